Context: an optimization exercise on an open-source flow, tuned for small area, a short achievable clock period and few clock cycles per item. The choices shown serve that exercise and are no tape-out recipe.
Only simulation tests tie the RTL to the original design; equivalence was not proved.
Order is by start time. A run may have started before the one above it ended, and the first run may already hold edits.
The series may have gaps, and a smaller design here may also do less where the tests do not look.

--- config.mk ---
export PLATFORM = sky130hd
export DESIGN_NAME = step_sequencer_with_key_debounce_top
export DESIGN_NICKNAME = step_sequencer_with_key_debounce_top
export VERILOG_FILES = /design/flow/design.v
export SDC_FILE = /design/flow/constraint.sdc
export NUM_CORES = 4
export LEC_CHECK = 0
export CAP_MARGIN = 20
export CORE_MARGIN = 2
export CORE_UTILIZATION = 40
export SLEW_MARGIN = 20
--- constraint.sdc ---
create_clock -name core_clock -period 10.0 [get_ports {clock}]
set_input_delay 2.0000 -clock core_clock [delete_from_list [all_inputs] [get_ports {clock}]]
set_output_delay 2.0000 -clock core_clock [all_outputs]
set_load 0.01 [all_outputs]
--- design.v ---
package sqd_pkg;
   localparam int STEPS = 16;
   localparam int STEP_W = 4;
   localparam int KEY_W = 16;
   localparam int LEN_W = 16;
   localparam int CH_W = 3;
   localparam int NOTE_W = 7;
   localparam int NOTE_VALUES = 128;
   localparam int CV_W = 12;
   localparam int CV_MAX = 4095;
   localparam int NOTE_TOP = 119;
   localparam int COUNT_W = 8;
   localparam int CSR_DATA_W = 16;
   localparam int DEFAULT_CHANNELS = 8;
   localparam int DEFAULT_SETTLE_READS = 5;
   localparam logic [LEN_W-1:0] RESET_STEP_LENGTH = 16'd600;
   localparam logic [KEY_W-1:0] SCAN_IDLE = 16'hffff;
   typedef enum logic [1:0] {
      MODE_SCAN  = 2'd0,
      MODE_TICK  = 2'd1,
      MODE_WRITE = 2'd2
   } mode_type;
   typedef enum logic [1:0] {
      CSR_STEP_LENGTH  = 2'd0,
      CSR_RUN_ENABLE   = 2'd1,
      CSR_EDIT_CHANNEL = 2'd2
   } csr_index_type;
   typedef struct packed {
      logic [1:0] mode;
      logic [KEY_W-1:0] scan_bits;
      logic [CH_W-1:0] wr_channel;
      logic [STEP_W-1:0] wr_step;
      logic [NOTE_W-1:0] wr_note;
      logic wr_enabled;
   } req_item_type;
   typedef struct packed {
      logic advanced;
      logic [STEP_W-1:0] step_index;
      logic [CV_W-1:0] cv_first;
      logic [CV_W-1:0] cv_second;
      logic gate_first;
      logic gate_second;
      logic gate_drum;
      logic [STEPS-1:0] led_mask;
      logic [KEY_W-1:0] keys_down;
   } rsp_item_type;
endpackage
module sqd_cv_rom (
   input  logic [sqd_pkg::NOTE_W-1:0] note,
   output logic [sqd_pkg::CV_W-1:0] cv
);
   always_comb begin
      case (note)
         7'd0: cv = 12'd0;
         7'd1: cv = 12'd34;
         7'd2: cv = 12'd68;
         7'd3: cv = 12'd103;
         7'd4: cv = 12'd137;
         7'd5: cv = 12'd172;
         7'd6: cv = 12'd206;
         7'd7: cv = 12'd240;
         7'd8: cv = 12'd275;
         7'd9: cv = 12'd309;
         7'd10: cv = 12'd344;
         7'd11: cv = 12'd378;
         7'd12: cv = 12'd412;
         7'd13: cv = 12'd447;
         7'd14: cv = 12'd481;
         7'd15: cv = 12'd516;
         7'd16: cv = 12'd550;
         7'd17: cv = 12'd585;
         7'd18: cv = 12'd619;
         7'd19: cv = 12'd653;
         7'd20: cv = 12'd688;
         7'd21: cv = 12'd722;
         7'd22: cv = 12'd757;
         7'd23: cv = 12'd791;
         7'd24: cv = 12'd825;
         7'd25: cv = 12'd860;
         7'd26: cv = 12'd894;
         7'd27: cv = 12'd929;
         7'd28: cv = 12'd963;
         7'd29: cv = 12'd997;
         7'd30: cv = 12'd1032;
         7'd31: cv = 12'd1066;
         7'd32: cv = 12'd1101;
         7'd33: cv = 12'd1135;
         7'd34: cv = 12'd1170;
         7'd35: cv = 12'd1204;
         7'd36: cv = 12'd1238;
         7'd37: cv = 12'd1273;
         7'd38: cv = 12'd1307;
         7'd39: cv = 12'd1342;
         7'd40: cv = 12'd1376;
         7'd41: cv = 12'd1410;
         7'd42: cv = 12'd1445;
         7'd43: cv = 12'd1479;
         7'd44: cv = 12'd1514;
         7'd45: cv = 12'd1548;
         7'd46: cv = 12'd1582;
         7'd47: cv = 12'd1617;
         7'd48: cv = 12'd1651;
         7'd49: cv = 12'd1686;
         7'd50: cv = 12'd1720;
         7'd51: cv = 12'd1755;
         7'd52: cv = 12'd1789;
         7'd53: cv = 12'd1823;
         7'd54: cv = 12'd1858;
         7'd55: cv = 12'd1892;
         7'd56: cv = 12'd1927;
         7'd57: cv = 12'd1961;
         7'd58: cv = 12'd1995;
         7'd59: cv = 12'd2030;
         7'd60: cv = 12'd2064;
         7'd61: cv = 12'd2099;
         7'd62: cv = 12'd2133;
         7'd63: cv = 12'd2167;
         7'd64: cv = 12'd2202;
         7'd65: cv = 12'd2236;
         7'd66: cv = 12'd2271;
         7'd67: cv = 12'd2305;
         7'd68: cv = 12'd2340;
         7'd69: cv = 12'd2374;
         7'd70: cv = 12'd2408;
         7'd71: cv = 12'd2443;
         7'd72: cv = 12'd2477;
         7'd73: cv = 12'd2512;
         7'd74: cv = 12'd2546;
         7'd75: cv = 12'd2580;
         7'd76: cv = 12'd2615;
         7'd77: cv = 12'd2649;
         7'd78: cv = 12'd2684;
         7'd79: cv = 12'd2718;
         7'd80: cv = 12'd2752;
         7'd81: cv = 12'd2787;
         7'd82: cv = 12'd2821;
         7'd83: cv = 12'd2856;
         7'd84: cv = 12'd2890;
         7'd85: cv = 12'd2925;
         7'd86: cv = 12'd2959;
         7'd87: cv = 12'd2993;
         7'd88: cv = 12'd3028;
         7'd89: cv = 12'd3062;
         7'd90: cv = 12'd3097;
         7'd91: cv = 12'd3131;
         7'd92: cv = 12'd3165;
         7'd93: cv = 12'd3200;
         7'd94: cv = 12'd3234;
         7'd95: cv = 12'd3269;
         7'd96: cv = 12'd3303;
         7'd97: cv = 12'd3337;
         7'd98: cv = 12'd3372;
         7'd99: cv = 12'd3406;
         7'd100: cv = 12'd3441;
         7'd101: cv = 12'd3475;
         7'd102: cv = 12'd3510;
         7'd103: cv = 12'd3544;
         7'd104: cv = 12'd3578;
         7'd105: cv = 12'd3613;
         7'd106: cv = 12'd3647;
         7'd107: cv = 12'd3682;
         7'd108: cv = 12'd3716;
         7'd109: cv = 12'd3750;
         7'd110: cv = 12'd3785;
         7'd111: cv = 12'd3819;
         7'd112: cv = 12'd3854;
         7'd113: cv = 12'd3888;
         7'd114: cv = 12'd3922;
         7'd115: cv = 12'd3957;
         7'd116: cv = 12'd3991;
         7'd117: cv = 12'd4026;
         7'd118: cv = 12'd4060;
         7'd119: cv = 12'd4095;
         7'd120: cv = 12'd4095;
         7'd121: cv = 12'd4095;
         7'd122: cv = 12'd4095;
         7'd123: cv = 12'd4095;
         7'd124: cv = 12'd4095;
         7'd125: cv = 12'd4095;
         7'd126: cv = 12'd4095;
         7'd127: cv = 12'd4095;
         default: cv = 12'd4095;
      endcase
   end
endmodule
module step_sequencer_with_key_debounce_top #(
   parameter int CHANNELS = sqd_pkg::DEFAULT_CHANNELS,
   parameter int SETTLE_READS = sqd_pkg::DEFAULT_SETTLE_READS
) (
   input  logic clock,
   input  logic reset,
   input  logic req_valid,
   output logic req_ready,
   input  logic [1:0] req_mode,
   input  logic [sqd_pkg::KEY_W-1:0] req_scan_bits,
   input  logic [sqd_pkg::CH_W-1:0] req_wr_channel,
   input  logic [sqd_pkg::STEP_W-1:0] req_wr_step,
   input  logic [sqd_pkg::NOTE_W-1:0] req_wr_note,
   input  logic req_wr_enabled,
   output logic rsp_valid,
   input  logic rsp_ready,
   output logic rsp_advanced,
   output logic [sqd_pkg::STEP_W-1:0] rsp_step_index,
   output logic [sqd_pkg::CV_W-1:0] rsp_cv_first,
   output logic [sqd_pkg::CV_W-1:0] rsp_cv_second,
   output logic rsp_gate_first,
   output logic rsp_gate_second,
   output logic rsp_gate_drum,
   output logic [sqd_pkg::STEPS-1:0] rsp_led_mask,
   output logic [sqd_pkg::KEY_W-1:0] rsp_keys_down,
   input  logic csr_valid,
   output logic csr_ready,
   input  logic [1:0] csr_index,
   input  logic [sqd_pkg::CSR_DATA_W-1:0] csr_data
);
   localparam int STEPS = sqd_pkg::STEPS;
   localparam int LEN_W = sqd_pkg::LEN_W;
   localparam int KEY_W = sqd_pkg::KEY_W;
   localparam int NOTE_W = sqd_pkg::NOTE_W;
   localparam logic [sqd_pkg::COUNT_W-1:0] SETTLE_LAST = sqd_pkg::COUNT_W'(SETTLE_READS - 1);
   logic [LEN_W-1:0] step_length_ff;
   logic run_enable_ff;
   logic [sqd_pkg::CH_W-1:0] edit_channel_ff;
   logic [STEPS-1:0] rows_ff [CHANNELS];
   logic [NOTE_W-1:0] notes0_ff [STEPS];
   logic [NOTE_W-1:0] notes1_ff [STEPS];
   logic [sqd_pkg::STEP_W-1:0] step_ff;
   logic [LEN_W-1:0] elapsed_ff;
   logic [KEY_W-1:0] last_scan_ff;
   logic [sqd_pkg::COUNT_W-1:0] count_ff;
   logic [KEY_W-1:0] settled_ff;
   logic advanced_ff;
   logic valid_ff;
   logic accept;
   logic is_scan, is_tick, is_write;
   logic same_scan, settle;
   logic [STEPS-1:0] step_hot;
   logic [STEPS-1:0] wr_hot;
   assign csr_ready = 1'b1;
   assign req_ready = !valid_ff || rsp_ready;
   assign accept = req_valid && req_ready;
   assign is_scan = (req_mode == 2'd0);
   assign is_tick = (req_mode == 2'd1);
   assign is_write = (req_mode == 2'd2);
   assign same_scan = (req_scan_bits == last_scan_ff);
   assign settle = is_scan && same_scan && (count_ff == SETTLE_LAST);
   assign wr_hot = STEPS'(1) << req_wr_step;
   logic [LEN_W:0] diff0;
   logic [LEN_W-1:0] diff1, elapsed_inc;
   logic over0, over1, advance;
   logic [LEN_W-1:0] elapsed_next;
   assign diff0 = {1'b0, elapsed_ff} - {1'b0, step_length_ff};
   assign diff1 = diff0[LEN_W-1:0] + 1'b1;
   assign elapsed_inc = elapsed_ff + 1'b1;
   assign over0 = !diff0[LEN_W] && (diff0[LEN_W-1:0] != '0);
   assign over1 = !diff0[LEN_W] && (elapsed_ff != '1);
   assign advance = run_enable_ff && (is_tick ? over1 : over0);
   always_comb begin
      if (advance) elapsed_next = is_tick ? diff1 : diff0[LEN_W-1:0];
      else elapsed_next = is_tick ? elapsed_inc : elapsed_ff;
   end
   always_ff @(posedge clock) begin
      if (reset) begin
         step_length_ff <= sqd_pkg::RESET_STEP_LENGTH;
         run_enable_ff <= 1'b1;
         edit_channel_ff <= '0;
      end else if (csr_valid) begin
         case (csr_index)
            2'd0: step_length_ff <= csr_data[LEN_W-1:0];
            2'd1: run_enable_ff <= csr_data[0];
            2'd2: edit_channel_ff <= csr_data[sqd_pkg::CH_W-1:0];
            default: begin
            end
         endcase
      end
   end
   always_ff @(posedge clock) begin
      if (reset) begin
         valid_ff <= 1'b0;
      end else if (accept) begin
         valid_ff <= 1'b1;
      end else if (rsp_ready) begin
         valid_ff <= 1'b0;
      end
   end
   always_ff @(posedge clock) begin
      if (reset) begin
         step_ff <= '0;
         elapsed_ff <= '0;
         last_scan_ff <= sqd_pkg::SCAN_IDLE;
         count_ff <= '0;
         settled_ff <= '0;
         advanced_ff <= 1'b0;
      end else if (accept) begin
         advanced_ff <= advance;
         if (advance) step_ff <= step_ff + 1'b1;
         elapsed_ff <= elapsed_next;
         if (is_scan) begin
            if (same_scan) begin
               count_ff <= count_ff + 1'b1;
            end else begin
               last_scan_ff <= req_scan_bits;
               count_ff <= '0;
            end
         end
         if (settle) settled_ff <= ~req_scan_bits;
      end
   end
   for (genvar c = 0; c < CHANNELS; c++) begin : g_row
      logic wr_row, settle_row;
      assign wr_row = accept && is_write && (32'(req_wr_channel) == c);
      assign settle_row = accept && settle && (32'(edit_channel_ff) == c);
      always_ff @(posedge clock) begin
         if (reset) begin
            rows_ff[c] <= '0;
         end else begin
            for (int s = 0; s < STEPS; s++) begin
               if (wr_row && wr_hot[s]) rows_ff[c][s] <= req_wr_enabled;
               else if (settle_row) rows_ff[c][s] <= rows_ff[c][s] ^ (settled_ff[s] & req_scan_bits[s]);
            end
         end
      end
   end
   logic [NOTE_W-1:0] note_wdata;
   logic note_wr0, note_wr1;
   assign note_wdata = reset ? '0 : req_wr_note;
   assign note_wr0 = reset || (accept && is_write && (req_wr_channel == 3'd0));
   assign note_wr1 = reset || (accept && is_write && (req_wr_channel == 3'd1));
   always_ff @(posedge clock) begin
      for (int s = 0; s < STEPS; s++) begin
         if (note_wr0 && (reset || wr_hot[s])) notes0_ff[s] <= note_wdata;
         if (note_wr1 && (reset || wr_hot[s])) notes1_ff[s] <= note_wdata;
      end
   end
   assign step_hot = STEPS'(1) << step_ff;
   assign rsp_valid = valid_ff;
   assign rsp_advanced = advanced_ff;
   assign rsp_step_index = step_ff;
   assign rsp_gate_drum = step_ff[0];
   assign rsp_gate_first = rows_ff[0][step_ff];
   assign rsp_gate_second = rows_ff[1][step_ff];
   assign rsp_led_mask = rows_ff[edit_channel_ff] ^ step_hot;
   assign rsp_keys_down = settled_ff;
   sqd_cv_rom u_cv_first (.note(notes0_ff[step_ff]), .cv(rsp_cv_first));
   sqd_cv_rom u_cv_second (.note(notes1_ff[step_ff]), .cv(rsp_cv_second));
endmodule
--- run.sh ---
#!/bin/bash
# synth_recipe.tcl (not shown) runs the flow's synth.tcl, then flattens the netlist and writes it again
# the make line also repeats each setting of config.mk as NAME=value (left out here)
make -C /OpenROAD-flow-scripts/flow DESIGN_CONFIG=/design/flow/config.mk WORK_HOME=/design/flow/orfs CLKGATE_MAP_FILE= SYNTH_SCRIPT=/design/flow/synth_recipe.tcl finish
==> results of run 1 <==
-- stage by stage --
stage / setup slack, ns / utilization / instance area, um2 / std cells / hold slack, ns
2_1_floorplan: 3.33 / - / 26200 / 2941 / 0.436
3_3_place_gp: 2.57 / 0.433 / 28000 / 3739 / 0.448
3_5_place_dp: 2.40 / 0.433 / 28000 / 3739 / 0.456
4_1_cts: 1.74 / 0.456 / 29500 / 3829 / 0.464
5_1_grt: 1.24 / 0.457 / 29500 / 3831 / 0.480
6_report: 1.61 / 0.457 / 29500 / 3832 / 0.462
-- sequential cells by signal, indices dropped and copies added, names as in the netlist --
register,cells
rows_ff,128
notes0_ff,112
notes1_ff,112
elapsed_ff,16
last_scan_ff,16
settled_ff,16
step_length_ff,16
count_ff,8
step_ff,4
edit_channel_ff,3
advanced_ff,1
run_enable_ff,1
valid_ff,1
-- critical path: cells and delay by family, from the launching register on --
kind / cells / cell delay (ns)
buffers and inverters: 3 / 1.41
adder cells (fa/ha/maj): 2 / 1.29
AND/OR/NAND/NOR: 5 / 1.22
flip-flops: 1 / 0.76
AO/OA/AOI/OAI: 4 / 0.63
multiplexers: 1 / 0.48
-- cell families after synthesis --
| kind of cell | count (synthesis) | synth area share |
|---|---|---|
| adder cells (fa/ha/maj) | 59 | 0.0283 |
| other | 1 | 0.000143 |
| AND/OR/NAND/NOR | 1141 | 0.196 |
| AO/OA/AOI/OAI | 733 | 0.199 |
| flip-flops | 434 | 0.417 |
| buffers and inverters | 297 | 0.0481 |
| XOR/XNOR | 189 | 0.0632 |
| multiplexers | 87 | 0.0477 |
-- path summary, 6_finish.rpt --
path / from / end / slack [ns] / cells after the start
max: step_ff[0] / rsp_cv_second[1] / 1.61 / 15
min: step_length_ff[12] / step_length_ff[12] / 0.46 / 2
max reg2reg: last_scan_ff[14] / rows_ff[6][14] / 5.62 / 9
min reg2reg: step_length_ff[12] / step_length_ff[12] / 0.46 / 2
-- cell usage in the layout (no fill, tap or decap), types with 19 or more instances in the layout --
cell type,instances
nand2b_1,22
a22oi_1,52
xnor2_1,79
o21ai_0,75
clkdlybuf4s50_1,119
nand2_1,347
inv_1,58
ha_1,52
nor2_1,323
mux2i_1,44
a211oi_1,77
clkbuf_16,49
o211ai_1,27
mux4_2,26
a221oi_1,59
o22ai_1,19
edfxtp_1,224
nand3_1,116
dfxtp_1,205
xor2_1,110
nor2b_1,20
nor3_1,180
buf_4,56
a21oi_1,204
-- routing by layer --
metal	global-route usage	vias to the layer above
met3	0.0358	217
met1	0.357	11652
met5	0	-
li1	-	10850
met4	0.0964	0
met2	0.425	1232
-- area by class of cell --
cell class              instances  area (um2)
repair buffers                178        1650
clock buffers                  73        1380
flip-flops and latches        434       10900
fillers                      6148       35100
clock inverters                17         113
diodes                          1        2.50
multi-input cells            2210       14100
well taps                     855        1070
inverters                      64         240
==> summary.md, run 1 <==
| Metric | Value |
|---|---|
| Final WL | `91200 um` |
| Max layer used | `met4` |
| Number of distinct library cells after synthesis | `107` |
| RSZ-0062 raised after global routing | `false` |
| Syn Inst Count | `2941` |
| Die H | `260 um` |
| Post-synth EDFFs | `224` |
| Synth Warn # | `8` |
| Layout Area Growth over Synthesis | `12.6%` |
| Final Cycle Share | `0.839` |
| I/O Buffers | `121` |
| Commonest cells in the synthesized netlist | `347 x nand2_1, 328 x nor2_1, 224 x edfxtp_1` |
| Sequential share of the synthesized area | `0.417` |
| Clock Skew | `0.0114 ns` |
| Status | `timing/DRC/antenna clean` |
| Cts hold-fix bufs | `0` |
| CTS tree | `built` |
| Gpl congestion | `0.916` |
| Mapped Nets | `3054` |
| Clock Tree Root | `clkbuf_16` |
| Top cell type by total area after synthesis | `edfxtp_1` |
| DR pass1 iterations | `8` |
| Max-cap viol count | `0` |
| HP Class | `reg -> reg` |
| Most frequent cell after synthesis | `nand2_1` |
| Detailed-routing wirelength on met1 | `39200 um` |
| Max clock buf depth | `3` |
| Nets | `3050` |
| Fin crit period | `8.39 ns` |
| Largest cells by area after synthesis | `edfxtp_1 26%, dfxtp_1 16%, nand2_1 5.0%` |
| CP Data Required Time | `8.00 ns` |
| Total GRT Usage | `0.262` |
| Setup TNS | `0 ns` |
| Met3 WL post-DR | `6640 um` |
| Die Wd | `260 um` |
| DRT iter0 DRCs | `3011` |
| Initial antenna violation count | `0` |
| Die area | `0.0676 mm2` |
| Met2 wire len | `42000 um` |
| Crit start category | `flip-flop` |
| Post-synthesis area per instance | `8.91 um2` |
| First-pass GRT wire length | `139000 um` |
| Setup bufs post-CTS | `0` |
| Worst-Skew Late Latency | `0.60 ns` |
| Rows | `93` |
| Via count | `23951` |
| Starting density of the core | `0.406` |
| Cells along the critical path | `ha_2, buf_4, a22o_1, a221oi_1, mux4_2, nand2_1, inv_1, ha_1, nor2_1, nand2_1, a21oi_1, nor4_1, a41oi_1, nand4_1, clkdlybuf4s50_1` |
| Core Area | `0.0646 mm2` |
| Mapped cell area | `0.0262 mm2` |
| Post_cts resized | `0` |
| # setup viols final | `0` |
| Final Slew Violations | `0` |
| CTS buffer count | `49` |
| Largest net degree at the start of global routing | `86` |
| Post-synthesis async set-or-reset flop share | `0` |
| GRT overflow | `0` |
| DP Wirelength | `61800 um` |
| Clock slew seen by the registers of the worst setup and hold paths | `0.06 ns` |
| Worst slew margin relative to its limit | `0.254` |
| Synthesized flop and latch total | `434` |
| Crit path top cell by count | `nand2_1` |
| DRT antenna net count | `0` |
| Critical path's slowest cell | `dfxtp_1` |
| Vias per cell | `6.25` |
| CTS sink cnt | `434` |
| Final number of hold-violating endpoints | `0` |
| Drt drc | `0` |
| I/O pins | `123` |
| Share of the synthesized area in the top cell type | `0.257` |
| Vias in the first global route | `22927` |
| Worst-Margin Slew | `1.11 ns` |
| H-tree Lvls | `2` |
| WS Path Type | `reg -> out` |
| Arrival time at the worst endpoint | `6.39 ns` |
| Layout cell share with drive strength beyond 1 | `0.0806` |
| WL per Instance | `23.8 um` |
| Crit Path Max Fanout | `26` |
| Crit-path max cell delay | `0.76 ns` |
| FMAX | `0.119 GHz` |
| Primary FF master, synth | `edfxtp_1` |
| Crit. End Element | `output port` |
Testbench counts, summed over its fixed seeds: cycles 19,232, items 19,200.
Power of run 1 is not shown: the default activity estimate is doubtful for this run.
==> inputs of run 2 (changes only) <==
==> design.v (replaced) <==
package sqd_pkg;
   localparam int STEPS = 16;
   localparam int STEP_W = 4;
   localparam int KEY_W = 16;
   localparam int LEN_W = 16;
   localparam int CH_W = 3;
   localparam int NOTE_W = 7;
   localparam int NOTE_VALUES = 128;
   localparam int CV_W = 12;
   localparam int CV_MAX = 4095;
   localparam int NOTE_TOP = 119;
   localparam int COUNT_W = 8;
   localparam int CSR_DATA_W = 16;
   localparam int DEFAULT_CHANNELS = 8;
   localparam int DEFAULT_SETTLE_READS = 5;
   localparam logic [LEN_W-1:0] RESET_STEP_LENGTH = 16'd600;
   localparam logic [KEY_W-1:0] SCAN_IDLE = 16'hffff;
   typedef enum logic [1:0] {
      MODE_SCAN  = 2'd0,
      MODE_TICK  = 2'd1,
      MODE_WRITE = 2'd2
   } mode_type;
   typedef enum logic [1:0] {
      CSR_STEP_LENGTH  = 2'd0,
      CSR_RUN_ENABLE   = 2'd1,
      CSR_EDIT_CHANNEL = 2'd2
   } csr_index_type;
   typedef struct packed {
      logic [1:0] mode;
      logic [KEY_W-1:0] scan_bits;
      logic [CH_W-1:0] wr_channel;
      logic [STEP_W-1:0] wr_step;
      logic [NOTE_W-1:0] wr_note;
      logic wr_enabled;
   } req_item_type;
   typedef struct packed {
      logic advanced;
      logic [STEP_W-1:0] step_index;
      logic [CV_W-1:0] cv_first;
      logic [CV_W-1:0] cv_second;
      logic gate_first;
      logic gate_second;
      logic gate_drum;
      logic [STEPS-1:0] led_mask;
      logic [KEY_W-1:0] keys_down;
   } rsp_item_type;
endpackage
module sqd_cv_rom (
   input  logic [sqd_pkg::NOTE_W-1:0] note,
   output logic [sqd_pkg::CV_W-1:0] cv
);
   logic [5:0] q;
   logic sat;
   always_comb begin
      case (note)
         7'd0: q = 6'd0;
         7'd1: q = 6'd0;
         7'd2: q = 6'd0;
         7'd3: q = 6'd1;
         7'd4: q = 6'd1;
         7'd5: q = 6'd2;
         7'd6: q = 6'd2;
         7'd7: q = 6'd2;
         7'd8: q = 6'd3;
         7'd9: q = 6'd3;
         7'd10: q = 6'd4;
         7'd11: q = 6'd4;
         7'd12: q = 6'd4;
         7'd13: q = 6'd5;
         7'd14: q = 6'd5;
         7'd15: q = 6'd6;
         7'd16: q = 6'd6;
         7'd17: q = 6'd7;
         7'd18: q = 6'd7;
         7'd19: q = 6'd7;
         7'd20: q = 6'd8;
         7'd21: q = 6'd8;
         7'd22: q = 6'd9;
         7'd23: q = 6'd9;
         7'd24: q = 6'd9;
         7'd25: q = 6'd10;
         7'd26: q = 6'd10;
         7'd27: q = 6'd11;
         7'd28: q = 6'd11;
         7'd29: q = 6'd11;
         7'd30: q = 6'd12;
         7'd31: q = 6'd12;
         7'd32: q = 6'd13;
         7'd33: q = 6'd13;
         7'd34: q = 6'd14;
         7'd35: q = 6'd14;
         7'd36: q = 6'd14;
         7'd37: q = 6'd15;
         7'd38: q = 6'd15;
         7'd39: q = 6'd16;
         7'd40: q = 6'd16;
         7'd41: q = 6'd16;
         7'd42: q = 6'd17;
         7'd43: q = 6'd17;
         7'd44: q = 6'd18;
         7'd45: q = 6'd18;
         7'd46: q = 6'd18;
         7'd47: q = 6'd19;
         7'd48: q = 6'd19;
         7'd49: q = 6'd20;
         7'd50: q = 6'd20;
         7'd51: q = 6'd21;
         7'd52: q = 6'd21;
         7'd53: q = 6'd21;
         7'd54: q = 6'd22;
         7'd55: q = 6'd22;
         7'd56: q = 6'd23;
         7'd57: q = 6'd23;
         7'd58: q = 6'd23;
         7'd59: q = 6'd24;
         7'd60: q = 6'd24;
         7'd61: q = 6'd25;
         7'd62: q = 6'd25;
         7'd63: q = 6'd25;
         7'd64: q = 6'd26;
         7'd65: q = 6'd26;
         7'd66: q = 6'd27;
         7'd67: q = 6'd27;
         7'd68: q = 6'd28;
         7'd69: q = 6'd28;
         7'd70: q = 6'd28;
         7'd71: q = 6'd29;
         7'd72: q = 6'd29;
         7'd73: q = 6'd30;
         7'd74: q = 6'd30;
         7'd75: q = 6'd30;
         7'd76: q = 6'd31;
         7'd77: q = 6'd31;
         7'd78: q = 6'd32;
         7'd79: q = 6'd32;
         7'd80: q = 6'd32;
         7'd81: q = 6'd33;
         7'd82: q = 6'd33;
         7'd83: q = 6'd34;
         7'd84: q = 6'd34;
         7'd85: q = 6'd35;
         7'd86: q = 6'd35;
         7'd87: q = 6'd35;
         7'd88: q = 6'd36;
         7'd89: q = 6'd36;
         7'd90: q = 6'd37;
         7'd91: q = 6'd37;
         7'd92: q = 6'd37;
         7'd93: q = 6'd38;
         7'd94: q = 6'd38;
         7'd95: q = 6'd39;
         7'd96: q = 6'd39;
         7'd97: q = 6'd39;
         7'd98: q = 6'd40;
         7'd99: q = 6'd40;
         7'd100: q = 6'd41;
         7'd101: q = 6'd41;
         7'd102: q = 6'd42;
         7'd103: q = 6'd42;
         7'd104: q = 6'd42;
         7'd105: q = 6'd43;
         7'd106: q = 6'd43;
         7'd107: q = 6'd44;
         7'd108: q = 6'd44;
         7'd109: q = 6'd44;
         7'd110: q = 6'd45;
         7'd111: q = 6'd45;
         7'd112: q = 6'd46;
         7'd113: q = 6'd46;
         7'd114: q = 6'd46;
         7'd115: q = 6'd47;
         7'd116: q = 6'd47;
         7'd117: q = 6'd48;
         7'd118: q = 6'd48;
         7'd119: q = 6'd49;
         7'd120: q = 6'd0;
         7'd121: q = 6'd0;
         7'd122: q = 6'd0;
         7'd123: q = 6'd0;
         7'd124: q = 6'd0;
         7'd125: q = 6'd0;
         7'd126: q = 6'd0;
         7'd127: q = 6'd0;
         default: q = 6'd0;
      endcase
   end
   assign sat = (note >= 7'd120);
   assign cv = ({note, 5'b0} + {4'b0, note, 1'b0} + {6'b0, q}) | {12{sat}};
endmodule
module step_sequencer_with_key_debounce_top #(
   parameter int CHANNELS = sqd_pkg::DEFAULT_CHANNELS,
   parameter int SETTLE_READS = sqd_pkg::DEFAULT_SETTLE_READS
) (
   input  logic clock,
   input  logic reset,
   input  logic req_valid,
   output logic req_ready,
   input  logic [1:0] req_mode,
   input  logic [sqd_pkg::KEY_W-1:0] req_scan_bits,
   input  logic [sqd_pkg::CH_W-1:0] req_wr_channel,
   input  logic [sqd_pkg::STEP_W-1:0] req_wr_step,
   input  logic [sqd_pkg::NOTE_W-1:0] req_wr_note,
   input  logic req_wr_enabled,
   output logic rsp_valid,
   input  logic rsp_ready,
   output logic rsp_advanced,
   output logic [sqd_pkg::STEP_W-1:0] rsp_step_index,
   output logic [sqd_pkg::CV_W-1:0] rsp_cv_first,
   output logic [sqd_pkg::CV_W-1:0] rsp_cv_second,
   output logic rsp_gate_first,
   output logic rsp_gate_second,
   output logic rsp_gate_drum,
   output logic [sqd_pkg::STEPS-1:0] rsp_led_mask,
   output logic [sqd_pkg::KEY_W-1:0] rsp_keys_down,
   input  logic csr_valid,
   output logic csr_ready,
   input  logic [1:0] csr_index,
   input  logic [sqd_pkg::CSR_DATA_W-1:0] csr_data
);
   localparam int STEPS = sqd_pkg::STEPS;
   localparam int LEN_W = sqd_pkg::LEN_W;
   localparam int KEY_W = sqd_pkg::KEY_W;
   localparam int NOTE_W = sqd_pkg::NOTE_W;
   localparam logic [sqd_pkg::COUNT_W-1:0] SETTLE_LAST = sqd_pkg::COUNT_W'(SETTLE_READS - 1);
   logic move;
   logic accept;
   sqd_pkg::req_item_type port_req, skid_req, s0_req;
   logic skid_valid, s0_valid;
   assign csr_ready = 1'b1;
   assign req_ready = !skid_valid;
   assign accept = req_valid && !skid_valid;
   assign port_req = {req_mode, req_scan_bits, req_wr_channel, req_wr_step, req_wr_note,
                      req_wr_enabled};
   always_ff @(posedge clock) begin
      if (reset) begin
         skid_valid <= 1'b0;
         s0_valid <= 1'b0;
      end else if (move) begin
         skid_valid <= 1'b0;
         s0_valid <= skid_valid || accept;
      end else if (accept) begin
         skid_valid <= 1'b1;
      end
   end
   always_ff @(posedge clock) begin
      if (!move && !skid_valid) skid_req <= port_req;
      if (move) s0_req <= skid_valid ? skid_req : port_req;
   end
   logic [LEN_W-1:0] step_length_ff;
   logic run_enable_ff;
   logic [sqd_pkg::CH_W-1:0] edit_channel_ff;
   logic [STEPS-1:0] rows_ff [CHANNELS];
   logic [NOTE_W-1:0] notes0_ff [STEPS];
   logic [NOTE_W-1:0] notes1_ff [STEPS];
   logic [sqd_pkg::STEP_W-1:0] step_ff;
   logic [LEN_W-1:0] elapsed_ff;
   logic [KEY_W-1:0] last_scan_ff;
   logic [sqd_pkg::COUNT_W-1:0] count_ff;
   logic [KEY_W-1:0] settled_ff;
   logic advanced_ff;
   logic pend_ff;
   logic apply;
   logic is_scan, is_tick, is_write;
   logic same_scan, settle;
   logic [STEPS-1:0] wr_hot;
   assign apply = move && s0_valid;
   assign is_scan = (s0_req.mode == 2'd0);
   assign is_tick = (s0_req.mode == 2'd1);
   assign is_write = (s0_req.mode == 2'd2);
   assign same_scan = (s0_req.scan_bits == last_scan_ff);
   assign settle = is_scan && same_scan && (count_ff == SETTLE_LAST);
   assign wr_hot = STEPS'(1) << s0_req.wr_step;
   logic [LEN_W:0] diff0;
   logic [LEN_W-1:0] diff1, elapsed_inc;
   logic over0, over1, advance;
   logic [LEN_W-1:0] elapsed_next;
   assign diff0 = {1'b0, elapsed_ff} - {1'b0, step_length_ff};
   assign diff1 = diff0[LEN_W-1:0] + 1'b1;
   assign elapsed_inc = elapsed_ff + 1'b1;
   assign over0 = !diff0[LEN_W] && (diff0[LEN_W-1:0] != '0);
   assign over1 = !diff0[LEN_W] && (elapsed_ff != '1);
   assign advance = run_enable_ff && (is_tick ? over1 : over0);
   always_comb begin
      if (advance) elapsed_next = is_tick ? diff1 : diff0[LEN_W-1:0];
      else elapsed_next = is_tick ? elapsed_inc : elapsed_ff;
   end
   always_ff @(posedge clock) begin
      if (reset) begin
         step_length_ff <= sqd_pkg::RESET_STEP_LENGTH;
         run_enable_ff <= 1'b1;
         edit_channel_ff <= '0;
      end else if (csr_valid) begin
         case (csr_index)
            2'd0: step_length_ff <= csr_data[LEN_W-1:0];
            2'd1: run_enable_ff <= csr_data[0];
            2'd2: edit_channel_ff <= csr_data[sqd_pkg::CH_W-1:0];
            default: begin
            end
         endcase
      end
   end
   always_ff @(posedge clock) begin
      if (reset) begin
         step_ff <= '0;
         elapsed_ff <= '0;
         last_scan_ff <= sqd_pkg::SCAN_IDLE;
         count_ff <= '0;
         settled_ff <= '0;
         advanced_ff <= 1'b0;
      end else if (apply) begin
         advanced_ff <= advance;
         if (advance) step_ff <= step_ff + 1'b1;
         elapsed_ff <= elapsed_next;
         if (is_scan) begin
            if (same_scan) begin
               count_ff <= count_ff + 1'b1;
            end else begin
               last_scan_ff <= s0_req.scan_bits;
               count_ff <= '0;
            end
         end
         if (settle) settled_ff <= ~s0_req.scan_bits;
      end
   end
   for (genvar c = 0; c < CHANNELS; c++) begin : g_row
      logic wr_row, settle_row;
      assign wr_row = apply && is_write && (32'(s0_req.wr_channel) == c);
      assign settle_row = apply && settle && (32'(edit_channel_ff) == c);
      always_ff @(posedge clock) begin
         if (reset) begin
            rows_ff[c] <= '0;
         end else begin
            for (int s = 0; s < STEPS; s++) begin
               if (wr_row && wr_hot[s]) rows_ff[c][s] <= s0_req.wr_enabled;
               else if (settle_row) rows_ff[c][s] <= rows_ff[c][s] ^ (settled_ff[s] & s0_req.scan_bits[s]);
            end
         end
      end
   end
   logic [NOTE_W-1:0] note_wdata;
   logic note_wr0, note_wr1;
   assign note_wdata = reset ? '0 : s0_req.wr_note;
   assign note_wr0 = reset || (apply && is_write && (s0_req.wr_channel == 3'd0));
   assign note_wr1 = reset || (apply && is_write && (s0_req.wr_channel == 3'd1));
   always_ff @(posedge clock) begin
      for (int s = 0; s < STEPS; s++) begin
         if (note_wr0 && (reset || wr_hot[s])) notes0_ff[s] <= note_wdata;
         if (note_wr1 && (reset || wr_hot[s])) notes1_ff[s] <= note_wdata;
      end
   end
   sqd_pkg::rsp_item_type result, rsp_ff;
   logic rsp_valid_ff;
   logic [sqd_pkg::CV_W-1:0] cv_first, cv_second;
   assign move = !rsp_valid_ff || rsp_ready;
   sqd_cv_rom u_cv_first (.note(notes0_ff[step_ff]), .cv(cv_first));
   sqd_cv_rom u_cv_second (.note(notes1_ff[step_ff]), .cv(cv_second));
   always_comb begin
      result.advanced = advanced_ff;
      result.step_index = step_ff;
      result.cv_first = cv_first;
      result.cv_second = cv_second;
      result.gate_first = rows_ff[0][step_ff];
      result.gate_second = rows_ff[1][step_ff];
      result.gate_drum = step_ff[0];
      result.led_mask = rows_ff[edit_channel_ff] ^ (STEPS'(1) << step_ff);
      result.keys_down = settled_ff;
   end
   always_ff @(posedge clock) begin
      if (reset) begin
         pend_ff <= 1'b0;
         rsp_valid_ff <= 1'b0;
      end else if (move) begin
         pend_ff <= s0_valid;
         rsp_valid_ff <= pend_ff;
      end
      if (move) rsp_ff <= result;
   end
   assign rsp_valid = rsp_valid_ff;
   assign rsp_advanced = rsp_ff.advanced;
   assign rsp_step_index = rsp_ff.step_index;
   assign rsp_cv_first = rsp_ff.cv_first;
   assign rsp_cv_second = rsp_ff.cv_second;
   assign rsp_gate_first = rsp_ff.gate_first;
   assign rsp_gate_second = rsp_ff.gate_second;
   assign rsp_gate_drum = rsp_ff.gate_drum;
   assign rsp_led_mask = rsp_ff.led_mask;
   assign rsp_keys_down = rsp_ff.keys_down;
endmodule
--- a/config.mk
+++ b/config.mk
@@ -9,3 +9,5 @@
 export CORE_MARGIN = 2
-export CORE_UTILIZATION = 40
+export CORE_UTILIZATION = 65
+export SETUP_SLACK_MARGIN = 5
 export SLEW_MARGIN = 20
+export TNS_END_PERCENT = 100
==> run 2 against run 1 <==
Net effect: still clean on timing, DRC and antenna; synthesized cell count shrank 2.9%; non-clock buffer count grew 94; wire length rose by 2.0%; worst hold slack got worse by 0.0071 ns; sequential cell count grew 132; cell count fell by 5.1%; count of clock-buffer cells in the layout up 2; core utilization grew 32 points; critical path type is now reg -> reg; highest routed layer unchanged.
==> summary.md, run 2 <==
| Metric | Value |
|---|---|
| RSZ-0062 raised after global routing | `true` |
| Worst-Skew Late Latency | `0.64 ns (+0.04 ns)` |
| Syn Inst Count | `2857 (-2.9%)` |
| Synth Warn # | `8 (unchanged)` |
| Layout Area Growth over Synthesis | `19.0%` |
| WL per Instance | `25.6 um (+7.5%)` |
| Post-synthesis async set-or-reset flop share | `0 (unchanged)` |
| Top cell type by total area after synthesis | `edfxtp_1` |
| Post-synthesis adder-cell area fraction | `0.0326 (+0.00434)` |
| I/O pins | `123 (unchanged)` |
| Post-synthesis mux area share | `0.0492 (+0.00146)` |
| CTS tree | `built` |
| Cts hold-fix bufs | `0 (unchanged)` |
| Ant diodes | `0 (-1)` |
| Arrival time at the worst endpoint | `5.82 ns (-0.57 ns)` |
| Worst-Margin Slew | `1.09 ns (-0.0275 ns)` |
| Nets | `3126 (+2.5%)` |
| DRT iter0 DRCs | `3965 (+32%)` |
| Commonest non-fill, non-tap cell in the layout | `nand2_1` |
| Critical path's slowest cell | `a311oi_1` |
| Share of the synthesized area in the top cell type | `0.368 (+0.112)` |
| Crit path top cell by count | `o21ai_2` |
| Commonest cells in the synthesized netlist | `380 x nand2_1, 353 x edfxtp_1, 278 x nor2_1` |
| Clock slew seen by the registers of the worst setup and hold paths | `0.06 ns (about the same)` |
| DP Wirelength | `55100 um (-11%)` |
| Xor/xnor share of the synthesized area | `0.0347 (-0.0285)` |
| Total GRT Usage | `0.377 (+0.115)` |
| Layout cell share with drive strength beyond 1 | `0.154 (+0.0738)` |
| Primary FF master, synth | `edfxtp_1` |
| Vias in the first global route | `23346 (+1.8%)` |
| Crit start category | `flip-flop` |
| I/O Buffers | `121 (unchanged)` |
| Clock Skew | `0.0326 ns (+0.0212 ns)` |
| Largest net degree at the start of global routing | `111 (+29%)` |
| Post-synthesis area per instance | `10.1 um2 (+13%)` |
| Final Slew Violations | `0 (unchanged)` |
| Worst slew margin relative to its limit | `0.272 (+0.0184)` |
| DRT antenna net count | `0 (unchanged)` |
| Mapped cell area | `0.0288 mm2 (+9.8%)` |
| Final Cycle Share | `0.547 (-0.292)` |
| Via count | `25103 (+4.8%)` |
| FMAX | `0.183 GHz (+53%)` |
| Number of distinct library cells after synthesis | `90 (-16%)` |
| Crit. End Element | `flip-flop` |
| H-tree Lvls | `2 (unchanged)` |
| Clock Tree Root | `clkbuf_16` |
| Top reg by flops | `rows_ff` |
| Synthesized flop and latch total | `566 (+30%)` |
| Mapped Nets | `2985 (-2.3%)` |
| Layout Utilization | `0.780 (+0.323)` |
| Fin crit period | `5.47 ns (-2.92 ns)` |
| First-pass GRT wire length | `136000 um (-2.5%)` |
| Filler cells | `2861 (-53%)` |
| Hold slack final | `0.455 ns (-0.00707 ns)` |
| Largest cells by area after synthesis | `edfxtp_1 37%, dfxtp_1 15%, nand2_1 5.0%` |
| # setup viols final | `0 (unchanged)` |
| CP Data Required Time | `10.35 ns (+2.35 ns)` |
| Crit Path Max Fanout | `7 (-73%)` |
| HP Class | `reg -> reg` |
| Vias per cell | `6.90 (+10%)` |
| Largest family of logic cells by synthesized area | `compound AO/OA/AOI/OAI gates` |
| Status | `timing/DRC/antenna clean` |
| Max-cap viol count | `0 (unchanged)` |
| Max clock buf depth | `3 (unchanged)` |
| Reg area | `0.0149 mm2 (+36%)` |
| Most frequent cells in the layout | `375 x nand2_1, 353 x edfxtp_1, 261 x nor2_1` |
| Largest register FFs | `128 (unchanged)` |
| Rows | `77 (-17%)` |
| Multi-input gate area | `0.0136 mm2 (-3.6%)` |
| CTS buffer count | `56 (+14%)` |
| Largest regs | `rows_ff: 128 flops, notes0_ff: 112 flops, notes1_ff: 112 flops` |
| Sequential share of the synthesized area | `0.516 (+0.0993)` |
| DR pass1 iterations | `8 (unchanged)` |
| Die Wd | `214 um (-18%)` |
| GRT overflow | `0 (unchanged)` |
| Crit-path max cell delay | `0.42 ns (-0.34 ns)` |
| Compound-Gate Fraction of Synth Area | `0.166 (-0.0338)` |
| Final WL | `93100 um (+2.0%)` |
| CTS sink cnt | `566 (+30%)` |
| Core Area | `0.0439 mm2 (-32%)` |
| WS Path Type | `reg -> reg` |
| Initial antenna violation count | `0 (unchanged)` |
| Gpl congestion | `0.993 (+8.4%)` |
| Starting density of the core | `0.655 (+0.249)` |
| Post-synth EDFFs | `353 (+58%)` |
| Post-synthesis simple-gate area fraction | `0.163 (-0.0330)` |
| Setup TNS | `0 ns (unchanged)` |
| Drt drc | `0 (unchanged)` |
| Most frequent cell after synthesis | `nand2_1` |
| Final number of hold-violating endpoints | `0 (unchanged)` |
| Die H | `214 um (-18%)` |
| Die area | `0.0460 mm2 (-32%)` |
[run 2: changes by cell type in the layout (fill, tap and decap cells not counted), moves of 61 or more]
cell	change
o21ai_0	+75
a311oi_1	+69
buf_4	+61
a21oi_1	-93
or3_1	+73
edfxtp_1	+129
nor2_1	-62
nor3_1	-159
[run 2: metrics by stage]
stage	std cells	area, um2	setup slack, ns
4_1_cts	3580	33300	4.85
2_1_floorplan	2857	28900	4.92
6_report	3636	34300	4.53
5_1_grt	3636	34300	4.43
3_5_place_dp	3407	30300	3.42
3_3_place_gp	3407	30300	3.57
[run 2: kinds of logic (layout without fill, tap and decap cells)]
logic type                 after synthesis  after routing
other                                    1              1
xor gates and xnor gates               114            114
buffers and inverters                  277            461
adders and majority gates               72             72
DFF                                    566            566
muxes                                  116            116
and+or+nand+nor                       1020           1022
AOI/OAI and AO/OA                      691            692
[run 2: routing by layer]
metal / share of wire / GRT usage / routed length [um] / vias to the layer above
met5: 0 / 0 / 0 / -
met4: 0.056 / 0.184 / 5220 / 0
met3: 0.10 / 0.0590 / 9710 / 372
met2: 0.46 / 0.596 / 43000 / 1843
met1: 0.38 / 0.514 / 35100 / 11971
li1: - / - / - / 10917
[run 2: critical path: cells and delay by family, from the launching register on]
family / cells / cell delay [ns]
AOI/OAI and AO/OA: 11 / 2.09
xor gates and xnor gates: 1 / 0.14
adders and majority gates: 4 / 1.03
buffers and inverters: 6 / 0.79
DFF: 1 / 0.38
and+or+nand+nor: 6 / 0.78
[run 2: final timing paths]
kind                            slack (ns)                from            endpoint  cells past startpoint
worst max-delay path                  4.53          step_ff[0]          rsp_ff[45]                     28
worst min-delay path                  0.46  step_length_ff[15]  step_length_ff[15]                      2
worst max register to register        4.53          step_ff[0]          rsp_ff[45]                     28
worst min register to register        0.46  step_length_ff[15]  step_length_ff[15]                      2
[run 2: cell type report]
class / count / share of cell area
inverter: 78 / 0.0108
timing repair inverter: 7 / 0.00146
sequential: 566 / 0.434
tap: 592 / 0.0216
timing repair buffer: 272 / 0.0807
clock buffer: 75 / 0.0448
multi-input combinational: 2017 / 0.397
clock inverter: 29 / 0.00906
[run 2: repair_timing]
action / in CTS / in global routing
setup buffers: 59 / 46
pin swaps: 35 / 65
gates resized for setup: 113 / 95
endpoints found under the setup margin: 373 / 55
cloned: 10 / 8
Testbench counts for the RTL of run 2, summed over its fixed seeds: cycles 19,296, items 19,200.
Power of run 2 is not shown: the default activity estimate is doubtful for this run.
==> inputs of run 3 (changes only) <==
--- a/design.v
+++ b/design.v
@@ -224,26 +224,2 @@
    localparam logic [sqd_pkg::COUNT_W-1:0] SETTLE_LAST = sqd_pkg::COUNT_W'(SETTLE_READS - 1);
-   logic move;
-   logic accept;
-   sqd_pkg::req_item_type port_req, skid_req, s0_req;
-   logic skid_valid, s0_valid;
-   assign csr_ready = 1'b1;
-   assign req_ready = !skid_valid;
-   assign accept = req_valid && !skid_valid;
-   assign port_req = {req_mode, req_scan_bits, req_wr_channel, req_wr_step, req_wr_note,
-                      req_wr_enabled};
-   always_ff @(posedge clock) begin
-      if (reset) begin
-         skid_valid <= 1'b0;
-         s0_valid <= 1'b0;
-      end else if (move) begin
-         skid_valid <= 1'b0;
-         s0_valid <= skid_valid || accept;
-      end else if (accept) begin
-         skid_valid <= 1'b1;
-      end
-   end
-   always_ff @(posedge clock) begin
-      if (!move && !skid_valid) skid_req <= port_req;
-      if (move) s0_req <= skid_valid ? skid_req : port_req;
-   end
    logic [LEN_W-1:0] step_length_ff;
@@ -260,14 +236,17 @@
    logic advanced_ff;
-   logic pend_ff;
-   logic apply;
+   logic valid_ff;
+   logic accept;
    logic is_scan, is_tick, is_write;
    logic same_scan, settle;
+   logic [STEPS-1:0] step_hot;
    logic [STEPS-1:0] wr_hot;
-   assign apply = move && s0_valid;
-   assign is_scan = (s0_req.mode == 2'd0);
-   assign is_tick = (s0_req.mode == 2'd1);
-   assign is_write = (s0_req.mode == 2'd2);
-   assign same_scan = (s0_req.scan_bits == last_scan_ff);
+   assign csr_ready = 1'b1;
+   assign req_ready = !valid_ff || rsp_ready;
+   assign accept = req_valid && req_ready;
+   assign is_scan = (req_mode == 2'd0);
+   assign is_tick = (req_mode == 2'd1);
+   assign is_write = (req_mode == 2'd2);
+   assign same_scan = (req_scan_bits == last_scan_ff);
    assign settle = is_scan && same_scan && (count_ff == SETTLE_LAST);
-   assign wr_hot = STEPS'(1) << s0_req.wr_step;
+   assign wr_hot = STEPS'(1) << req_wr_step;
    logic [LEN_W:0] diff0;
@@ -303,2 +282,11 @@
       if (reset) begin
+         valid_ff <= 1'b0;
+      end else if (accept) begin
+         valid_ff <= 1'b1;
+      end else if (rsp_ready) begin
+         valid_ff <= 1'b0;
+      end
+   end
+   always_ff @(posedge clock) begin
+      if (reset) begin
          step_ff <= '0;
@@ -309,3 +297,3 @@
          advanced_ff <= 1'b0;
-      end else if (apply) begin
+      end else if (accept) begin
          advanced_ff <= advance;
@@ -317,3 +305,3 @@
             end else begin
-               last_scan_ff <= s0_req.scan_bits;
+               last_scan_ff <= req_scan_bits;
                count_ff <= '0;
@@ -321,3 +309,3 @@
          end
-         if (settle) settled_ff <= ~s0_req.scan_bits;
+         if (settle) settled_ff <= ~req_scan_bits;
       end
@@ -326,4 +314,4 @@
       logic wr_row, settle_row;
-      assign wr_row = apply && is_write && (32'(s0_req.wr_channel) == c);
-      assign settle_row = apply && settle && (32'(edit_channel_ff) == c);
+      assign wr_row = accept && is_write && (32'(req_wr_channel) == c);
+      assign settle_row = accept && settle && (32'(edit_channel_ff) == c);
       always_ff @(posedge clock) begin
@@ -333,4 +321,4 @@
             for (int s = 0; s < STEPS; s++) begin
-               if (wr_row && wr_hot[s]) rows_ff[c][s] <= s0_req.wr_enabled;
-               else if (settle_row) rows_ff[c][s] <= rows_ff[c][s] ^ (settled_ff[s] & s0_req.scan_bits[s]);
+               if (wr_row && wr_hot[s]) rows_ff[c][s] <= req_wr_enabled;
+               else if (settle_row) rows_ff[c][s] <= rows_ff[c][s] ^ (settled_ff[s] & req_scan_bits[s]);
             end
@@ -341,5 +329,5 @@
    logic note_wr0, note_wr1;
-   assign note_wdata = reset ? '0 : s0_req.wr_note;
-   assign note_wr0 = reset || (apply && is_write && (s0_req.wr_channel == 3'd0));
-   assign note_wr1 = reset || (apply && is_write && (s0_req.wr_channel == 3'd1));
+   assign note_wdata = reset ? '0 : req_wr_note;
+   assign note_wr0 = reset || (accept && is_write && (req_wr_channel == 3'd0));
+   assign note_wr1 = reset || (accept && is_write && (req_wr_channel == 3'd1));
    always_ff @(posedge clock) begin
@@ -350,39 +338,13 @@
    end
-   sqd_pkg::rsp_item_type result, rsp_ff;
-   logic rsp_valid_ff;
-   logic [sqd_pkg::CV_W-1:0] cv_first, cv_second;
-   assign move = !rsp_valid_ff || rsp_ready;
-   sqd_cv_rom u_cv_first (.note(notes0_ff[step_ff]), .cv(cv_first));
-   sqd_cv_rom u_cv_second (.note(notes1_ff[step_ff]), .cv(cv_second));
-   always_comb begin
-      result.advanced = advanced_ff;
-      result.step_index = step_ff;
-      result.cv_first = cv_first;
-      result.cv_second = cv_second;
-      result.gate_first = rows_ff[0][step_ff];
-      result.gate_second = rows_ff[1][step_ff];
-      result.gate_drum = step_ff[0];
-      result.led_mask = rows_ff[edit_channel_ff] ^ (STEPS'(1) << step_ff);
-      result.keys_down = settled_ff;
-   end
-   always_ff @(posedge clock) begin
-      if (reset) begin
-         pend_ff <= 1'b0;
-         rsp_valid_ff <= 1'b0;
-      end else if (move) begin
-         pend_ff <= s0_valid;
-         rsp_valid_ff <= pend_ff;
-      end
-      if (move) rsp_ff <= result;
-   end
-   assign rsp_valid = rsp_valid_ff;
-   assign rsp_advanced = rsp_ff.advanced;
-   assign rsp_step_index = rsp_ff.step_index;
-   assign rsp_cv_first = rsp_ff.cv_first;
-   assign rsp_cv_second = rsp_ff.cv_second;
-   assign rsp_gate_first = rsp_ff.gate_first;
-   assign rsp_gate_second = rsp_ff.gate_second;
-   assign rsp_gate_drum = rsp_ff.gate_drum;
-   assign rsp_led_mask = rsp_ff.led_mask;
-   assign rsp_keys_down = rsp_ff.keys_down;
+   assign step_hot = STEPS'(1) << step_ff;
+   assign rsp_valid = valid_ff;
+   assign rsp_advanced = advanced_ff;
+   assign rsp_step_index = step_ff;
+   assign rsp_gate_drum = step_ff[0];
+   assign rsp_gate_first = rows_ff[0][step_ff];
+   assign rsp_gate_second = rows_ff[1][step_ff];
+   assign rsp_led_mask = rows_ff[edit_channel_ff] ^ step_hot;
+   assign rsp_keys_down = settled_ff;
+   sqd_cv_rom u_cv_first (.note(notes0_ff[step_ff]), .cv(rsp_cv_first));
+   sqd_cv_rom u_cv_second (.note(notes1_ff[step_ff]), .cv(rsp_cv_second));
 endmodule
==> run 3 against run 2 <==
Net effect: still clean; non-clock buffer count is 41 higher; fmax down 29%; synthesized cell count shrank 7.5%.
==> summary.md, run 3 <==
| Metric | Value |
|---|---|
| Status | `timing/DRC/antenna clean` |
| # setup viols final | `0 (unchanged)` |
| Final WL | `85400 um (-8.2%)` |
| DRT iter0 DRCs | `3554 (-10%)` |
| End of the worst hold path | `step_length_ff[5]` |
| Top reg by flops | `rows_ff` |
| Max clock buf depth | `3 (unchanged)` |
| Die H | `197 um (-8.0%)` |
| Final number of hold-violating endpoints | `0 (unchanged)` |
| WS Path Type | `reg -> out` |
| Layout cell share with drive strength beyond 1 | `0.178 (+0.0234)` |
| Clock Tree Root | `clkbuf_16` |
| Top cell type by total area after synthesis | `edfxtp_1` |
| Rows | `70 (-9.1%)` |
| Total GRT Usage | `0.425 (+0.0471)` |
| DRT antenna net count | `0 (unchanged)` |
| Largest regs | `rows_ff: 128 flops, notes0_ff: 112 flops, notes1_ff: 112 flops` |
| Syn Inst Count | `2644 (-7.5%)` |
| Hold_sp | `step_length_ff[5]` |
| Via count | `23275 (-7.3%)` |
| Vias per cell | `6.99 (+1.2%)` |
| Clock Skew | `0.0211 ns (-0.0115 ns)` |
| Dpl cells | `3094 (-9.2%)` |
| Post-synth EDFFs | `224 (-37%)` |
| Most frequent cells in the layout | `356 x nand2_1, 336 x nor2_1, 224 x edfxtp_1` |
| Sequential share of the synthesized area | `0.450 (-0.0664)` |
| Largest net degree at the start of global routing | `103 (-7.2%)` |
| Number of distinct library cells after synthesis | `88 (-2.2%)` |
| Crit start category | `flip-flop` |
| Primary FF master, synth | `edfxtp_1` |
| CTS tree | `built` |
| Mapped cell area | `0.0243 mm2 (-16%)` |
| Setup TNS | `0 ns (unchanged)` |
| Post-synthesis async set-or-reset flop share | `0 (unchanged)` |
| Worst-Margin Slew | `1.20 ns (+0.116 ns)` |
| Die Wd | `197 um (-8.0%)` |
| R2R Setup Slk | `5.90 ns (+1.37 ns)` |
| FMAX | `0.129 GHz (-29%)` |
| Largest cells by area after synthesis | `edfxtp_1 28%, dfxtp_1 17%, nand2_1 5.6%` |
| I/O Buffers | `121 (unchanged)` |
| Crit. End Element | `output port` |
| Die area | `0.0389 mm2 (-15%)` |
| Hold path depth | `2 (unchanged)` |
| Commonest non-fill, non-tap cell in the layout | `nand2_1` |
| Clock slew seen by the registers of the worst setup and hold paths | `0.06 ns (about the same)` |
| Nets | `2957 (-5.4%)` |
| Share of the synthesized area in the top cell type | `0.277 (-0.0913)` |
| Mapped Nets | `2772 (-7.1%)` |
| Final Slew Violations | `0 (unchanged)` |
| Crit Path Max Fanout | `15 (+8)` |
| Crit-path max cell delay | `0.38 ns (-0.04 ns)` |
| Synth Warn # | `8 (unchanged)` |
| Reg2reg path depth | `13 (-54%)` |
| Drt drc | `0 (unchanged)` |
| WL per Instance | `25.6 um (+0.15%)` |
| RSZ-0062 raised after global routing | `true` |
| Filler cells | `2247 (-21%)` |
| Largest register FFs | `128 (unchanged)` |
| Layout Area Growth over Synthesis | `22.0%` |
| Starting density of the core | `0.662 (+0.00664)` |
| Reg2reg end | `elapsed_ff[12]` |
| CTS sink cnt | `434 (-23%)` |
| Vias in the first global route | `22378 (-4.1%)` |
| Hold slack final | `0.458 ns (+0.00303 ns)` |
| Final WS setup | `2.26 ns (-2.27 ns)` |
| HP Class | `reg -> reg` |
| Commonest cells in the synthesized netlist | `365 x nand2_1, 356 x nor2_1, 224 x edfxtp_1` |
| First-pass GRT wire length | `127000 um (-6.2%)` |
| Worst flop-to-flop path startpoint | `elapsed_ff[0]` |
| Gpl congestion | `0.961 (-3.3%)` |
| Synthesized flop and latch total | `434 (-23%)` |
| Post-synthesis area per instance | `9.19 um2 (-8.8%)` |
| CTS buffer count | `45 (-20%)` |
| Most frequent cell after synthesis | `nand2_1` |
| Pre-CTS setup slack | `1.41 ns (-2.01 ns)` |
| Worst slew margin relative to its limit | `0.198 (-0.0743)` |
| DR pass1 iterations | `9 (+1)` |
| Non-filler cells, final | `3332 (-8.4%)` |
| CP Data Required Time | `8.00 ns (-2.35 ns)` |
| GRT overflow | `0 (unchanged)` |
| I/O pins | `123 (unchanged)` |
| Final Cycle Share | `0.774 (+0.227)` |
| H-tree Lvls | `2 (unchanged)` |
| Initial antenna violation count | `1 (+1)` |
| Arrival time at the worst endpoint | `5.74 ns (-0.08 ns)` |
| Worst-Skew Late Latency | `0.60 ns (-0.04 ns)` |
| Critical path's slowest cell | `dfxtp_4` |
| DP Wirelength | `50100 um (-9.2%)` |
| Core Area | `0.0367 mm2 (-16%)` |
| Max-cap viol count | `0 (unchanged)` |
| Fin crit period | `7.74 ns (+2.27 ns)` |
==> run 3: cell count changes after synthesis, moves of 15 or more <==
cell      delta
mux2_2      -27
or3_1       -83
o21ai_0     -99
xnor2_1     +96
a311oi_1    -82
nand2_1     -15
mux2i_1     -19
edfxtp_1   -129
a211oi_1    +92
nand3_1     +29
a21oi_1     -30
nor2_1      +78
clkbuf_1    -32
==> run 3: worst max-delay path, delay by kind of cell (launching register included) <==
family                     cells  cell delay, ns
adders and majority gates      5            1.19
xor gates and xnor gates       1            0.16
muxes                          2            0.57
AOI/OAI and AO/OA              8            1.05
buffers and inverters          8            0.99
DFF                            1            0.38
and+or+nand+nor                6            0.81
==> run 3: routing by layer <==
layer	vias up	part of all wire	GRT usage
li1	9986	-	-
met4	0	0.065	0.255
met3	406	0.13	0.0859
met1	10955	0.36	0.552
met2	1928	0.45	0.659
met5	-	0	0
==> run 3: area by class of cell <==
| class | count | area [um2] | share of cell area |
|---|---|---|---|
| flip-flops and latches | 434 | 11000 | 0.369 |
| multi-input cells | 1959 | 13300 | 0.448 |
| repair inverters | 2 | 13.8 | 0.000464 |
| well taps | 468 | 586 | 0.0198 |
| inverters | 74 | 329 | 0.0111 |
| diodes | 1 | 2.50 | 0.0000844 |
| clock inverters | 15 | 180 | 0.00608 |
| clock buffers | 66 | 1270 | 0.0430 |
| repair buffers | 313 | 3030 | 0.102 |
==> run 3: what timing repair did <==
| item | CTS | global route |
|---|---|---|
| setup buffers | 104 | 42 |
| gates cloned | 7 | 3 |
| gates resized for setup | 197 | 117 |
| endpoints found under the setup margin | 169 | 103 |
| pin swaps | 52 | 58 |
| hold buffers | 0 | 0 |
==> run 3: worst max-delay path by stage <==
stage	from	end	slack, ns	cells past startpoint
floorplan	step_ff[1]	rsp_cv_second[10]	2.99	34
global placement	step_ff[0]	rsp_cv_second[10]	1.51	24
detailed placement	step_ff[0]	rsp_cv_first[10]	1.41	25
CTS	step_ff[1]	rsp_cv_first[10]	2.47	30
global route	step_ff[1]	rsp_cv_first[10]	2.06	30
finish	step_ff[1]	rsp_cv_first[10]	2.26	30
==> run 3: kinds of logic (layout without fill, tap and decap cells) <==
kind of cell | after synthesis | in the layout | synth area share
multiplexers | 75 | 75 | 0.0425
XOR/XNOR | 197 | 197 | 0.0710
adder cells (fa/ha/maj) | 72 | 72 | 0.0386
AND/OR/NAND/NOR | 1012 | 1013 | 0.181
other | 1 | 2 | 0.000154
flip-flops | 434 | 434 | 0.450
AO/OA/AOI/OAI | 600 | 601 | 0.175
buffers and inverters | 253 | 470 | 0.0421
==> run 3: through the flow <==
stage	instance area, um2	utilization
final	29600	0.808
after global routing	29600	0.808
after CTS	28900	0.787
after detailed placement	25900	0.707
after global placement	25900	0.707
after floorplan	24700	-
Testbench counts for the RTL of run 3, summed over its fixed seeds: cycles 19,232, items 19,200.
Power of run 3 is not shown: the default activity estimate is doubtful for this run.
==> inputs of run 4 (changes only) <==
==> design.v (replaced) <==
package sqd_pkg;
   localparam int STEPS = 16;
   localparam int STEP_W = 4;
   localparam int KEY_W = 16;
   localparam int LEN_W = 16;
   localparam int CH_W = 3;
   localparam int NOTE_W = 7;
   localparam int NOTE_VALUES = 128;
   localparam int CV_W = 12;
   localparam int CV_MAX = 4095;
   localparam int NOTE_TOP = 119;
   localparam int COUNT_W = 8;
   localparam int CSR_DATA_W = 16;
   localparam int DEFAULT_CHANNELS = 8;
   localparam int DEFAULT_SETTLE_READS = 5;
   localparam logic [LEN_W-1:0] RESET_STEP_LENGTH = 16'd600;
   localparam logic [KEY_W-1:0] SCAN_IDLE = 16'hffff;
   typedef enum logic [1:0] {
      MODE_SCAN  = 2'd0,
      MODE_TICK  = 2'd1,
      MODE_WRITE = 2'd2
   } mode_type;
   typedef enum logic [1:0] {
      CSR_STEP_LENGTH  = 2'd0,
      CSR_RUN_ENABLE   = 2'd1,
      CSR_EDIT_CHANNEL = 2'd2
   } csr_index_type;
   typedef struct packed {
      logic [1:0] mode;
      logic [KEY_W-1:0] scan_bits;
      logic [CH_W-1:0] wr_channel;
      logic [STEP_W-1:0] wr_step;
      logic [NOTE_W-1:0] wr_note;
      logic wr_enabled;
   } req_item_type;
   typedef struct packed {
      logic advanced;
      logic [STEP_W-1:0] step_index;
      logic [CV_W-1:0] cv_first;
      logic [CV_W-1:0] cv_second;
      logic gate_first;
      logic gate_second;
      logic gate_drum;
      logic [STEPS-1:0] led_mask;
      logic [KEY_W-1:0] keys_down;
   } rsp_item_type;
endpackage
module sqd_cv_rom (
   input  logic [sqd_pkg::NOTE_W-1:0] note,
   output logic [sqd_pkg::CV_W-1:0] cv
);
   function automatic logic [128*9-1:0] low_table();
      logic [128*9-1:0] t;
      logic [31:0] v;
      for (int n = 0; n < 128; n++) begin
         v = (n * 4095) / 119;
         if (v > 4095) v = 4095;
         v = v - 32 * n;
         t[n*9 +: 9] = v[8:0];
      end
      low_table = t;
   endfunction
   localparam logic [128*9-1:0] LOW = low_table();
   logic [8:0] low;
   assign low = LOW[note*9 +: 9];
   assign cv = {note + {3'b0, low[8:5]}, low[4:0]};
endmodule
module step_sequencer_with_key_debounce_top #(
   parameter int CHANNELS = sqd_pkg::DEFAULT_CHANNELS,
   parameter int SETTLE_READS = sqd_pkg::DEFAULT_SETTLE_READS
) (
   input  logic clock,
   input  logic reset,
   input  logic req_valid,
   output logic req_ready,
   input  logic [1:0] req_mode,
   input  logic [sqd_pkg::KEY_W-1:0] req_scan_bits,
   input  logic [sqd_pkg::CH_W-1:0] req_wr_channel,
   input  logic [sqd_pkg::STEP_W-1:0] req_wr_step,
   input  logic [sqd_pkg::NOTE_W-1:0] req_wr_note,
   input  logic req_wr_enabled,
   output logic rsp_valid,
   input  logic rsp_ready,
   output logic rsp_advanced,
   output logic [sqd_pkg::STEP_W-1:0] rsp_step_index,
   output logic [sqd_pkg::CV_W-1:0] rsp_cv_first,
   output logic [sqd_pkg::CV_W-1:0] rsp_cv_second,
   output logic rsp_gate_first,
   output logic rsp_gate_second,
   output logic rsp_gate_drum,
   output logic [sqd_pkg::STEPS-1:0] rsp_led_mask,
   output logic [sqd_pkg::KEY_W-1:0] rsp_keys_down,
   input  logic csr_valid,
   output logic csr_ready,
   input  logic [1:0] csr_index,
   input  logic [sqd_pkg::CSR_DATA_W-1:0] csr_data
);
   localparam int STEPS = sqd_pkg::STEPS;
   localparam int STEP_W = sqd_pkg::STEP_W;
   localparam int LEN_W = sqd_pkg::LEN_W;
   localparam int KEY_W = sqd_pkg::KEY_W;
   localparam int NOTE_W = sqd_pkg::NOTE_W;
   localparam int CH_W = sqd_pkg::CH_W;
   localparam logic [sqd_pkg::COUNT_W-1:0] SETTLE_LAST = sqd_pkg::COUNT_W'(SETTLE_READS - 1);
   function automatic logic [1:0] compare(input logic [LEN_W-1:0] a, input logic [LEN_W-1:0] b);
      logic [LEN_W-1:0] gt, eq;
      gt = a & ~b;
      eq = ~(a ^ b);
      for (int w = 1; w < LEN_W; w = w * 2) begin
         for (int i = 0; i + w < LEN_W; i = i + 2 * w) begin
            gt[i] = gt[i + w] | (eq[i + w] & gt[i]);
            eq[i] = eq[i + w] & eq[i];
         end
      end
      compare = {gt[0], eq[0]};
   endfunction
   logic move;
   logic accept;
   logic [1:0] skid_mode, s0_mode;
   logic [KEY_W-1:0] port_pay, skid_pay, s0_pay;
   logic skid_valid, s0_valid;
   assign csr_ready = 1'b1;
   assign req_ready = !skid_valid;
   assign accept = req_valid && !skid_valid;
   assign port_pay = (req_mode == 2'd0) ? req_scan_bits
                                        : {1'b0, req_wr_channel, req_wr_step, req_wr_note, req_wr_enabled};
   always_ff @(posedge clock) begin
      if (reset) begin
         skid_valid <= 1'b0;
         s0_valid <= 1'b0;
      end else if (move) begin
         skid_valid <= 1'b0;
         s0_valid <= skid_valid || accept;
      end else if (accept) begin
         skid_valid <= 1'b1;
      end
   end
   always_ff @(posedge clock) begin
      if (!move && !skid_valid) begin
         skid_mode <= req_mode;
         skid_pay <= port_pay;
      end
      if (move) begin
         s0_mode <= skid_valid ? skid_mode : req_mode;
         s0_pay <= skid_valid ? skid_pay : port_pay;
      end
   end
   logic [KEY_W-1:0] s0_scan_bits;
   logic [CH_W-1:0] s0_wr_channel;
   logic [STEP_W-1:0] s0_wr_step;
   logic [NOTE_W-1:0] s0_wr_note;
   logic s0_wr_enabled;
   assign s0_scan_bits = s0_pay;
   assign {s0_wr_channel, s0_wr_step, s0_wr_note, s0_wr_enabled} = s0_pay[14:0];
   logic [LEN_W-1:0] step_length_ff;
   logic run_enable_ff;
   logic [CH_W-1:0] edit_channel_ff;
   logic [STEPS-1:0] rows_ff [CHANNELS];
   logic [NOTE_W-1:0] notes0_ff [STEPS];
   logic [NOTE_W-1:0] notes1_ff [STEPS];
   logic [STEP_W-1:0] step_ff;
   logic [LEN_W-1:0] elapsed_ff;
   logic [KEY_W-1:0] last_scan_ff;
   logic [sqd_pkg::COUNT_W-1:0] count_ff;
   logic [KEY_W-1:0] settled_ff;
   logic advanced_ff;
   logic [NOTE_W-1:0] cur0_ff, cur1_ff;
   logic pend_ff;
   logic apply;
   logic is_scan, is_tick, is_write;
   logic same_scan, settle;
   logic [STEPS-1:0] wr_hot;
   assign apply = move && s0_valid;
   assign is_scan = (s0_mode == 2'd0);
   assign is_tick = (s0_mode == 2'd1);
   assign is_write = (s0_mode == 2'd2);
   assign same_scan = (s0_scan_bits == last_scan_ff);
   assign settle = is_scan && same_scan && (count_ff == SETTLE_LAST);
   assign wr_hot = STEPS'(1) << s0_wr_step;
   logic [1:0] cmp;
   logic over0, over1, advance;
   logic [LEN_W-1:0] diff0, diff1, elapsed_inc, elapsed_next;
   assign cmp = compare(elapsed_ff, step_length_ff);
   assign over0 = cmp[1];
   assign over1 = (cmp[1] || cmp[0]) && (elapsed_ff != '1);
   assign advance = run_enable_ff && (is_tick ? over1 : over0);
   assign diff0 = elapsed_ff - step_length_ff;
   assign diff1 = diff0 + 1'b1;
   assign elapsed_inc = elapsed_ff + 1'b1;
   always_comb begin
      if (advance) elapsed_next = is_tick ? diff1 : diff0;
      else elapsed_next = is_tick ? elapsed_inc : elapsed_ff;
   end
   always_ff @(posedge clock) begin
      if (reset) begin
         step_length_ff <= sqd_pkg::RESET_STEP_LENGTH;
         run_enable_ff <= 1'b1;
         edit_channel_ff <= '0;
      end else if (csr_valid) begin
         case (csr_index)
            2'd0: step_length_ff <= csr_data[LEN_W-1:0];
            2'd1: run_enable_ff <= csr_data[0];
            2'd2: edit_channel_ff <= csr_data[CH_W-1:0];
            default: begin
            end
         endcase
      end
   end
   logic [STEP_W-1:0] step_plus1;
   assign step_plus1 = step_ff + 1'b1;
   always_ff @(posedge clock) begin
      if (reset) begin
         step_ff <= '0;
         elapsed_ff <= '0;
         last_scan_ff <= sqd_pkg::SCAN_IDLE;
         count_ff <= '0;
         settled_ff <= '0;
         advanced_ff <= 1'b0;
      end else if (apply) begin
         advanced_ff <= advance;
         if (advance) step_ff <= step_plus1;
         elapsed_ff <= elapsed_next;
         if (is_scan) begin
            if (same_scan) begin
               count_ff <= count_ff + 1'b1;
            end else begin
               last_scan_ff <= s0_scan_bits;
               count_ff <= '0;
            end
         end
         if (settle) settled_ff <= ~s0_scan_bits;
      end
   end
   logic [STEPS-1:0] row_col;
   logic row_bit_write, row_bit_flip;
   assign row_col = is_write ? wr_hot : (settled_ff & s0_scan_bits);
   assign row_bit_write = !reset && is_write && s0_wr_enabled;
   assign row_bit_flip = !reset && !is_write;
   for (genvar c = 0; c < CHANNELS; c++) begin : g_row
      logic row_en;
      assign row_en = reset || (apply && ((is_write && (32'(s0_wr_channel) == c))
                                          || (settle && (32'(edit_channel_ff) == c))));
      always_ff @(posedge clock) begin
         for (int s = 0; s < STEPS; s++) begin
            if (row_en && (reset || row_col[s]))
               rows_ff[c][s] <= row_bit_write || (row_bit_flip && !rows_ff[c][s]);
         end
      end
   end
   logic [NOTE_W-1:0] cur0_next, cur1_next;
   logic hit_here, hit_next;
   assign hit_here = is_write && (s0_wr_step == step_ff);
   assign hit_next = is_write && (s0_wr_step == step_plus1);
   always_comb begin
      if (advance) begin
         cur0_next = (hit_next && s0_wr_channel == 3'd0) ? s0_wr_note : notes0_ff[step_plus1];
         cur1_next = (hit_next && s0_wr_channel == 3'd1) ? s0_wr_note : notes1_ff[step_plus1];
      end else begin
         cur0_next = (hit_here && s0_wr_channel == 3'd0) ? s0_wr_note : cur0_ff;
         cur1_next = (hit_here && s0_wr_channel == 3'd1) ? s0_wr_note : cur1_ff;
      end
   end
   always_ff @(posedge clock) begin
      if (reset) begin
         cur0_ff <= '0;
         cur1_ff <= '0;
      end else if (apply) begin
         cur0_ff <= cur0_next;
         cur1_ff <= cur1_next;
      end
   end
   logic [NOTE_W-1:0] note_wdata;
   logic note_wr0, note_wr1;
   assign note_wdata = reset ? '0 : s0_wr_note;
   assign note_wr0 = reset || (apply && is_write && (s0_wr_channel == 3'd0));
   assign note_wr1 = reset || (apply && is_write && (s0_wr_channel == 3'd1));
   always_ff @(posedge clock) begin
      for (int s = 0; s < STEPS; s++) begin
         if (note_wr0 && (reset || wr_hot[s])) notes0_ff[s] <= note_wdata;
         if (note_wr1 && (reset || wr_hot[s])) notes1_ff[s] <= note_wdata;
      end
   end
   sqd_pkg::rsp_item_type result, rsp_ff;
   logic rsp_valid_ff;
   logic [sqd_pkg::CV_W-1:0] cv_first, cv_second;
   assign move = !rsp_valid_ff || rsp_ready;
   sqd_cv_rom u_cv_first (.note(cur0_ff), .cv(cv_first));
   sqd_cv_rom u_cv_second (.note(cur1_ff), .cv(cv_second));
   always_comb begin
      result.advanced = advanced_ff;
      result.step_index = step_ff;
      result.cv_first = cv_first;
      result.cv_second = cv_second;
      result.gate_first = rows_ff[0][step_ff];
      result.gate_second = rows_ff[1][step_ff];
      result.gate_drum = step_ff[0];
      result.led_mask = rows_ff[edit_channel_ff] ^ (STEPS'(1) << step_ff);
      result.keys_down = settled_ff;
   end
   always_ff @(posedge clock) begin
      if (reset) begin
         pend_ff <= 1'b0;
         rsp_valid_ff <= 1'b0;
      end else if (move) begin
         pend_ff <= s0_valid;
         rsp_valid_ff <= pend_ff;
      end
      if (move) rsp_ff <= result;
   end
   assign rsp_valid = rsp_valid_ff;
   assign rsp_advanced = rsp_ff.advanced;
   assign rsp_step_index = rsp_ff.step_index;
   assign rsp_cv_first = rsp_ff.cv_first;
   assign rsp_cv_second = rsp_ff.cv_second;
   assign rsp_gate_first = rsp_ff.gate_first;
   assign rsp_gate_second = rsp_ff.gate_second;
   assign rsp_gate_drum = rsp_ff.gate_drum;
   assign rsp_led_mask = rsp_ff.led_mask;
   assign rsp_keys_down = rsp_ff.keys_down;
endmodule
==> flow/run.sh (new file) <==
#!/bin/bash
# Standard layout, with timing repair aiming past the clock period: repair_timing keeps
# working until every path has 7 ns of setup slack at the 10 ns clock.
set -euo pipefail
export SETUP_SLACK_MARGIN=7
bash standard.sh > standard.log 2>&1
==> standard.sh (new file) <==
#!/bin/bash
# synth_recipe.tcl (not shown) runs the flow's synth.tcl, then flattens the netlist and writes it again
# the make line also repeats each setting of config.mk as NAME=value (left out here)
make -C /OpenROAD-flow-scripts/flow DESIGN_CONFIG=/design/flow/config.mk WORK_HOME=/design/flow/orfs CLKGATE_MAP_FILE= SYNTH_SCRIPT=/design/flow/synth_recipe.tcl "${@:-finish}"
--- a/config.mk
+++ b/config.mk
@@ -10,3 +10,2 @@
 export CORE_UTILIZATION = 65
-export SETUP_SLACK_MARGIN = 5
 export SLEW_MARGIN = 20
removed: run.sh
==> run 4 against run 3 <==
Net effect: still clean; via count about the same; core utilization up 3.0 points; synthesized cell count is 2.8% lower; non-clock buffer count increased by 6; register-to-register slack improved by 0.80 ns.
==> summary.md, run 4 <==
| Metric | Value |
|---|---|
| Status | `timing/DRC/antenna clean` |
| Sequential share of the synthesized area | `0.557 (+0.107)` |
| Clock slew seen by the registers of the worst setup and hold paths | `0.06 ns (about the same)` |
| Hold slack final | `0.455 ns (-0.00372 ns)` |
| Drt drc | `0 (unchanged)` |
| Most frequent cells in the layout | `451 x edfxtp_1, 181 x nor2_1, 172 x o21ai_0` |
| Synth Warn # | `4 (-4)` |
| Critical path's slowest cell | `nor3_4` |
| DRT iter0 DRCs | `3466 (-2.5%)` |
| Commonest non-fill, non-tap cell in the layout | `edfxtp_1` |
| Post-synthesis async set-or-reset flop share | `0 (unchanged)` |
| FMAX | `0.292 GHz (+130%)` |
| Cts hold-fix bufs | `0 (unchanged)` |
| Syn Inst Count | `2570 (-2.8%)` |
| Final Cycle Share | `0.343 (-0.431)` |
| Reg2reg end | `rows_ff[2][7]` |
| Rows | `75 (+7.1%)` |
| WS Path Type | `in -> reg` |
| Crit. End Element | `flip-flop` |
| DR pass1 iterations | `9 (unchanged)` |
| Crit start category | `input port` |
| CTS buffer count | `56 (+24%)` |
| Total GRT Usage | `0.363 (-0.0618)` |
| Crit-path max cell delay | `0.23 ns (-0.15 ns)` |
| Max clock buf depth | `3 (unchanged)` |
| H-tree Lvls | `2 (unchanged)` |
| I/O Buffers | `121 (unchanged)` |
| Core Area | `0.0421 mm2 (+15%)` |
| Worst flop-to-flop path startpoint | `s0_pay[10]` |
| Die Wd | `211 um (+7.0%)` |
| Setup TNS | `0 ns (unchanged)` |
| Largest regs | `rows_ff: 128 flops, notes0_ff: 112 flops, notes1_ff: 112 flops` |
| Number of distinct library cells after synthesis | `92 (+4.5%)` |
| Top cell type by total area after synthesis | `edfxtp_1` |
| Initial antenna violation count | `2 (+1)` |
| Nets | `2861 (-3.2%)` |
| Starting density of the core | `0.662 (about the same)` |
| Cells along the critical path | `buf_6, nand2b_4, nand2_8, nor3_4, nand2_2, nor3_4, buf_12, buf_4, buf_8, a221oi_4, buf_4, buf_6, nor2_1` |
| Buffers & Inverters on Critical Path | `6 (-2)` |
| Share of the synthesized area in the top cell type | `0.486 (+0.209)` |
| Worst-Margin Slew | `1.15 ns (-0.0558 ns)` |
| Mapped Nets | `2689 (-3.0%)` |
| Layout Area Growth over Synthesis | `26.5%` |
| Largest cells by area after synthesis | `edfxtp_1 49%, dfxtp_1 7.1%, nor2_1 4.4%` |
| Via count | `23273 (-0.0086%)` |
| GRT overflow | `0 (unchanged)` |
| CTS sink cnt | `550 (+27%)` |
| Fin crit period | `3.43 ns (-4.31 ns)` |
| Die area | `0.0446 mm2 (+14%)` |
| Reg2reg path depth | `11 (-2)` |
| R2R Setup Slk | `6.70 ns (+0.80 ns)` |
| CP Depth | `13 (-57%)` |
| HP Class | `reg -> reg` |
| Most frequent cell after synthesis | `edfxtp_1` |
| Clock Skew | `0.0287 ns (+0.00760 ns)` |
| Final number of hold-violating endpoints | `0 (unchanged)` |
| Primary FF master, synth | `edfxtp_1` |
| WL per Instance | `26.0 um (+1.3%)` |
| CP Data Required Time | `10.34 ns (+2.34 ns)` |
| Post-synth EDFFs | `451 (+100%)` |
| Delay-heaviest family, CP | `simple AND/OR/NAND/NOR gates` |
| Clock Tree Root | `clkbuf_16` |
| Synthesized flop and latch total | `550 (+27%)` |
| Filler cells | `2190 (-2.5%)` |
| Largest register FFs | `128 (unchanged)` |
| Layout cell share with drive strength beyond 1 | `0.275 (+0.0970)` |
| # setup viols final | `0 (unchanged)` |
| Crit path from | `rsp_ready` |
| Non-filler cells, final | `3329 (-0.090%)` |
| Die H | `211 um (+7.0%)` |
| Vias in the first global route | `21102 (-5.7%)` |
| DP Wirelength | `48000 um (-4.2%)` |
| Final Slew Violations | `0 (unchanged)` |
| Mapped cell area | `0.0279 mm2 (+15%)` |
| Gpl congestion | `0.903 (-6.0%)` |
| DRT antenna net count | `0 (unchanged)` |
| Worst slew margin relative to its limit | `0.236 (+0.0380)` |
| Max-cap viol count | `0 (unchanged)` |
| CTS tree | `built` |
| First-pass GRT wire length | `124000 um (-2.1%)` |
| Crit Path Max Fanout | `8 (-7)` |
| Top reg by flops | `rows_ff` |
| Arrival time at the worst endpoint | `3.77 ns (-1.97 ns)` |
| Worst Setup EP | `rows_ff[2][7]` |
| Commonest cells in the synthesized netlist | `451 x edfxtp_1, 328 x nor2_1, 218 x o21ai_0` |
| Vias per cell | `6.99 (about the same)` |
| Final WL | `86400 um (+1.2%)` |
| Dpl cells | `3050 (-1.4%)` |
| Worst-Skew Late Latency | `0.64 ns (+0.04 ns)` |
| RSZ-0062 raised after global routing | `true` |
| Post-synthesis area per instance | `10.9 um2 (+18%)` |
| I/O pins | `123 (unchanged)` |
| Largest net degree at the start of global routing | `129 (+25%)` |
## run 4: cell types whose count changed after synthesis, moves of 67 or more
cell / previous run / this run
o21ai_0: 69 / 218
dfxtp_1: 210 / 99
a21oi_1: 95 / 162
edfxtp_1: 224 / 451
nand2_1: 365 / 163
nand3_1: 123 / 34
a211oi_1: 159 / 57
xnor2_1: 127 / 28
## run 4: what timing repair did
action	in CTS	in global routing
pin swaps	45	57
endpoints found under the setup margin	959	654
setup buffers	85	68
gates resized for setup	555	190
cloned	13	7
## run 4: worst min-delay path by stage
stage | from | to | slack, ns | depth (start not counted)
4_1_cts | advanced_ff | rsp_ff[63] | 0.46 | 0
6_report | step_length_ff[11] | step_length_ff[11] | 0.45 | 2
2_1_floorplan | step_ff[3] | rsp_ff[62] | 0.40 | 0
3_5_place_dp | advanced_ff | rsp_ff[63] | 0.43 | 0
5_1_grt | advanced_ff | rsp_ff[63] | 0.48 | 0
3_3_place_gp | step_length_ff[11] | step_length_ff[11] | 0.44 | 2
## run 4: cells by family (layout without fill, tap and decap cells)
logic type,after synthesis,after routing,synth area share
compound gates,754,756,0.177
xor+xnor,76,76,0.0247
fa+ha+maj,63,63,0.0291
buf+inv,267,482,0.0388
flops,550,550,0.557
mux,100,100,0.0465
other cells,1,3,0.000134
simple gates,759,760,0.127
## run 4: cell type report
cell class                 count  area (um2)  area share
antenna                        2        5.00    0.000142
timing repair buffer         319        3460      0.0982
tap                          539         674      0.0191
clock buffer                  71        1500      0.0424
inverter                      58         253     0.00716
sequential                   550       15600       0.441
timing repair inverter         1        5.00    0.000142
clock inverter                33         475      0.0135
multi-input combinational   1756       13300       0.378
## run 4: stage by stage
stage / area, um2 / setup slack (ns) / utilization
2_1_floorplan: 28900 / 5.90 / -
3_3_place_gp: 29700 / 4.52 / 0.706
3_5_place_dp: 29700 / 4.43 / 0.706
4_1_cts: 33700 / 6.70 / 0.799
5_1_grt: 35300 / 6.52 / 0.837
6_report: 35300 / 6.57 / 0.837
## run 4: routing by layer
metal  vias to the layer above  GRT usage  share of wire
met5                         -          0        0.00012
met3                       311     0.0668           0.13
li1                       9959          -              -
met4                         2      0.140          0.044
met1                     11220      0.526           0.38
met2                      1781      0.547           0.45
## run 4: tightest hold or removal path, stage by stage (launching register included)
cell,delay [ns]
dfxtp_1,0.31
nand2_1,0.05
a21oi_1,0.05
Testbench counts for the RTL of run 4, summed over its fixed seeds: cycles 19,296, items 19,200.
Power of run 4 is not shown: the default activity estimate is doubtful for this run.
==> inputs of run 5 (changes only) <==
==> flow/run.sh (replaced) <==
#!/bin/bash
# Standard layout with three changes to how it is made:
#  - timing repair aims past the clock period: repair_timing works until every path has
#    6.6 ns of setup slack at the 10 ns clock;
#  - every port still gets its own buffer, but the smallest one (buf_1);
#  - clock tree sinks are clustered up to 25 per leaf buffer, with no dummy loads.
set -euo pipefail
export SETUP_SLACK_MARGIN=6.6
export BUFFER_PORTS_ARGS="-buffer_cell sky130_fd_sc_hd__buf_1"
export CTS_ARGS="-sink_clustering_enable -repair_clock_nets -sink_clustering_size 25 -sink_clustering_max_diameter 60 -dont_use_dummy_load"
bash standard.sh > standard.log 2>&1
==> run 5 against run 4 <==
Net effect: worst hold slack worse by 0.0038 ns; die area is the same; count of clock-buffer cells in the layout decreased by 31; cell area shrank 14%; synthesized area did not move; still clean on timing, DRC and antenna; sequential cell count is the same; global-route usage shrank 2.8 points; first-iteration DRC count fell by 22%; worst setup slack improved by 0.0091 ns; sequential share of layout area is 6.8 points higher; non-clock buffer count is 144 lower.
==> summary.md, run 5 <==
| Metric | Value |
|---|---|
| R2R Setup Slk | `6.68 ns (-0.02 ns)` |
| Most frequent cells in the layout | `451 x edfxtp_1, 260 x nor2_1, 218 x o21ai_0` |
| WS Path Type | `in -> reg` |
| Share of the synthesized area in the top cell type | `0.486 (unchanged)` |
| Number of distinct library cells after synthesis | `92 (unchanged)` |
| Hold path depth | `2 (unchanged)` |
| Ant diodes | `0 (-2)` |
| Nets | `2700 (-5.6%)` |
| I/O Buffers | `121 (unchanged)` |
| Synthesized flop and latch total | `550 (unchanged)` |
| Most frequent cell after synthesis | `edfxtp_1` |
| Final Cycle Share | `0.342 (-0.000913)` |
| Top reg by flops | `rows_ff` |
| End of the worst hold path | `step_length_ff[8]` |
| Total GRT Usage | `0.334 (-0.0284)` |
| Detailed-routing wirelength on met1 | `30800 um (-5.2%)` |
| Die area | `0.0446 mm2 (unchanged)` |
| Mapped cell area | `0.0279 mm2 (unchanged)` |
| Largest register FFs | `128 (unchanged)` |
| Core Area | `0.0421 mm2 (unchanged)` |
| Hold_sp | `step_length_ff[8]` |
| Crit. End Element | `flip-flop` |
| Post-synthesis area per instance | `10.9 um2 (unchanged)` |
| CTS buffer count | `40 (-29%)` |
| Mapped Nets | `2689 (unchanged)` |
| Gpl congestion | `0.941 (+4.2%)` |
| Cts hold-fix bufs | `0 (unchanged)` |
| HP Class | `reg -> reg` |
| Initial antenna violation count | `0 (-2)` |
| Starting density of the core | `0.662 (unchanged)` |
| Clock slew seen by the registers of the worst setup and hold paths | `0.07 ns (about the same)` |
| Largest regs | `rows_ff: 128 flops, notes0_ff: 112 flops, notes1_ff: 112 flops` |
| FMAX | `0.292 GHz (+0.27%)` |
| Post-synthesis async set-or-reset flop share | `0 (unchanged)` |
| Reg2reg end | `rsp_ff[29]` |
| WL per Instance | `24.1 um (-7.0%)` |
| Critical path's slowest cell | `a31o_2` |
| I/O pins | `123 (unchanged)` |
| Synth Warn # | `4 (unchanged)` |
| Largest cells by area after synthesis | `edfxtp_1 49%, dfxtp_1 7.1%, nor2_1 4.4%` |
| Sequential share of the synthesized area | `0.557 (unchanged)` |
| Met2 wire len | `34400 um (-11%)` |
| DRT iter0 DRCs | `2694 (-22%)` |
| Commonest non-fill, non-tap cell in the layout | `edfxtp_1` |
| Arrival time at the worst endpoint | `3.74 ns (-0.03 ns)` |
| Fin crit period | `3.42 ns (-0.00913 ns)` |
| Status | `timing/DRC/antenna clean` |
| Drt drc | `0 (unchanged)` |
| CTS tree | `built` |
| Clock Tree Root | `clkbuf_16` |
| Commonest cells in the synthesized netlist | `451 x edfxtp_1, 328 x nor2_1, 218 x o21ai_0` |
| DP Wirelength | `48800 um (+1.7%)` |
| CP Data Required Time | `10.32 ns (-0.02 ns)` |
| Die Wd | `211 um (unchanged)` |
| Final Slew Violations | `0 (unchanged)` |
| # setup viols final | `0 (unchanged)` |
| Max clock buf depth | `3 (unchanged)` |
| Met3 WL post-DR | `7830 um (-31%)` |
| Max layer used | `met4` |
| Largest net degree at the start of global routing | `129 (unchanged)` |
| Worst slew margin relative to its limit | `0.213 (-0.0231)` |
| Layout Utilization | `0.723 (-0.114)` |
| Die H | `211 um (unchanged)` |
| RSZ-0062 raised after global routing | `true` |
| GRT overflow | `0 (unchanged)` |
| Worst flop-to-flop path startpoint | `edit_channel_ff[0]` |
| Syn Inst Count | `2570 (unchanged)` |
| Max-cap viol count | `0 (unchanged)` |
| Worst-Skew Late Latency | `0.61 ns (-0.03 ns)` |
| Cells along the critical path | `buf_1, nand2b_4, buf_4, and2_1, and3_4, a31o_2, a31oi_4, clkbuf_16, nor2_1` |
| Layout cell share with drive strength beyond 1 | `0.131 (-0.144)` |
| Layout Area Growth over Synthesis | `9.31%` |
| Vias per cell | `6.84 (-2.2%)` |
| Setup TNS | `0 ns (unchanged)` |
| First-pass GRT wire length | `114000 um (-8.0%)` |
| DR pass1 iterations | `6 (-3)` |
| Vias in the first global route | `19762 (-6.4%)` |
| Via count | `21320 (-8.4%)` |
| DRT antenna net count | `0 (unchanged)` |
| Final WL | `75300 um (-13%)` |
| Post-synth EDFFs | `451 (unchanged)` |
| CTS sink cnt | `550 (unchanged)` |
| Crit Path Max Fanout | `8 (unchanged)` |
| Crit start category | `input port` |
| Final number of hold-violating endpoints | `0 (unchanged)` |
| Crit-path max cell delay | `0.28 ns (+0.05 ns)` |
| Top cell type by total area after synthesis | `edfxtp_1` |
| Rows | `75 (unchanged)` |
| Primary FF master, synth | `edfxtp_1` |
| H-tree Lvls | `2 (unchanged)` |
| Clock Skew | `0.0699 ns (+0.0412 ns)` |
| Reg2reg path depth | `7 (-4)` |
| Worst-Margin Slew | `1.18 ns (+0.0346 ns)` |
| Hold slack final | `0.451 ns (-0.00384 ns)` |
[run 5: through the flow]
stage	instances	cell area [um2]	setup slack [ns]
final	3118	30500	6.58
after global routing	3118	30500	6.44
after CTS	3101	30100	6.61
after detailed placement	3050	28900	5.15
after global placement	3050	28900	5.25
after floorplan	2570	28500	5.89
[run 5: routing by layer]
layer | vias up | global-route usage
met1 | 10299 | 0.483
li1 | 9556 | -
met4 | 0 | 0.105
met5 | - | 0
met3 | 166 | 0.0610
met2 | 1299 | 0.518
[run 5: worst max-delay path by stage]
stage                          start             end  slack, ns  depth (start not counted)
final                      rsp_ready   rows_ff[7][2]       6.58                          9
after detailed placement   rsp_ready  rows_ff[0][10]       5.15                          7
after CTS                 step_ff[3]      cur0_ff[5]       6.61                          7
after global routing      cur1_ff[1]      rsp_ff[46]       6.44                         15
after global placement     rsp_ready   rows_ff[0][7]       5.25                          7
after floorplan            rsp_ready   rows_ff[7][9]       5.89                         10
[run 5: logic make-up after synthesis]
kind of cell / Yosys count / synth area share
muxes: 100 / 0.0465
adders and majority gates: 63 / 0.0291
DFF: 550 / 0.557
xor gates and xnor gates: 76 / 0.0247
and+or+nand+nor: 759 / 0.127
AOI/OAI and AO/OA: 754 / 0.177
buffers and inverters: 267 / 0.0388
other: 1 / 0.000134
[run 5: layout make-up]
type / count / area, um2
inverters: 58 / 228
well taps: 539 / 674
fillers: 3018 / 11700
clock buffers: 40 / 1000
repair buffers: 175 / 1010
multi-input cells: 1756 / 12000
flip-flops and latches: 550 / 15500
[run 5: critical path, delay by kind of cell]
kind	cells	cell delay, ns
AND/OR/NAND/NOR	4	0.70
buffers and inverters	3	0.48
AO/OA/AOI/OAI	2	0.54
[run 5: what timing repair did]
item	4_1_cts	5_1_grt
setup buffers	9	14
resized for setup	27	68
setup endpoints to repair	734	376
pin swaps	6	4
cloned	2	3
Power of run 5 is not shown: the default activity estimate is doubtful for this run.
==> inputs of run 6 (changes only) <==
--- a/design.v
+++ b/design.v
@@ -121,2 +121,6 @@
    logic skid_valid, s0_valid;
+   logic [1:0] next_mode;
+   logic [KEY_W-1:0] next_pay;
+   logic next_same, s0_same, last_scan_moves;
+   logic state_reset;
    assign csr_ready = 1'b1;
@@ -143,4 +147,5 @@
       if (move) begin
-         s0_mode <= skid_valid ? skid_mode : req_mode;
-         s0_pay <= skid_valid ? skid_pay : port_pay;
+         s0_mode <= next_mode;
+         s0_pay <= next_pay;
+         s0_same <= next_same;
       end
@@ -148,2 +153,10 @@
    logic [KEY_W-1:0] s0_scan_bits;
+   assign next_mode = skid_valid ? skid_mode : req_mode;
+   assign next_pay = skid_valid ? skid_pay : port_pay;
+   assign last_scan_moves = s0_valid && (s0_mode == 2'd0) && !s0_same;
+   always_comb begin
+      if (state_reset) next_same = (next_pay == sqd_pkg::SCAN_IDLE);
+      else if (last_scan_moves) next_same = (next_pay == s0_pay);
+      else next_same = (next_pay == last_scan_ff);
+   end
    logic [CH_W-1:0] s0_wr_channel;
@@ -154,2 +167,3 @@
    assign {s0_wr_channel, s0_wr_step, s0_wr_note, s0_wr_enabled} = s0_pay[14:0];
+   always_ff @(posedge clock) state_reset <= reset;
    logic [LEN_W-1:0] step_length_ff;
@@ -176,3 +190,3 @@
    assign is_write = (s0_mode == 2'd2);
-   assign same_scan = (s0_scan_bits == last_scan_ff);
+   assign same_scan = s0_same;
    assign settle = is_scan && same_scan && (count_ff == SETTLE_LAST);
@@ -211,3 +225,3 @@
    always_ff @(posedge clock) begin
-      if (reset) begin
+      if (state_reset) begin
          step_ff <= '0;
@@ -236,7 +250,7 @@
    assign row_col = is_write ? wr_hot : (settled_ff & s0_scan_bits);
-   assign row_bit_write = !reset && is_write && s0_wr_enabled;
-   assign row_bit_flip = !reset && !is_write;
+   assign row_bit_write = !state_reset && is_write && s0_wr_enabled;
+   assign row_bit_flip = !state_reset && !is_write;
    for (genvar c = 0; c < CHANNELS; c++) begin : g_row
       logic row_en;
-      assign row_en = reset || (apply && ((is_write && (32'(s0_wr_channel) == c))
+      assign row_en = state_reset || (apply && ((is_write && (32'(s0_wr_channel) == c))
                                           || (settle && (32'(edit_channel_ff) == c))));
@@ -244,3 +258,3 @@
          for (int s = 0; s < STEPS; s++) begin
-            if (row_en && (reset || row_col[s]))
+            if (row_en && (state_reset || row_col[s]))
                rows_ff[c][s] <= row_bit_write || (row_bit_flip && !rows_ff[c][s]);
@@ -263,3 +277,3 @@
    always_ff @(posedge clock) begin
-      if (reset) begin
+      if (state_reset) begin
          cur0_ff <= '0;
@@ -273,9 +287,9 @@
    logic note_wr0, note_wr1;
-   assign note_wdata = reset ? '0 : s0_wr_note;
-   assign note_wr0 = reset || (apply && is_write && (s0_wr_channel == 3'd0));
-   assign note_wr1 = reset || (apply && is_write && (s0_wr_channel == 3'd1));
+   assign note_wdata = state_reset ? '0 : s0_wr_note;
+   assign note_wr0 = state_reset || (apply && is_write && (s0_wr_channel == 3'd0));
+   assign note_wr1 = state_reset || (apply && is_write && (s0_wr_channel == 3'd1));
    always_ff @(posedge clock) begin
       for (int s = 0; s < STEPS; s++) begin
-         if (note_wr0 && (reset || wr_hot[s])) notes0_ff[s] <= note_wdata;
-         if (note_wr1 && (reset || wr_hot[s])) notes1_ff[s] <= note_wdata;
+         if (note_wr0 && (state_reset || wr_hot[s])) notes0_ff[s] <= note_wdata;
+         if (note_wr1 && (state_reset || wr_hot[s])) notes1_ff[s] <= note_wdata;
       end
==> flow/run.sh (replaced) <==
#!/bin/bash
# Standard layout with three changes to how it is made:
#  - timing repair aims past the clock period: repair_timing works until every path has
#    6.8 ns of setup slack at the 10 ns clock;
#  - every port still gets its own buffer, but the smallest one (buf_1);
#  - the clock tree uses clkbuf_8 buffers, clustering up to 14 sinks per leaf buffer,
#    with no dummy loads.
set -euo pipefail
export SETUP_SLACK_MARGIN=6.8
export BUFFER_PORTS_ARGS="-buffer_cell sky130_fd_sc_hd__buf_1"
export CTS_ARGS="-sink_clustering_enable -repair_clock_nets -sink_clustering_size 14 -sink_clustering_max_diameter 60 -dont_use_dummy_load -buf_list sky130_fd_sc_hd__clkbuf_8"
bash standard.sh > standard.log 2>&1
==> run 6 against run 5 <==
Net effect: wire length rose by 4.2%; count of clock-buffer cells in the layout rose by 6; largest cell class unchanged; still clean; critical path type is now reg -> out; global-route usage rose by 0.70 points; synthesized cell count rose by 3.8%; worst setup slack improved by 0.075 ns.
==> summary.md, run 6 <==
| Metric | Value |
|---|---|
| Status | `timing/DRC/antenna clean` |
| Number of distinct library cells after synthesis | `96 (+4.3%)` |
| Crit start category | `flip-flop` |
| Primary FF master, synth | `edfxtp_1` |
| Vias in the first global route | `20377 (+3.1%)` |
| DRT iter0 DRCs | `3316 (+23%)` |
| Sequential share of the synthesized area | `0.548 (-0.00844)` |
| Met1 Track Usage GR | `0.493 (+0.0101)` |
| DP Wirelength | `48800 um (about the same)` |
| Nets | `2863 (+6.0%)` |
| GRT busiest layer | `met2` |
| Arrival time at the worst endpoint | `1.35 ns (-2.39 ns)` |
| Post-synthesis adder-cell area fraction | `0.0268 (-0.00229)` |
| Xor/xnor share of the synthesized area | `0.0255 (+0.000869)` |
| Synth Warn # | `4 (unchanged)` |
| Crit Path Max Fanout | `1 (-7)` |
| Setup TNS | `0 ns (unchanged)` |
| RSZ-0062 raised after global routing | `true` |
| Max-cap viol count | `0 (unchanged)` |
| WL per Instance | `23.5 um (-2.5%)` |
| Initial antenna violation count | `0 (unchanged)` |
| Grt met3 use | `0.0571 (-0.00389)` |
| Most frequent cell after synthesis | `edfxtp_1` |
| Worst slew margin relative to its limit | `0.193 (-0.0204)` |
| Share of the synthesized area in the top cell type | `0.478 (-0.00784)` |
| Commonest cells in the synthesized netlist | `452 x edfxtp_1, 337 x nor2_1, 242 x o21ai_0` |
| WS Path Type | `reg -> out` |
| Compound-Gate Fraction of Synth Area | `0.173 (-0.00461)` |
| Fin crit period | `3.35 ns (-0.0751 ns)` |
| Post-synthesis simple-gate area fraction | `0.129 (+0.00243)` |
| Mapped Nets | `2783 (+3.5%)` |
| Rows | `76 (+1.3%)` |
| CTS tree | `built` |
| Die area | `0.0454 mm2 (+1.8%)` |
| Starting density of the core | `0.659 (-0.00239)` |
| Largest family of logic cells by synthesized area | `compound AO/OA/AOI/OAI gates` |
| First-pass GRT wire length | `118000 um (+3.5%)` |
| Delay-heaviest family, CP | `flip-flops` |
| CTS sink cnt | `552 (+0.36%)` |
| Clock slew seen by the registers of the worst setup and hold paths | `0.09 ns (+0.02 ns)` |
| CP Data Required Time | `8.00 ns (-2.32 ns)` |
| Largest cells by area after synthesis | `edfxtp_1 48%, dfxtp_1 7.0%, nor2_1 4.5%` |
| Clock Tree Root | `clkbuf_8` |
| Layout Area Growth over Synthesis | `12.0%` |
| Core Area | `0.0431 mm2 (+2.2%)` |
| Post-synthesis mux area share | `0.0572 (+0.0107)` |
| Largest regs | `rows_ff: 128 flops, notes0_ff: 112 flops, notes1_ff: 112 flops` |
| Total GRT Usage | `0.341 (+0.00705)` |
| Post-synthesis async set-or-reset flop share | `0 (unchanged)` |
| Synthesized flop and latch total | `552 (+0.36%)` |
| H-tree Lvls | `2 (unchanged)` |
| Mapped cell area | `0.0284 mm2 (+1.9%)` |
| R2R Setup Slk | `6.77 ns (+0.09 ns)` |
| Syn Inst Count | `2668 (+3.8%)` |
| Die Wd | `213 um (+0.91%)` |
| Post-synthesis area per instance | `10.6 um2 (-1.9%)` |
| Drt drc | `0 (unchanged)` |
| Critical path's slowest cell | `edfxtp_1` |
| Crit-path max cell delay | `0.47 ns (+0.19 ns)` |
| # setup viols final | `0 (unchanged)` |
| Top reg by flops | `rows_ff` |
| FMAX | `0.299 GHz (+2.2%)` |
| Hold slack final | `0.450 ns (-0.000425 ns)` |
| Most frequent cells in the layout | `452 x edfxtp_1, 247 x nor2_1, 242 x o21ai_0` |
| Cells along the critical path | `clkbuf_2` |
| Worst-Skew Late Latency | `0.71 ns (+0.10 ns)` |
| Ant diodes | `0 (unchanged)` |
| Worst-Margin Slew | `1.21 ns (+0.0249 ns)` |
| Max clock buf depth | `3 (unchanged)` |
| I/O Buffers | `121 (unchanged)` |
| Final WL | `78400 um (+4.2%)` |
| Commonest non-fill, non-tap cell in the layout | `edfxtp_1` |
| Largest register FFs | `128 (unchanged)` |
| Met2 GRT Util | `0.530 (+0.0116)` |
| Top cell type by total area after synthesis | `edfxtp_1` |
| Buffers & Inverters on Critical Path | `1 (-2)` |
| Final Cycle Share | `0.335 (-0.00751)` |
| DR pass1 iterations | `6 (unchanged)` |
| I/O pins | `123 (unchanged)` |
| Die H | `213 um (+0.91%)` |
| Final number of hold-violating endpoints | `0 (unchanged)` |
| Clock Skew | `0.129 ns (+0.0591 ns)` |
| DRT antenna net count | `0 (unchanged)` |
| Gpl congestion | `0.883 (-6.2%)` |
| GRT overflow | `0 (unchanged)` |
| Layout cell share with drive strength beyond 1 | `0.177 (+0.0467)` |
| Largest net degree at the start of global routing | `134 (+3.9%)` |
| Post-synth EDFFs | `452 (+0.22%)` |
| Final Slew Violations | `0 (unchanged)` |
| Via count | `22143 (+3.9%)` |
| Vias per cell | `6.65 (-2.8%)` |
| HP Class | `reg -> reg` |
| Crit. End Element | `output port` |
| CTS buffer count | `46 (+15%)` |
-- run 6: cell count changes after synthesis, sizes merged, moves of 19 or more --
cell	previous run	this run
nand2b	38	18
nand3	36	59
a22oi	94	43
o21ai	219	247
nand3b	6	26
a31oi	21	40
a211o	29	7
nand2	164	211
-- run 6: cells by family after synthesis --
family,after synthesis
and+or+nand+nor,803
AOI/OAI and AO/OA,755
DFF,552
buffers and inverters,289
muxes,127
xor gates and xnor gates,82
adders and majority gates,59
other,1
-- run 6: metrics by stage --
step / cells / utilization / worst slack, ns / cell area, um2
global route: 3331 / 0.738 / 6.60 / 31800
floorplan: 2668 / - / 5.91 / 28900
global placement: 3202 / 0.686 / 5.00 / 29600
finish: 3331 / 0.738 / 6.65 / 31800
CTS: 3288 / 0.720 / 6.65 / 31000
detailed placement: 3202 / 0.686 / 4.92 / 29600
-- run 6: layout make-up --
type,instances,area [um2]
clock buffer,46,633
fill,3090,11300
inverter,75,324
multi-input combinational,1830,12800
sequential,552,15600
tap,585,732
timing repair buffer,238,1700
timing repair inverter,5,38.8
-- run 6: per-layer routing --
metal | vias to the layer above | routed length [um]
li1 | 10023 | -
met1 | 10753 | 32000
met2 | 1198 | 36300
met3 | 169 | 7530
met4 | 0 | 2570
met5 | - | 0
-- run 6: worst paths after layout --
check                              startpoint          endpoint  cells past startpoint
worst max register to register     step_ff[1]        cur0_ff[6]                     12
worst max-delay path                rsp_ff[7]  rsp_keys_down[7]                      1
worst min register to register  settled_ff[7]         rsp_ff[7]                      0
worst min-delay path            settled_ff[7]         rsp_ff[7]                      0
-- run 6: what timing repair did --
item                                    CTS  global route
gates cloned                             12             1
endpoints found under the setup margin  434           270
hold buffers                              0             0
setup buffers                            28            40
pin swaps                                19            18
endpoints found under the hold margin     0             0
resized for setup                        96           116
Testbench counts for the RTL of run 6, summed over its fixed seeds: cycles 19,296, items 19,200.
Power of run 6 is not shown: the default activity estimate is doubtful for this run.
==> inputs of run 7 (changes only) <==
==> design.v: back to that of run 4 <==
--- a/flow/run.sh
+++ b/flow/run.sh
@@ -3,3 +3,3 @@
 #  - timing repair aims past the clock period: repair_timing works until every path has
-#    6.8 ns of setup slack at the 10 ns clock;
+#    6.6 ns of setup slack at the 10 ns clock;
 #  - every port still gets its own buffer, but the smallest one (buf_1);
@@ -8,3 +8,3 @@
 set -euo pipefail
-export SETUP_SLACK_MARGIN=6.8
+export SETUP_SLACK_MARGIN=6.6
 export BUFFER_PORTS_ARGS="-buffer_cell sky130_fd_sc_hd__buf_1"
==> run 7 against run 6 <==
Net effect: first-iteration DRC count is 22% lower; die area is 1.8% lower; critical path depth is 7 higher; register-to-register slack worse by 0.02 ns; critical path type is now in -> reg; sequential cell count is 2 lower; cell area is 4.8% lower; core utilization is 2.0 points lower; synthesized cell count is 3.7% lower; highest routed layer unchanged; still clean.
==> summary.md, run 7 <==
| Metric | Value |
|---|---|
| Most frequent cell after synthesis | `edfxtp_1` |
| Final number of hold-violating endpoints | `0 (unchanged)` |
| Mapped Nets | `2689 (-3.4%)` |
| # setup viols final | `0 (unchanged)` |
| Core Area | `0.0421 mm2 (-2.2%)` |
| Final WL | `75700 um (-3.5%)` |
| Crit start category | `input port` |
| Final Cycle Share | `0.336 (+0.00117)` |
| CTS sink cnt | `550 (-0.36%)` |
| Arrival time at the worst endpoint | `3.74 ns (+2.39 ns)` |
| Die area | `0.0446 mm2 (-1.8%)` |
| I/O Buffers | `121 (unchanged)` |
| Die H | `211 um (-0.90%)` |
| Clock slew seen by the registers of the worst setup and hold paths | `0.09 ns (about the same)` |
| WL per Instance | `24.1 um (+2.3%)` |
| Drt drc | `0 (unchanged)` |
| Commonest non-fill, non-tap cell in the layout | `edfxtp_1` |
| Post-synth EDFFs | `451 (-0.22%)` |
| Top reg by flops | `rows_ff` |
| Layout cell share with drive strength beyond 1 | `0.141 (-0.0367)` |
| Fin crit period | `3.36 ns (+0.0117 ns)` |
| GRT overflow | `0 (unchanged)` |
| Rows | `75 (-1.3%)` |
| Critical path's slowest cell | `and3_1` |
| DP Wirelength | `48800 um (about the same)` |
| Sequential share of the synthesized area | `0.557 (+0.00844)` |
| Top cell type by total area after synthesis | `edfxtp_1` |
| Crit. End Element | `flip-flop` |
| RSZ-0062 raised after global routing | `true` |
| CTS tree | `built` |
| Mapped cell area | `0.0279 mm2 (-1.8%)` |
| Vias per cell | `6.81 (+2.5%)` |
| Gpl congestion | `0.941 (+6.6%)` |
| I/O pins | `123 (unchanged)` |
| Cells along the critical path | `buf_6, nand2b_4, and2_1, and3_1, a31o_2, a31oi_4, clkbuf_16, nor2_1` |
| Commonest cells in the synthesized netlist | `451 x edfxtp_1, 328 x nor2_1, 218 x o21ai_0` |
| Max-cap viol count | `0 (unchanged)` |
| Final WS setup | `6.64 ns (-0.0117 ns)` |
| Syn Inst Count | `2570 (-3.7%)` |
| Pre-CTS setup slack | `5.15 ns (+0.231 ns)` |
| Post-synthesis async set-or-reset flop share | `0 (unchanged)` |
| Setup TNS | `0 ns (unchanged)` |
| Number of distinct library cells after synthesis | `92 (-4.2%)` |
| HP Class | `reg -> reg` |
| Via count | `21406 (-3.3%)` |
| Worst-Skew Late Latency | `0.70 ns (about the same)` |
| Starting density of the core | `0.662 (+0.00239)` |
| Synth Warn # | `4 (unchanged)` |
| Largest net degree at the start of global routing | `129 (-3.7%)` |
| Largest regs | `rows_ff: 128 flops, notes0_ff: 112 flops, notes1_ff: 112 flops` |
| CTS buffer count | `49 (+6.5%)` |
| Die Wd | `211 um (-0.90%)` |
| Nets | `2724 (-4.9%)` |
| DRT iter0 DRCs | `2592 (-22%)` |
| Worst slew margin relative to its limit | `0.318 (+0.125)` |
| Cts hold-fix bufs | `0 (unchanged)` |
| Layout Utilization | `0.718 (-0.0200)` |
| Initial antenna violation count | `0 (unchanged)` |
| DRT antenna net count | `0 (unchanged)` |
| Max clock buf depth | `3 (unchanged)` |
| Synthesized flop and latch total | `550 (-0.36%)` |
| Total GRT Usage | `0.334 (-0.00733)` |
| WS Path Type | `in -> reg` |
| Final Slew Violations | `0 (unchanged)` |
| Clock Skew | `0.102 ns (-0.0272 ns)` |
| Status | `timing/DRC/antenna clean` |
| Clock Tree Root | `clkbuf_8` |
| DR pass1 iterations | `7 (+1)` |
| Primary FF master, synth | `edfxtp_1` |
| Post-synthesis area per instance | `10.9 um2 (+1.9%)` |
| Largest cells by area after synthesis | `edfxtp_1 49%, dfxtp_1 7.1%, nor2_1 4.4%` |
| Crit Path Max Fanout | `8 (+7)` |
| Delay-heaviest family, CP | `simple AND/OR/NAND/NOR gates` |
| Most frequent cells in the layout | `451 x edfxtp_1, 264 x nor2_1, 218 x o21ai_0` |
| Ant diodes | `0 (unchanged)` |
| Largest register FFs | `128 (unchanged)` |
| Worst-Margin Slew | `1.02 ns (-0.182 ns)` |
| FMAX | `0.298 GHz (-0.35%)` |
| Non-filler cells, final | `3142 (-5.7%)` |
| Vias in the first global route | `19776 (-2.9%)` |
| Crit-path max cell delay | `0.32 ns (-0.15 ns)` |
| CP Data Required Time | `10.39 ns (+2.39 ns)` |
| Buffers & Inverters on Critical Path | `2 (+1)` |
| Layout Area Growth over Synthesis | `8.55%` |
| First-pass GRT wire length | `115000 um (-3.3%)` |
| Dpl cells | `3050 (-4.7%)` |
| Share of the synthesized area in the top cell type | `0.486 (+0.00784)` |
| H-tree Lvls | `2 (unchanged)` |
run 7: cell count changes in the layout (fill, tap and decap cells not counted), sizes merged, moves of 22 or more:
cell	previous run	this run
clkbuf	76	54
nand2	211	164
a211o	7	29
a22oi	43	94
nand2b	18	42
nand3	59	36
o21ai	247	219
buf	206	184
run 7: repair_timing:
action                     CTS  global route
setup endpoints to repair  545           540
pin swaps                    6             5
setup buffers                8            29
resized for setup           28            68
gates cloned                 3             3
run 7: through the flow:
stage	hold slack, ns	cell area (um2)
after floorplan	0.403	28500
after global placement	0.443	28900
after detailed placement	0.448	28900
after CTS	0.458	29700
after global routing	0.485	30300
final	0.456	30300
run 7: logic make-up after synthesis:
logic type	synth area share
DFF	0.557
and+or+nand+nor	0.127
buffers and inverters	0.0388
muxes	0.0465
xor gates and xnor gates	0.0247
adders and majority gates	0.0291
other	0.000134
AOI/OAI and AO/OA	0.177
run 7: worst register-to-register path: cells and delay by family, from the launching register on:
family | cells | cell delay (ns)
xor gates and xnor gates | 1 | 0.15
DFF | 1 | 0.36
and+or+nand+nor | 3 | 0.72
adders and majority gates | 2 | 0.64
AOI/OAI and AO/OA | 4 | 1.15
buffers and inverters | 2 | 0.17
run 7: final timing paths:
| check | slack [ns] | startpoint | depth (start not counted) | to |
|---|---|---|---|---|
| worst min-delay path | 0.46 | step_length_ff[8] | 2 | step_length_ff[8] |
| worst max register to register | 6.75 | elapsed_ff[0] | 12 | elapsed_ff[15] |
| worst max-delay path | 6.64 | rsp_ready | 8 | rows_ff[7][5] |
| worst min register to register | 0.46 | step_length_ff[8] | 2 | step_length_ff[8] |
run 7: layout make-up:
cell class                      count  area [um2]
Sequential cell                   550       15500
Clock buffer                       49         674
Inverter                           58         235
Multi-Input combinational cell   1757       12000
Fill cell                        3074       11900
Tap cell                          539         674
Timing Repair Buffer              189        1140
run 7: layer usage:
| layer | GRT usage | vias up | routed length, um |
|---|---|---|---|
| met4 | 0.124 | 0 | 2820 |
| met1 | 0.482 | 10350 | 30900 |
| li1 | - | 9594 | - |
| met3 | 0.0592 | 200 | 7950 |
| met5 | 0 | - | 0 |
| met2 | 0.512 | 1262 | 34000 |
Testbench counts for the RTL of run 7, summed over its fixed seeds: cycles 19,296, items 19,200.
Power of run 7 is not shown: the default activity estimate is doubtful for this run.
==> inputs of run 8 (changes only) <==
--- a/design.v
+++ b/design.v
@@ -138,3 +138,3 @@
    always_ff @(posedge clock) begin
-      if (!move && !skid_valid) begin
+      if (!skid_valid) begin
          skid_mode <= req_mode;
==> run 8 against run 7 <==
Net effect: highest routed layer unchanged; worst setup slack worse by 0.082 ns; largest cell class unchanged; core utilization is 1.1 points lower; synthesized area up 0.59%; wire length grew 4.6%; still clean on timing, DRC and antenna; worst hold slack improved by 0.0055 ns; sequential cell count stayed put; count of clock-buffer cells in the layout did not move.
==> summary.md, run 8 <==
| Metric | Value |
|---|---|
| Status | `timing/DRC/antenna clean` |
| Clock Skew | `0.0930 ns (-0.00879 ns)` |
| Nets | `2806 (+3.0%)` |
| Ant diodes | `0 (unchanged)` |
| Most frequent cell after synthesis | `edfxtp_1` |
| # setup viols final | `0 (unchanged)` |
| Worst-Margin Slew | `1.04 ns (+0.0136 ns)` |
| Most frequent cells in the layout | `433 x edfxtp_1, 298 x nor2_1, 262 x o21ai_0` |
| Vias in the first global route | `20081 (+1.5%)` |
| Cts hold-fix bufs | `0 (unchanged)` |
| Fin crit period | `3.44 ns (+0.0821 ns)` |
| CTS sink cnt | `550 (unchanged)` |
| Clock Tree Root | `clkbuf_8` |
| Starting density of the core | `0.656 (-0.00630)` |
| Core Area | `0.0428 mm2 (+1.6%)` |
| Clock slew seen by the registers of the worst setup and hold paths | `0.09 ns (about the same)` |
| Number of distinct library cells after synthesis | `91 (-1.1%)` |
| Via count | `22089 (+3.2%)` |
| CP Data Required Time | `10.44 ns (+0.05 ns)` |
| Synth Warn # | `4 (unchanged)` |
| Rows | `76 (+1.3%)` |
| Syn Inst Count | `2651 (+3.2%)` |
| CTS buffer count | `49 (unchanged)` |
| Share of the synthesized area in the top cell type | `0.464 (-0.0221)` |
| WL per Instance | `24.5 um (+1.7%)` |
| Max-cap viol count | `0 (unchanged)` |
| Post-synthesis area per instance | `10.6 um2 (-2.5%)` |
| Layout cell share with drive strength beyond 1 | `0.128 (-0.0121)` |
| DRT antenna net count | `0 (unchanged)` |
| Crit start category | `input port` |
| Commonest cells in the synthesized netlist | `433 x edfxtp_1, 352 x nor2_1, 263 x o21ai_0` |
| DRT iter0 DRCs | `3156 (+22%)` |
| Cells along the critical path | `clkbuf_4, buf_12, a31oi_1, a21o_1, nor2_1` |
| Final WL | `79100 um (+4.6%)` |
| Die area | `0.0448 mm2 (+0.58%)` |
| Final number of hold-violating endpoints | `0 (unchanged)` |
| Largest cells by area after synthesis | `edfxtp_1 46%, dfxtp_1 8.3%, nor2_1 4.7%` |
| Gpl congestion | `0.927 (-1.6%)` |
| HP Class | `reg -> reg` |
| Max clock buf depth | `3 (unchanged)` |
| Crit. End Element | `flip-flop` |
| Worst-Skew Late Latency | `0.71 ns (about the same)` |
| Total GRT Usage | `0.342 (+0.00758)` |
| Primary FF master, synth | `edfxtp_1` |
| Sequential share of the synthesized area | `0.547 (-0.00970)` |
| Commonest non-fill, non-tap cell in the layout | `edfxtp_1` |
| DR pass1 iterations | `8 (+1)` |
| CTS tree | `built` |
| Final Slew Violations | `0 (unchanged)` |
| Die H | `212 um (+0.29%)` |
| Final Cycle Share | `0.344 (+0.00821)` |
| Layout Area Growth over Synthesis | `7.97%` |
| Worst slew margin relative to its limit | `0.309 (-0.00906)` |
| Largest net degree at the start of global routing | `93 (-28%)` |
| Buffers & Inverters on Critical Path | `2 (unchanged)` |
| Critical path's slowest cell | `a31oi_1` |
| Crit-path max cell delay | `0.77 ns (+0.45 ns)` |
| Mapped cell area | `0.0281 mm2 (+0.59%)` |
| Largest register FFs | `128 (unchanged)` |
| Mapped Nets | `2770 (+3.0%)` |
| Die Wd | `212 um (+0.29%)` |
| GRT overflow | `0 (unchanged)` |
| First-pass GRT wire length | `117000 um (+1.8%)` |
| Vias per cell | `6.84 (+0.35%)` |
| Initial antenna violation count | `1 (+1)` |
| Post-synth EDFFs | `433 (-4.0%)` |
| Post-synthesis async set-or-reset flop share | `0 (unchanged)` |
| WS Path Type | `in -> reg` |
| I/O pins | `123 (unchanged)` |
| Delay-heaviest family, CP | `compound AO/OA/AOI/OAI gates` |
| Top cell type by total area after synthesis | `edfxtp_1` |
| Top reg by flops | `rows_ff` |
| Arrival time at the worst endpoint | `3.87 ns (+0.13 ns)` |
| Crit Path Max Fanout | `92 (+84)` |
| Synthesized flop and latch total | `550 (unchanged)` |
| RSZ-0062 raised after global routing | `true` |
| Drt drc | `0 (unchanged)` |
| DP Wirelength | `49700 um (+1.8%)` |
| I/O Buffers | `121 (unchanged)` |
| FMAX | `0.291 GHz (-2.4%)` |
| H-tree Lvls | `2 (unchanged)` |
| Setup TNS | `0 ns (unchanged)` |
| Largest regs | `rows_ff: 128 flops, notes0_ff: 112 flops, notes1_ff: 112 flops` |
==> run 8: changes by cell type in the layout (fill, tap and decap cells not counted), moves of 20 or more <==
cell,delta
nor2_1,+34
a211oi_1,-23
nor2_4,-22
a222oi_1,+20
nor2b_1,-22
o21ai_0,+44
nand2_1,+43
mux2i_1,+62
a211o_1,-27
a22oi_1,-73
==> run 8: path summary, 6_finish.rpt <==
check / start / to / slack [ns] / cells after the start
max: reset / rows_ff[5][12] / 6.56 / 5
min: step_length_ff[11] / step_length_ff[11] / 0.46 / 2
max reg2reg: step_ff[0] / cur0_ff[2] / 6.70 / 12
min reg2reg: step_length_ff[11] / step_length_ff[11] / 0.46 / 2
==> run 8: layout make-up <==
class / count / area, um2
timing repair buffer: 185 / 1080
multi-input combinational: 1836 / 12200
inverter: 61 / 272
fill: 3194 / 12500
tap: 546 / 683
sequential: 550 / 15400
timing repair inverter: 4 / 31.3
clock buffer: 49 / 674
==> run 8: metal layers <==
metal / wire, um / GRT usage / part of all wire / vias up
met5: 0 / 0 / 0 / -
met4: 2620 / 0.118 / 0.033 / 0
met3: 8250 / 0.0553 / 0.10 / 185
met2: 36100 / 0.534 / 0.46 / 1386
met1: 32200 / 0.489 / 0.41 / 10665
li1: - / - / - / 9853
==> run 8: timing repair <==
item / 4_1_cts / 5_1_grt
gates cloned: 5 / 7
resized for setup: 58 / 35
pin swaps: 3 / 11
setup buffers: 5 / 22
endpoints found under the setup margin: 529 / 209
==> run 8: stage by stage <==
stage	cell area (um2)	hold WS [ns]	util	cells	worst slack (ns)
6_report	30300	0.462	0.708	3231	6.56
5_1_grt	30300	0.461	0.708	3231	6.57
4_1_cts	29900	0.448	0.698	3202	6.58
3_5_place_dp	28900	0.452	0.675	3143	4.83
3_3_place_gp	28900	0.446	0.675	3142	4.89
2_1_floorplan	28400	0.406	-	2651	5.74
==> run 8: kinds of logic after synthesis <==
group | count (synthesis) | synth area share
AND/OR/NAND/NOR | 783 | 0.124
AO/OA/AOI/OAI | 755 | 0.170
flip-flops | 550 | 0.547
buffers and inverters | 270 | 0.0396
multiplexers | 151 | 0.0659
XOR/XNOR | 78 | 0.0246
adder cells (fa/ha/maj) | 63 | 0.0289
other | 1 | 0.000134
==> run 8: tightest hold or removal path, cell delays in order, from the launching register on <==
cell	delay [ns]
dfxtp_1	0.31
nand2_1	0.05
a21oi_1	0.06
Testbench counts for the RTL of run 8, summed over its fixed seeds: cycles 19,296, items 19,200.
Power of run 8 is not shown: the default activity estimate is doubtful for this run.
==> inputs of run 9 (changes only) <==
--- a/design.v
+++ b/design.v
@@ -138,3 +138,3 @@
    always_ff @(posedge clock) begin
-      if (!skid_valid) begin
+      if (!move && !skid_valid) begin
          skid_mode <= req_mode;
--- a/config.mk
+++ b/config.mk
@@ -9,3 +9,3 @@
 export CORE_MARGIN = 2
-export CORE_UTILIZATION = 65
+export CORE_UTILIZATION = 72
 export SLEW_MARGIN = 20
==> run 9 against run 8 <==
Net effect: clock skew shrank 0.022 ns; die area shrank 10%; worst setup slack lost 0.12 ns; critical path type is now reg -> reg; largest cell class unchanged.
==> summary.md, run 9 <==
| Metric | Value |
|---|---|
| GRT overflow | `0 (unchanged)` |
| Initial antenna violation count | `0 (-1)` |
| Sequential share of the synthesized area | `0.557 (+0.00970)` |
| Worst slew margin relative to its limit | `0.128 (-0.181)` |
| Core Area | `0.0385 mm2 (-10%)` |
| Die area | `0.0403 mm2 (-10%)` |
| Number of distinct library cells after synthesis | `92 (+1.1%)` |
| Max clock buf depth | `3 (unchanged)` |
| Most frequent cells in the layout | `451 x edfxtp_1, 270 x nor2_1, 218 x o21ai_0` |
| Mapped cell area | `0.0279 mm2 (-0.59%)` |
| CP Data Required Time | `10.54 ns (+0.10 ns)` |
| Commonest non-fill, non-tap cell in the layout | `edfxtp_1` |
| Hold path depth | `0 (-2)` |
| Rows | `72 (-5.3%)` |
| Largest net degree at the start of global routing | `132 (+42%)` |
| Top cell type by total area after synthesis | `edfxtp_1` |
| Cts hold-fix bufs | `0 (unchanged)` |
| Total GRT Usage | `0.358 (+0.0160)` |
| Post-synthesis async set-or-reset flop share | `0 (unchanged)` |
| Crit. End Element | `flip-flop` |
| Layout cell share with drive strength beyond 1 | `0.135 (+0.00660)` |
| Top reg by flops | `rows_ff` |
| Synthesized flop and latch total | `550 (unchanged)` |
| Fin crit period | `3.56 ns (+0.121 ns)` |
| Drt drc | `0 (unchanged)` |
| CTS buffer count | `48 (-2.0%)` |
| Worst-Skew Late Latency | `0.68 ns (-0.03 ns)` |
| WS Path Type | `reg -> reg` |
| Via count | `21648 (-2.0%)` |
| H-tree Lvls | `2 (unchanged)` |
| I/O pins | `123 (unchanged)` |
| I/O Buffers | `121 (unchanged)` |
| DRT iter0 DRCs | `2942 (-6.8%)` |
| Primary FF master, synth | `edfxtp_1` |
| Dpl cells | `3029 (-3.6%)` |
| Starting density of the core | `0.725 (+0.0694)` |
| Share of the synthesized area in the top cell type | `0.486 (+0.0221)` |
| Vias in the first global route | `19778 (-1.5%)` |
| Non-filler cells, final | `3131 (-3.1%)` |
| Setup TNS | `0 ns (unchanged)` |
| Post-synthesis area per instance | `10.9 um2 (+2.5%)` |
| End of the worst hold path | `rsp_ff[63]` |
| Filler cells | `2493 (-22%)` |
| Layout Area Growth over Synthesis | `8.65%` |
| Final number of hold-violating endpoints | `0 (unchanged)` |
| Status | `timing/DRC/antenna clean` |
| Die Wd | `201 um (-5.2%)` |
| R2R Setup Slk | `6.44 ns (-0.26 ns)` |
| Post-synth EDFFs | `451 (+4.2%)` |
| DR pass1 iterations | `6 (-2)` |
| Clock slew seen by the registers of the worst setup and hold paths | `0.10 ns (about the same)` |
| Largest register FFs | `128 (unchanged)` |
| DP Wirelength | `47300 um (-4.8%)` |
| Die H | `201 um (-5.2%)` |
| Commonest cells in the synthesized netlist | `451 x edfxtp_1, 328 x nor2_1, 218 x o21ai_0` |
| Gpl congestion | `0.908 (-2.0%)` |
| Reg2reg end | `cur0_ff[4]` |
| # setup viols final | `0 (unchanged)` |
| Final WL | `74300 um (-6.1%)` |
| Largest regs | `rows_ff: 128 flops, notes0_ff: 112 flops, notes1_ff: 112 flops` |
| Arrival time at the worst endpoint | `4.10 ns (+0.23 ns)` |
| Synth Warn # | `4 (unchanged)` |
| DRT antenna net count | `0 (unchanged)` |
| RSZ-0062 raised after global routing | `true` |
| FMAX | `0.281 GHz (-3.4%)` |
| Crit start category | `flip-flop` |
| Nets | `2734 (-2.6%)` |
| Hold_sp | `advanced_ff` |
| Final Slew Violations | `0 (unchanged)` |
| Mapped Nets | `2689 (-2.9%)` |
| Clock Skew | `0.0707 ns (-0.0224 ns)` |
| Max-cap viol count | `0 (unchanged)` |
| First-pass GRT wire length | `112000 um (-3.7%)` |
| Final Cycle Share | `0.356 (+0.0121)` |
| HP Class | `reg -> reg` |
| Most frequent cell after synthesis | `edfxtp_1` |
| Ant diodes | `0 (unchanged)` |
| Vias per cell | `6.91 (+1.1%)` |
| Worst flop-to-flop path startpoint | `step_ff[1]` |
| CTS sink cnt | `550 (unchanged)` |
| Reg2reg path depth | `8 (-4)` |
| Crit Path Max Fanout | `16 (-83%)` |
| Largest cells by area after synthesis | `edfxtp_1 49%, dfxtp_1 7.1%, nor2_1 4.4%` |
| Clock Tree Root | `clkbuf_8` |
| WL per Instance | `23.7 um (-3.1%)` |
| CTS tree | `built` |
| Worst-Margin Slew | `1.31 ns (+0.268 ns)` |
| Syn Inst Count | `2570 (-3.1%)` |
-- run 9: cell types whose count changed after synthesis, sizes merged, moves of 21 or more --
cell and change:
o21ai -47, nor2 -24, a22oi +74, mux2i -62, nand2 -44, nand2b +21, a211o +27
-- run 9: metrics by stage --
step	utilization	setup slack, ns	cell area [um2]	hold WS, ns
2_1_floorplan	-	5.89	28500	0.403
3_3_place_gp	0.749	5.20	28800	0.418
3_5_place_dp	0.749	5.09	28800	0.419
4_1_cts	0.778	6.61	29900	0.447
5_1_grt	0.788	6.47	30300	0.466
6_report	0.788	6.44	30300	0.452
-- run 9: repair_timing --
| action | in CTS | in global routing |
|---|---|---|
| pin swaps | 13 | 10 |
| setup endpoints to repair | 596 | 274 |
| setup buffers | 23 | 24 |
| cloned | 5 | 1 |
| gates resized for setup | 32 | 34 |
-- run 9: how the worst max path moves through the flow --
stage | startpoint | endpoint | slack [ns]
6_report | step_ff[1] | cur0_ff[4] | 6.44
3_3_place_gp | rsp_ready | rows_ff[1][14] | 5.20
2_1_floorplan | rsp_ready | rows_ff[7][9] | 5.89
3_5_place_dp | rsp_ready | rows_ff[7][6] | 5.09
4_1_cts | rsp_ready | rows_ff[5][6] | 6.61
5_1_grt | step_ff[1] | cur0_ff[4] | 6.47
-- run 9: kinds of logic after synthesis --
logic type               Yosys count  share of synthesized area
adder cells (fa/ha/maj)           63                     0.0291
AO/OA/AOI/OAI                    754                      0.177
XOR/XNOR                          76                     0.0247
flip-flops                       550                      0.557
buffers and inverters            267                     0.0388
multiplexers                     100                     0.0465
other                              1                   0.000134
AND/OR/NAND/NOR                  759                      0.127
-- run 9: routing by layer --
layer,share of wire,GRT usage
met1,0.39,0.517
met2,0.45,0.546
met3,0.12,0.0735
met4,0.035,0.126
met5,0,0
-- run 9: cell type report --
type                       instances  area, um2  share of cell area
clock buffer                      48        661              0.0218
tap                              518        648              0.0214
sequential                       550      15500               0.513
inverter                          58        231             0.00764
multi-input combinational       1758      12000               0.395
timing repair buffer             199       1240              0.0410
-- run 9: worst max-delay path, stage by stage (launching register included) --
cell     delay, ns
dfxtp_2       0.69
ha_1          0.33
ha_4          0.27
xnor2_1       0.15
nor4_2        0.59
nand4_1       0.27
and3_1        0.50
mux2i_1       0.51
o22ai_1       0.16
Testbench counts for the RTL of run 9, summed over its fixed seeds: cycles 19,296, items 19,200.
Power of run 9 is not shown: the default activity estimate is doubtful for this run.
==> inputs of run 10 (changes only) <==
--- a/design.v
+++ b/design.v
@@ -154,2 +154,4 @@
    assign {s0_wr_channel, s0_wr_step, s0_wr_note, s0_wr_enabled} = s0_pay[14:0];
+   logic state_reset;
+   always_ff @(posedge clock) state_reset <= reset;
    logic [LEN_W-1:0] step_length_ff;
@@ -209,6 +211,6 @@
    logic [STEP_W-1:0] step_plus1;
-   assign step_plus1 = step_ff + 1'b1;
    always_ff @(posedge clock) begin
-      if (reset) begin
+      if (state_reset) begin
          step_ff <= '0;
+         step_plus1 <= STEP_W'(1);
          elapsed_ff <= '0;
@@ -220,3 +222,6 @@
          advanced_ff <= advance;
-         if (advance) step_ff <= step_plus1;
+         if (advance) begin
+            step_ff <= step_plus1;
+            step_plus1 <= step_plus1 + 1'b1;
+         end
          elapsed_ff <= elapsed_next;
@@ -236,7 +241,7 @@
    assign row_col = is_write ? wr_hot : (settled_ff & s0_scan_bits);
-   assign row_bit_write = !reset && is_write && s0_wr_enabled;
-   assign row_bit_flip = !reset && !is_write;
+   assign row_bit_write = !state_reset && is_write && s0_wr_enabled;
+   assign row_bit_flip = !state_reset && !is_write;
    for (genvar c = 0; c < CHANNELS; c++) begin : g_row
       logic row_en;
-      assign row_en = reset || (apply && ((is_write && (32'(s0_wr_channel) == c))
+      assign row_en = state_reset || (apply && ((is_write && (32'(s0_wr_channel) == c))
                                           || (settle && (32'(edit_channel_ff) == c))));
@@ -244,3 +249,3 @@
          for (int s = 0; s < STEPS; s++) begin
-            if (row_en && (reset || row_col[s]))
+            if (row_en && (state_reset || row_col[s]))
                rows_ff[c][s] <= row_bit_write || (row_bit_flip && !rows_ff[c][s]);
@@ -263,3 +268,3 @@
    always_ff @(posedge clock) begin
-      if (reset) begin
+      if (state_reset) begin
          cur0_ff <= '0;
@@ -273,9 +278,9 @@
    logic note_wr0, note_wr1;
-   assign note_wdata = reset ? '0 : s0_wr_note;
-   assign note_wr0 = reset || (apply && is_write && (s0_wr_channel == 3'd0));
-   assign note_wr1 = reset || (apply && is_write && (s0_wr_channel == 3'd1));
+   assign note_wdata = state_reset ? '0 : s0_wr_note;
+   assign note_wr0 = state_reset || (apply && is_write && (s0_wr_channel == 3'd0));
+   assign note_wr1 = state_reset || (apply && is_write && (s0_wr_channel == 3'd1));
    always_ff @(posedge clock) begin
       for (int s = 0; s < STEPS; s++) begin
-         if (note_wr0 && (reset || wr_hot[s])) notes0_ff[s] <= note_wdata;
-         if (note_wr1 && (reset || wr_hot[s])) notes1_ff[s] <= note_wdata;
+         if (note_wr0 && (state_reset || wr_hot[s])) notes0_ff[s] <= note_wdata;
+         if (note_wr1 && (state_reset || wr_hot[s])) notes1_ff[s] <= note_wdata;
       end
--- a/config.mk
+++ b/config.mk
@@ -9,3 +9,3 @@
 export CORE_MARGIN = 2
-export CORE_UTILIZATION = 72
+export CORE_UTILIZATION = 65
 export SLEW_MARGIN = 20
==> run 10 against run 9 <==
Net effect: via count decreased by 2.6%; cell count shrank 0.96%; synthesized cell count down 2.1%; clock skew up 0.012 ns; non-clock buffer count shrank 11; fmax increased by 4.7%; wire length grew 2.3%; critical endpoint is now rows_ff[2][1]; sequential cell count increased by 5; critical path depth up 5.
==> summary.md, run 10 <==
| Metric | Value |
|---|---|
| Worst-Skew Late Latency | `0.67 ns (about the same)` |
| Final WS setup | `6.60 ns (+0.161 ns)` |
| WL per Instance | `24.5 um (+3.3%)` |
| Crit start category | `input port` |
| Non-filler cells, final | `3101 (-0.96%)` |
| CTS sink cnt | `555 (+0.91%)` |
| Hold path depth | `2 (+2)` |
| First-pass GRT wire length | `116000 um (+3.2%)` |
| Core Area | `0.0421 mm2 (+9.5%)` |
| Vias in the first global route | `19918 (+0.71%)` |
| GRT overflow | `0 (unchanged)` |
| Via count | `21078 (-2.6%)` |
| Status | `timing/DRC/antenna clean` |
| Clock slew seen by the registers of the worst setup and hold paths | `0.09 ns (about the same)` |
| Gpl congestion | `0.938 (+3.3%)` |
| DR pass1 iterations | `8 (+2)` |
| Post-synthesis async set-or-reset flop share | `0 (unchanged)` |
| Dpl cells | `3006 (-0.76%)` |
| Clock Tree Root | `clkbuf_8` |
| Synthesized flop and latch total | `555 (+0.91%)` |
| # setup viols final | `0 (unchanged)` |
| FMAX | `0.294 GHz (+4.7%)` |
| Final Cycle Share | `0.340 (-0.0161)` |
| Pre-CTS setup slack | `4.94 ns (-0.151 ns)` |
| Commonest non-fill, non-tap cell in the layout | `edfxtp_1` |
| Largest net degree at the start of global routing | `135 (+2.3%)` |
| CTS buffer count | `49 (+2.1%)` |
| Share of the synthesized area in the top cell type | `0.486 (about the same)` |
| RSZ-0062 raised after global routing | `true` |
| Number of distinct library cells after synthesis | `89 (-3.3%)` |
| Worst slew margin relative to its limit | `0.193 (+0.0649)` |
| Layout Area Growth over Synthesis | `8.90%` |
| DRT iter0 DRCs | `2816 (-4.3%)` |
| Reg2reg path depth | `13 (+5)` |
| DP Wirelength | `49000 um (+3.6%)` |
| I/O pins | `123 (unchanged)` |
| Max-cap viol count | `0 (unchanged)` |
| Largest regs | `rows_ff: 128 flops, notes0_ff: 112 flops, notes1_ff: 112 flops` |
| Largest register FFs | `128 (unchanged)` |
| Worst flop-to-flop path startpoint | `cur0_ff[2]` |
| Post-synthesis area per instance | `11.1 um2 (+2.2%)` |
| Top cell type by total area after synthesis | `edfxtp_1` |
| Cells along the critical path | `buf_12, nand2b_4, nand2_8, nor3_4, nand2_1, or3_4, buf_12, nor2_4, buf_12, buf_12, a221oi_4, clkbuf_16, nor2_2` |
| Crit. End Element | `flip-flop` |
| Rows | `75 (+4.2%)` |
| WS Path Type | `in -> reg` |
| R2R Setup Slk | `6.63 ns (+0.19 ns)` |
| Mapped Nets | `2630 (-2.2%)` |
| Synth Warn # | `4 (unchanged)` |
| Critical path's slowest cell | `or3_4` |
| End of the worst hold path | `step_length_ff[15]` |
| Layout cell share with drive strength beyond 1 | `0.145 (+0.0102)` |
| Starting density of the core | `0.662 (-0.0630)` |
| Max clock buf depth | `3 (unchanged)` |
| Setup TNS | `0 ns (unchanged)` |
| Met2 GRT Util | `0.545 (-0.00109)` |
| Final WL | `76000 um (+2.3%)` |
| Die area | `0.0446 mm2 (+11%)` |
| Arrival time at the worst endpoint | `3.79 ns (-0.31 ns)` |
| Crit Path Max Fanout | `8 (-8)` |
| Most frequent cells in the layout | `451 x edfxtp_1, 263 x nor2_1, 232 x o21ai_0` |
| Drt drc | `0 (unchanged)` |
| Crit-path max cell delay | `0.35 ns (-0.34 ns)` |
| Initial antenna violation count | `1 (+1)` |
| Filler cells | `3080 (+24%)` |
| Primary FF master, synth | `edfxtp_1` |
| Final Slew Violations | `0 (unchanged)` |
| Final number of hold-violating endpoints | `0 (unchanged)` |
| Hold slack final | `0.457 ns (+0.00560 ns)` |
| Top reg by flops | `rows_ff` |
| CP Data Required Time | `10.39 ns (-0.15 ns)` |
| Nets | `2676 (-2.1%)` |
| Post-synth EDFFs | `451 (unchanged)` |
| Largest cells by area after synthesis | `edfxtp_1 49%, dfxtp_1 7.5%, nor2_1 4.6%` |
| Mapped cell area | `0.0279 mm2 (about the same)` |
| Clock Skew | `0.0827 ns (+0.0120 ns)` |
| Crit path top cell by count | `buf_12` |
| Fin crit period | `3.40 ns (-0.161 ns)` |
| Hold_sp | `step_length_ff[15]` |
| Syn Inst Count | `2516 (-2.1%)` |
| Die H | `211 um (+5.1%)` |
| Die Wd | `211 um (+5.1%)` |
| HP Class | `reg -> reg` |
| Reg2reg end | `rsp_ff[58]` |
| CTS tree | `built` |
| Vias per cell | `6.80 (-1.7%)` |
| H-tree Lvls | `2 (unchanged)` |
| DRT antenna net count | `0 (unchanged)` |
| Most frequent cell after synthesis | `edfxtp_1` |
| Commonest cells in the synthesized netlist | `451 x edfxtp_1, 344 x nor2_1, 233 x o21ai_0` |
| Met1 Track Usage GR | `0.472 (-0.0447)` |
| Sequential share of the synthesized area | `0.560 (+0.00354)` |
| Total GRT Usage | `0.341 (-0.0168)` |
| Grt met3 use | `0.0662 (-0.00738)` |
| Cts hold-fix bufs | `0 (unchanged)` |
| I/O Buffers | `121 (unchanged)` |
| Worst-Margin Slew | `1.21 ns (-0.0946 ns)` |
| GRT busiest layer | `met2` |
==> run 10: cell count changes after synthesis, moves of 12 or more <==
cell,change
nand2_1,-32
o21ai_0,+15
a22oi_1,-65
xnor2_1,+14
inv_1,-12
mux4_2,+23
a22o_1,+21
a221oi_1,+16
nor2_1,+16
a31oi_1,+15
a211oi_1,-25
==> run 10: routing by layer <==
metal	share of wire	up-vias
met5	0	-
met4	0.032	0
met3	0.10	158
met2	0.47	1130
met1	0.39	10338
li1	-	9452
==> run 10: critical path, delay by kind of cell <==
family	cells	cell delay (ns)
simple gates	7	0.99
buf+inv	5	0.72
compound gates	1	0.08
==> run 10: logic make-up after synthesis <==
| logic type | synth area share |
|---|---|
| mux | 0.0663 |
| flops | 0.560 |
| xor+xnor | 0.0254 |
| compound gates | 0.165 |
| fa+ha+maj | 0.0268 |
| other cells | 0.000134 |
| simple gates | 0.122 |
| buf+inv | 0.0349 |
==> run 10: through the flow <==
| stage | area, um2 | utilization |
|---|---|---|
| after floorplan | 28200 | - |
| after global routing | 30400 | 0.721 |
| final | 30400 | 0.721 |
| after global placement | 28800 | 0.684 |
| after CTS | 30000 | 0.712 |
| after detailed placement | 28800 | 0.684 |
==> run 10: repair_timing <==
action	in CTS	in global routing
setup endpoints to repair	421	303
cloned	7	1
setup buffers	22	13
gates resized for setup	33	66
pin swaps	12	0
==> run 10: worst max-delay path by stage <==
| stage | startpoint | to | slack, ns | depth (start not counted) |
|---|---|---|---|---|
| 4_1_cts | rsp_valid_ff | rsp_valid | 6.44 | 1 |
| 3_5_place_dp | rsp_ready | rows_ff[7][14] | 4.94 | 10 |
| 6_report | rsp_ready | rows_ff[2][1] | 6.60 | 13 |
| 2_1_floorplan | rsp_ready | rows_ff[7][9] | 5.76 | 11 |
| 3_3_place_gp | rsp_ready | rows_ff[7][15] | 5.00 | 10 |
| 5_1_grt | cur0_ff[0] | rsp_ff[58] | 6.44 | 14 |
==> run 10: final cells by class <==
type | count | area, um2 | area share
well taps | 539 | 674 | 0.0222
inverters | 49 | 205 | 0.00676
multi-input cells | 1718 | 12000 | 0.395
diodes | 2 | 5.00 | 0.000165
repair inverters | 1 | 5.00 | 0.000165
clock buffers | 49 | 674 | 0.0222
repair buffers | 188 | 1160 | 0.0383
flip-flops and latches | 555 | 15600 | 0.515
Testbench counts for the RTL of run 10, summed over its fixed seeds: cycles 19,296, items 19,200.
Power of run 10 is not shown: the default activity estimate is doubtful for this run.
==> inputs of run 11 (changes only) <==
==> design.v: back to that of run 4 <==
--- a/flow/run.sh
+++ b/flow/run.sh
@@ -3,3 +3,3 @@
 #  - timing repair aims past the clock period: repair_timing works until every path has
-#    6.6 ns of setup slack at the 10 ns clock;
+#    6.7 ns of setup slack at the 10 ns clock;
 #  - every port still gets its own buffer, but the smallest one (buf_1);
@@ -8,3 +8,3 @@
 set -euo pipefail
-export SETUP_SLACK_MARGIN=6.6
+export SETUP_SLACK_MARGIN=6.7
 export BUFFER_PORTS_ARGS="-buffer_cell sky130_fd_sc_hd__buf_1"
==> run 11 against run 10 <==
Net effect: first-iteration DRC count decreased by 4.0%; largest cell class unchanged; sequential share of layout area decreased by 0.77 points; register-to-register slack improved by 0.15 ns; global-route usage decreased by 1.2 points.
==> summary.md, run 11 <==
| Metric | Value |
|---|---|
| Rows | `75 (unchanged)` |
| Clock Skew | `0.0840 ns (+0.00134 ns)` |
| Commonest cells in the synthesized netlist | `451 x edfxtp_1, 328 x nor2_1, 218 x o21ai_0` |
| Max clock buf depth | `3 (unchanged)` |
| Most frequent cells in the layout | `451 x edfxtp_1, 247 x nor2_1, 218 x o21ai_0` |
| Worst Setup EP | `rsp_keys_down[11]` |
| CTS tree | `built` |
| I/O pins | `123 (unchanged)` |
| Final WL | `75900 um (-0.15%)` |
| Worst slew margin relative to its limit | `0.243 (+0.0501)` |
| Crit start category | `flip-flop` |
| Final Cell Area | `0.0306 mm2 (+0.91%)` |
| I/O Buffers | `121 (unchanged)` |
| CTS sink cnt | `550 (-0.90%)` |
| Reg area | `0.0155 mm2 (-0.60%)` |
| Nets | `2725 (+1.8%)` |
| Layout Utilization | `0.727 (+0.00659)` |
| Post-synthesis async set-or-reset flop share | `0 (unchanged)` |
| Final Slew Violations | `0 (unchanged)` |
| GRT overflow | `0 (unchanged)` |
| FMAX | `0.298 GHz (+1.2%)` |
| HP Class | `reg -> reg` |
| Post-synthesis area per instance | `10.9 um2 (-2.1%)` |
| Post-synth EDFFs | `451 (unchanged)` |
| Reg2reg end | `cur0_ff[4]` |
| Delay-heaviest family, CP | `flip-flops` |
| Reg2reg path depth | `9 (-4)` |
| Worst-Skew Late Latency | `0.69 ns (+0.02 ns)` |
| Cells along the critical path | `clkbuf_2` |
| Worst flop-to-flop path startpoint | `step_ff[0]` |
| Synth Warn # | `4 (unchanged)` |
| R2R Setup Slk | `6.78 ns (+0.15 ns)` |
| Buffers & Inverters on Critical Path | `1 (-4)` |
| CTS buffer count | `49 (unchanged)` |
| Non-filler cells, final | `3145 (+1.4%)` |
| Largest register FFs | `128 (unchanged)` |
| CP Depth | `1 (-12)` |
| Synthesized flop and latch total | `550 (-0.90%)` |
| Number of distinct library cells after synthesis | `92 (+3.4%)` |
| Max-cap viol count | `0 (unchanged)` |
| Layout cell share with drive strength beyond 1 | `0.153 (+0.00791)` |
| Worst-Margin Slew | `1.14 ns (-0.0751 ns)` |
| H-tree Lvls | `2 (unchanged)` |
| DRT antenna net count | `0 (unchanged)` |
| First-pass GRT wire length | `112000 um (-3.0%)` |
| Primary FF master, synth | `edfxtp_1` |
| Status | `timing/DRC/antenna clean` |
| Critical path's slowest cell | `edfxtp_1` |
| Starting density of the core | `0.662 (about the same)` |
| Gpl congestion | `0.909 (-3.1%)` |
| Largest net degree at the start of global routing | `129 (-4.4%)` |
| Fin crit period | `3.36 ns (-0.0409 ns)` |
| DR pass1 iterations | `8 (unchanged)` |
| Top cell type by total area after synthesis | `edfxtp_1` |
| Mapped Nets | `2689 (+2.2%)` |
| Crit. End Element | `output port` |
| Via count | `21470 (+1.9%)` |
| Vias per cell | `6.83 (+0.43%)` |
| Syn Inst Count | `2570 (+2.1%)` |
| Crit path from | `rsp_ff[11]` |
| Top reg by flops | `rows_ff` |
| Final number of hold-violating endpoints | `0 (unchanged)` |
| Core Area | `0.0421 mm2 (unchanged)` |
| WS Path Type | `reg -> out` |
| Multi-input gate area | `0.0123 mm2 (+2.1%)` |
| Most frequent cell after synthesis | `edfxtp_1` |
| CP Data Required Time | `8.00 ns (-2.39 ns)` |
| Total GRT Usage | `0.329 (-0.0121)` |
| Largest regs | `rows_ff: 128 flops, notes0_ff: 112 flops, notes1_ff: 112 flops` |
| Vias in the first global route | `19371 (-2.7%)` |
| Crit Path Max Fanout | `1 (-7)` |
| Mapped cell area | `0.0279 mm2 (about the same)` |
| DP Wirelength | `48000 um (-2.0%)` |
| WL per Instance | `24.1 um (-1.5%)` |
| DRT iter0 DRCs | `2704 (-4.0%)` |
| Clock Tree Root | `clkbuf_8` |
| Die area | `0.0446 mm2 (about the same)` |
| Layout Area Growth over Synthesis | `9.90%` |
| RSZ-0062 raised after global routing | `true` |
| Initial antenna violation count | `2 (+1)` |
| Final Cycle Share | `0.336 (-0.00409)` |
| Clock slew seen by the registers of the worst setup and hold paths | `0.10 ns (about the same)` |
| Share of the synthesized area in the top cell type | `0.486 (about the same)` |
| Setup TNS | `0 ns (unchanged)` |
| Die H | `211 um (about the same)` |
| Filler cells | `2963 (-3.8%)` |
| Die Wd | `211 um (about the same)` |
| Drt drc | `0 (unchanged)` |
| Commonest non-fill, non-tap cell in the layout | `edfxtp_1` |
| Placement Cell Area | `0.0289 mm2 (+0.16%)` |
| Crit-path max cell delay | `0.49 ns (+0.14 ns)` |
| # setup viols final | `0 (unchanged)` |
| Sequential share of the synthesized area | `0.557 (-0.00354)` |
| Dpl cells | `3046 (+1.3%)` |
| Arrival time at the worst endpoint | `1.36 ns (-2.43 ns)` |
| Largest cells by area after synthesis | `edfxtp_1 49%, dfxtp_1 7.1%, nor2_1 4.4%` |
[run 11: cell types whose count changed in the layout (fill, tap and decap cells not counted), moves of 14 or more]
cell      previous run  this run
o21ai_0            232       218
a22o_1              32        11
a22oi_1             28        92
mux4_2              42        19
nor2_1             263       247
nand2_1            129       160
a211oi_1            32        57
nor2_4               9        54
nor2_2              73        27
[run 11: cell families (layout without fill, tap and decap cells)]
group	count (synthesis)	count (layout)	share of synthesized area
xor+xnor	76	76	0.0247
other cells	1	3	0.000134
compound gates	754	755	0.177
fa+ha+maj	63	63	0.0291
buf+inv	267	298	0.0388
flops	550	550	0.557
simple gates	759	761	0.127
mux	100	100	0.0465
[run 11: worst min path at each step]
stage | start | endpoint | slack [ns] | cells after the start
after floorplan | step_ff[3] | rsp_ff[62] | 0.40 | 0
after global placement | advanced_ff | rsp_ff[63] | 0.41 | 0
after detailed placement | advanced_ff | rsp_ff[63] | 0.43 | 0
after CTS | advanced_ff | rsp_ff[63] | 0.41 | 0
after global routing | advanced_ff | rsp_ff[63] | 0.41 | 0
final | advanced_ff | rsp_ff[63] | 0.41 | 0
[run 11: cell type report]
class | instances | share of cell area
sequential | 550 | 0.507
antenna | 2 | 0.000163
inverter | 58 | 0.00755
tap | 539 | 0.0220
timing repair buffer | 191 | 0.0410
multi-input combinational | 1756 | 0.400
clock buffer | 49 | 0.0220
[run 11: stage by stage]
| step | hold WS (ns) | setup WS, ns |
|---|---|---|
| 2_1_floorplan | 0.403 | 5.89 |
| 3_3_place_gp | 0.413 | 5.01 |
| 3_5_place_dp | 0.427 | 4.86 |
| 4_1_cts | 0.409 | 6.63 |
| 5_1_grt | 0.413 | 6.61 |
| 6_report | 0.409 | 6.64 |
[run 11: routing by layer]
layer / vias up / routed length [um] / GRT usage
li1: 9616 / - / -
met1: 10389 / 31600 / 0.489
met2: 1295 / 34000 / 0.494
met3: 170 / 8070 / 0.0629
met4: 0 / 2210 / 0.0979
met5: - / 0 / 0
[run 11: repair_timing]
action,CTS,global route
endpoints found under the setup margin,758,274
cloned,2,5
gates resized for setup,53,106
pin swaps,6,7
setup buffers,19,22
hold buffers,0,0
Testbench counts for the RTL of run 11, summed over its fixed seeds: cycles 19,296, items 19,200.
Power of run 11 is not shown: the default activity estimate is doubtful for this run.
==> inputs of run 12 (changes only) <==
--- a/flow/run.sh
+++ b/flow/run.sh
@@ -3,3 +3,3 @@
 #  - timing repair aims past the clock period: repair_timing works until every path has
-#    6.7 ns of setup slack at the 10 ns clock;
+#    6.6 ns of setup slack at the 10 ns clock;
 #  - every port still gets its own buffer, but the smallest one (buf_1);
@@ -8,3 +8,3 @@
 set -euo pipefail
-export SETUP_SLACK_MARGIN=6.7
+export SETUP_SLACK_MARGIN=6.6
 export BUFFER_PORTS_ARGS="-buffer_cell sky130_fd_sc_hd__buf_1"
--- a/config.mk
+++ b/config.mk
@@ -9,3 +9,3 @@
 export CORE_MARGIN = 2
-export CORE_UTILIZATION = 65
+export CORE_UTILIZATION = 55
 export SLEW_MARGIN = 20
==> run 12 against run 11 <==
Net effect: register-to-register slack worse by 0.11 ns; cell area down 0.31%; sequential share of layout area up 0.16 points; global-route usage down 3.8 points; non-clock buffer count up 7; sequential cell count unchanged; synthesized cell count unchanged; clock skew up 0.0077 ns; via count down 1.9%; cell count up 4.5%; critical path type is now in -> reg; highest routed layer unchanged.
==> summary.md, run 12 <==
| Metric | Value |
|---|---|
| Status | `timing/DRC/antenna clean` |
| Vias per cell | `6.41 (-6.2%)` |
| Commonest cells in the synthesized netlist | `451 x edfxtp_1, 328 x nor2_1, 218 x o21ai_0` |
| Core Area | `0.0501 mm2 (+19%)` |
| Final number of hold-violating endpoints | `0 (unchanged)` |
| Primary FF master, synth | `edfxtp_1` |
| RSZ-0062 raised after global routing | `true` |
| Fin crit period | `3.44 ns (+0.0817 ns)` |
| Hold_sp | `pend_ff` |
| DRT iter0 DRCs | `2422 (-10%)` |
| Final Cycle Share | `0.344 (+0.00817)` |
| Worst-Margin Slew | `1.16 ns (+0.0262 ns)` |
| Worst-Skew Late Latency | `0.68 ns (about the same)` |
| Total GRT Usage | `0.290 (-0.0384)` |
| Top reg by flops | `rows_ff` |
| Final Slew Violations | `0 (unchanged)` |
| I/O Buffers | `121 (unchanged)` |
| Syn Inst Count | `2570 (unchanged)` |
| DRT antenna net count | `0 (unchanged)` |
| Largest net degree at the start of global routing | `132 (+2.3%)` |
| Largest regs | `rows_ff: 128 flops, notes0_ff: 112 flops, notes1_ff: 112 flops` |
| Post-synth EDFFs | `451 (unchanged)` |
| CTS buffer count | `50 (+2.0%)` |
| Largest register FFs | `128 (unchanged)` |
| Most frequent cells in the layout | `451 x edfxtp_1, 267 x nor2_1, 218 x o21ai_0` |
| Gpl congestion | `0.890 (-2.0%)` |
| CP Depth | `4 (+3)` |
| Critical path's slowest cell | `a21oi_1` |
| Crit Path Max Fanout | `68 (+67)` |
| Max-cap viol count | `0 (unchanged)` |
| DR pass1 iterations | `6 (-2)` |
| Buffers & Inverters on Critical Path | `1 (unchanged)` |
| Vias in the first global route | `19480 (+0.56%)` |
| Delay-heaviest family, CP | `compound AO/OA/AOI/OAI gates` |
| FMAX | `0.291 GHz (-2.4%)` |
| WS Path Type | `in -> reg` |
| Compound-Gate Fraction of Synth Area | `0.177 (unchanged)` |
| I/O pins | `123 (unchanged)` |
| Hold path depth | `2 (+2)` |
| Mapped Nets | `2689 (unchanged)` |
| Post-synthesis adder-cell area fraction | `0.0291 (unchanged)` |
| Reg2reg path depth | `10 (+1)` |
| Post-synthesis async set-or-reset flop share | `0 (unchanged)` |
| CP Data Required Time | `10.41 ns (+2.41 ns)` |
| Share of the synthesized area in the top cell type | `0.486 (unchanged)` |
| Reg2reg end | `cur0_ff[5]` |
| Worst flop-to-flop path startpoint | `step_ff[1]` |
| H-tree Lvls | `2 (unchanged)` |
| GRT overflow | `0 (unchanged)` |
| Worst Setup EP | `rows_ff[2][0]` |
| Top cell type by total area after synthesis | `edfxtp_1` |
| Cells along the critical path | `clkbuf_8, a21oi_1, a21o_1, nor2_1` |
| Rows | `82 (+9.3%)` |
| Drt drc | `0 (unchanged)` |
| Post-synthesis simple-gate area fraction | `0.127 (unchanged)` |
| Layout cell share with drive strength beyond 1 | `0.142 (-0.0109)` |
| Nets | `2734 (+0.33%)` |
| Arrival time at the worst endpoint | `3.85 ns (+2.49 ns)` |
| Largest family of logic cells by synthesized area | `compound AO/OA/AOI/OAI gates` |
| Number of distinct library cells after synthesis | `92 (unchanged)` |
| Synth Warn # | `4 (unchanged)` |
| Largest cells by area after synthesis | `edfxtp_1 49%, dfxtp_1 7.1%, nor2_1 4.4%` |
| Max clock buf depth | `3 (unchanged)` |
| Setup TNS | `0 ns (unchanged)` |
| Most frequent cell after synthesis | `edfxtp_1` |
| Crit path from | `reset` |
| Cts hold-fix bufs | `0 (unchanged)` |
| First-pass GRT wire length | `118000 um (+5.2%)` |
| Die Wd | `229 um (+8.5%)` |
| Crit-path max cell delay | `0.88 ns (+0.39 ns)` |
| Starting density of the core | `0.557 (-0.105)` |
| Final WL | `77900 um (+2.7%)` |
| CTS tree | `built` |
| Post-synthesis area per instance | `10.9 um2 (unchanged)` |
| Sequential share of the synthesized area | `0.557 (unchanged)` |
| Crit start category | `input port` |
| R2R Setup Slk | `6.67 ns (-0.11 ns)` |
| HP Class | `reg -> reg` |
| Post-synthesis mux area share | `0.0465 (unchanged)` |
| Commonest non-fill, non-tap cell in the layout | `edfxtp_1` |
| WL per Instance | `23.7 um (-1.7%)` |
| Xor/xnor share of the synthesized area | `0.0247 (unchanged)` |
| Worst slew margin relative to its limit | `0.226 (-0.0175)` |
| Via count | `21052 (-1.9%)` |
| Layout Area Growth over Synthesis | `9.56%` |
| Clock slew seen by the registers of the worst setup and hold paths | `0.09 ns (about the same)` |
| Clock Tree Root | `clkbuf_8` |
| Clock Skew | `0.0917 ns (+0.00766 ns)` |
| DP Wirelength | `50100 um (+4.4%)` |
| Die area | `0.0525 mm2 (+18%)` |
| Crit. End Element | `flip-flop` |
| CTS sink cnt | `550 (unchanged)` |
| # setup viols final | `0 (unchanged)` |
| Mapped cell area | `0.0279 mm2 (unchanged)` |
| Synthesized flop and latch total | `550 (unchanged)` |
| Initial antenna violation count | `1 (-1)` |
| Die H | `229 um (+8.5%)` |
==> run 12: cell counts after synthesis <==
No cell type changed its count.
==> run 12: metal layers <==
layer,up-vias,GRT usage,share of wire
met5,-,0,0
met2,905,0.448,0.45
li1,9646,-,-
met1,10398,0.434,0.44
met4,0,0.0676,0.020
met3,103,0.0456,0.082
==> run 12: cells by family (layout without fill, tap and decap cells) <==
family                   after synthesis  in the layout
buffers and inverters                267            306
adder cells (fa/ha/maj)               63             63
AND/OR/NAND/NOR                      759            760
multiplexers                         100            100
other                                  1              2
flip-flops                           550            550
XOR/XNOR                              76             76
AO/OA/AOI/OAI                        754            757
==> run 12: worst min-delay path by stage <==
| stage | slack (ns) | to |
|---|---|---|
| 6_report | 0.45 | rsp_valid_ff |
| 5_1_grt | 0.47 | rsp_ff[63] |
| 4_1_cts | 0.45 | rsp_ff[63] |
| 3_5_place_dp | 0.44 | rsp_ff[63] |
| 3_3_place_gp | 0.44 | rsp_ff[63] |
| 2_1_floorplan | 0.40 | rsp_ff[62] |
==> run 12: worst min-delay path, stage by stage, from the launching register on <==
cell and delay (ns):
dfxtp_1 0.30, inv_1 0.07, a21oi_1 0.06
==> run 12: layout make-up <==
cell class	count	area, um2
flip-flops and latches	550	15500
multi-input cells	1757	12000
fillers	4244	19500
repair buffers	198	1210
inverters	58	235
clock buffers	50	688
well taps	672	841
diodes	1	2.50
==> run 12: repair_timing <==
| item | CTS | global route |
|---|---|---|
| resized for setup | 39 | 50 |
| cloned | 4 | 0 |
| pin swaps | 10 | 11 |
| setup buffers | 18 | 30 |
| endpoints found under the hold margin | 0 | 0 |
| setup endpoints to repair | 769 | 145 |
==> run 12: through the flow <==
stage / instances / utilization / setup slack [ns] / hold slack, ns / cell area, um2
after global routing: 3286 / 0.610 / 6.50 / 0.473 / 30600
final: 3286 / 0.610 / 6.56 / 0.448 / 30600
after CTS: 3255 / 0.601 / 6.57 / 0.454 / 30100
after detailed placement: 3183 / 0.580 / 4.73 / 0.436 / 29000
after global placement: 3183 / 0.580 / 4.80 / 0.440 / 29000
after floorplan: 2570 / - / 5.89 / 0.403 / 28500
Power of run 12 is not shown: the default activity estimate is doubtful for this run.

## static timing again, ports no longer ideal
How much do the figures lean on ideal ports? The routed layouts below were timed once more, with nothing changed but the port constraints. Step 1, drivers: a clkbuf_16 drives clock and a buf_2 each remaining input, both assumed. Step 2 also shifts input and output timing later by t, the mid clock arrival at the registers, as if the neighbouring blocks saw the same clock. Three values: ideal ports, drivers, drivers and shift; two values: the first two.
| run | t (ns) | slack for setup (ns) | cell pins on the clock port's net |
|---|---|---|---|
| run 1 | 0.653 | 1.607 / 1.546 / 2.199 | 1 |
| run 2 | 0.682 | 4.527 / 4.527 / 4.399 | 1 |
| run 3 | 0.642 | 2.261 / 2.208 / 2.850 | 1 |
| run 4 | 0.690 | 6.571 / 6.589 / 5.899 | 1 |
| run 5 | 0.629 | 6.580 / 6.616 / 5.987 | 1 |
| run 6 | 0.695 | 6.655 / 6.603 / 5.984 | 1 |
| run 7 | 0.698 | 6.643 / 6.622 / 5.973 | 1 |
| run 8 | 0.714 | 6.561 / 6.595 / 5.882 | 1 |
| run 9 | 0.702 | 6.440 / 6.440 / 5.975 | 1 |
| run 10 | 0.685 | 6.601 / 6.582 / 5.897 | 1 |
| run 11 | 0.708 | 6.641 / 6.581 / 5.976 | 1 |
| run 12 | 0.698 | 6.560 / 6.577 / 5.879 | 1 |
After both steps setup and hold are still met in every run listed. The setup slack of run 10, which loses most, moves by -0.019 ns with the drivers and by -0.704 ns with both steps.
